Background: an optimization exercise with open tools, aiming at small area, a short achievable clock period and few clock cycles per item. Do not read the settings as production practice. Where RTL was checked, it was by simulation tests only, not by an equivalence proof against the original. Order is by start time. A run may have started before the one above it ended, and the first run may already hold edits. Not every run is shown, and edits may drop behaviour that the tests do not exercise. No functional check of the RTL was part of runs 3 to 8, 10, 12 to 17, 24 and 25.

--- config.mk ---
export PLATFORM = sky130hd
export DESIGN_NAME = div_top
export DESIGN_NICKNAME = div_top
export VERILOG_FILES = /design/flow/design.v
export SDC_FILE = /design/flow/constraint.sdc
export NUM_CORES = 4
export LEC_CHECK = 0
export CAP_MARGIN = 20
export CORE_MARGIN = 2
export CORE_UTILIZATION = 40
export SLEW_MARGIN = 20
--- constraint.sdc ---
create_clock -name core_clock -period 17.5 [get_ports {clk}]
set_input_delay 3.5000 -clock core_clock [delete_from_list [all_inputs] [get_ports {clk}]]
set_output_delay 3.5000 -clock core_clock [all_outputs]
set_load 0.01 [all_outputs]
--- design.v ---
`default_nettype none
package div_pkg;
    localparam int OP_LN    = 32;             
    localparam int XP_LN    = 4;              
    localparam int C_LN     = OP_LN + XP_LN;  
    localparam int NUM_ITER = 5;              
    localparam int CNT_LN   = 3;              
    localparam int HB_LN    = 5;              
    typedef enum logic [1:0] {
        DIV  = 2'b00,
        DIVU = 2'b01,
        REM  = 2'b10,
        REMU = 2'b11
    } div_fn_t;
    typedef enum logic [1:0] {
        NORMAL = 2'b00,  
        DIV0   = 2'b01,  
        OVFL   = 2'b10   
    } div_kind_t;
    typedef enum logic [1:0] {IDLE, ITERATE, FIXUP} div_state_t;
    typedef struct packed {
        logic [OP_LN-1:0] op1;     
        logic [OP_LN-1:0] op2;     
        logic [2:0]       funct3;
    } div_req_t;
    typedef struct packed {
        div_fn_t          fn;
        div_kind_t        kind;
        logic [OP_LN-1:0] op1_abs;
        logic [OP_LN-1:0] op2_abs;
        logic             op1_neg;  
        logic             quo_neg;  
        logic [HB_LN-1:0] op2_hb;   
        logic [OP_LN-1:0] op1_raw;  
    } div_prep_t;
endpackage
`default_nettype wire
`timescale 1ns/1ps
`default_nettype none
import div_pkg::*;
module div_ctrl (
    input  wire             clk,
    input  wire             rst_n,
    input  wire             start,
    input  wire             ack,
    input  div_pkg::div_kind_t       kind_now,
    output logic            load,
    output logic            step,
    output logic            finish,
    output logic            done
);
    div_pkg::div_state_t        state, state_nxt;
    logic [CNT_LN-1:0] cnt;       
    logic              done_nxt;
    logic              accept;
    assign accept = start && (state == IDLE) && (!done || ack);
    always_comb begin
        state_nxt = state;
        load      = 1'b0;
        step      = 1'b0;
        finish    = 1'b0;
        done_nxt  = done && !ack;  
        case (state)
            IDLE: begin
                if (accept) begin
                    load = 1'b1;
                    if (kind_now != NORMAL) begin
                        finish   = 1'b1;  
                        done_nxt = 1'b1;
                    end else begin
                        state_nxt = ITERATE;
                    end
                end
            end
            ITERATE: begin
                step = 1'b1;
                if (cnt == CNT_LN'(NUM_ITER - 1)) begin
                    state_nxt = FIXUP;
                end
            end
            FIXUP: begin
                finish    = 1'b1;
                done_nxt  = 1'b1;
                state_nxt = IDLE;
            end
            default: state_nxt = IDLE;
        endcase
    end
    always_ff @(posedge clk or negedge rst_n) begin
        if (!rst_n) begin
            state <= IDLE;
            done  <= 1'b0;
            cnt   <= '0;
        end else begin
            state <= state_nxt;
            done  <= done_nxt;
            if (load) begin
                cnt <= '0;
            end else if (step) begin
                cnt <= cnt + 1'b1;
            end
        end
    end
endmodule
`default_nettype wire
`timescale 1ns/1ps
`default_nettype none
import div_pkg::*;
module div_operand_prep (
    input  wire            clk,
    input  wire            rst_n,
    input  wire            load,
    input  div_pkg::div_req_t       req,
    output div_pkg::div_kind_t      kind_now,
    output div_pkg::div_prep_t      prep
);
    div_pkg::div_fn_t          fn;
    logic             is_signed;
    logic             op1_neg, op2_neg;
    logic [OP_LN-1:0] op1_abs, op2_abs;
    logic [HB_LN-1:0] hb_chain [0:OP_LN];  
    div_pkg::div_prep_t        prep_now, prep_q;
    assign fn        = div_pkg::div_fn_t'(req.funct3[1:0]);
    assign is_signed = (fn == DIV) || (fn == REM);
    assign op1_neg = is_signed & req.op1[OP_LN-1];
    assign op2_neg = is_signed & req.op2[OP_LN-1];
    assign op1_abs = op1_neg ? -req.op1 : req.op1;  
    assign op2_abs = op2_neg ? -req.op2 : req.op2;
    assign kind_now = (req.op2 == '0) ? DIV0 :
                      (is_signed && (req.op1 == {1'b1, {(OP_LN-1){1'b0}}}) && (req.op2 == '1))
                      ? OVFL : NORMAL;
    assign hb_chain[0] = '0;
    for (genvar i = 0; i < OP_LN; i++) begin : g_hb
        assign hb_chain[i+1] = op2_abs[i] ? HB_LN'(i) : hb_chain[i];
    end
    always_comb begin
        prep_now.fn      = fn;
        prep_now.kind    = kind_now;
        prep_now.op1_abs = op1_abs;
        prep_now.op2_abs = op2_abs;
        prep_now.op1_neg = op1_neg;
        prep_now.quo_neg = op1_neg ^ op2_neg;
        prep_now.op2_hb  = hb_chain[OP_LN];
        prep_now.op1_raw = req.op1;
    end
    always_ff @(posedge clk or negedge rst_n) begin
        if (!rst_n) begin
            prep_q <= '0;
        end else if (load) begin
            prep_q <= prep_now;
        end
    end
    assign prep = load ? prep_now : prep_q;  
endmodule
`default_nettype wire
`timescale 1ns/1ps
`default_nettype none
import div_pkg::*;
module div_goldschmidt (
    input  wire              clk,
    input  wire              rst_n,
    input  wire              load,
    input  wire              step,
    input  div_pkg::div_prep_t        prep,
    output logic [OP_LN-1:0] quo_est
);
    logic [HB_LN-1:0]  norm_sh;            
    logic [OP_LN-1:0]  d_norm, x_frac;
    logic [C_LN-1:0]   x_init, num_init;
    logic [C_LN-1:0]   x_q, num_q;
    logic [C_LN-1:0]   x_next, num_next;
    logic [2*C_LN-1:0] x_sq;
    logic [C_LN:0]     mul_fac;            
    logic [2*C_LN:0]   num_prod;
    logic              carry;              
    logic [HB_LN:0]    shft_init, shft_q;  
    logic [C_LN:0]     rnd_bit, num_rnd, num_shr;
    assign norm_sh  = HB_LN'(OP_LN - 1) - prep.op2_hb;
    assign d_norm   = prep.op2_abs << norm_sh;
    assign x_frac   = -d_norm;                           
    assign x_init   = {x_frac, {XP_LN{1'b0}}};
    assign num_init = {prep.op1_abs, {XP_LN{1'b0}}};
    assign shft_init = {1'b0, prep.op2_hb} + (HB_LN + 1)'(XP_LN + 1);
    assign x_sq   = x_q * x_q;
    assign x_next = x_sq[2*C_LN-1:C_LN];
    assign mul_fac  = {1'b1, x_q};
    assign num_prod = num_q * mul_fac;
    assign carry    = num_prod[2*C_LN];
    assign num_next = carry ? num_prod[2*C_LN:C_LN+1]  
                            : num_prod[2*C_LN-1:C_LN];
    always_ff @(posedge clk) begin
        if (load) begin
            x_q   <= x_init;
            num_q <= num_init;
        end else if (step) begin
            x_q   <= x_next;
            num_q <= num_next;
        end
    end
    always_ff @(posedge clk or negedge rst_n) begin
        if (!rst_n) begin
            shft_q <= '0;
        end else if (load) begin
            shft_q <= shft_init;
        end else if (step && carry) begin
            shft_q <= shft_q - 1'b1;
        end
    end
    assign rnd_bit = (C_LN + 1)'(1) << (shft_q - 1'b1);
    assign num_rnd = {1'b0, num_q} + rnd_bit;
    assign num_shr = num_rnd >> shft_q;
    assign quo_est = (|num_shr[C_LN:OP_LN]) ? '1 : num_shr[OP_LN-1:0];  
endmodule
`default_nettype wire
`timescale 1ns/1ps
`default_nettype none
import div_pkg::*;
module div_fixup (
    input  wire              clk,
    input  wire              rst_n,
    input  wire              finish,
    input  div_pkg::div_prep_t        prep,
    input  wire [OP_LN-1:0]  quo_est,
    output logic [OP_LN-1:0] result
);
    logic [OP_LN+1:0]        d_ext;
    logic [OP_LN+1:0]        prod_lo;   
    logic signed [OP_LN+1:0] rem_raw;
    logic                    rem_neg, rem_big;
    logic [OP_LN-1:0]        quo_abs, rem_abs;
    logic [OP_LN+1:0]        rem_fix;
    logic [OP_LN-1:0]        quo_s, rem_s;
    logic [OP_LN-1:0]        quo_fin, rem_fin;
    logic                    is_quo;
    assign d_ext   = {2'b00, prep.op2_abs};
    assign prod_lo = prep.op2_abs * quo_est;
    assign rem_raw = $signed({2'b00, prep.op1_abs} - prod_lo);
    assign rem_neg = rem_raw[OP_LN+1];                           
    assign rem_big = !rem_neg && ($unsigned(rem_raw) >= d_ext);  
    always_comb begin
        quo_abs = quo_est;
        rem_fix = rem_raw;
        if (rem_neg) begin
            quo_abs = quo_est - 1'b1;
            rem_fix = rem_raw + d_ext;   
        end else if (rem_big) begin
            quo_abs = quo_est + 1'b1;
            rem_fix = rem_raw - d_ext;
        end
    end
    assign rem_abs = rem_fix[OP_LN-1:0];
    assign quo_s   = prep.quo_neg ? -quo_abs : quo_abs;
    assign rem_s   = prep.op1_neg ? -rem_abs : rem_abs;  
    always_comb begin
        case (prep.kind)
            DIV0: begin
                quo_fin = '1;
                rem_fin = prep.op1_raw;
            end
            OVFL: begin
                quo_fin = prep.op1_raw;
                rem_fin = '0;
            end
            default: begin
                quo_fin = quo_s;
                rem_fin = rem_s;
            end
        endcase
    end
    assign is_quo = (prep.fn == DIV) || (prep.fn == DIVU);
    always_ff @(posedge clk or negedge rst_n) begin
        if (!rst_n) begin
            result <= '0;
        end else if (finish) begin
            result <= is_quo ? quo_fin : rem_fin;
        end
    end
endmodule
`default_nettype wire
`timescale 1ns/1ps
`default_nettype none
import div_pkg::*;
module div_top (
    input  wire              clk,
    input  wire              rst_n,
    input  wire [OP_LN-1:0]  op1,     
    input  wire [OP_LN-1:0]  op2,     
    input  wire [2:0]        funct3,
    input  wire              start,
    input  wire              ack,
    output logic [OP_LN-1:0] result,
    output logic             done
);
    div_pkg::div_kind_t        kind_now;  
    logic             load;      
    logic             step;      
    logic             finish;    
    div_pkg::div_prep_t        prep;
    logic [OP_LN-1:0] quo_est;   
    div_pkg::div_req_t         req;
    assign req.op1    = op1;
    assign req.op2    = op2;
    assign req.funct3 = funct3;
    div_ctrl u_ctrl (
        .clk      (clk),
        .rst_n    (rst_n),
        .start    (start),
        .ack      (ack),
        .kind_now (kind_now),
        .load     (load),
        .step     (step),
        .finish   (finish),
        .done     (done)
    );
    div_operand_prep u_prep (
        .clk      (clk),
        .rst_n    (rst_n),
        .load     (load),
        .req      (req),
        .kind_now (kind_now),
        .prep     (prep)
    );
    div_goldschmidt u_gold (
        .clk     (clk),
        .rst_n   (rst_n),
        .load    (load),
        .step    (step),
        .prep    (prep),
        .quo_est (quo_est)
    );
    div_fixup u_fixup (
        .clk     (clk),
        .rst_n   (rst_n),
        .finish  (finish),
        .prep    (prep),
        .quo_est (quo_est),
        .result  (result)
    );
endmodule
`default_nettype wire
--- run.sh ---
#!/bin/bash
# synth_recipe.tcl (not shown) runs the flow's synth.tcl, then flattens the netlist and writes it again
# the make line also repeats each setting of config.mk as NAME=value (left out here)
make -C /OpenROAD-flow-scripts/flow DESIGN_CONFIG=/design/flow/config.mk WORK_HOME=/design/flow/orfs CLKGATE_MAP_FILE= SYNTH_SCRIPT=/design/flow/synth_recipe.tcl finish
==> flow_summary.json, run 1 <==
{
  "critPathLaunchType": "flip-flop",
  "timing.slew.headroom": 0.248,
  "synth_top_area_cell": "fa_1",
  "cts_tree": "built",
  "start_util": 0.402,
  "final_layout_size_suffix_gt1_frac": 0.0703,
  "cts_buffers": 30,
  "clock_path_buffers": 3,
  "synthCells": 13800,
  "first_iter_violations": 8986,
  "synth.avg_cell_area_sq_um": 8.68,
  "hold_class": "reg2reg",
  "routedWlPerCell_um": 23.5,
  "yosysMostFrequentCell": "inv_1",
  "dp.cells": 17700,
  "cp_max_fo": 14,
  "synth_common_cells": "inv_1 (3,080), fa_1 (2,735), nand2_1 (2,101), ha_1 (859), nor2_1 (687)",
  "tightest_slew_ps": 1120,
  "htree_levels": 1,
  "fin_crit_sh": 0.959,
  "dieArea_sq_um": 303000,
  "drt-vias-per-instance": 5.45,
  "synthesis.area_sq_um": 119000,
  "synth-edff-count": 64,
  "port_buffers": 102,
  "clock_latency_ps": 670,
  "antenna_found_initial": 23,
  "hold_depth": 2,
  "gp_congestion": 1.01,
  "syn_nets": 17400,
  "cp.required_ps": 18020,
  "route.detailed.drc": 0,
  "boundaryPins": 104,
  "cp-end-kind": "flip-flop",
  "cp_common_cell": "fa_1",
  "ys_async_sr_fraction": 0.676,
  "cp_data_arrival_time_ps": 17300,
  "dp_hpwl_um": 327000,
  "synth-warning-count": 5,
  "ys_seq_area_frac": 0.0488,
  "drv_slew": 0,
  "final_nets": 17500,
  "grt_pass1_vias": 100000,
  "fill_cells": 29300,
  "grtUsageTotal": 0.280,
  "ys_types": 117,
  "worstRegToRegCells": 62,
  "synthTopCellsByArea": "fa_1 (46%), inv_1 (9.7%), ha_1 (9.0%), nand2_1 (6.6%), and2_1 (3.4%)",
  "worst-path-buf-inv": 10,
  "core.rowCount": 200,
  "hold_viol_final": 0,
  "criticalPathCategory": "reg2reg",
  "dr.pass1.iters": 8,
  "synth_seq_cells": 222,
  "setup_viol_count_final": 0,
  "skew_ps": 43.9,
  "fin_util": 0.437,
  "clockRootBuffer": "clkbuf_16",
  "area_growth_pct": 8.61,
  "cp_slowest_cell": "fa_1",
  "fmax_mhz": 59.6,
  "dieHeight_um": 551,
  "path_delay_family": "adder cells",
  "detail-route-antenna-nets": 0,
  "critPathMaxStageDelay_ps": 600,
  "yosysTopAreaCellShare": 0.458,
  "postCtsHoldBufs": 0,
  "grt_start_max_net_pins": 99,
  "die_x_um": 551,
  "maxCapViolCount": 0,
  "min_period_ps": 16790,
  "path_clk_slew_ps": 70,
  "ys.flop_type": "dfrtp_1",
  "routed_wl_um": 419000,
  "grt_overflow_total": 0,
  "path_depth": 62,
  "outcome": "complete, no violations",
  "fin_cells": 17800,
  "vias": 97100,
  "grt_pass1_wl_um": 637000,
  "coreArea_sq_um": 297000,
  "cts_sinks": 222
}
-- cells in the final DEF (no fill, tap or decap), drive strengths merged, types with 61 or more instances in the layout --
cell type,n
inv,3097
dfrtp,150
o21ai,279
nand2,2101
a221oi,74
mux2i,116
o211ai,61
nor2,688
clkdlybuf4s50,101
and2,657
a21oi,343
xnor2,229
nor3,134
a21o,113
edfxtp,64
nand4,65
nand3,129
xor2,135
buf,707
fa,2735
ha,859
-- final cells by class --
| cell class | instances | area (sq um) | area share |
|---|---|---|---|
| multi-input combinational | 9679 | 99600 | 0.768 |
| inverter | 3098 | 11600 | 0.0897 |
| timing repair buffer | 809 | 6610 | 0.0510 |
| sequential | 222 | 5850 | 0.0451 |
| tap | 3939 | 4930 | 0.0380 |
| clock buffer | 34 | 776 | 0.00598 |
| clock inverter | 22 | 278 | 0.00214 |
| antenna | 14 | 35.0 | 0.000270 |
-- worst register-to-register path: cells and delay by family (launching register included) --
family	cells	cell delay, ps
xor gates and xnor gates	3	650
AOI/OAI and AO/OA	16	3860
muxes	2	370
adders and majority gates	12	5350
DFF	1	410
buffers and inverters	10	1770
and+or+nand+nor	19	4240
-- cells by family (layout without fill, tap and decap cells) --
kind of cell | count (synthesis) | in the layout | synth area share
xor gates and xnor gates | 369 | 369 | 0.0276
muxes | 152 | 152 | 0.0144
other | 0 | 14 | 0
buffers and inverters | 3856 | 3963 | 0.122
and+or+nand+nor | 4128 | 4128 | 0.157
DFF | 222 | 222 | 0.0488
AOI/OAI and AO/OA | 1436 | 1436 | 0.0817
adders and majority gates | 3594 | 3594 | 0.548
-- flip-flops by register name, indices dropped and copies added, names as in the netlist --
register / flops
u_ctrl.cnt: 3
u_ctrl.done: 1
u_ctrl.state: 2
u_fixup.result: 32
u_gold.num_q: 36
u_gold.shft_q: 6
u_gold.x_q: 36
u_prep.prep_q: 106
-- per-stage QoR --
step	setup TNS (ps)	setup WS, ps	cell area, sq um	hold WS [ps]
after CTS	0	283	129000	502
after global placement	0	38.3	128000	460
after global routing	-29.4	-29.4	130000	513
final	0	713	130000	504
after floorplan	0	124	119000	441
after detailed placement	0	95.8	128000	482
-- routing by layer --
metal  routed length, um  part of all wire  up-vias  GRT usage
met5                 181           0.00043        -          0
met4               21600             0.052       16      0.117
met3               43300              0.10      869     0.0578
met2              184000              0.44     4733      0.430
met1              169000              0.40    49500      0.383
li1                    -                 -    41900          -
-- what timing repair did --
| action | CTS | global route |
|---|---|---|
| resized for setup | 0 | 69 |
| setup buffers | 0 | 8 |
| endpoints found under the setup margin | 0 | 25 |
-- path summary, 6_finish.rpt --
check / endpoint / from / slack [ps]
setup / recovery: u_fixup.result[30]$_DFFE_PN0P_ / u_gold.shft_q[1]$_DFFE_PN0P_ / 710
hold / removal: u_prep.prep_q[2]$_DFF_PN0_ / u_prep.prep_q[2]$_DFF_PN0_ / 500
setup reg to reg: u_fixup.result[30]$_DFFE_PN0P_ / u_gold.shft_q[1]$_DFFE_PN0P_ / 710
hold reg to reg: u_prep.prep_q[2]$_DFF_PN0_ / u_prep.prep_q[2]$_DFF_PN0_ / 500
max in group asynchronous: u_gold.shft_q[0]$_DFFE_PN0P_ / rst_n / 13070
min in group asynchronous: u_fixup.result[13]$_DFFE_PN0P_ / rst_n / 2960
Testbench counts, summed over its fixed seeds: cycles 16,044, items 2,400.
Power of run 1 is left out: the tool's default activity adds up to more than one toggle a clock period on the data nets, which glitch-free logic cannot reach.
==> run 2, diff against run 1 <==
==> design.v (replaced) <==
`timescale 1ns/1ps
`default_nettype none
module div_top (
    input  wire         clk,
    input  wire         rst_n,
    input  wire  [31:0] op1,     
    input  wire  [31:0] op2,     
    input  wire  [2:0]  funct3,
    input  wire         start,
    input  wire         ack,
    output logic [31:0] result,
    output logic        done
);
    localparam logic [1:0] S_IDLE = 2'd0, S_SETUP = 2'd1, S_ITER = 2'd2, S_NEG = 2'd3;
    logic [1:0]  st;
    logic [31:0] a_r;    
    logic [31:0] b_r;    
    logic [31:0] q_r;    
    logic [1:0]  fn;     
    logic [3:0]  cnt;    
    logic        neg;    
    logic accept;
    assign accept = start && (st == S_IDLE) && (!done || ack);
    logic        sgn, a_neg, b_neg, is_rem;
    logic [31:0] a_inv, aa, bb;
    logic        div0, ovfl, zero_q;
    logic [4:0]  hb_a, hb_b, sh;
    logic        nz_a;
    logic [31:0] imm;
    assign is_rem = fn[1];
    assign sgn    = !fn[0];
    assign a_neg  = sgn && a_r[31];
    assign b_neg  = sgn && b_r[31];
    assign a_inv  = -a_r;                
    assign aa     = a_neg ? a_inv : a_r;
    assign bb     = b_neg ? -b_r : b_r;
    assign div0   = (b_r == 32'd0);
    assign ovfl   = sgn && (a_r == 32'h8000_0000) && (b_r == 32'hffff_ffff);
    always_comb begin
        hb_a = 5'd0;
        hb_b = 5'd0;
        for (int i = 0; i < 32; i++) begin
            if (aa[i]) hb_a = 5'(i);
            if (bb[i]) hb_b = 5'(i);
        end
    end
    assign nz_a   = |aa;
    assign zero_q = !nz_a || (hb_a < hb_b);
    assign sh     = hb_a - hb_b;
    always_comb begin
        if (is_rem) imm = ovfl ? 32'd0 : a_r;
        else        imm = div0 ? 32'hffff_ffff : (ovfl ? a_r : 32'd0);
    end
    logic        ge1, ge2;
    logic [32:0] d2;
    logic [33:0] t1;
    logic [31:0] r1, r2;
    logic [32:0] t2;
    logic [31:0] qn;
    assign d2  = {b_r, 1'b0};
    assign t1  = {2'b00, a_r} - {1'b0, d2};
    assign ge1 = !t1[33];
    assign r1  = ge1 ? t1[31:0] : a_r;
    assign t2  = {1'b0, r1} - {1'b0, b_r};
    assign ge2 = !t2[32];
    assign r2  = ge2 ? t2[31:0] : r1;
    assign qn  = {q_r[29:0], ge1, ge2};
    always_ff @(posedge clk or negedge rst_n) begin
        if (!rst_n) begin
            st   <= S_IDLE;
            done <= 1'b0;
        end else begin
            case (st)
                S_IDLE: begin
                    if (accept) begin
                        st   <= S_SETUP;
                        done <= 1'b0;
                    end else if (ack) begin
                        done <= 1'b0;
                    end
                end
                S_SETUP: begin
                    if (div0 || ovfl || zero_q) begin
                        st   <= S_IDLE;
                        done <= 1'b1;
                    end else begin
                        st <= S_ITER;
                    end
                end
                S_ITER: begin
                    if (cnt == 4'd0) begin
                        if (neg) begin
                            st <= S_NEG;
                        end else begin
                            st   <= S_IDLE;
                            done <= 1'b1;
                        end
                    end
                end
                default: begin
                    st   <= S_IDLE;
                    done <= 1'b1;
                end
            endcase
        end
    end
    always_ff @(posedge clk) begin
        case (st)
            S_IDLE: begin
                if (accept) begin
                    a_r <= op1;
                    b_r <= op2;
                    fn  <= funct3[1:0];
                end
            end
            S_SETUP: begin
                q_r <= 32'd0;
                cnt <= sh[4:1];
                neg <= is_rem ? a_neg : (a_neg ^ b_neg);
                if (div0 || ovfl || zero_q) begin
                    a_r <= imm;
                end else begin
                    a_r <= aa;
                    b_r <= bb << {sh[4:1], 1'b0};
                end
            end
            S_ITER: begin
                q_r <= qn;
                b_r <= b_r >> 2;
                cnt <= cnt - 4'd1;
                a_r <= (cnt == 4'd0 && !is_rem) ? qn : r2;
            end
            default: begin
                a_r <= a_inv;
            end
        endcase
    end
    assign result = a_r;
endmodule
`default_nettype wire
==> run 2 against run 1 <==
Effect of this change: cell count down 87%; global-route usage up 2.0 points; sequential cell count down 118; routed wire length down 87%; core utilization up 1.7 points; via count down 85%; count of clock-buffer cells in the layout down 25; clock skew down 23 ps; sequential share of layout area up 15 points; non-clock buffer count down 673; critical endpoint is now a_r[14]$_DFFE_PP_.
==> flow_summary.json, run 2 <==
{
  "min_from": "q_r[3]$_SDFFCE_PN0N_",
  "synthCells": 1817,
  "cts_setup_buffers": 0,
  "start_util": 0.406,
  "regMostFlops": "b_r",
  "path_delay_family": "compound AO/OA/AOI/OAI gates",
  "synthesis.area_sq_um": 14000,
  "detail-route-antenna-nets": 0,
  "dieHeight_um": 191,
  "met1_usage": 0.412,
  "clock_latency_ps": 410,
  "final_nets": 1986,
  "largest_reg_flops": 32,
  "synth-edff-count": 101,
  "cp-end-kind": "flip-flop",
  "clock_path_buffers": 2,
  "boundaryPins": 104,
  "multi_input_area_sq_um": 10100,
  "cp_max_fo": 30,
  "synthTopCellsByArea": "edfxtp_1 (22%), ha_1 (6.7%), xnor2_1 (6.4%), a21oi_1 (5.8%), nand2_1 (4.7%)",
  "finalSetupTns_ps": 0,
  "yosysMostFrequentCell": "nand2_1",
  "synth-warning-count": 1,
  "layout_commonest_cell": "nand2_1",
  "dp_hpwl_um": 41500,
  "cts_sinks": 104,
  "criticalPathCategory": "reg2reg",
  "coreArea_sq_um": 34500,
  "yosysTopAreaCellShare": 0.217,
  "maxCapViolCount": 0,
  "grt_overflow_total": 0,
  "regArea_sq_um": 3110,
  "routedWlPerCell_um": 23.8,
  "core.rowCount": 68,
  "postCtsHoldBufs": 0,
  "grtUsageMet3": 0.0617,
  "fmax_mhz": 120,
  "gp_congestion": 1.01,
  "synth.avg_cell_area_sq_um": 7.70,
  "cp_data_arrival_time_ps": 8440,
  "outcome": "complete, no violations",
  "cp.required_ps": 17610,
  "dieArea_sq_um": 36500,
  "fin_util": 0.454,
  "ys_seq_area_frac": 0.222,
  "hold_end": "q_r[5]$_SDFFCE_PN0N_",
  "reg2reg_from": "a_r[1]$_DFFE_PP_",
  "ys.flop_type": "edfxtp_1",
  "min_period_ps": 8320,
  "path_clk_slew_ps": 80,
  "worst-path-buf-inv": 4,
  "antenna_found_initial": 0,
  "timing.slew.headroom": 0.237,
  "drv_slew": 0,
  "fill_cells": 3530,
  "grt-busiest-layer": "met2",
  "tightest_slew_ps": 1140,
  "drt-vias-per-instance": 6.41,
  "cts_buffers": 9,
  "synth_common_cells": "nand2_1 (174), a21oi_1 (163), nor2_1 (151), o21ai_0 (109), xnor2_1 (102)",
  "grt_setup_unrepaired": "no",
  "grt_use_met2": 0.460,
  "worstRegToRegCells": 27,
  "hold_class": "reg2reg",
  "hold_depth": 1,
  "skew_ps": 20.9,
  "r2r-end": "a_r[14]$_DFFE_PP_",
  "final_cell_mix": "nand2_1 (174), a21oi_1 (163), nor2_1 (150), o21ai_0 (109), clkdlybuf4s50_1 (102)",
  "rrSetupSlack_ps": 9180,
  "vias": 14700,
  "area_growth_pct": 11.9,
  "top_regs": "b_r (32), a_r (31), q_r (30)",
  "cp_slowest_cell": "a211oi_1",
  "syn_nets": 1966,
  "clockRootBuffer": "clkbuf_16",
  "critPathMaxStageDelay_ps": 750,
  "final_layout_size_suffix_gt1_frac": 0.0608,
  "die_x_um": 191,
  "htree_levels": 3,
  "grt_start_max_net_pins": 76,
  "fin_crit_sh": 0.476,
  "cts_resized": 0,
  "grt_pass1_wl_um": 83000,
  "ys_types": 91,
  "first_iter_violations": 1833,
  "ys_async_sr_fraction": 0.0288,
  "setup_viol_count_final": 0,
  "hold_viol_final": 0,
  "dp.cells": 2281,
  "routed_wl_um": 54700,
  "fin_cells": 2297,
  "cts_tree": "built",
  "diodes": 0,
  "critPathLaunchType": "flip-flop",
  "synth_seq_cells": 104,
  "hold_ws_ps": 543,
  "cp-startpoint": "a_r[1]$_DFFE_PP_",
  "port_buffers": 102,
  "route.detailed.drc": 0,
  "dr.pass1.iters": 6,
  "synth_top_area_cell": "edfxtp_1",
  "grt_pass1_vias": 13700,
  "grtUsageTotal": 0.300
}
==> run 2: cell types whose count changed in the layout (fill, tap and decap cells not counted), moves of 90 or more <==
cell,delta
a21oi_1,-163
xnor2_1,-127
buf_4,-650
inv_1,-2989
nor2_1,-533
fa_1,-2732
ha_1,-783
nand3_1,-90
o21ai_0,-150
nand2_1,-1927
xor2_1,-97
dfrtp_1,-146
and2_1,-618
==> run 2: worst max path at each step <==
stage | end | slack, ps | cells after the start
3_3_place_gp | a_r[14]$_DFFE_PP_ | 9450 | 26
2_1_floorplan | b_r[0]$_DFFE_PP_ | 10010 | 20
6_report | a_r[14]$_DFFE_PP_ | 9180 | 27
4_1_cts | a_r[15]$_DFFE_PP_ | 9380 | 26
5_1_grt | a_r[15]$_DFFE_PP_ | 8870 | 26
3_5_place_dp | a_r[15]$_DFFE_PP_ | 9400 | 26
==> run 2: layer usage <==
metal	wire length (um)	up-vias
li1	-	6848
met1	23700	7034
met2	24100	738
met3	5230	109
met4	1710	0
met5	0	-
==> run 2: layout make-up <==
| cell class | instances | area share |
|---|---|---|
| Multi-Input combinational cell | 1496 | 0.644 |
| Tap cell | 455 | 0.0364 |
| Inverter | 90 | 0.0216 |
| Clock inverter | 7 | 0.00400 |
| Clock buffer | 9 | 0.0144 |
| Sequential cell | 104 | 0.199 |
| Timing Repair Buffer | 136 | 0.0815 |
==> run 2: worst reg2reg max path: stages, from the launching register on <==
cell	delay [ps]
edfxtp_1	510
inv_1	160
ha_1	260
inv_1	80
fa_1	240
a211o_1	150
o211ai_1	140
o211ai_1	410
o211a_1	310
o211ai_1	170
a311oi_4	540
buf_4	390
nor2_1	90
a21oi_1	220
inv_1	90
fa_1	430
nor2b_1	200
o31a_1	190
o311ai_0	240
a21oi_1	340
o21ai_0	340
a211oi_1	750
a31oi_1	250
or2_2	610
nand2_1	180
a31oi_1	120
a211oi_1	440
a22oi_1	150
==> run 2: logic make-up (layout without fill, tap and decap cells) <==
family          after synthesis  count (layout)  synth area share
buf+inv                     217             242            0.0625
flops                       104             104             0.222
compound gates              622             622             0.301
fa+ha+maj                    78              78            0.0714
simple gates                596             596             0.209
xor+xnor                    139             139            0.0876
mux                          61              61            0.0463
==> run 2: metrics by stage <==
step	worst slack (ps)	cell area, sq um
4_1_cts	9380	15700
3_3_place_gp	9450	15400
5_1_grt	8870	15700
3_5_place_dp	9400	15400
6_report	9180	15700
2_1_floorplan	10010	14000
Testbench counts for the RTL of run 2, summed over its fixed seeds: cycles 11,534, items 2,400.
Power of run 2 is left out for the same reason.
==> run 3, diff against run 2 <==
==> design.v (replaced) <==
`timescale 1ns/1ps
`default_nettype none
module div_top #(
    parameter int R = 2                  
) (
    input  wire         clk,
    input  wire         rst_n,
    input  wire  [31:0] op1,     
    input  wire  [31:0] op2,     
    input  wire  [2:0]  funct3,
    input  wire         start,
    input  wire         ack,
    output logic [31:0] result,
    output logic        done
);
    localparam logic [1:0] S_IDLE = 2'd0, S_SETUP = 2'd1, S_ITER = 2'd2, S_NEG = 2'd3;
    localparam int DW = 33;              
    localparam int W  = DW + R;          
    logic [1:0]    st;
    logic [31:0]   a_r;    
    logic [DW-1:0] b_r;    
    logic [31:0]   q_r;    
    logic [1:0]    fn;     
    logic [4:0]    cnt;    
    logic          neg;    
    logic accept;
    assign accept = start && (st == S_IDLE) && (!done || ack);
    logic        sgn, a_neg, b_neg, is_rem;
    logic [31:0] a_inv, aa, bb, a_1c, b_1c;
    logic        div0, ovfl, zero_q;
    logic [5:0]  la, lb;                 
    logic [5:0]  sh, sh_lo;
    logic [4:0]  n_it;
    logic [31:0] imm;
    assign is_rem = fn[1];
    assign sgn    = !fn[0];
    assign a_neg  = sgn && a_r[31];
    assign b_neg  = sgn && b_r[31];
    assign a_inv  = -a_r;                
    assign aa     = a_neg ? a_inv : a_r;
    assign bb     = b_neg ? -b_r[31:0] : b_r[31:0];
    assign a_1c   = a_neg ? ~a_r : a_r;
    assign div0   = (b_r[31:0] == 32'd0);
    assign ovfl   = sgn && (a_r == 32'h8000_0000) && (b_r[31:0] == 32'hffff_ffff);
    always_comb begin
        la = 6'd0;
        lb = 6'd0;
        for (int i = 0; i < 32; i++) begin
            if (a_1c[i]) la = 6'(i + 1);
            if (bb[i])   lb = 6'(i + 1);
        end
        la = la + 6'(a_neg);             
    end
    assign zero_q = (a_r == 32'd0) || (la < lb);
    assign sh     = la - lb;
    assign n_it   = 5'(sh / R);
    assign sh_lo  = 6'(n_it * R);
    always_comb begin
        if (is_rem) imm = ovfl ? 32'd0 : a_r;
        else        imm = div0 ? 32'hffff_ffff : (ovfl ? a_r : 32'd0);
    end
    logic [W-1:0]  rem [0:R];
    logic [R-1:0]  qb;
    logic [31:0]   qn;
    always_comb begin
        rem[0] = W'(a_r);
        for (int j = 0; j < R; j++) begin
            logic [W:0] t;
            t = {1'b0, rem[j]} - ({1'b0, W'(b_r)} << (R - 1 - j));
            qb[R-1-j] = !t[W];
            rem[j+1]  = t[W] ? rem[j] : t[W-1:0];
        end
    end
    assign qn = {q_r[31-R:0], qb};
    always_ff @(posedge clk or negedge rst_n) begin
        if (!rst_n) begin
            st   <= S_IDLE;
            done <= 1'b0;
        end else begin
            case (st)
                S_IDLE: begin
                    if (accept) begin
                        st   <= S_SETUP;
                        done <= 1'b0;
                    end else if (ack) begin
                        done <= 1'b0;
                    end
                end
                S_SETUP: begin
                    if (div0 || ovfl || zero_q) begin
                        st   <= S_IDLE;
                        done <= 1'b1;
                    end else begin
                        st <= S_ITER;
                    end
                end
                S_ITER: begin
                    if (cnt == 5'd0) begin
                        if (neg) begin
                            st <= S_NEG;
                        end else begin
                            st   <= S_IDLE;
                            done <= 1'b1;
                        end
                    end
                end
                default: begin
                    st   <= S_IDLE;
                    done <= 1'b1;
                end
            endcase
        end
    end
    always_ff @(posedge clk) begin
        case (st)
            S_IDLE: begin
                if (accept) begin
                    a_r <= op1;
                    b_r <= DW'(op2);
                    fn  <= funct3[1:0];
                end
            end
            S_SETUP: begin
                q_r <= 32'd0;
                cnt <= n_it;
                neg <= is_rem ? a_neg : (a_neg ^ b_neg);
                b_r <= DW'(bb) << sh_lo;
                a_r <= (div0 || ovfl || zero_q) ? imm : aa;
            end
            S_ITER: begin
                q_r <= qn;
                b_r <= b_r >> R;
                cnt <= cnt - 5'd1;
                a_r <= (cnt == 5'd0 && !is_rem) ? qn : rem[R][31:0];
            end
            default: begin
                a_r <= a_inv;
            end
        endcase
    end
    assign result = a_r;
endmodule
`default_nettype wire
--- a/config.mk
+++ b/config.mk
@@ -5,6 +5,7 @@
 export SDC_FILE = /design/flow/constraint.sdc
 export NUM_CORES = 4
 export LEC_CHECK = 0
+export ABC_CLOCK_PERIOD_IN_PS = 3000
 export CAP_MARGIN = 20
 export CORE_MARGIN = 2
 export CORE_UTILIZATION = 40
==> run 3 against run 2 <==
Effect of this change: still clean; first-iteration DRC count decreased by 7.9%; count of clock-buffer cells in the layout stayed put; critical path depth down 4; register-to-register slack improved by 120 ps; cell count fell by 1.6%; core utilization down 0.17 points; clock skew is 6.0 ps lower; critical path type unchanged; critical endpoint is now a_r[29]$_DFFE_PP_; largest cell class unchanged.
==> flow_summary.json, run 3 <==
{
  "synthesis.area_sq_um": 13900,
  "grt_start_max_net_pins": 53,
  "drt-vias-per-instance": 6.43,
  "cp_max_fo": 44,
  "reg2reg_from": "b_r[14]$_DFFE_PP_",
  "core.rowCount": 68,
  "cts_tree": "built",
  "area_growth_pct": 11.9,
  "grt_pass1_wl_um": 81000,
  "grt_setup_unrepaired": "no",
  "criticalPathCategory": "reg2reg",
  "start_util": 0.405,
  "synth_common_cells": "nand2_1 (159), nor2_1 (123), a21oi_1 (118), o21ai_0 (117), edfxtp_1 (103)",
  "synth.avg_cell_area_sq_um": 7.84,
  "cts_sinks": 106,
  "hold_class": "reg2reg",
  "postCtsHoldBufs": 0,
  "final_nets": 1952,
  "min_from": "q_r[5]$_SDFFCE_PN0N_",
  "coreArea_sq_um": 34500,
  "cts_setup_buffers": 0,
  "largest_reg_flops": 33,
  "dr.pass1.iters": 6,
  "port_buffers": 102,
  "drv_slew": 0,
  "skew_ps": 14.9,
  "synth-warning-count": 2,
  "hold_end": "q_r[7]$_SDFFCE_PN0N_",
  "r2r-end": "a_r[29]$_DFFE_PP_",
  "detail-route-antenna-nets": 0,
  "synth_top_area_cell": "edfxtp_1",
  "maxCapViolCount": 0,
  "layout_commonest_cell": "nand2_1",
  "finalSetupTns_ps": 0,
  "vias": 14500,
  "yosysTopAreaCellShare": 0.222,
  "top_regs": "b_r (33), a_r (31), q_r (30)",
  "route.detailed.drc": 0,
  "syn_nets": 1930,
  "cp.required_ps": 17620,
  "synth-edff-count": 103,
  "min_period_ps": 8210,
  "cts_buffers": 9,
  "regMostFlops": "b_r",
  "grt_overflow_total": 0,
  "synthTopCellsByArea": "edfxtp_1 (22%), ha_1 (7.1%), xnor2_1 (5.0%), nand2_1 (4.3%), a21oi_1 (4.2%)",
  "grtUsageTotal": 0.292,
  "outcome": "complete, no violations",
  "fin_crit_sh": 0.469,
  "final_cell_mix": "nand2_1 (159), nor2_1 (120), a21oi_1 (118), o21ai_0 (116), edfxtp_1 (103)",
  "htree_levels": 3,
  "ys.flop_type": "edfxtp_1",
  "ys_async_sr_fraction": 0.0283,
  "clockRootBuffer": "clkbuf_16",
  "critPathLaunchType": "flip-flop",
  "dieHeight_um": 191,
  "dp_hpwl_um": 40800,
  "first_iter_violations": 1689,
  "cp-end-kind": "flip-flop",
  "grt_pass1_vias": 13300,
  "gp_congestion": 0.989,
  "path_clk_slew_ps": 80,
  "worstRegToRegCells": 23,
  "timing.slew.headroom": 0.276,
  "cp_data_arrival_time_ps": 8330,
  "cts_resized": 0,
  "routed_wl_um": 53800,
  "ys_types": 98,
  "fmax_mhz": 122,
  "synthCells": 1777,
  "final_layout_size_suffix_gt1_frac": 0.0743,
  "synth_seq_cells": 106,
  "hold_depth": 1,
  "clock_path_buffers": 2,
  "clock_latency_ps": 390,
  "hold_viol_final": 0,
  "rrSetupSlack_ps": 9290,
  "ys_seq_area_frac": 0.227,
  "setup_viol_count_final": 0,
  "yosysMostFrequentCell": "nand2_1",
  "tightest_slew_ps": 1080,
  "boundaryPins": 104,
  "routedWlPerCell_um": 23.8,
  "antenna_found_initial": 1,
  "die_x_um": 191,
  "dieArea_sq_um": 36400
}
run 3: logic make-up (layout without fill, tap and decap cells):
| family | Yosys count | in the layout | share of synthesized area |
|---|---|---|---|
| xor+xnor | 113 | 113 | 0.0710 |
| compound gates | 589 | 589 | 0.285 |
| fa+ha+maj | 82 | 82 | 0.0752 |
| other cells | 1 | 2 | 0.000269 |
| simple gates | 605 | 605 | 0.222 |
| mux | 82 | 82 | 0.0632 |
| flops | 106 | 106 | 0.227 |
| buf+inv | 199 | 226 | 0.0557 |
run 3: worst max-delay path: stages (launching register included):
cell       delay (ps)
edfxtp_1          480
inv_1             330
ha_1              400
a21o_1            280
a221o_1           350
and2_1            230
nor2b_1           150
nor3_1            440
a21o_1            200
buf_4             460
mux2_2            420
ha_1              330
o21a_1            180
o31a_1            140
o311ai_0          790
a31oi_1           360
o2111ai_1         340
a21oi_1           220
a31o_2            400
nor2_1            490
buf_4             350
o41ai_1           120
nor3b_1           270
o211ai_1          120
run 3: metal layers:
| metal | wire length, um | up-vias | part of all wire | GRT usage |
|---|---|---|---|---|
| met1 | 24100 | 6951 | 0.45 | 0.415 |
| met4 | 1700 | 0 | 0.032 | 0.103 |
| met2 | 23500 | 737 | 0.44 | 0.448 |
| met3 | 4550 | 110 | 0.085 | 0.0416 |
| li1 | - | 6734 | - | - |
| met5 | 0 | - | 0 | 0 |
run 3: layout make-up:
cell class	instances	area, sq um
fillers	3454	18900
diodes	1	2.50
clock inverters	7	63.8
clock buffers	9	225
well taps	455	569
flip-flops and latches	106	3170
repair buffers	126	1200
inverters	84	315
multi-input cells	1472	10000
run 3: worst max path at each step:
stage / start / to / slack, ps / depth (start not counted)
floorplan: a_r[31]$_DFFE_PP_ / flip-flop / 10720 / 24
global placement: b_r[16]$_DFFE_PP_ / a_r[29]$_DFFE_PP_ / 9490 / 24
detailed placement: b_r[16]$_DFFE_PP_ / a_r[12]$_DFFE_PP_ / 9590 / 24
CTS: b_r[10]$_DFFE_PP_ / a_r[29]$_DFFE_PP_ / 9540 / 22
global route: b_r[10]$_DFFE_PP_ / a_r[29]$_DFFE_PP_ / 8930 / 22
finish: b_r[14]$_DFFE_PP_ / a_r[29]$_DFFE_PP_ / 9290 / 23
run 3: metrics by stage:
| stage | util | instances | setup slack [ps] | instance area, sq um | hold WS (ps) |
|---|---|---|---|---|---|
| 2_1_floorplan | - | 1777 | 10720 | 13900 | 500 |
| 3_3_place_gp | 0.444 | 2242 | 9490 | 15300 | 525 |
| 3_5_place_dp | 0.444 | 2243 | 9590 | 15300 | 532 |
| 4_1_cts | 0.452 | 2259 | 9540 | 15600 | 552 |
| 5_1_grt | 0.453 | 2260 | 8930 | 15600 | 573 |
| 6_report | 0.453 | 2260 | 9290 | 15600 | 550 |
Power of run 3 is left out for the same reason.
==> run 4, diff against run 3 <==
--- a/design.v
+++ b/design.v
@@ -1,7 +1,7 @@
 `timescale 1ns/1ps
 `default_nettype none
 module div_top #(
-    parameter int R = 2                  
+    parameter int R = 1                  
 ) (
     input  wire         clk,
     input  wire         rst_n,
==> run 4 against run 3 <==
Effect of this change: sequential cell count grew 1; fmax grew 3.9%; first-iteration DRC count shrank 26%; design area shrank 17%; clock skew grew 3.6 ps; critical path depth grew 6; synthesized cell count shrank 19%; hold slack gained 6.5 ps; worst setup slack gained 310 ps; non-clock buffer count shrank 5; core utilization grew 1.2 points; critical path type unchanged.
==> flow_summary.json, run 4 <==
{
  "die_x_um": 172,
  "synth-edff-count": 104,
  "dp_hpwl_um": 31100,
  "start_util": 0.407,
  "outcome": "complete, no violations",
  "clock_path_buffers": 2,
  "synth_seq_cells": 107,
  "wl_met1_um": 18900,
  "skew_ps": 18.5,
  "clock_latency_ps": 380,
  "final_nets": 1591,
  "routed_wl_um": 42000,
  "synth.avg_cell_area_sq_um": 7.87,
  "grt_setup_unrepaired": "no",
  "cp_slowest_cell": "edfxtp_1",
  "top_regs": "b_r (33), a_r (31), q_r (31)",
  "dieHeight_um": 172,
  "boundaryPins": 104,
  "vias": 11500,
  "dp.cells": 1835,
  "setup_viol_count_final": 0,
  "hold_class": "reg2reg",
  "route.met2.wl_um": 18500,
  "synth_compound_area_frac": 0.265,
  "first_iter_violations": 1255,
  "layout_commonest_cell": "a21oi_1",
  "min_period_ps": 7900,
  "final_cell_mix": "a21oi_1 (154), nor2_1 (147), nand2_1 (141), edfxtp_1 (104), clkdlybuf4s50_1 (102)",
  "grt_pass1_vias": 10500,
  "route.detailed.drc": 0,
  "diodes": 0,
  "core.rowCount": 61,
  "routed-wl-met3_um": 3310,
  "hold_depth": 1,
  "grtUsageTotal": 0.281,
  "critPathMaxStageDelay_ps": 660,
  "synthTopCellsByArea": "edfxtp_1 (28%), a21oi_1 (6.9%), ha_1 (5.4%), xnor2_1 (5.1%), nor2_1 (4.9%)",
  "grt_start_max_net_pins": 64,
  "detail-route-antenna-nets": 0,
  "grt_pass1_wl_um": 62900,
  "postCtsHoldBufs": 0,
  "area_growth_pct": 14.2,
  "cp_common_cell": "a21oi_1",
  "fmax_mhz": 127,
  "tightest_slew_ps": 1010,
  "cp-end-kind": "flip-flop",
  "dr.pass1.iters": 5,
  "cts_sinks": 107,
  "drv_slew": 0,
  "coreArea_sq_um": 27800,
  "synthesis.area_sq_um": 11300,
  "path_clk_slew_ps": 100,
  "synth_common_cells": "a21oi_1 (155), nor2_1 (148), nand2_1 (141), edfxtp_1 (104), clkbuf_1 (84)",
  "port_buffers": 102,
  "synth-warning-count": 2,
  "synth_top_area_cell": "edfxtp_1",
  "hold_viol_final": 0,
  "grt_overflow_total": 0,
  "fill_cells": 2849,
  "cts_buffers": 9,
  "fin_crit_sh": 0.451,
  "fin_cells": 1852,
  "cp_data_arrival_time_ps": 8010,
  "synth_xor_area_frac": 0.0752,
  "gp_congestion": 0.957,
  "worstRegToRegCells": 29,
  "htree_levels": 3,
  "cp.required_ps": 17620,
  "routedWlPerCell_um": 22.7,
  "final_layout_size_suffix_gt1_frac": 0.0522,
  "cts_resized": 0,
  "finalSetupTns_ps": 0,
  "timing.slew.headroom": 0.328,
  "regMostFlops": "b_r",
  "synthCells": 1436,
  "yosysMostFrequentCell": "a21oi_1",
  "maxCapViolCount": 0,
  "ys_seq_area_frac": 0.283,
  "ys_types": 77,
  "synth_comb_area_leader": "compound AO/OA/AOI/OAI gates",
  "cp_max_fo": 35,
  "yosys.area_share.simple": 0.217,
  "yosysTopAreaCellShare": 0.276,
  "synthMuxAreaShare": 0.0442,
  "antenna_found_initial": 0,
  "synth_fa_ha_area_frac": 0.0578,
  "drt-vias-per-instance": 6.23,
  "critPathLaunchType": "flip-flop",
  "largest_reg_flops": 33,
  "ys.flop_type": "edfxtp_1",
  "cts_tree": "built",
  "ys_async_sr_fraction": 0.0280,
  "routed.top_layer": "met4",
  "dieArea_sq_um": 29600,
  "criticalPathCategory": "reg2reg",
  "cts_setup_buffers": 0,
  "clockRootBuffer": "clkbuf_16",
  "syn_nets": 1558
}
[run 4: cell types whose count changed in the layout (fill, tap and decap cells not counted), moves of 14 or more]
cell      delta
a21oi_1     +36
a21o_1      -14
o21ai_1     -26
o211ai_1    -20
nor2_1      +27
o21a_1      -21
ha_1        -29
xnor2_1     -15
nor2b_1     -18
inv_1       -14
mux2_2      -23
nand2_1     -18
o21ai_0     -33
nor3_1      -20
[run 4: kinds of logic after synthesis]
group / Yosys count
AOI/OAI and AO/OA: 462
DFF: 107
adders and majority gates: 51
and+or+nand+nor: 504
muxes: 46
xor gates and xnor gates: 97
buffers and inverters: 169
[run 4: path summary, 6_finish.rpt]
path / start / endpoint / slack (ps)
worst min register to register: q_r[9]$_SDFFCE_PN0N_ / q_r[10]$_SDFFCE_PN0N_ / 560
min in group asynchronous: rst_n / st[0]$_DFFE_PN0P_ / 3300
worst min-delay path: q_r[9]$_SDFFCE_PN0N_ / q_r[10]$_SDFFCE_PN0N_ / 560
worst max register to register: fn[0]$_DFFE_PP_ / a_r[17]$_DFFE_PP_ / 9600
worst max-delay path: fn[0]$_DFFE_PP_ / a_r[17]$_DFFE_PP_ / 9600
max in group asynchronous: rst_n / st[1]$_DFFE_PN0P_ / 14060
[run 4: final cells by class]
| cell class | instances | area, sq um | share of cell area |
|---|---|---|---|
| repair buffers | 121 | 1180 | 0.0917 |
| clock buffers | 10 | 229 | 0.0177 |
| clock inverters | 6 | 70.1 | 0.00543 |
| multi-input cells | 1160 | 7490 | 0.580 |
| well taps | 378 | 473 | 0.0366 |
| flip-flops and latches | 107 | 3200 | 0.248 |
| inverters | 70 | 263 | 0.0204 |
[run 4: metal layers]
| layer | vias up | global-route usage |
|---|---|---|
| met1 | 5561 | 0.397 |
| met2 | 535 | 0.438 |
| li1 | 5377 | - |
| met3 | 74 | 0.0469 |
| met4 | 0 | 0.0862 |
| met5 | - | 0 |
[run 4: worst max-delay path: cells and delay by family, from the launching register on]
family	cells	cell delay [ps]
fa+ha+maj	3	1130
simple gates	8	1960
buf+inv	3	1170
flops	1	660
compound gates	15	2690
[run 4: through the flow]
| step | hold WS (ps) | util | worst slack [ps] | cell area, sq um |
|---|---|---|---|---|
| floorplan | 519 | - | 10980 | 11300 |
| global placement | 529 | 0.453 | 9760 | 12600 |
| detailed placement | 542 | 0.453 | 9670 | 12600 |
| CTS | 551 | 0.464 | 9640 | 12900 |
| global route | 554 | 0.465 | 9090 | 12900 |
| finish | 557 | 0.465 | 9600 | 12900 |
Power of run 4 is left out for the same reason.
==> run 5, diff against run 4 <==
==> design.v (replaced) <==
`timescale 1ns/1ps
`default_nettype none
module div_top (
    input  wire         clk,
    input  wire         rst_n,
    input  wire  [31:0] op1,     
    input  wire  [31:0] op2,     
    input  wire  [2:0]  funct3,
    input  wire         start,
    input  wire         ack,
    output logic [31:0] result,
    output logic        done
);
    localparam logic [1:0] S_IDLE = 2'd0, S_SETUP = 2'd1, S_ITER = 2'd2, S_NEG = 2'd3;
    localparam int DW = 33;              
    localparam int W  = 36;              
    logic [1:0]    st;
    logic [31:0]   a_r;    
    logic [DW-1:0] b_r;    
    logic [31:0]   q_r;    
    logic [1:0]    fn;     
    logic [4:0]    cnt;    
    logic          neg;    
    logic accept;
    assign accept = start && (st == S_IDLE) && (!done || ack);
    logic        sgn_i, an_i, bn_i, rem_i;
    logic [31:0] a1_i, b1_i;
    logic        div0_i, ovfl_i, zq_i, fin_i;
    logic [31:0] imm_i;
    assign rem_i  = funct3[1];
    assign sgn_i  = !funct3[0];
    assign an_i   = sgn_i && op1[31];
    assign bn_i   = sgn_i && op2[31];
    assign a1_i   = an_i ? ~op1 : op1;   
    assign b1_i   = bn_i ? ~op2 : op2;
    assign div0_i = (op2 == 32'd0);
    assign ovfl_i = sgn_i && (op1 == 32'h8000_0000) && (op2 == 32'hffff_ffff);
    assign zq_i   = (a1_i < b1_i) && !(an_i && !bn_i);
    assign fin_i  = div0_i || ovfl_i || zq_i;
    always_comb begin
        if (ovfl_i)      imm_i = rem_i ? 32'd0 : op1;
        else if (rem_i)  imm_i = op1;
        else             imm_i = div0_i ? 32'hffff_ffff : 32'd0;
    end
    logic        sgn, a_neg, b_neg, is_rem;
    logic [31:0] a_inv, aa, bb, a_1c, b_1c;
    logic [5:0]  la, lb;                 
    logic [6:0]  sh;
    logic [5:0]  sh_c;                   
    assign is_rem = fn[1];
    assign sgn    = !fn[0];
    assign a_neg  = sgn && a_r[31];
    assign b_neg  = sgn && b_r[31];
    assign a_inv  = -a_r;                
    assign aa     = a_neg ? a_inv : a_r;
    assign bb     = b_neg ? -b_r[31:0] : b_r[31:0];
    assign a_1c   = a_neg ? ~a_r : a_r;
    assign b_1c   = b_neg ? ~b_r[31:0] : b_r[31:0];
    always_comb begin
        la = 6'd0;
        lb = 6'd0;
        for (int i = 0; i < 32; i++) begin
            if (a_1c[i]) la = 6'(i + 1);
            if (b_1c[i]) lb = 6'(i + 1);
        end
    end
    assign sh   = {1'b0, la} + 7'(a_neg) - {1'b0, lb};
    assign sh_c = sh[6] ? 6'd0 : sh[5:0];
    logic [W-1:0] r0, d1, d2, cs_s, cs_c;
    logic [W:0]   t1, t2, t3;
    logic         ge1, ge2, ge3;
    logic [1:0]   qd;
    logic [31:0]  r_nx, qn;
    assign r0 = W'(a_r);
    assign d1 = W'(b_r);
    assign d2 = W'(b_r) << 1;
    assign cs_s = r0 ^ ~d1 ^ ~d2;
    assign cs_c = (r0 & ~d1) | (r0 & ~d2) | (~d1 & ~d2);
    assign t1 = {1'b0, r0} - {1'b0, d1};
    assign t2 = {1'b0, r0} - {1'b0, d2};
    assign t3 = {1'b0, cs_s} + {cs_c, 1'b1} + (W + 1)'(1);
    assign ge1 = !t1[W];
    assign ge2 = !t2[W];
    assign ge3 = !t3[W];
    always_comb begin
        if (ge3)      begin qd = 2'd3; r_nx = t3[31:0]; end
        else if (ge2) begin qd = 2'd2; r_nx = t2[31:0]; end
        else if (ge1) begin qd = 2'd1; r_nx = t1[31:0]; end
        else          begin qd = 2'd0; r_nx = a_r;      end
    end
    assign qn = {q_r[29:0], qd};
    always_ff @(posedge clk or negedge rst_n) begin
        if (!rst_n) begin
            st   <= S_IDLE;
            done <= 1'b0;
        end else begin
            case (st)
                S_IDLE: begin
                    if (accept) begin
                        st   <= fin_i ? S_IDLE : S_SETUP;
                        done <= fin_i;
                    end else if (ack) begin
                        done <= 1'b0;
                    end
                end
                S_SETUP: st <= S_ITER;
                S_ITER: begin
                    if (cnt == 5'd0) begin
                        if (neg) begin
                            st <= S_NEG;
                        end else begin
                            st   <= S_IDLE;
                            done <= 1'b1;
                        end
                    end
                end
                default: begin
                    st   <= S_IDLE;
                    done <= 1'b1;
                end
            endcase
        end
    end
    always_ff @(posedge clk) begin
        case (st)
            S_IDLE: begin
                if (accept) begin
                    a_r <= fin_i ? imm_i : op1;
                    b_r <= DW'(op2);
                    fn  <= funct3[1:0];
                end
            end
            S_SETUP: begin
                q_r <= 32'd0;
                cnt <= sh_c[5:1];
                neg <= is_rem ? a_neg : (a_neg ^ b_neg);
                a_r <= aa;
                b_r <= DW'(bb) << {sh_c[5:1], 1'b0};
            end
            S_ITER: begin
                q_r <= qn;
                b_r <= b_r >> 2;
                cnt <= cnt - 5'd1;
                a_r <= (cnt == 5'd0 && !is_rem) ? qn : r_nx;
            end
            default: begin
                a_r <= a_inv;
            end
        endcase
    end
    assign result = a_r;
endmodule
`default_nettype wire
--- a/config.mk
+++ b/config.mk
@@ -5,7 +5,6 @@
 export SDC_FILE = /design/flow/constraint.sdc
 export NUM_CORES = 4
 export LEC_CHECK = 0
-export ABC_CLOCK_PERIOD_IN_PS = 3000
 export CAP_MARGIN = 20
 export CORE_MARGIN = 2
 export CORE_UTILIZATION = 40
==> run 5 against run 4 <==
Effect of this change: hold slack got worse by 3.5 ps; design area rose by 47%; core utilization fell by 2.2 points; critical path type is now in2reg.
==> flow_summary.json, run 5 <==
{
  "outcome": "complete, no violations",
  "hold_depth": 1,
  "yosysMostFrequentCell": "nand2_1",
  "dieArea_sq_um": 44800,
  "reg2reg_from": "fn[0]$_DFFE_PP_",
  "ys_types": 92,
  "port_buffers": 102,
  "final_nets": 2502,
  "area_growth_pct": 9.93,
  "detail-route-antenna-nets": 0,
  "critical_path.cell_chain": "clkdlybuf4s50_1 -> nand2b_2 -> xnor2_1 -> ha_1 -> nand4_1 -> nor4_1 -> nand4_1 -> a21oi_1 -> a211oi_2 -> a21oi_1 -> and2_1 -> o21ai_0 -> o221a_2 -> o21ai_0",
  "synth-edff-count": 103,
  "grt_start_max_net_pins": 71,
  "start_util": 0.403,
  "synthesis.area_sq_um": 17200,
  "grtUsageTotal": 0.295,
  "synth.avg_cell_area_sq_um": 7.67,
  "clock_path_buffers": 2,
  "gp_congestion": 0.971,
  "maxCapViolCount": 0,
  "first_iter_violations": 2258,
  "synthCells": 2247,
  "coreArea_sq_um": 42800,
  "grt_pass1_wl_um": 102000,
  "final_layout_size_suffix_gt1_frac": 0.0448,
  "dp.cells": 2784,
  "hold_ws_ps": 553,
  "dr.pass1.iters": 6,
  "cp.required_ps": 17730,
  "drv_slew": 0,
  "route.detailed.drc": 0,
  "tightest_slew_ps": 1120,
  "critPathLaunchType": "input pin",
  "postCtsHoldBufs": 0,
  "critPathMaxStageDelay_ps": 870,
  "routedWlPerCell_um": 23.8,
  "cp-startpoint": "funct3[0]",
  "yosysTopAreaCellShare": 0.179,
  "die_x_um": 212,
  "min_period_ps": 8580,
  "diodes": 0,
  "crit_end": "a_r[15]$_DFFE_PP_",
  "ys_async_sr_fraction": 0.0283,
  "fin_cells": 2800,
  "skew_ps": 17.0,
  "path_delay_family": "simple AND/OR/NAND/NOR gates",
  "cp_slowest_cell": "nand2b_2",
  "path_clk_slew_ps": 100,
  "top_regs": "b_r (33), a_r (31), q_r (30)",
  "cp_max_fo": 32,
  "ys.flop_type": "edfxtp_1",
  "finalSetupTns_ps": 0,
  "worstRegToRegCells": 30,
  "r2r-end": "b_r[31]$_DFFE_PP_",
  "final_cell_mix": "nand2_1 (195), a21oi_1 (192), nor2_1 (181), o21ai_0 (162), ha_1 (145)",
  "syn_nets": 2500,
  "synth-warning-count": 1,
  "timing.slew.headroom": 0.249,
  "grt_pass1_vias": 16900,
  "synthTopCellsByArea": "edfxtp_1 (18%), ha_1 (11%), xnor2_1 (7.0%), a21oi_1 (5.6%), o21ai_0 (4.7%)",
  "fin_util": 0.443,
  "clockRootBuffer": "clkbuf_16",
  "boundaryPins": 104,
  "cts_setup_buffers": 0,
  "drt-vias-per-instance": 6.44,
  "routed_wl_um": 66700,
  "antenna_found_initial": 0,
  "grt_setup_unrepaired": "no",
  "criticalPathCategory": "in2reg",
  "vias": 18000,
  "path_depth": 14,
  "ys_seq_area_frac": 0.184,
  "largest_reg_flops": 33,
  "clock_latency_ps": 380,
  "cts_sinks": 106,
  "regMostFlops": "b_r",
  "synth_top_area_cell": "edfxtp_1",
  "cp-end-kind": "flip-flop",
  "rrSetupSlack_ps": 9330,
  "fmax_mhz": 117,
  "fin_crit_sh": 0.490,
  "hold_class": "reg2reg",
  "htree_levels": 3,
  "core.rowCount": 76,
  "cts_tree": "built",
  "layout_commonest_cell": "nand2_1",
  "dieHeight_um": 212,
  "hold_viol_final": 0,
  "cp_data_arrival_time_ps": 8810,
  "grt_overflow_total": 0,
  "synth_seq_cells": 106,
  "setup_viol_count_final": 0,
  "dp_hpwl_um": 52700,
  "cts_buffers": 9,
  "worst-path-buf-inv": 1,
  "synth_common_cells": "nand2_1 (195), a21oi_1 (193), nor2_1 (185), o21ai_0 (162), ha_1 (147)",
  "cts_resized": 0
}
[run 5: area by class of cell]
cell class	instances	area (sq um)
clock buffers	9	225
multi-input cells	1925	13300
well taps	546	683
repair buffers	124	1190
clock inverters	7	96.3
flip-flops and latches	106	3170
fillers	4391	23800
inverters	83	312
[run 5: cell families after synthesis]
family | after synthesis | synth area share
multiplexers | 31 | 0.0186
XOR/XNOR | 181 | 0.0920
AO/OA/AOI/OAI | 751 | 0.282
adder cells (fa/ha/maj) | 182 | 0.147
buffers and inverters | 216 | 0.0505
AND/OR/NAND/NOR | 780 | 0.225
flip-flops | 106 | 0.184
[run 5: how the worst min path moves through the flow]
stage | from | end | slack (ps)
floorplan | st[1]$_DFFE_PN0P_ | st[1]$_DFFE_PN0P_ | 520
global placement | done$_DFFE_PN0P_ | done$_DFFE_PN0P_ | 510
detailed placement | done$_DFFE_PN0P_ | done$_DFFE_PN0P_ | 530
CTS | done$_DFFE_PN0P_ | done$_DFFE_PN0P_ | 560
global route | q_r[10]$_SDFFCE_PN0N_ | q_r[12]$_SDFFCE_PN0N_ | 580
finish | q_r[10]$_SDFFCE_PN0N_ | q_r[12]$_SDFFCE_PN0N_ | 550
[run 5: metrics by stage]
stage / cell area, sq um / worst slack, ps
global route: 19000 / 8600
CTS: 18900 / 9030
global placement: 18600 / 8700
detailed placement: 18600 / 8630
floorplan: 17200 / 10240
finish: 19000 / 8920
[run 5: worst register-to-register path, delay by kind of cell, from the launching register on]
family,cells,cell delay (ps)
compound gates,14,3470
fa+ha+maj,2,660
buf+inv,4,910
flops,1,680
mux,1,420
simple gates,9,1820
[run 5: per-layer routing]
metal,vias to the layer above,track usage,share of wire
li1,8375,-,-
met1,8731,0.424,0.45
met2,844,0.466,0.44
met3,90,0.0304,0.077
met4,0,0.0872,0.029
met5,-,0,0
Power of run 5 is left out for the same reason.
==> run 6, diff against run 5 <==
==> flow/run.sh (new file) <==
#!/bin/bash
set -uo pipefail
bash standard.sh SETUP_SLACK_MARGIN=11 finish > make_finish.log 2>&1
==> standard.sh (new file) <==
#!/bin/bash
# synth_recipe.tcl (not shown) runs the flow's synth.tcl, then flattens the netlist and writes it again
# the make line also repeats each setting of config.mk as NAME=value (left out here)
make -C /OpenROAD-flow-scripts/flow DESIGN_CONFIG=/design/flow/config.mk WORK_HOME=/design/flow/orfs CLKGATE_MAP_FILE= SYNTH_SCRIPT=/design/flow/synth_recipe.tcl "${@:-finish}"
removed: run.sh
==> run 6 against run 5 <==
Effect of this change: clock skew grew 1.8 ps; largest cell class unchanged; synthesized cell count is the same; hold slack lost 16 ps.
==> flow_summary.json, run 6 <==
{
  "synth-edff-count": 103,
  "regMostFlops": "b_r",
  "cts_sinks": 106,
  "grt_use_met2": 0.487,
  "grt_start_max_net_pins": 80,
  "coreArea_sq_um": 42800,
  "rrSetupSlack_ps": 11120,
  "clockRootBuffer": "clkbuf_16",
  "hold_viol_final": 0,
  "cp_data_arrival_time_ps": 6680,
  "synth-warning-count": 1,
  "clock_path_buffers": 2,
  "synth_top_area_cell": "edfxtp_1",
  "grt-busiest-layer": "met2",
  "ys_seq_area_frac": 0.184,
  "gp_congestion": 0.952,
  "final_cell_mix": "nand2_1 (189), a21oi_1 (184), nor2_1 (177), ha_1 (145), o21ai_0 (144)",
  "ys_async_sr_fraction": 0.0283,
  "skew_ps": 18.9,
  "maxCapViolCount": 0,
  "yosysTopAreaCellShare": 0.179,
  "drv_slew": 0,
  "layout_commonest_cell": "nand2_1",
  "grtUsageMet3": 0.0438,
  "top_regs": "b_r (33), a_r (31), q_r (30)",
  "clock_latency_ps": 380,
  "vias": 18900,
  "final_layout_size_suffix_gt1_frac": 0.129,
  "antenna_found_initial": 2,
  "start_util": 0.403,
  "cp_max_fo": 7,
  "drt-vias-per-instance": 6.49,
  "yosysMostFrequentCell": "nand2_1",
  "cp-end-kind": "flip-flop",
  "cp.required_ps": 17710,
  "area_growth_pct": 20.1,
  "tightest_slew_ps": 1150,
  "fin_crit_sh": 0.369,
  "first_iter_violations": 2342,
  "die_x_um": 212,
  "grt_pass1_wl_um": 104000,
  "htree_levels": 3,
  "synth_common_cells": "nand2_1 (195), a21oi_1 (193), nor2_1 (185), o21ai_0 (162), ha_1 (147)",
  "synthesis.area_sq_um": 17200,
  "synthTopCellsByArea": "edfxtp_1 (18%), ha_1 (11%), xnor2_1 (7.0%), a21oi_1 (5.6%), o21ai_0 (4.7%)",
  "cts_tree": "built",
  "grt_setup_unrepaired": "yes",
  "met1_usage": 0.420,
  "finalSetupTns_ps": 0,
  "grtUsageTotal": 0.302,
  "fmax_mhz": 155,
  "port_buffers": 102,
  "syn_nets": 2500,
  "dr.pass1.iters": 6,
  "criticalPathCategory": "in2reg",
  "synthCells": 2247,
  "dieHeight_um": 212,
  "ys.flop_type": "edfxtp_1",
  "routed_wl_um": 70500,
  "grt_overflow_total": 0,
  "min_period_ps": 6470,
  "dieArea_sq_um": 44800,
  "fill_cells": 4224,
  "setup_viol_count_final": 0,
  "cts_buffers": 9,
  "final_nets": 2619,
  "core.rowCount": 76,
  "hold_class": "reg2reg",
  "dp_hpwl_um": 52400,
  "route.detailed.drc": 0,
  "ys_types": 92,
  "critPathLaunchType": "input pin",
  "path_clk_slew_ps": 90,
  "routedWlPerCell_um": 24.1,
  "boundaryPins": 104,
  "synth.avg_cell_area_sq_um": 7.67,
  "synth_seq_cells": 106,
  "timing.slew.headroom": 0.232,
  "outcome": "complete, no violations",
  "largest_reg_flops": 33,
  "grt_pass1_vias": 17400,
  "detail-route-antenna-nets": 0
}
## run 6: critical path: stages
cell and delay, ps:
clkdlybuf4s50_1 580, xnor2_1 220, ha_1 300, nand4_1 130
nor4_4 330, nand4_1 150, a21oi_2 210, a211oi_2 110
a21oi_2 330, and2_2 320, o21ai_0 310, o211ai_1 180
## run 6: layout make-up
cell class | instances | area (sq um) | share of cell area
timing repair buffer | 235 | 2380 | 0.115
sequential | 106 | 3170 | 0.153
clock buffer | 9 | 225 | 0.0109
tap | 546 | 683 | 0.0330
clock inverter | 7 | 80.1 | 0.00387
multi-input combinational | 1931 | 13800 | 0.668
inverter | 83 | 330 | 0.0159
antenna | 2 | 5.00 | 0.000242
## run 6: timing repair
item	in CTS	in global routing
gates resized for setup	85	130
pin swaps	13	56
hold buffers	0	0
endpoints found under the setup margin	68	62
cloned	9	6
setup buffers	23	79
## run 6: path summary, 6_finish.rpt
path | from | endpoint | cells past startpoint
hold / removal | done$_DFFE_PN0P_ | done$_DFFE_PN0P_ | 2
setup / recovery | op2[22] | a_r[4]$_DFFE_PP_ | 12
max in group asynchronous | rst_n | done$_DFFE_PN0P_ | 1
setup reg to reg | fn[0]$_DFFE_PP_ | b_r[21]$_DFFE_PP_ | 32
min in group asynchronous | rst_n | st[0]$_DFFE_PN0P_ | 1
hold reg to reg | done$_DFFE_PN0P_ | done$_DFFE_PN0P_ | 2
## run 6: kinds of logic after synthesis
group / synth area share
flops: 0.184
xor+xnor: 0.0920
mux: 0.0186
fa+ha+maj: 0.147
simple gates: 0.225
compound gates: 0.282
buf+inv: 0.0505
## run 6: layer usage
metal	part of all wire	vias up
met5	0.00014	-
met4	0.034	2
met3	0.10	176
met2	0.45	1115
met1	0.41	9028
li1	-	8628
## run 6: metrics by stage
stage | util | hold WS (ps) | instance area [sq um] | instances | setup WS (ps)
2_1_floorplan | - | 519 | 17300 | 2247 | 10940
3_3_place_gp | 0.436 | 514 | 18600 | 2783 | 8770
3_5_place_dp | 0.436 | 513 | 18700 | 2784 | 8760
4_1_cts | 0.456 | 541 | 19500 | 2832 | 11000
5_1_grt | 0.484 | 568 | 20700 | 2917 | 10790
6_report | 0.484 | 537 | 20700 | 2919 | 11030
Power of run 6 is left out for the same reason.
==> run 7, diff against run 6 <==
==> flow/run.sh (replaced) <==
#!/bin/bash
set -uo pipefail
bash standard.sh SETUP_SLACK_MARGIN=12.5 finish > make_finish.log 2>&1
==> run 7 against run 6 <==
Effect of this change: still clean; design area rose by 13%; cell count is 6.0% higher; die area did not move; routed wire length grew 13%; synthesized cell count unchanged; first-iteration DRC count up 8.7%; largest cell class unchanged.
==> flow_summary.json, run 7 <==
{
  "outcome": "complete, no violations",
  "cp-end-kind": "flip-flop",
  "synth_compound_area_frac": 0.282,
  "first_iter_violations": 2546,
  "clock_latency_ps": 390,
  "hold_end": "done$_DFFE_PN0P_",
  "criticalPathCategory": "in2reg",
  "worst-path-buf-inv": 4,
  "worstRegToRegCells": 33,
  "grt_pass1_vias": 19100,
  "htree_levels": 3,
  "dieHeight_um": 212,
  "critical_path.cell_chain": "buf_12 -> nand2b_4 -> buf_4 -> buf_4 -> xnor2_1 -> ha_1 -> nand4_1 -> nor4_4 -> nand4_1 -> a21oi_2 -> a211oi_4 -> nor2_1 -> nor2_2 -> buf_6 -> o21a_1 -> a221oi_2 -> o221ai_1",
  "fin_util": 0.546,
  "maxCapViolCount": 0,
  "synthTopCellsByArea": "edfxtp_1 (18%), ha_1 (11%), xnor2_1 (7.0%), a21oi_1 (5.6%), o21ai_0 (4.7%)",
  "synth_fa_ha_area_frac": 0.147,
  "grt_setup_unrepaired": "yes",
  "synth.avg_cell_area_sq_um": 7.67,
  "synth_seq_cells": 106,
  "tightest_slew_ps": 995,
  "cp_data_arrival_time_ps": 6570,
  "boundaryPins": 104,
  "synthesis.area_sq_um": 17200,
  "synth_comb_area_leader": "compound AO/OA/AOI/OAI gates",
  "yosysTopAreaCellShare": 0.179,
  "min_from": "done$_DFFE_PN0P_",
  "largest_reg_flops": 33,
  "synth-warning-count": 1,
  "grtUsageTotal": 0.337,
  "critPathMaxStageDelay_ps": 370,
  "hold_viol_final": 0,
  "final_layout_size_suffix_gt1_frac": 0.242,
  "coreArea_sq_um": 42800,
  "final_cell_mix": "buf_4 (224), nand2_1 (180), nor2_1 (171), a21oi_1 (166), ha_1 (144)",
  "critPathLaunchType": "input pin",
  "synthCells": 2247,
  "postCtsHoldBufs": 0,
  "layout_commonest_cell": "buf_4",
  "dr.pass1.iters": 6,
  "hold_class": "reg2reg",
  "grt_overflow_total": 0,
  "gp_congestion": 0.986,
  "skew_ps": 23.6,
  "drv_slew": 0,
  "dp_hpwl_um": 52800,
  "clockRootBuffer": "clkbuf_16",
  "route.detailed.drc": 0,
  "rrSetupSlack_ps": 11290,
  "path_delay_family": "simple AND/OR/NAND/NOR gates",
  "yosysMostFrequentCell": "nand2_1",
  "cp_slowest_cell": "nor4_4",
  "final_nets": 2796,
  "cts_tree": "built",
  "detail-route-antenna-nets": 0,
  "core.rowCount": 76,
  "synth-edff-count": 103,
  "grt_pass1_wl_um": 115000,
  "regMostFlops": "b_r",
  "drt-vias-per-instance": 6.64,
  "path_clk_slew_ps": 90,
  "start_util": 0.403,
  "ys_types": 92,
  "area_growth_pct": 35.6,
  "r2r-end": "b_r[8]$_DFFE_PP_",
  "ys_seq_area_frac": 0.184,
  "cts_buffers": 9,
  "cp.required_ps": 17620,
  "hold_depth": 2,
  "ys_async_sr_fraction": 0.0283,
  "synth_xor_area_frac": 0.0920,
  "synth_common_cells": "nand2_1 (195), a21oi_1 (193), nor2_1 (185), o21ai_0 (162), ha_1 (147)",
  "antenna_found_initial": 2,
  "port_buffers": 102,
  "vias": 20500,
  "grt_start_max_net_pins": 92,
  "routedWlPerCell_um": 25.7,
  "cts_sinks": 106,
  "finalSetupTns_ps": 0,
  "routed_wl_um": 79700,
  "timing.slew.headroom": 0.337,
  "synth_top_area_cell": "edfxtp_1",
  "reg2reg_from": "b_r[31]$_DFFE_PP_",
  "setup_viol_count_final": 0,
  "dieArea_sq_um": 44800,
  "fin_crit_sh": 0.369,
  "fmax_mhz": 155,
  "top_regs": "b_r (33), a_r (31), q_r (30)",
  "min_period_ps": 6460,
  "ys.flop_type": "edfxtp_1",
  "syn_nets": 2500,
  "yosys.area_share.simple": 0.225,
  "clock_path_buffers": 2,
  "die_x_um": 212,
  "fill_cells": 3880,
  "hold_ws_ps": 534,
  "synthMuxAreaShare": 0.0186,
  "cp_max_fo": 12
}
## run 7: how the worst max path moves through the flow
stage                          from                 to  slack, ps  depth (start not counted)
after floorplan             op2[31]  a_r[29]$_DFFE_PP_      10940                         19
after global placement      op2[31]  a_r[15]$_DFFE_PP_       8970                         14
after detailed placement    op2[31]  a_r[15]$_DFFE_PP_       8820                         14
after CTS                 funct3[0]  a_r[21]$_DFFE_PP_      11110                         17
after global routing        op2[11]  a_r[21]$_DFFE_PP_      10970                         15
final                     funct3[0]  a_r[21]$_DFFE_PP_      11040                         17
## run 7: per-stage QoR
stage | cell area, sq um | worst slack (ps) | instances
after global placement | 19000 | 8970 | 2780
after floorplan | 17800 | 10940 | 2247
final | 23400 | 11040 | 3095
after CTS | 22300 | 11110 | 3036
after detailed placement | 19000 | 8820 | 2780
after global routing | 23400 | 10970 | 3094
## run 7: repair_timing
action,CTS,global route
endpoints found under the hold margin,0,0
resized for setup,305,155
setup endpoints to repair,136,112
gates cloned,17,1
pin swaps,100,81
setup buffers,223,57
## run 7: layout make-up
type | instances | area [sq um] | share of cell area
repair buffers | 409 | 3930 | 0.168
clock inverters | 7 | 91.3 | 0.00391
diodes | 1 | 2.50 | 0.000107
well taps | 546 | 683 | 0.0292
multi-input cells | 1934 | 14900 | 0.639
inverters | 83 | 354 | 0.0151
flip-flops and latches | 106 | 3170 | 0.135
clock buffers | 9 | 225 | 0.00963
## run 7: cell families after synthesis
logic type,after synthesis
simple gates,780
compound gates,751
buf+inv,216
fa+ha+maj,182
xor+xnor,181
flops,106
mux,31
## run 7: routing by layer
| layer | wire length, um | share of wire | global-route usage |
|---|---|---|---|
| met1 | 31500 | 0.39 | 0.447 |
| met2 | 35400 | 0.44 | 0.537 |
| met3 | 8330 | 0.10 | 0.0633 |
| met4 | 4480 | 0.056 | 0.141 |
| met5 | 33 | 0.00041 | 0 |
## run 7: worst reg2reg max path, delay by kind of cell, from the launching register on
| family | cells | cell delay, ps |
|---|---|---|
| AO/OA/AOI/OAI | 15 | 2810 |
| buffers and inverters | 7 | 930 |
| AND/OR/NAND/NOR | 7 | 620 |
| adder cells (fa/ha/maj) | 2 | 620 |
| multiplexers | 2 | 540 |
| flip-flops | 1 | 460 |
Power of run 7 is left out for the same reason.
==> run 8, diff against run 7 <==
--- a/design.v
+++ b/design.v
@@ -19,52 +19,45 @@
     logic [DW-1:0] b_r;    
     logic [31:0]   q_r;    
     logic [1:0]    fn;     
+    logic          a_ng;   
+    logic          b_ng;   
     logic [4:0]    cnt;    
     logic          neg;    
     logic accept;
     assign accept = start && (st == S_IDLE) && (!done || ack);
     logic        sgn_i, an_i, bn_i, rem_i;
-    logic [31:0] a1_i, b1_i;
     logic        div0_i, ovfl_i, zq_i, fin_i;
     logic [31:0] imm_i;
     assign rem_i  = funct3[1];
     assign sgn_i  = !funct3[0];
     assign an_i   = sgn_i && op1[31];
     assign bn_i   = sgn_i && op2[31];
-    assign a1_i   = an_i ? ~op1 : op1;   
-    assign b1_i   = bn_i ? ~op2 : op2;
     assign div0_i = (op2 == 32'd0);
     assign ovfl_i = sgn_i && (op1 == 32'h8000_0000) && (op2 == 32'hffff_ffff);
-    assign zq_i   = (a1_i < b1_i) && !(an_i && !bn_i);
+    assign zq_i   = (op1 < op2) && !an_i && !bn_i;
     assign fin_i  = div0_i || ovfl_i || zq_i;
     always_comb begin
         if (ovfl_i)      imm_i = rem_i ? 32'd0 : op1;
         else if (rem_i)  imm_i = op1;
         else             imm_i = div0_i ? 32'hffff_ffff : 32'd0;
     end
-    logic        sgn, a_neg, b_neg, is_rem;
-    logic [31:0] a_inv, aa, bb, a_1c, b_1c;
+    logic        is_rem;
+    logic [31:0] aa, bb;
     logic [5:0]  la, lb;                 
     logic [6:0]  sh;
     logic [5:0]  sh_c;                   
     assign is_rem = fn[1];
-    assign sgn    = !fn[0];
-    assign a_neg  = sgn && a_r[31];
-    assign b_neg  = sgn && b_r[31];
-    assign a_inv  = -a_r;                
-    assign aa     = a_neg ? a_inv : a_r;
-    assign bb     = b_neg ? -b_r[31:0] : b_r[31:0];
-    assign a_1c   = a_neg ? ~a_r : a_r;
-    assign b_1c   = b_neg ? ~b_r[31:0] : b_r[31:0];
+    assign aa     = a_r + 32'(a_ng);     
+    assign bb     = b_r[31:0] + 32'(b_ng);
     always_comb begin
         la = 6'd0;
         lb = 6'd0;
         for (int i = 0; i < 32; i++) begin
-            if (a_1c[i]) la = 6'(i + 1);
-            if (b_1c[i]) lb = 6'(i + 1);
+            if (a_r[i]) la = 6'(i + 1);
+            if (b_r[i]) lb = 6'(i + 1);
         end
     end
-    assign sh   = {1'b0, la} + 7'(a_neg) - {1'b0, lb};
+    assign sh   = {1'b0, la} + 7'(a_ng) - {1'b0, lb};
     assign sh_c = sh[6] ? 6'd0 : sh[5:0];
     logic [W-1:0] r0, d1, d2, cs_s, cs_c;
     logic [W:0]   t1, t2, t3;
@@ -125,29 +118,32 @@
         case (st)
             S_IDLE: begin
                 if (accept) begin
-                    a_r <= fin_i ? imm_i : op1;
-                    b_r <= DW'(op2);
-                    fn  <= funct3[1:0];
+                    a_r  <= an_i ? ~op1 : op1;
+                    b_r  <= DW'(bn_i ? ~op2 : op2);
+                    q_r  <= imm_i;
+                    fn   <= funct3[1:0];
+                    a_ng <= an_i;
+                    b_ng <= bn_i;
                 end
             end
             S_SETUP: begin
                 q_r <= 32'd0;
                 cnt <= sh_c[5:1];
-                neg <= is_rem ? a_neg : (a_neg ^ b_neg);
+                neg <= is_rem ? a_ng : (a_ng ^ b_ng);
                 a_r <= aa;
                 b_r <= DW'(bb) << {sh_c[5:1], 1'b0};
             end
             S_ITER: begin
-                q_r <= qn;
+                q_r <= (cnt == 5'd0 && is_rem) ? r_nx : qn;
+                a_r <= r_nx;
                 b_r <= b_r >> 2;
                 cnt <= cnt - 5'd1;
-                a_r <= (cnt == 5'd0 && !is_rem) ? qn : r_nx;
             end
             default: begin
-                a_r <= a_inv;
+                q_r <= ~q_r + 32'd1;
             end
         endcase
     end
-    assign result = a_r;
+    assign result = q_r;
 endmodule
 `default_nettype wire
==> flow/run.sh (replaced) <==
#!/bin/bash
# standard layout (standard.sh), with the timing repair asked to leave this much
# setup slack at the design's clock period; the constraints themselves are unchanged
set -uo pipefail
MARGIN=12
bash standard.sh SETUP_SLACK_MARGIN=$MARGIN finish > make_finish.log 2>&1
==> run 8 against run 7 <==
Effect of this change: still clean on timing, DRC and antenna; routed wire length is 2.4% lower; sequential cell count is 3 higher; design area is 5.5% lower; area after synthesis is 5.2% higher; fmax is 12% higher; hold slack better by 28 ps; via count is 2.1% lower; global-route usage is 1.7 points lower; synthesized cell count is 4.5% higher; critical path depth is 10 higher; critical endpoint is now b_r[30]$_DFFE_PP_.
==> flow_summary.json, run 8 <==
{
  "synth_xor_area_frac": 0.0990,
  "largest_reg_flops": 33,
  "tightest_slew_ps": 1090,
  "die_x_um": 217,
  "cts_buffers": 9,
  "timing.slew.headroom": 0.270,
  "final_layout_size_suffix_gt1_frac": 0.177,
  "route.detailed.drc": 0,
  "critPathLaunchType": "flip-flop",
  "top_regs": "b_r (33), a_r (32), q_r (31)",
  "cp-end-kind": "flip-flop",
  "dr.pass1.iters": 6,
  "grt_pass1_vias": 18900,
  "start_util": 0.402,
  "criticalPathCategory": "reg2reg",
  "fin_util": 0.490,
  "ys_async_sr_fraction": 0.0275,
  "setup_viol_count_final": 0,
  "coreArea_sq_um": 45100,
  "maxCapViolCount": 0,
  "postCtsHoldBufs": 0,
  "cts_tree": "built",
  "routedWlPerCell_um": 25.4,
  "hold_viol_final": 0,
  "clock_latency_ps": 370,
  "regMostFlops": "b_r",
  "boundaryPins": 104,
  "dieHeight_um": 217,
  "detail-route-antenna-nets": 0,
  "cp_data_arrival_time_ps": 5890,
  "final_nets": 2719,
  "finalSetupTns_ps": 0,
  "synth_fa_ha_area_frac": 0.141,
  "skew_ps": 11.8,
  "yosys.area_share.simple": 0.209,
  "synthesis.area_sq_um": 18100,
  "antenna_found_initial": 0,
  "cp_max_fo": 8,
  "syn_nets": 2603,
  "synthMuxAreaShare": 0.0250,
  "vias": 20100,
  "grt_start_max_net_pins": 66,
  "grt_pass1_wl_um": 116000,
  "grtUsageTotal": 0.320,
  "synthCells": 2348,
  "synth_top_area_cell": "edfxtp_1",
  "yosysMostFrequentCell": "a21oi_1",
  "hold_class": "reg2reg",
  "ys.flop_type": "edfxtp_1",
  "outcome": "complete, no violations",
  "synth.avg_cell_area_sq_um": 7.72,
  "core.rowCount": 78,
  "gp_congestion": 0.973,
  "port_buffers": 102,
  "routed_wl_um": 77800,
  "final_cell_mix": "nand2_1 (199), a21oi_1 (193), nor2_1 (167), xnor2_1 (142), ha_1 (142)",
  "area_growth_pct": 21.8,
  "cts_sinks": 109,
  "layout_commonest_cell": "nand2_1",
  "synth_comb_area_leader": "compound AO/OA/AOI/OAI gates",
  "dp_hpwl_um": 57300,
  "dp.cells": 2937,
  "dieArea_sq_um": 47100,
  "yosysTopAreaCellShare": 0.176,
  "synth_seq_cells": 109,
  "synthTopCellsByArea": "edfxtp_1 (18%), ha_1 (10%), xnor2_1 (6.9%), a21oi_1 (5.9%), o21ai_0 (4.4%)",
  "diodes": 0,
  "clock_path_buffers": 2,
  "synth_compound_area_frac": 0.291,
  "path_clk_slew_ps": 80,
  "drv_slew": 0,
  "clockRootBuffer": "clkbuf_16",
  "fin_crit_sh": 0.330,
  "fin_cells": 3068,
  "synth-edff-count": 106,
  "grt_overflow_total": 0,
  "htree_levels": 3,
  "ys_seq_area_frac": 0.180,
  "first_iter_violations": 2385,
  "min_period_ps": 5780,
  "ys_types": 101,
  "grt_setup_unrepaired": "yes",
  "cp.required_ps": 17620,
  "fmax_mhz": 173,
  "drt-vias-per-instance": 6.55,
  "synth-warning-count": 1,
  "synth_common_cells": "a21oi_1 (213), nand2_1 (204), nor2_1 (195), o21ai_0 (159), ha_1 (149)"
}
-- run 8: final cells by class --
type / instances / area [sq um]
clock inverters: 6 / 47.5
multi-input cells: 1990 / 15000
flip-flops and latches: 109 / 3260
fillers: 4358 / 23000
well taps: 600 / 751
repair buffers: 241 / 2380
inverters: 113 / 455
clock buffers: 9 / 225
-- run 8: path summary, 6_finish.rpt --
check                                   from  slack, ps           endpoint  depth (start not counted)
hold reg to reg            st[1]$_DFFE_PN0P_        560  st[1]$_DFFE_PN0P_                          2
hold / removal             st[1]$_DFFE_PN0P_        560  st[1]$_DFFE_PN0P_                          2
max in group asynchronous              rst_n      14070   done$_DFFE_PN0P_                          1
min in group asynchronous              rst_n       3300  st[1]$_DFFE_PN0P_                          1
setup reg to reg            a_r[1]$_DFFE_PP_      11720  b_r[30]$_DFFE_PP_                         27
setup / recovery            a_r[1]$_DFFE_PP_      11720  b_r[30]$_DFFE_PP_                         27
-- run 8: through the flow --
stage | hold WS [ps] | area, sq um | setup WS, ps
after floorplan | 498 | 18200 | 11770
after global placement | 538 | 19600 | 10360
after detailed placement | 538 | 19600 | 10310
after CTS | 563 | 21400 | 11760
after global routing | 610 | 22100 | 11450
final | 562 | 22100 | 11720
-- run 8: logic make-up (layout without fill, tap and decap cells) --
family	count (synthesis)	count (layout)
adders and majority gates	184	184
and+or+nand+nor	763	764
muxes	42	42
AOI/OAI and AO/OA	795	795
xor gates and xnor gates	205	205
DFF	109	109
buffers and inverters	250	369
-- run 8: metal layers --
layer	routed length (um)	track usage	vias up
li1	-	-	9058
met1	33500	0.455	9630
met2	32500	0.472	1243
met3	8210	0.0535	168
met4	3600	0.146	0
met5	0	0	-
-- run 8: timing repair --
item | 4_1_cts | 5_1_grt
setup buffers | 72 | 31
cloned | 11 | 2
pin swaps | 92 | 64
setup endpoints to repair | 68 | 69
gates resized for setup | 388 | 132
-- run 8: critical path, stage by stage (launching register included) --
cell and delay [ps]:
edfxtp_1 390, buf_4 150, inv_2 60, a211oi_2 70
o31ai_2 290, a311oi_1 170, o31ai_2 270, a211oi_2 120
nor3_2 240, nor3_1 100, o31ai_1 290, a21oi_1 170
ha_1 360, inv_2 40, fa_2 610, nor4bb_2 70
a211o_1 360, a211oi_4 230, buf_6 180, buf_12 150
buf_4 120, nor2_4 30, a21oi_2 120, a31o_4 200
mux2i_2 100, mux2_4 310, a221oi_2 210, o21ai_1 100
Power of run 8 is left out for the same reason.
==> run 9, diff against run 8 <==
--- a/design.v
+++ b/design.v
@@ -118,8 +118,6 @@
         case (st)
             S_IDLE: begin
                 if (accept) begin
-                    a_r  <= an_i ? ~op1 : op1;
-                    b_r  <= DW'(bn_i ? ~op2 : op2);
                     q_r  <= imm_i;
                     fn   <= funct3[1:0];
                     a_ng <= an_i;
@@ -128,22 +126,33 @@
             end
             S_SETUP: begin
                 q_r <= 32'd0;
-                cnt <= sh_c[5:1];
                 neg <= is_rem ? a_ng : (a_ng ^ b_ng);
-                a_r <= aa;
-                b_r <= DW'(bb) << {sh_c[5:1], 1'b0};
             end
             S_ITER: begin
                 q_r <= (cnt == 5'd0 && is_rem) ? r_nx : qn;
-                a_r <= r_nx;
-                b_r <= b_r >> 2;
-                cnt <= cnt - 5'd1;
             end
             default: begin
                 q_r <= ~q_r + 32'd1;
             end
         endcase
     end
+    always_ff @(posedge clk) begin
+        case (st)
+            S_IDLE: begin
+                a_r <= an_i ? ~op1 : op1;
+                b_r <= DW'(bn_i ? ~op2 : op2);
+            end
+            S_SETUP: begin
+                a_r <= aa;
+                b_r <= DW'(bb) << {sh_c[5:1], 1'b0};
+            end
+            default: begin
+                a_r <= r_nx;
+                b_r <= b_r >> 2;
+            end
+        endcase
+        cnt <= (st == S_SETUP) ? sh_c[5:1] : cnt - 5'd1;
+    end
     assign result = q_r;
 endmodule
 `default_nettype wire
==> flow/run.sh (replaced) <==
#!/bin/bash
# standard layout (standard.sh), with the timing repair asked to leave this much
# setup slack at the design's clock period; the constraints themselves are unchanged
set -uo pipefail
MARGIN=11
bash standard.sh SETUP_SLACK_MARGIN=$MARGIN finish > make_finish.log 2>&1
==> run 9 against run 8 <==
Effect of this change: clock skew increased by 3.9 ps; register-to-register slack lost 570 ps; highest routed layer unchanged; sequential cell count is the same; die area is 5.0% lower; critical path depth shrank 3; sequential share of layout area is 1.3 points lower; worst setup slack lost 570 ps; global-route usage increased by 1.9 points; hold slack worse by 54 ps.
==> flow_summary.json, run 9 <==
{
  "dieArea_sq_um": 44700,
  "hold_viol_final": 0,
  "synthesis.area_sq_um": 17200,
  "htree_levels": 3,
  "final_cell_mix": "a21oi_1 (230), nand2_1 (199), nor2_1 (168), o21ai_0 (151), xnor2_1 (148)",
  "path_clk_slew_ps": 80,
  "skew_ps": 15.7,
  "cts_sinks": 109,
  "ys_async_sr_fraction": 0.0275,
  "yosysTopAreaCellShare": 0.105,
  "die_x_um": 211,
  "ys_types": 99,
  "min_period_ps": 6350,
  "fill_cells": 4308,
  "synth_fa_ha_area_frac": 0.145,
  "drv_slew": 0,
  "cp-end-kind": "flip-flop",
  "port_buffers": 102,
  "layout_commonest_cell": "a21oi_1",
  "hold_class": "reg2reg",
  "dp_hpwl_um": 59000,
  "setup_viol_count_final": 0,
  "criticalPathCategory": "reg2reg",
  "clock_path_buffers": 2,
  "vias": 19500,
  "cts_tree": "built",
  "ys_seq_area_frac": 0.149,
  "fin_crit_sh": 0.363,
  "gp_congestion": 0.984,
  "grt_use_met2": 0.520,
  "outcome": "complete, no violations",
  "final_layout_size_suffix_gt1_frac": 0.0610,
  "start_util": 0.402,
  "synth_xor_area_frac": 0.0997,
  "synth-edff-count": 36,
  "cp.required_ps": 17720,
  "tightest_slew_ps": 1130,
  "area_growth_pct": 10.9,
  "drt-vias-per-instance": 6.73,
  "synth_compound_area_frac": 0.317,
  "grt_pass1_vias": 17900,
  "clock_latency_ps": 380,
  "boundaryPins": 104,
  "synthCells": 2321,
  "synth_seq_cells": 109,
  "maxCapViolCount": 0,
  "routed_wl_um": 77300,
  "dieHeight_um": 211,
  "postCtsHoldBufs": 0,
  "grt_pass1_wl_um": 114000,
  "synth-warning-count": 1,
  "cp_data_arrival_time_ps": 6570,
  "fmax_mhz": 157,
  "routedWlPerCell_um": 26.8,
  "fin_area_sq_um": 19100,
  "synth.avg_cell_area_sq_um": 7.42,
  "grt_overflow_total": 0,
  "hold_ws_ps": 508,
  "syn_nets": 2571,
  "met1_usage": 0.468,
  "regMostFlops": "b_r",
  "yosys.area_share.simple": 0.205,
  "first_iter_violations": 2728,
  "grtUsageMet3": 0.0611,
  "top_regs": "b_r (33), a_r (32), q_r (31)",
  "ys.flop_type": "dfxtp_1",
  "coreArea_sq_um": 42800,
  "final_nets": 2588,
  "synth_comb_area_leader": "compound AO/OA/AOI/OAI gates",
  "critPathLaunchType": "flip-flop",
  "dr.pass1.iters": 6,
  "clockRootBuffer": "clkbuf_16",
  "detail-route-antenna-nets": 0,
  "yosysMostFrequentCell": "a21oi_1",
  "finalSetupTns_ps": 0,
  "cts_buffers": 9,
  "grtUsageTotal": 0.339,
  "diodes": 0,
  "synth_common_cells": "a21oi_1 (231), nand2_1 (203), nor2_1 (171), o21ai_0 (153), xnor2_1 (148)",
  "antenna_found_initial": 0,
  "grt_setup_unrepaired": "no",
  "grt-busiest-layer": "met2",
  "cp_max_fo": 25,
  "synth_top_area_cell": "ha_1",
  "synthMuxAreaShare": 0.0273,
  "largest_reg_flops": 33,
  "timing.slew.headroom": 0.247,
  "placed_area_sq_um": 18600,
  "route.detailed.drc": 0,
  "grt_start_max_net_pins": 68,
  "core.rowCount": 76,
  "fin_util": 0.446,
  "synthTopCellsByArea": "ha_1 (10%), dfxtp_1 (8.1%), xnor2_1 (7.5%), a21oi_1 (6.7%), edfxtp_1 (6.3%)"
}
-- run 9: worst max-delay path: stages (launching register included) --
cell and delay, ps:
dfxtp_1 540, inv_2 180, o211ai_1 120, a311oi_1 120, o311ai_0 470, a311oi_1 220, nor3_1 300, o311ai_1 160
a311oi_1 320, nor3_1 70, o31ai_1 220, ha_1 200, inv_1 60, fa_2 390, nand2b_1 180, a21boi_2 220
o21ai_0 180, a211o_4 480, nand2_4 180, buf_8 260, a31oi_1 160, mux2_2 340, a32oi_1 290, a2bb2oi_1 340
o211ai_1 150
-- run 9: kinds of logic after synthesis --
kind of cell               count (synthesis)
AOI/OAI and AO/OA                        823
xor gates and xnor gates                 196
adders and majority gates                179
buffers and inverters                    252
DFF                                      109
muxes                                     45
and+or+nand+nor                          717
-- run 9: repair_timing --
| action | 4_1_cts | 5_1_grt |
|---|---|---|
| pin swaps | 1 | 1 |
| setup buffers | 1 | 0 |
| gates cloned | 2 | 0 |
| setup endpoints to repair | 40 | 35 |
| resized for setup | 21 | 18 |
-- run 9: stage by stage --
stage	setup WS, ps	std cells
finish	11150	2889
global route	11000	2889
CTS	11020	2889
detailed placement	10250	2870
global placement	10210	2870
floorplan	11710	2321
-- run 9: per-layer routing --
metal	share of wire	vias to the layer above
met5	0	-
met3	0.11	188
li1	-	8734
met1	0.41	9313
met2	0.43	1218
met4	0.046	0
-- run 9: area by class of cell --
type	count	area [sq um]	share of cell area
multi-input cells	1962	13800	0.725
repair buffers	131	1250	0.0652
well taps	546	683	0.0358
flip-flops and latches	109	2560	0.134
inverters	125	474	0.0248
clock inverters	5	58.8	0.00308
clock buffers	11	233	0.0122
-- run 9: final timing paths --
check / cells after the start / end / startpoint / slack [ps]
setup / recovery: 24 / b_r[24]$_DFF_P_ / b_r[4]$_DFF_P_ / 11150
hold / removal: 2 / cnt[4]$_DFF_P_ / cnt[4]$_DFF_P_ / 510
setup reg to reg: 24 / b_r[24]$_DFF_P_ / b_r[4]$_DFF_P_ / 11150
hold reg to reg: 2 / cnt[4]$_DFF_P_ / cnt[4]$_DFF_P_ / 510
max in group asynchronous: 1 / st[1]$_DFFE_PN0P_ / rst_n / 14040
min in group asynchronous: 1 / done$_DFFE_PN0P_ / rst_n / 3310
Testbench counts for the RTL of run 9, summed over its fixed seeds: cycles 10,405, items 2,400.
Power of run 9 is left out for the same reason.
==> run 10, diff against run 9 <==
--- a/design.v
+++ b/design.v
@@ -21,7 +21,7 @@
     logic [1:0]    fn;     
     logic          a_ng;   
     logic          b_ng;   
-    logic [4:0]    cnt;    
+    logic [3:0]    cnt;    
     logic          neg;    
     logic accept;
     assign accept = start && (st == S_IDLE) && (!done || ack);
@@ -36,29 +36,34 @@
     assign ovfl_i = sgn_i && (op1 == 32'h8000_0000) && (op2 == 32'hffff_ffff);
     assign zq_i   = (op1 < op2) && !an_i && !bn_i;
     assign fin_i  = div0_i || ovfl_i || zq_i;
-    always_comb begin
-        if (ovfl_i)      imm_i = rem_i ? 32'd0 : op1;
-        else if (rem_i)  imm_i = op1;
-        else             imm_i = div0_i ? 32'hffff_ffff : 32'd0;
-    end
+    assign imm_i[30:0] = rem_i ? op1[30:0] : {31{div0_i}};
+    assign imm_i[31]   = (rem_i ? op1[31] : div0_i) ^ ovfl_i;
     logic        is_rem;
     logic [31:0] aa, bb;
-    logic [5:0]  la, lb;                 
     logic [6:0]  sh;
     logic [5:0]  sh_c;                   
     assign is_rem = fn[1];
     assign aa     = a_r + 32'(a_ng);     
     assign bb     = b_r[31:0] + 32'(b_ng);
-    always_comb begin
-        la = 6'd0;
-        lb = 6'd0;
-        for (int i = 0; i < 32; i++) begin
-            if (a_r[i]) la = 6'(i + 1);
-            if (b_r[i]) lb = 6'(i + 1);
+    function automatic logic [5:0] top_bit(input logic [31:0] x);  
+        logic [7:0] nz;
+        logic [1:0] loc [0:7];
+        logic [2:0] g;
+        for (int i = 0; i < 8; i++) begin
+            nz[i]  = |x[4*i +: 4];
+            loc[i] = x[4*i+3] ? 2'd3 : x[4*i+2] ? 2'd2 : x[4*i+1] ? 2'd1 : 2'd0;
         end
-    end
-    assign sh   = {1'b0, la} + 7'(a_ng) - {1'b0, lb};
-    assign sh_c = sh[6] ? 6'd0 : sh[5:0];
+        g[2] = |nz[7:4];
+        g[1] = g[2] ? |nz[7:6] : |nz[3:2];
+        g[0] = g[2] ? (g[1] ? nz[7] : nz[5]) : (g[1] ? nz[3] : nz[1]);
+        top_bit = {~|nz, g, loc[g]};
+    endfunction
+    logic [5:0] ta, tb;
+    assign ta = top_bit(a_r);
+    assign tb = top_bit(b_r[31:0]);
+    assign sh   = 7'(signed'(ta[5] ? 6'h3f : {1'b0, ta[4:0]}))
+                - 7'(signed'(tb[5] ? 6'h3f : {1'b0, tb[4:0]})) + 7'(a_ng);
+    assign sh_c = sh[6] ? 6'd0 : (sh[5] ? 6'd31 : sh[5:0]);
     logic [W-1:0] r0, d1, d2, cs_s, cs_c;
     logic [W:0]   t1, t2, t3;
     logic         ge1, ge2, ge3;
@@ -98,7 +103,7 @@
                 end
                 S_SETUP: st <= S_ITER;
                 S_ITER: begin
-                    if (cnt == 5'd0) begin
+                    if (cnt == 4'd0) begin
                         if (neg) begin
                             st <= S_NEG;
                         end else begin
@@ -129,7 +134,7 @@
                 neg <= is_rem ? a_ng : (a_ng ^ b_ng);
             end
             S_ITER: begin
-                q_r <= (cnt == 5'd0 && is_rem) ? r_nx : qn;
+                q_r <= (cnt == 4'd0 && is_rem) ? r_nx : qn;
             end
             default: begin
                 q_r <= ~q_r + 32'd1;
@@ -144,14 +149,14 @@
             end
             S_SETUP: begin
                 a_r <= aa;
-                b_r <= DW'(bb) << {sh_c[5:1], 1'b0};
+                b_r <= DW'(bb) << {sh_c[4:1], 1'b0};
             end
             default: begin
                 a_r <= r_nx;
                 b_r <= b_r >> 2;
             end
         endcase
-        cnt <= (st == S_SETUP) ? sh_c[5:1] : cnt - 5'd1;
+        cnt <= (st == S_SETUP) ? sh_c[4:1] : cnt - 4'd1;
     end
     assign result = q_r;
 endmodule
==> flow/run.sh (replaced) <==
#!/bin/bash
# standard layout (standard.sh) with two changes to how it is made:
#  - the port buffers are buf_4 cells instead of the smallest buffer
#  - the timing repair is asked to leave MARGIN ns of setup slack at the design's
#    clock period (the constraints themselves are unchanged)
set -uo pipefail
MARGIN=12
bash standard.sh "BUFFER_PORTS_ARGS=-buffer_cell sky130_fd_sc_hd__buf_4" \
    SETUP_SLACK_MARGIN=$MARGIN finish > make_finish.log 2>&1
==> run 10 against run 9 <==
Effect of this change: via count rose by 3.8%; non-clock buffer count rose by 68; hold slack improved by 39 ps; register-to-register slack improved by 640 ps; sequential cell count fell by 1; core utilization rose by 2.2 points; still clean on timing, DRC and antenna; cell count rose by 5.6%; fmax rose by 11%; sequential share of layout area fell by 0.92 points; critical path depth did not move; largest cell class unchanged; die area rose by 3.4%.
==> flow_summary.json, run 10 <==
{
  "outcome": "complete, no violations",
  "clockRootBuffer": "clkbuf_16",
  "first_iter_violations": 2370,
  "boundaryPins": 104,
  "synth.avg_cell_area_sq_um": 7.49,
  "maxCapViolCount": 0,
  "fmax_mhz": 175,
  "coreArea_sq_um": 44100,
  "grt_start_max_net_pins": 68,
  "start_util": 0.404,
  "synthesis.area_sq_um": 17800,
  "fin_crit_sh": 0.326,
  "ys_types": 96,
  "cp_data_arrival_time_ps": 5940,
  "clock_latency_ps": 390,
  "critPathMaxStageDelay_ps": 570,
  "timing.slew.headroom": 0.253,
  "regMostFlops": "b_r",
  "cp-end-kind": "flip-flop",
  "final_layout_size_suffix_gt1_frac": 0.160,
  "cts_tree": "built",
  "cts_sinks": 108,
  "grt_use_met2": 0.536,
  "drt-vias-per-instance": 6.62,
  "grtUsageMet3": 0.0645,
  "diodes": 0,
  "final_cell_mix": "nand2_1 (219), buf_4 (177), nor2_1 (175), a21oi_1 (167), xnor2_1 (158)",
  "critical_path.cell_chain": "or4_4 -> nor2_4 -> nand4_1 -> mux2i_2 -> buf_4 -> o21ai_2 -> nand3_1 -> o31ai_1 -> a31oi_1 -> nor3_2 -> ha_1 -> nor2b_2 -> fa_2 -> a211o_1 -> and3_4 -> or3_4 -> buf_12 -> nand2_8 -> o21ai_1 -> o2111ai_2 -> o31ai_2 -> buf_4 -> a222oi_1 -> o21ai_1",
  "gp_congestion": 0.991,
  "grt_overflow_total": 0,
  "skew_ps": 12.9,
  "cp.required_ps": 17740,
  "syn_nets": 2628,
  "rrSetupSlack_ps": 11790,
  "synth_top_area_cell": "ha_1",
  "die_x_um": 215,
  "vias": 20200,
  "largest_reg_flops": 33,
  "synth-edff-count": 36,
  "cp-startpoint": "a_r[26]$_DFF_P_",
  "detail-route-antenna-nets": 0,
  "critPathLaunchType": "flip-flop",
  "synth_seq_cells": 108,
  "criticalPathCategory": "reg2reg",
  "dr.pass1.iters": 8,
  "synth-warning-count": 3,
  "top_regs": "b_r (33), a_r (32), q_r (31)",
  "path_clk_slew_ps": 80,
  "port_buffers": 102,
  "layout_commonest_cell": "nand2_1",
  "grt_pass1_wl_um": 118000,
  "synthCells": 2377,
  "r2r-end": "b_r[19]$_DFF_P_",
  "final_nets": 2706,
  "finalSetupTns_ps": 0,
  "htree_levels": 3,
  "grt_pass1_vias": 18900,
  "tightest_slew_ps": 1090,
  "ys.flop_type": "dfxtp_1",
  "route.detailed.drc": 0,
  "worstRegToRegCells": 24,
  "synth_common_cells": "nand2_1 (222), nor2_1 (181), a21oi_1 (173), xnor2_1 (158), o21ai_0 (155)",
  "ys_async_sr_fraction": 0.0278,
  "setup_viol_count_final": 0,
  "min_period_ps": 5710,
  "hold_class": "reg2reg",
  "routedWlPerCell_um": 26.4,
  "area_growth_pct": 16.1,
  "reg2reg_from": "a_r[26]$_DFF_P_",
  "ys_seq_area_frac": 0.142,
  "met1_usage": 0.415,
  "dp_hpwl_um": 61600,
  "synthTopCellsByArea": "ha_1 (10%), xnor2_1 (7.8%), dfxtp_1 (7.8%), edfxtp_1 (6.1%), a21oi_1 (4.9%)",
  "drv_slew": 0,
  "grt_setup_unrepaired": "yes",
  "clock_path_buffers": 2,
  "routed_wl_um": 80400,
  "cp_max_fo": 6,
  "antenna_found_initial": 0,
  "grt-busiest-layer": "met2",
  "yosysMostFrequentCell": "nand2_1",
  "crit_end": "b_r[19]$_DFF_P_",
  "cts_buffers": 9,
  "cp_slowest_cell": "or4_4",
  "yosysTopAreaCellShare": 0.102,
  "grtUsageTotal": 0.333,
  "dieHeight_um": 215,
  "hold_viol_final": 0,
  "dieArea_sq_um": 46200,
  "core.rowCount": 77
}
[run 10: per-layer routing]
metal	share of wire	vias up
met5	0	-
met3	0.083	310
met1	0.40	9589
met2	0.45	1188
met4	0.070	0
li1	-	9102
[run 10: worst max-delay path, delay by kind of cell, from the launching register on]
kind | cells | cell delay (ps)
AOI/OAI and AO/OA | 9 | 1880
adders and majority gates | 2 | 730
buffers and inverters | 3 | 500
DFF | 1 | 350
muxes | 1 | 280
and+or+nand+nor | 9 | 1840
[run 10: how the worst min path moves through the flow]
stage / start / depth (start not counted) / slack [ps] / end
finish: done$_DFFE_PN0P_ / 1 / 550 / done$_DFFE_PN0P_
global route: done$_DFFE_PN0P_ / 1 / 580 / done$_DFFE_PN0P_
CTS: done$_DFFE_PN0P_ / 1 / 560 / done$_DFFE_PN0P_
detailed placement: done$_DFFE_PN0P_ / 1 / 540 / done$_DFFE_PN0P_
global placement: done$_DFFE_PN0P_ / 1 / 520 / done$_DFFE_PN0P_
floorplan: cnt[0]$_DFF_P_ / 3 / 510 / cnt[0]$_DFF_P_
[run 10: timing repair]
action	CTS	global route
setup buffers	52	13
hold buffers	0	0
setup endpoints to repair	40	35
pin swaps	46	40
gates cloned	4	2
resized for setup	117	76
[run 10: layout make-up]
type	count	area, sq um
fillers	4504	23400
multi-input cells	2023	14900
flip-flops and latches	108	2580
repair buffers	199	1690
well taps	592	741
inverters	114	435
clock buffers	10	250
clock inverters	6	51.3
[run 10: cells by family (layout without fill, tap and decap cells)]
group                      after synthesis  in the layout  synth area share
AOI/OAI and AO/OA                      784            784             0.302
xor gates and xnor gates               213            213             0.105
adders and majority gates              180            180             0.141
buffers and inverters                  247            329            0.0585
DFF                                    108            108             0.142
muxes                                   57             57            0.0337
and+or+nand+nor                        788            789             0.217
[run 10: per-stage QoR]
stage          hold WS, ps  utilization  std cells  cell area [sq um]  worst slack, ps
2_1_floorplan          513            -       2377              17800            12020
3_3_place_gp           516        0.429       2965              18900            10550
3_5_place_dp           540        0.429       2965              18900            10530
4_1_cts                557        0.459       3037              20200            11860
5_1_grt                584        0.469       3052              20700            11700
6_report               547        0.469       3052              20700            11790
Power of run 10 is left out for the same reason.
==> run 11, diff against run 10 <==
==> design.v: back to that of run 9 <==
==> flow/run.sh (replaced) <==
#!/bin/bash
# standard layout (standard.sh), with the timing repair asked to leave this much
# setup slack at the design's clock period; the constraints themselves are unchanged
set -uo pipefail
MARGIN=12
bash standard.sh SETUP_SLACK_MARGIN=$MARGIN finish > make_finish.log 2>&1
==> run 11 against run 10 <==
Effect of this change: still clean; clock skew decreased by 2.2 ps; die area decreased by 3.3%; area after synthesis shrank 3.3%; register-to-register slack better by 60 ps; sequential cell count increased by 1; count of clock-buffer cells in the layout stayed put; first-iteration DRC count increased by 7.0%; critical path type is now in2reg; highest routed layer is now met5.
==> flow_summary.json, run 11 <==
{
  "area_growth_pct": 20.8,
  "ys_seq_area_frac": 0.149,
  "ys_types": 99,
  "top_regs": "b_r (33), a_r (32), q_r (31)",
  "grtUsageTotal": 0.346,
  "maxCapViolCount": 0,
  "syn_nets": 2571,
  "hold_end": "cnt[4]$_DFF_P_",
  "synthMuxAreaShare": 0.0273,
  "synth-edff-count": 36,
  "fmax_mhz": 174,
  "route.detailed.drc": 0,
  "synth_xor_area_frac": 0.0997,
  "final_nets": 2688,
  "setup_viol_count_final": 0,
  "hold_class": "reg2reg",
  "grt_setup_unrepaired": "yes",
  "largest_reg_flops": 33,
  "first_iter_violations": 2535,
  "min_period_ps": 5740,
  "die_x_um": 211,
  "synth-warning-count": 1,
  "cp_max_fo": 5,
  "htree_levels": 3,
  "placed_area_sq_um": 18700,
  "start_util": 0.402,
  "grt_pass1_vias": 18300,
  "synth_common_cells": "a21oi_1 (231), nand2_1 (203), nor2_1 (171), o21ai_0 (153), xnor2_1 (148)",
  "critPathLaunchType": "input pin",
  "routed_wl_um": 79800,
  "reg2reg_from": "b_r[4]$_DFF_P_",
  "postCtsHoldBufs": 0,
  "hold_viol_final": 0,
  "layout_commonest_cell": "a21oi_1",
  "dp.cells": 2868,
  "diodes": 0,
  "r2r-end": "b_r[10]$_DFF_P_",
  "synth_fa_ha_area_frac": 0.145,
  "synth.avg_cell_area_sq_um": 7.42,
  "dieArea_sq_um": 44700,
  "final_layout_size_suffix_gt1_frac": 0.158,
  "ys.flop_type": "dfxtp_1",
  "fill_cells": 4283,
  "fin_area_sq_um": 20800,
  "min_from": "cnt[4]$_DFF_P_",
  "hold_depth": 2,
  "routed-wl-met3_um": 9610,
  "cts_sinks": 109,
  "criticalPathCategory": "in2reg",
  "cp.required_ps": 17620,
  "synth_top_area_cell": "ha_1",
  "synth_seq_cells": 109,
  "coreArea_sq_um": 42800,
  "hold_ws_ps": 509,
  "grt_overflow_total": 0,
  "cp-end-kind": "flip-flop",
  "drv_slew": 0,
  "gp_congestion": 0.978,
  "core.rowCount": 76,
  "port_buffers": 102,
  "dr.pass1.iters": 6,
  "regMostFlops": "b_r",
  "finalSetupTns_ps": 0,
  "cts_tree": "built",
  "synthTopCellsByArea": "ha_1 (10%), dfxtp_1 (8.1%), xnor2_1 (7.5%), a21oi_1 (6.7%), edfxtp_1 (6.3%)",
  "yosysTopAreaCellShare": 0.105,
  "drt-vias-per-instance": 6.67,
  "clock_latency_ps": 390,
  "yosysMostFrequentCell": "a21oi_1",
  "synthesis.area_sq_um": 17200,
  "fin_crit_sh": 0.328,
  "synth_comb_area_leader": "compound AO/OA/AOI/OAI gates",
  "grt_pass1_wl_um": 116000,
  "cp_data_arrival_time_ps": 5860,
  "tightest_slew_ps": 962,
  "final_cell_mix": "a21oi_1 (216), nand2_1 (197), nor2_1 (157), xnor2_1 (148), ha_1 (144)",
  "routedWlPerCell_um": 26.7,
  "grt_start_max_net_pins": 68,
  "dieHeight_um": 211,
  "clock_path_buffers": 2,
  "route.met2.wl_um": 33300,
  "detail-route-antenna-nets": 0,
  "rrSetupSlack_ps": 11850,
  "yosys.area_share.simple": 0.205,
  "routed.top_layer": "met5",
  "synth_compound_area_frac": 0.317,
  "boundaryPins": 104,
  "dp_hpwl_um": 59400,
  "multi_input_area_sq_um": 14700,
  "outcome": "complete, no violations",
  "cts_buffers": 9,
  "regArea_sq_um": 2600,
  "ys_async_sr_fraction": 0.0275,
  "antenna_found_initial": 2,
  "fin_cells": 2989,
  "clockRootBuffer": "clkbuf_16",
  "vias": 19900,
  "wl_met1_um": 32500,
  "path_clk_slew_ps": 80,
  "worstRegToRegCells": 26,
  "timing.slew.headroom": 0.353,
  "skew_ps": 10.7,
  "synthCells": 2321
}
-- run 11: what timing repair did --
item / in CTS / in global routing
gates cloned: 10 / 3
setup buffers: 59 / 33
pin swaps: 69 / 73
resized for setup: 227 / 137
setup endpoints to repair: 93 / 59
-- run 11: area by class of cell --
| class | count | area share |
|---|---|---|
| multi-input combinational | 1969 | 0.706 |
| sequential | 109 | 0.125 |
| timing repair buffer | 224 | 0.0988 |
| tap | 546 | 0.0328 |
| inverter | 125 | 0.0240 |
| clock buffer | 10 | 0.0110 |
| clock inverter | 6 | 0.00223 |
-- run 11: logic make-up (layout without fill, tap and decap cells) --
kind of cell | Yosys count | in the layout
AOI/OAI and AO/OA | 823 | 824
xor gates and xnor gates | 196 | 196
adders and majority gates | 179 | 179
buffers and inverters | 252 | 365
DFF | 109 | 109
muxes | 45 | 45
and+or+nand+nor | 717 | 725
-- run 11: through the flow --
| step | setup WS (ps) | utilization |
|---|---|---|
| after global placement | 10190 | 0.436 |
| after detailed placement | 10270 | 0.436 |
| after CTS | 11860 | 0.468 |
| after floorplan | 11890 | - |
| final | 11760 | 0.486 |
| after global routing | 11740 | 0.486 |
-- run 11: worst max path at each step --
stage / slack (ps) / end / start / depth (start not counted)
after detailed placement: 10270 / b_r[30]$_DFF_P_ / b_r[4]$_DFF_P_ / 24
final: 11760 / q_r[31]$_DFFE_PP_ / op1[25] / 8
after global routing: 11740 / b_r[10]$_DFF_P_ / b_r[3]$_DFF_P_ / 26
after floorplan: 11890 / q_r[19]$_DFFE_PP_ / op1[2] / 9
after global placement: 10190 / q_r[31]$_DFFE_PP_ / funct3[0] / 9
after CTS: 11860 / q_r[31]$_DFFE_PP_ / op1[5] / 9
-- run 11: metal layers --
layer / vias up / global-route usage
li1: 8956 / -
met1: 9443 / 0.468
met2: 1292 / 0.517
met3: 249 / 0.0810
met4: 4 / 0.164
met5: - / 0
-- run 11: critical path, stage by stage --
cell           delay (ps)
dlygate4sd2_1         430
nor4_2                390
nand3_1               110
or4_4                 570
a31oi_1               220
o22ai_1               140
a31oi_2               360
o21ai_1               130
Testbench counts for the RTL of run 11, summed over its fixed seeds: cycles 10,405, items 2,400.
Power of run 11 is left out for the same reason.
==> run 12, diff against run 11 <==
--- a/design.v
+++ b/design.v
@@ -21,7 +21,7 @@
     logic [1:0]    fn;     
     logic          a_ng;   
     logic          b_ng;   
-    logic [4:0]    cnt;    
+    logic [3:0]    cnt;    
     logic          neg;    
     logic accept;
     assign accept = start && (st == S_IDLE) && (!done || ack);
@@ -36,29 +36,34 @@
     assign ovfl_i = sgn_i && (op1 == 32'h8000_0000) && (op2 == 32'hffff_ffff);
     assign zq_i   = (op1 < op2) && !an_i && !bn_i;
     assign fin_i  = div0_i || ovfl_i || zq_i;
-    always_comb begin
-        if (ovfl_i)      imm_i = rem_i ? 32'd0 : op1;
-        else if (rem_i)  imm_i = op1;
-        else             imm_i = div0_i ? 32'hffff_ffff : 32'd0;
-    end
+    assign imm_i[30:0] = rem_i ? op1[30:0] : {31{div0_i}};
+    assign imm_i[31]   = (rem_i ? op1[31] : div0_i) ^ ovfl_i;
     logic        is_rem;
     logic [31:0] aa, bb;
-    logic [5:0]  la, lb;                 
     logic [6:0]  sh;
     logic [5:0]  sh_c;                   
     assign is_rem = fn[1];
     assign aa     = a_r + 32'(a_ng);     
     assign bb     = b_r[31:0] + 32'(b_ng);
-    always_comb begin
-        la = 6'd0;
-        lb = 6'd0;
-        for (int i = 0; i < 32; i++) begin
-            if (a_r[i]) la = 6'(i + 1);
-            if (b_r[i]) lb = 6'(i + 1);
+    function automatic logic [5:0] top_bit(input logic [31:0] x);  
+        logic [7:0] nz;
+        logic [1:0] loc [0:7];
+        logic [2:0] g;
+        for (int i = 0; i < 8; i++) begin
+            nz[i]  = |x[4*i +: 4];
+            loc[i] = x[4*i+3] ? 2'd3 : x[4*i+2] ? 2'd2 : x[4*i+1] ? 2'd1 : 2'd0;
         end
-    end
-    assign sh   = {1'b0, la} + 7'(a_ng) - {1'b0, lb};
-    assign sh_c = sh[6] ? 6'd0 : sh[5:0];
+        g[2] = |nz[7:4];
+        g[1] = g[2] ? |nz[7:6] : |nz[3:2];
+        g[0] = g[2] ? (g[1] ? nz[7] : nz[5]) : (g[1] ? nz[3] : nz[1]);
+        top_bit = {~|nz, g, loc[g]};
+    endfunction
+    logic [5:0] ta, tb;
+    assign ta = top_bit(a_r);
+    assign tb = top_bit(b_r[31:0]);
+    assign sh   = 7'(signed'(ta[5] ? 6'h3f : {1'b0, ta[4:0]}))
+                - 7'(signed'(tb[5] ? 6'h3f : {1'b0, tb[4:0]})) + 7'(a_ng);
+    assign sh_c = sh[6] ? 6'd0 : (sh[5] ? 6'd31 : sh[5:0]);
     logic [W-1:0] r0, d1, d2, cs_s, cs_c;
     logic [W:0]   t1, t2, t3;
     logic         ge1, ge2, ge3;
@@ -98,7 +103,7 @@
                 end
                 S_SETUP: st <= S_ITER;
                 S_ITER: begin
-                    if (cnt == 5'd0) begin
+                    if (cnt == 4'd0) begin
                         if (neg) begin
                             st <= S_NEG;
                         end else begin
@@ -125,11 +130,10 @@
                 end
             end
             S_SETUP: begin
-                q_r <= 32'd0;
                 neg <= is_rem ? a_ng : (a_ng ^ b_ng);
             end
             S_ITER: begin
-                q_r <= (cnt == 5'd0 && is_rem) ? r_nx : qn;
+                q_r <= (cnt == 4'd0 && is_rem) ? r_nx : qn;
             end
             default: begin
                 q_r <= ~q_r + 32'd1;
@@ -144,14 +148,14 @@
             end
             S_SETUP: begin
                 a_r <= aa;
-                b_r <= DW'(bb) << {sh_c[5:1], 1'b0};
+                b_r <= DW'(bb) << {sh_c[4:1], 1'b0};
             end
             default: begin
                 a_r <= r_nx;
                 b_r <= b_r >> 2;
             end
         endcase
-        cnt <= (st == S_SETUP) ? sh_c[5:1] : cnt - 5'd1;
+        cnt <= (st == S_SETUP) ? sh_c[4:1] : cnt - 4'd1;
     end
     assign result = q_r;
 endmodule
==> flow/run.sh (replaced) <==
#!/bin/bash
# standard layout (standard.sh) with two changes to how it is made:
#  - the port buffers are buf_4 cells instead of the smallest buffer
#  - the timing repair is asked to leave MARGIN ns of setup slack at the design's
#    clock period (the constraints themselves are unchanged)
set -uo pipefail
MARGIN=12
bash standard.sh "BUFFER_PORTS_ARGS=-buffer_cell sky130_fd_sc_hd__buf_4" \
    SETUP_SLACK_MARGIN=$MARGIN finish > make_finish.log 2>&1
==> run 12 against run 11 <==
Effect of this change: sequential cell count shrank 1; cell count shrank 2.9%; still clean; synthesized cell count decreased by 0.90%; sequential share of layout area grew 0.74 points; count of clock-buffer cells in the layout decreased by 1; die area decreased by 0.64%; routed wire length shrank 12%; core utilization shrank 2.5 points.
==> flow_summary.json, run 12 <==
{
  "outcome": "complete, no violations",
  "path_delay_family": "simple AND/OR/NAND/NOR gates",
  "cp_data_arrival_time_ps": 5740,
  "postCtsHoldBufs": 0,
  "syn_nets": 2551,
  "placed_area_sq_um": 18300,
  "rrSetupSlack_ps": 12020,
  "synth_top_area_cell": "ha_1",
  "dp_hpwl_um": 54400,
  "path_depth": 22,
  "ys_types": 93,
  "criticalPathCategory": "reg2reg",
  "routed-wl-met3_um": 6930,
  "final_layout_size_suffix_gt1_frac": 0.126,
  "diodes": 0,
  "final_nets": 2608,
  "route.met2.wl_um": 28400,
  "synthTopCellsByArea": "ha_1 (11%), dfxtp_1 (8.1%), xnor2_1 (7.8%), edfxtp_1 (6.3%), a21oi_1 (5.6%)",
  "path_clk_slew_ps": 80,
  "tightest_slew_ps": 1050,
  "layout_commonest_cell": "nand2_1",
  "min_period_ps": 5480,
  "skew_ps": 14.3,
  "antenna_found_initial": 0,
  "drt-vias-per-instance": 6.49,
  "ys.flop_type": "dfxtp_1",
  "first_iter_violations": 2435,
  "finalSetupTns_ps": 0,
  "hold_viol_final": 0,
  "cp-startpoint": "a_r[19]$_DFF_P_",
  "port_buffers": 102,
  "worst-path-buf-inv": 2,
  "synthesis.area_sq_um": 17100,
  "setup_slack_ps": 12020,
  "cp_slowest_cell": "dfxtp_1",
  "grt_overflow_total": 0,
  "synth-warning-count": 3,
  "fin_crit_sh": 0.313,
  "crit_end": "b_r[27]$_DFF_P_",
  "fmax_mhz": 182,
  "final_cell_mix": "nand2_1 (212), a21oi_1 (186), nor2_1 (174), buf_4 (153), xnor2_1 (152)",
  "vias": 18800,
  "routed.top_layer": "met4",
  "core.rowCount": 75,
  "dieArea_sq_um": 44400,
  "drv_slew": 0,
  "gp_congestion": 1.03,
  "regMostFlops": "b_r",
  "synth.avg_cell_area_sq_um": 7.44,
  "clockRootBuffer": "clkbuf_16",
  "grt_start_max_net_pins": 89,
  "dpl_worst_slack_ps": 10660,
  "yosysTopAreaCellShare": 0.106,
  "cp_max_fo": 10,
  "wl_met1_um": 30900,
  "grt_pass1_wl_um": 105000,
  "dieHeight_um": 211,
  "coreArea_sq_um": 42000,
  "route.detailed.drc": 0,
  "yosysMostFrequentCell": "nand2_1",
  "boundaryPins": 104,
  "cts_sinks": 108,
  "die_x_um": 211,
  "ys_seq_area_frac": 0.148,
  "detail-route-antenna-nets": 0,
  "r2r-end": "b_r[27]$_DFF_P_",
  "cp.required_ps": 17760,
  "routedWlPerCell_um": 24.1,
  "clock_path_buffers": 2,
  "area_growth_pct": 13.4,
  "synthCells": 2300,
  "grt_setup_unrepaired": "yes",
  "maxCapViolCount": 0,
  "reg2reg_from": "a_r[19]$_DFF_P_",
  "grtUsageTotal": 0.307,
  "synth-edff-count": 36,
  "routed_wl_um": 70100,
  "largest_reg_flops": 33,
  "critPathLaunchType": "flip-flop",
  "fin_area_sq_um": 19400,
  "cts_tree": "built",
  "dr.pass1.iters": 6,
  "worstRegToRegCells": 22,
  "top_regs": "b_r (33), a_r (32), q_r (31)",
  "hold_class": "reg2reg",
  "start_util": 0.407,
  "synth_common_cells": "nand2_1 (212), a21oi_1 (193), nor2_1 (178), xnor2_1 (152), ha_1 (145)",
  "cts_buffers": 9,
  "grt_pass1_vias": 17200,
  "cp-end-kind": "flip-flop",
  "critPathMaxStageDelay_ps": 490,
  "timing.slew.headroom": 0.296,
  "clock_latency_ps": 380,
  "critical_path.cell_chain": "nor4_2 -> nand3_1 -> or2_2 -> nor3_4 -> o21ai_0 -> o211ai_1 -> nand2_1 -> nand3_1 -> ha_1 -> ha_1 -> nand4b_1 -> a211o_1 -> o211ai_1 -> buf_4 -> o21ai_4 -> buf_12 -> a2111oi_4 -> a221o_1 -> mux2i_2 -> mux2i_1 -> nor4b_2 -> or3_1",
  "ys_async_sr_fraction": 0.0278,
  "htree_levels": 3,
  "hold_ws_ps": 566,
  "synth_seq_cells": 108,
  "setup_viol_count_final": 0
}
-- run 12: cell types whose count changed after synthesis, sizes merged, moves of 10 or more --
cell    before  now
o221ai      23   11
a21oi      231  194
o21ai      158  188
mux2i       30   47
buf         39   22
o211ai      38   49
a221oi      23    4
xor2        48   61
o21a        29   19
clkbuf      88   98
nor3        61   39
nand2b      25   36
a222oi      12   28
-- run 12: layout make-up --
class	count	area (sq um)
clock inverter	7	73.8
multi-input combinational	1949	14000
tap	539	674
clock buffer	9	225
timing repair buffer	165	1390
inverter	124	479
fill	4263	22600
sequential	108	2560
-- run 12: layer usage --
metal	global-route usage	vias to the layer above
met3	0.0473	156
met4	0.153	0
met1	0.445	8909
met2	0.440	1087
li1	-	8684
met5	0	-
-- run 12: worst min-delay path by stage --
stage / start / to / slack (ps) / depth (start not counted)
after detailed placement: cnt[0]$_DFF_P_ / cnt[0]$_DFF_P_ / 550 / 3
final: cnt[1]$_DFF_P_ / cnt[1]$_DFF_P_ / 570 / 3
after floorplan: b_r[8]$_DFF_P_ / b_r[6]$_DFF_P_ / 500 / 2
after global placement: cnt[0]$_DFF_P_ / cnt[0]$_DFF_P_ / 540 / 3
after CTS: cnt[1]$_DFF_P_ / cnt[1]$_DFF_P_ / 570 / 3
after global routing: cnt[1]$_DFF_P_ / cnt[1]$_DFF_P_ / 610 / 3
-- run 12: metrics by stage --
step,utilization,std cells
2_1_floorplan,-,2300
3_3_place_gp,0.434,2842
3_5_place_dp,0.434,2842
4_1_cts,0.450,2872
5_1_grt,0.461,2901
6_report,0.461,2901
-- run 12: repair_timing --
item	in CTS	in global routing
gates resized for setup	49	51
endpoints found under the setup margin	35	33
setup buffers	11	26
cloned	3	3
pin swaps	7	34
-- run 12: cells by family after synthesis --
logic type,Yosys count,share of synthesized area
muxes,57,0.0341
DFF,108,0.148
buffers and inverters,244,0.0567
xor gates and xnor gates,213,0.109
and+or+nand+nor,730,0.210
adders and majority gates,180,0.147
AOI/OAI and AO/OA,768,0.295
-- run 12: worst reg2reg max path, stage by stage (launching register included) --
cell       delay, ps
dfxtp_1          490
nor4_2           400
nand3_1          130
or2_2            380
nor3_4           270
o21ai_0          210
o211ai_1         170
nand2_1           80
nand3_1          240
ha_1             320
ha_1             290
nand4b_1         150
a211o_1          350
o211ai_1         120
buf_4            200
o21ai_4          110
buf_12           160
a2111oi_4        270
a221o_1          250
mux2i_2          110
mux2i_1          260
nor4b_2           90
or3_1            330
Power of run 12 is left out for the same reason.
==> run 13, diff against run 12 <==
--- a/design.v
+++ b/design.v
@@ -41,7 +41,8 @@
     logic        is_rem;
     logic [31:0] aa, bb;
     logic [6:0]  sh;
-    logic [5:0]  sh_c;                   
+    logic        sh_ng;
+    logic [DW-1:0] b_al;                
     assign is_rem = fn[1];
     assign aa     = a_r + 32'(a_ng);     
     assign bb     = b_r[31:0] + 32'(b_ng);
@@ -61,9 +62,9 @@
     logic [5:0] ta, tb;
     assign ta = top_bit(a_r);
     assign tb = top_bit(b_r[31:0]);
-    assign sh   = 7'(signed'(ta[5] ? 6'h3f : {1'b0, ta[4:0]}))
-                - 7'(signed'(tb[5] ? 6'h3f : {1'b0, tb[4:0]})) + 7'(a_ng);
-    assign sh_c = sh[6] ? 6'd0 : (sh[5] ? 6'd31 : sh[5:0]);
+    assign sh    = 7'({1'b0, ta[4:0]}) + 7'(a_ng) - 7'({1'b0, tb[4:0]});
+    assign sh_ng = sh[6];
+    assign b_al  = sh_ng ? DW'(bb) : DW'(bb) << {sh[4:1], 1'b0};
     logic [W-1:0] r0, d1, d2, cs_s, cs_c;
     logic [W:0]   t1, t2, t3;
     logic         ge1, ge2, ge3;
@@ -148,14 +149,14 @@
             end
             S_SETUP: begin
                 a_r <= aa;
-                b_r <= DW'(bb) << {sh_c[4:1], 1'b0};
+                b_r <= b_al;
             end
             default: begin
                 a_r <= r_nx;
                 b_r <= b_r >> 2;
             end
         endcase
-        cnt <= (st == S_SETUP) ? sh_c[4:1] : cnt - 4'd1;
+        cnt <= (st == S_SETUP) ? (sh_ng ? 4'd0 : sh[4:1]) : cnt - 4'd1;
     end
     assign result = q_r;
 endmodule
==> run 13 against run 12 <==
Effect of this change: worst setup slack got worse by 13 ps; fmax down 0.24%; non-clock buffer count shrank 27; routed wire length up 8.6%; first-iteration DRC count up 2.2%; hold slack worse by 83 ps; design area is 0.65% higher; global-route usage rose by 1.7 points; critical endpoint is now q_r[31]$_DFFE_PP_.
==> flow_summary.json, run 13 <==
{
  "routed_wl_um": 76000,
  "min_period_ps": 5490,
  "dieHeight_um": 214,
  "hold_ws_ps": 482,
  "clock_latency_ps": 380,
  "setup_slack_ps": 12010,
  "finalSetupTns_ps": 0,
  "clockRootBuffer": "clkbuf_16",
  "grt_pass1_wl_um": 111000,
  "synthCells": 2367,
  "coreArea_sq_um": 43300,
  "top_regs": "b_r (33), a_r (32), q_r (31)",
  "ys.flop_type": "dfxtp_1",
  "critPathMaxStageDelay_ps": 540,
  "drv_slew": 0,
  "cts_sinks": 108,
  "path_clk_slew_ps": 80,
  "critical_path.cell_chain": "buf_4 -> nor4_1 -> nand3_1 -> nor4_1 -> nand3_4 -> xor2_4 -> a22oi_2 -> o311ai_1",
  "fmax_mhz": 182,
  "yosysMostFrequentCell": "nand2_1",
  "drt-vias-per-instance": 6.56,
  "synth-warning-count": 3,
  "dpl_worst_slack_ps": 10700,
  "routedWlPerCell_um": 25.6,
  "setup_viol_count_final": 0,
  "start_util": 0.406,
  "tightest_slew_ps": 1070,
  "final_cell_mix": "nand2_1 (190), xnor2_1 (179), nor2_1 (174), o21ai_0 (168), a21oi_1 (158)",
  "port_buffers": 102,
  "cts_tree": "built",
  "synthTopCellsByArea": "ha_1 (10%), xnor2_1 (9.0%), dfxtp_1 (7.9%), edfxtp_1 (6.2%), o21ai_0 (4.9%)",
  "ys_types": 97,
  "maxCapViolCount": 0,
  "antenna_found_initial": 1,
  "hold_class": "reg2reg",
  "layout_commonest_cell": "nand2_1",
  "synth_top_area_cell": "ha_1",
  "dieArea_sq_um": 45600,
  "route.detailed.drc": 0,
  "cp_data_arrival_time_ps": 5590,
  "final_layout_size_suffix_gt1_frac": 0.116,
  "die_x_um": 214,
  "skew_ps": 10.2,
  "core.rowCount": 76,
  "htree_levels": 3,
  "grt_start_max_net_pins": 82,
  "area_growth_pct": 11.0,
  "ys_async_sr_fraction": 0.0278,
  "cp-end-kind": "flip-flop",
  "cp_slowest_cell": "nor4_1",
  "cp_max_fo": 4,
  "ys_seq_area_frac": 0.144,
  "synth_seq_cells": 108,
  "yosysTopAreaCellShare": 0.102,
  "rrSetupSlack_ps": 12220,
  "grt_setup_unrepaired": "no",
  "diodes": 0,
  "grt_overflow_total": 0,
  "outcome": "complete, no violations",
  "synthesis.area_sq_um": 17600,
  "synth.avg_cell_area_sq_um": 7.43,
  "largest_reg_flops": 33,
  "final_nets": 2625,
  "dp_hpwl_um": 60000,
  "synth_common_cells": "nand2_1 (192), nor2_1 (184), xnor2_1 (180), o21ai_0 (171), a21oi_1 (161)",
  "dr.pass1.iters": 7,
  "vias": 19400,
  "cp_common_cell": "nor4_1",
  "criticalPathCategory": "in2reg",
  "gp_congestion": 0.984,
  "cp.required_ps": 17590,
  "syn_nets": 2617,
  "first_iter_violations": 2488,
  "hold_viol_final": 0,
  "regMostFlops": "b_r",
  "timing.slew.headroom": 0.280,
  "boundaryPins": 104,
  "grtUsageTotal": 0.325,
  "detail-route-antenna-nets": 0,
  "fin_crit_sh": 0.314,
  "critPathLaunchType": "input pin",
  "clock_path_buffers": 2,
  "cts_buffers": 9,
  "synth-edff-count": 36,
  "fill_cells": 4363,
  "grt_pass1_vias": 17500
}
==> run 13: cell types whose count changed after synthesis, sizes merged, moves of 14 or more <==
cell / previous run / this run
a21oi: 194 / 161
mux2i: 47 / 25
nand2: 212 / 192
nand3: 64 / 90
nor3: 39 / 75
o31ai: 16 / 34
xnor2: 152 / 181
xor2: 61 / 47
==> run 13: critical path: cells and delay by family <==
family                    cells  cell delay [ps]
AOI/OAI and AO/OA             2              330
and+or+nand+nor               4             1350
buffers and inverters         1              150
xor gates and xnor gates      1              250
==> run 13: logic make-up after synthesis <==
kind of cell	share of synthesized area
AO/OA/AOI/OAI	0.297
flip-flops	0.144
XOR/XNOR	0.114
AND/OR/NAND/NOR	0.226
adder cells (fa/ha/maj)	0.143
multiplexers	0.0194
buffers and inverters	0.0563
==> run 13: worst paths after layout <==
check                           startpoint                end  cells after the start
setup / recovery                   op1[20]  q_r[31]$_DFFE_PP_                      8
hold / removal              cnt[0]$_DFF_P_     cnt[0]$_DFF_P_                      1
setup reg to reg           b_r[26]$_DFF_P_    b_r[26]$_DFF_P_                     19
hold reg to reg             cnt[0]$_DFF_P_     cnt[0]$_DFF_P_                      1
max in group asynchronous            rst_n  st[0]$_DFFE_PN0P_                      1
min in group asynchronous            rst_n  st[0]$_DFFE_PN0P_                      1
==> run 13: metal layers <==
metal  vias to the layer above  part of all wire  global-route usage
li1                       8886                 -                   -
met1                      9321              0.45               0.466
met2                      1083              0.42               0.484
met3                       151             0.093              0.0561
met4                         0             0.039               0.119
met5                         -                 0                   0
==> run 13: final cells by class <==
type,count,area [sq um],share of cell area
clock buffers,9,225,0.0115
clock inverters,7,86.3,0.00442
inverters,114,459,0.0235
multi-input cells,2004,14400,0.737
flip-flops and latches,108,2550,0.131
well taps,585,732,0.0375
repair buffers,138,1070,0.0547
==> run 13: what timing repair did <==
item                       CTS  global route
setup endpoints to repair   38            34
hold buffers                 0             0
pin swaps                    5             6
setup buffers                5             6
resized for setup           48            40
==> run 13: per-stage QoR <==
stage | cell area [sq um] | util | instances
floorplan | 17600 | - | 2367
global placement | 18800 | 0.434 | 2938
detailed placement | 18800 | 0.434 | 2938
CTS | 19300 | 0.446 | 2959
global route | 19500 | 0.451 | 2965
finish | 19500 | 0.451 | 2965
Power of run 13 is left out for the same reason.
==> run 14, diff against run 13 <==
--- a/config.mk
+++ b/config.mk
@@ -7,5 +7,5 @@
 export LEC_CHECK = 0
 export CAP_MARGIN = 20
 export CORE_MARGIN = 2
-export CORE_UTILIZATION = 40
+export CORE_UTILIZATION = 65
 export SLEW_MARGIN = 20
==> run 14 against run 13 <==
Effect of this change: via count grew 5.7%; largest cell class unchanged; core utilization grew 27 points; routed wire length shrank 5.4%; synthesized cell count is the same; first-iteration DRC count grew 54%; sequential share of layout area grew 0.23 points; register-to-register slack lost 320 ps.
==> flow_summary.json, run 14 <==
{
  "outcome": "complete, no violations",
  "synthCells": 2367,
  "routedWlPerCell_um": 26.4,
  "dr.pass1.iters": 9,
  "clockRootBuffer": "clkbuf_16",
  "synth_top_area_cell": "ha_1",
  "postCtsHoldBufs": 0,
  "cts_buffers": 9,
  "grt_pass1_vias": 18600,
  "coreArea_sq_um": 26700,
  "dieHeight_um": 168,
  "layout_commonest_cell": "nand2_1",
  "yosysTopAreaCellShare": 0.102,
  "cp_max_fo": 20,
  "drv_slew": 0,
  "final_cell_mix": "nand2_1 (191), xnor2_1 (179), nor2_1 (177), o21ai_0 (167), a21oi_1 (158)",
  "routed_wl_um": 71900,
  "criticalPathCategory": "reg2reg",
  "tightest_slew_ps": 1140,
  "synth-edff-count": 36,
  "cp_data_arrival_time_ps": 5820,
  "yosysMostFrequentCell": "nand2_1",
  "setup_viol_count_final": 0,
  "timing.slew.headroom": 0.239,
  "top_regs": "b_r (33), a_r (32), q_r (31)",
  "start_util": 0.658,
  "htree_levels": 3,
  "grt_pass1_wl_um": 107000,
  "fin_area_sq_um": 19300,
  "cp.required_ps": 17720,
  "drt-vias-per-instance": 7.54,
  "skew_ps": 18.7,
  "fin_util": 0.721,
  "port_buffers": 102,
  "cp-end-kind": "flip-flop",
  "ys_async_sr_fraction": 0.0278,
  "hold_depth": 1,
  "grt_start_max_net_pins": 96,
  "cts_tree": "built",
  "ys.flop_type": "dfxtp_1",
  "largest_reg_flops": 33,
  "area_growth_pct": 9.64,
  "cp_slowest_cell": "fa_2",
  "final_layout_size_suffix_gt1_frac": 0.117,
  "synth.avg_cell_area_sq_um": 7.43,
  "cp_common_cell": "buf_12",
  "critPathMaxStageDelay_ps": 650,
  "placed_area_sq_um": 18400,
  "critical_path.cell_chain": "nor4_4 -> nand3_2 -> or4_4 -> buf_12 -> a31oi_4 -> o21ai_1 -> o21ai_2 -> o31ai_1 -> a31oi_2 -> ha_4 -> fa_2 -> buf_12 -> clkinv_8 -> mux2_2 -> mux2i_4 -> mux2i_2 -> a222oi_1 -> o41ai_2",
  "first_iter_violations": 3841,
  "dp_hpwl_um": 54600,
  "cts_sinks": 108,
  "synthesis.area_sq_um": 17600,
  "boundaryPins": 104,
  "final_nets": 2630,
  "hold_class": "reg2reg",
  "critPathLaunchType": "flip-flop",
  "core.rowCount": 60,
  "min_period_ps": 5600,
  "finalSetupTns_ps": 0,
  "gp_congestion": 1.10,
  "hold_ws_ps": 472,
  "maxCapViolCount": 0,
  "clock_path_buffers": 2,
  "fmax_mhz": 179,
  "diodes": 0,
  "grt_overflow_total": 0,
  "regMostFlops": "b_r",
  "synth-warning-count": 3,
  "hold_viol_final": 0,
  "dieArea_sq_um": 28400,
  "grtUsageTotal": 0.485,
  "syn_nets": 2617,
  "synth_common_cells": "nand2_1 (192), nor2_1 (184), xnor2_1 (180), o21ai_0 (171), a21oi_1 (161)",
  "fin_crit_sh": 0.320,
  "synth_seq_cells": 108,
  "vias": 20500,
  "die_x_um": 168,
  "route.detailed.drc": 0,
  "worstRegToRegCells": 18,
  "antenna_found_initial": 1,
  "synthTopCellsByArea": "ha_1 (10%), xnor2_1 (9.0%), dfxtp_1 (7.9%), edfxtp_1 (6.2%), o21ai_0 (4.9%)",
  "ys_seq_area_frac": 0.144,
  "grt_setup_unrepaired": "yes",
  "detail-route-antenna-nets": 0,
  "ys_types": 97,
  "clock_latency_ps": 380,
  "path_clk_slew_ps": 90
}
==> run 14: cell counts after synthesis <==
No cell type changed its count.
==> run 14: final timing paths <==
kind	from	endpoint	slack (ps)
worst max-delay path	a_r[31]$_DFF_P_	b_r[31]$_DFF_P_	11900
worst min-delay path	cnt[0]$_DFF_P_	cnt[0]$_DFF_P_	470
worst max register to register	a_r[31]$_DFF_P_	b_r[31]$_DFF_P_	11900
worst min register to register	cnt[0]$_DFF_P_	cnt[0]$_DFF_P_	470
max in group asynchronous	rst_n	st[0]$_DFFE_PN0P_	14500
min in group asynchronous	rst_n	st[0]$_DFFE_PN0P_	2890
==> run 14: layout make-up <==
class / count / area, sq um
Clock inverter: 7 / 78.8
Timing Repair Buffer: 143 / 1140
Fill cell: 2226 / 7450
Inverter: 114 / 447
Clock buffer: 9 / 225
Tap cell: 341 / 427
Multi-Input combinational cell: 2004 / 14400
Sequential cell: 108 / 2570
==> run 14: kinds of logic after synthesis <==
group	share of synthesized area
and+or+nand+nor	0.226
adders and majority gates	0.143
xor gates and xnor gates	0.114
DFF	0.144
muxes	0.0194
buffers and inverters	0.0563
AOI/OAI and AO/OA	0.297
==> run 14: what timing repair did <==
| action | CTS | global route |
|---|---|---|
| pin swaps | 5 | 12 |
| gates resized for setup | 42 | 47 |
| cloned | 0 | 1 |
| setup buffers | 1 | 15 |
| endpoints found under the setup margin | 40 | 37 |
==> run 14: stage by stage <==
step / std cells / worst slack [ps]
global route: 2726 / 11810
floorplan: 2367 / 12000
detailed placement: 2693 / 10760
global placement: 2693 / 10940
finish: 2726 / 11900
CTS: 2710 / 12000
==> run 14: per-layer routing <==
metal | vias up | part of all wire | GRT usage | routed length [um]
li1 | 8889 | - | - | -
met1 | 9477 | 0.36 | 0.638 | 26100
met2 | 1747 | 0.41 | 0.724 | 29700
met3 | 427 | 0.15 | 0.122 | 10900
met4 | 2 | 0.073 | 0.277 | 5220
met5 | - | 0.00018 | 0 | 13
==> run 14: worst max-delay path: cells and delay by family (launching register included) <==
kind | cells | cell delay [ps]
buf+inv | 3 | 520
fa+ha+maj | 2 | 940
mux | 3 | 650
simple gates | 3 | 1160
flops | 1 | 430
compound gates | 7 | 1700
Power of run 14 is left out for the same reason.
==> run 15, diff against run 14 <==
--- a/flow/run.sh
+++ b/flow/run.sh
@@ -4,6 +4,6 @@
 #  - the timing repair is asked to leave MARGIN ns of setup slack at the design's
 #    clock period (the constraints themselves are unchanged)
 set -uo pipefail
-MARGIN=12
+MARGIN=12.5
 bash standard.sh "BUFFER_PORTS_ARGS=-buffer_cell sky130_fd_sc_hd__buf_4" \
     SETUP_SLACK_MARGIN=$MARGIN finish > make_finish.log 2>&1
--- a/config.mk
+++ b/config.mk
@@ -7,5 +7,5 @@
 export LEC_CHECK = 0
 export CAP_MARGIN = 20
 export CORE_MARGIN = 2
-export CORE_UTILIZATION = 65
+export CORE_UTILIZATION = 40
 export SLEW_MARGIN = 20
==> run 15 against run 14 <==
Effect of this change: routed wire length rose by 7.4%; first-iteration DRC count fell by 31%; clock skew is 8.0 ps lower; area after synthesis stayed put; global-route usage fell by 16 points.
==> flow_summary.json, run 15 <==
{
  "cts_buffers": 9,
  "worst-path-buf-inv": 2,
  "largest_reg_flops": 33,
  "dr.pass1.iters": 8,
  "min_from": "cnt[0]$_DFF_P_",
  "hold_depth": 1,
  "hold_viol_final": 0,
  "final_layout_size_suffix_gt1_frac": 0.152,
  "die_x_um": 214,
  "cp_max_fo": 3,
  "fill_cells": 4309,
  "drt-vias-per-instance": 6.57,
  "synth_common_cells": "nand2_1 (192), nor2_1 (184), xnor2_1 (180), o21ai_0 (171), a21oi_1 (161)",
  "first_iter_violations": 2652,
  "ys.flop_type": "dfxtp_1",
  "cp-end-kind": "flip-flop",
  "final_cell_mix": "nand2_1 (188), xnor2_1 (178), nor2_1 (171), o21ai_0 (159), buf_4 (156)",
  "reg2reg_from": "a_r[30]$_DFF_P_",
  "clockRootBuffer": "clkbuf_16",
  "outcome": "complete, no violations",
  "routedWlPerCell_um": 25.7,
  "gp_congestion": 1.04,
  "yosysTopAreaCellShare": 0.102,
  "fmax_mhz": 183,
  "layout_commonest_cell": "nand2_1",
  "boundaryPins": 104,
  "cp_data_arrival_time_ps": 5560,
  "hold_ws_ps": 480,
  "path_delay_family": "simple AND/OR/NAND/NOR gates",
  "routed_wl_um": 77200,
  "fin_crit_sh": 0.312,
  "top_regs": "b_r (33), a_r (32), q_r (31)",
  "min_period_ps": 5460,
  "synthesis.area_sq_um": 17600,
  "antenna_found_initial": 1,
  "synthCells": 2367,
  "critPathMaxStageDelay_ps": 550,
  "vias": 19700,
  "setup_slack_ps": 12040,
  "coreArea_sq_um": 43300,
  "grt_pass1_wl_um": 113000,
  "synth-edff-count": 36,
  "grt_overflow_total": 0,
  "skew_ps": 10.6,
  "detail-route-antenna-nets": 0,
  "clock_latency_ps": 390,
  "critical_path.cell_chain": "buf_4 -> inv_1 -> or4_1 -> nor4_1 -> nand3_2 -> xor2_4 -> a22oi_2 -> o311ai_1",
  "grt_pass1_vias": 17800,
  "tightest_slew_ps": 1150,
  "cp_slowest_cell": "or4_1",
  "dieArea_sq_um": 45600,
  "synth-warning-count": 3,
  "r2r-end": "b_r[31]$_DFF_P_",
  "cp.required_ps": 17600,
  "worstRegToRegCells": 20,
  "ys_seq_area_frac": 0.144,
  "final_nets": 2667,
  "dpl_worst_slack_ps": 10730,
  "critPathLaunchType": "input pin",
  "synth.avg_cell_area_sq_um": 7.43,
  "path_clk_slew_ps": 90,
  "fin_util": 0.470,
  "ys_types": 97,
  "hold_class": "reg2reg",
  "clock_path_buffers": 2,
  "grtUsageTotal": 0.328,
  "setup_viol_count_final": 0,
  "drv_slew": 0,
  "criticalPathCategory": "in2reg",
  "timing.slew.headroom": 0.226,
  "core.rowCount": 76,
  "hold_end": "cnt[0]$_DFF_P_",
  "route.detailed.drc": 0,
  "ys_async_sr_fraction": 0.0278,
  "rrSetupSlack_ps": 12270,
  "synth_top_area_cell": "ha_1",
  "diodes": 0,
  "yosysMostFrequentCell": "nand2_1",
  "finalSetupTns_ps": 0,
  "synthTopCellsByArea": "ha_1 (10%), xnor2_1 (9.0%), dfxtp_1 (7.9%), edfxtp_1 (6.2%), o21ai_0 (4.9%)",
  "dp_hpwl_um": 59400,
  "port_buffers": 102,
  "area_growth_pct": 15.6,
  "grt_start_max_net_pins": 94,
  "grt_setup_unrepaired": "yes",
  "synth_seq_cells": 108,
  "regMostFlops": "b_r",
  "dieHeight_um": 214,
  "start_util": 0.406,
  "syn_nets": 2617,
  "htree_levels": 3,
  "maxCapViolCount": 0,
  "cts_sinks": 108,
  "cts_tree": "built"
}
run 15: final cells by class:
| type | count | area, sq um | area share |
|---|---|---|---|
| Multi-Input combinational cell | 2004 | 14700 | 0.724 |
| Sequential cell | 108 | 2560 | 0.126 |
| Timing Repair Buffer | 180 | 1540 | 0.0759 |
| Tap cell | 585 | 732 | 0.0360 |
| Inverter | 114 | 470 | 0.0232 |
| Clock buffer | 9 | 225 | 0.0111 |
| Clock inverter | 7 | 85.1 | 0.00419 |
run 15: timing repair:
item | CTS | global route
endpoints found under the hold margin | 0 | 0
gates cloned | 1 | 4
pin swaps | 11 | 19
resized for setup | 108 | 82
setup endpoints to repair | 60 | 73
hold buffers | 0 | 0
setup buffers | 21 | 27
run 15: kinds of logic (layout without fill, tap and decap cells):
logic type | after synthesis | count (layout) | share of synthesized area
muxes | 33 | 33 | 0.0194
AOI/OAI and AO/OA | 772 | 772 | 0.297
adders and majority gates | 179 | 179 | 0.143
xor gates and xnor gates | 228 | 228 | 0.114
and+or+nand+nor | 792 | 792 | 0.226
buffers and inverters | 255 | 310 | 0.0563
DFF | 108 | 108 | 0.144
run 15: metrics by stage:
step	area, sq um	std cells
2_1_floorplan	17600	2367
3_3_place_gp	18800	2938
3_5_place_dp	18800	2938
4_1_cts	19700	2976
5_1_grt	20300	3007
6_report	20300	3007
run 15: worst max path at each step:
stage | start | to | slack, ps | cells past startpoint
detailed placement | a_r[28]$_DFF_P_ | b_r[7]$_DFF_P_ | 10730 | 21
global placement | a_r[28]$_DFF_P_ | b_r[31]$_DFF_P_ | 10810 | 20
global route | op1[6] | q_r[31]$_DFFE_PP_ | 12080 | 8
floorplan | op1[6] | q_r[31]$_DFFE_PP_ | 12090 | 7
CTS | op1[6] | q_r[31]$_DFFE_PP_ | 12090 | 8
finish | op2[23] | q_r[31]$_DFFE_PP_ | 12040 | 8
run 15: layer usage:
metal | global-route usage | part of all wire | wire length (um)
met1 | 0.460 | 0.43 | 33300
met2 | 0.489 | 0.42 | 32300
met3 | 0.0757 | 0.11 | 8400
met4 | 0.119 | 0.042 | 3260
met5 | 0 | 0 | 0
run 15: worst register-to-register path, delay by kind of cell, from the launching register on:
| family | cells | cell delay [ps] |
|---|---|---|
| flip-flops | 1 | 400 |
| AND/OR/NAND/NOR | 5 | 1470 |
| buffers and inverters | 3 | 470 |
| AO/OA/AOI/OAI | 7 | 1220 |
| multiplexers | 3 | 740 |
| adder cells (fa/ha/maj) | 2 | 780 |
Power of run 15 is left out for the same reason.
==> run 16, diff against run 15 <==
--- a/design.v
+++ b/design.v
@@ -26,24 +26,23 @@
     logic accept;
     assign accept = start && (st == S_IDLE) && (!done || ack);
     logic        sgn_i, an_i, bn_i, rem_i;
-    logic        div0_i, ovfl_i, zq_i, fin_i;
+    logic        div0_i, zq_i, fin_i;
     logic [31:0] imm_i;
     assign rem_i  = funct3[1];
     assign sgn_i  = !funct3[0];
     assign an_i   = sgn_i && op1[31];
     assign bn_i   = sgn_i && op2[31];
     assign div0_i = (op2 == 32'd0);
-    assign ovfl_i = sgn_i && (op1 == 32'h8000_0000) && (op2 == 32'hffff_ffff);
     assign zq_i   = (op1 < op2) && !an_i && !bn_i;
-    assign fin_i  = div0_i || ovfl_i || zq_i;
-    assign imm_i[30:0] = rem_i ? op1[30:0] : {31{div0_i}};
-    assign imm_i[31]   = (rem_i ? op1[31] : div0_i) ^ ovfl_i;
-    logic        is_rem;
+    assign fin_i  = div0_i || zq_i;
+    assign imm_i = rem_i ? op1 : {32{div0_i}};
+    logic        is_rem, ovfl;
     logic [31:0] aa, bb;
     logic [6:0]  sh;
     logic        sh_ng;
     logic [DW-1:0] b_al;                
     assign is_rem = fn[1];
+    assign ovfl   = a_ng && b_ng && (a_r == 32'h7fff_ffff) && (b_r[31:0] == 32'd0);
     assign aa     = a_r + 32'(a_ng);     
     assign bb     = b_r[31:0] + 32'(b_ng);
     function automatic logic [5:0] top_bit(input logic [31:0] x);  
@@ -102,7 +101,14 @@
                         done <= 1'b0;
                     end
                 end
-                S_SETUP: st <= S_ITER;
+                S_SETUP: begin
+                    if (ovfl) begin
+                        st   <= S_IDLE;
+                        done <= 1'b1;
+                    end else begin
+                        st <= S_ITER;
+                    end
+                end
                 S_ITER: begin
                     if (cnt == 4'd0) begin
                         if (neg) begin
@@ -131,7 +137,8 @@
                 end
             end
             S_SETUP: begin
-                neg <= is_rem ? a_ng : (a_ng ^ b_ng);
+                q_r[31] <= q_r[31] ^ ovfl;
+                neg     <= is_rem ? a_ng : (a_ng ^ b_ng);
             end
             S_ITER: begin
                 q_r <= (cnt == 4'd0 && is_rem) ? r_nx : qn;
--- a/flow/run.sh
+++ b/flow/run.sh
@@ -4,6 +4,6 @@
 #  - the timing repair is asked to leave MARGIN ns of setup slack at the design's
 #    clock period (the constraints themselves are unchanged)
 set -uo pipefail
-MARGIN=12.5
+MARGIN=12
 bash standard.sh "BUFFER_PORTS_ARGS=-buffer_cell sky130_fd_sc_hd__buf_4" \
     SETUP_SLACK_MARGIN=$MARGIN finish > make_finish.log 2>&1
==> run 16 against run 15 <==
Effect of this change: still clean; fmax is 2.1% higher; critical path depth grew 3; design area is 5.6% lower; global-route usage down 0.89 points; first-iteration DRC count is 1.1% higher; via count down 3.1%; hold slack got worse by 11 ps; routed wire length fell by 5.3%; synthesized cell count fell by 1.0%.
==> flow_summary.json, run 16 <==
{
  "dp_hpwl_um": 56100,
  "dieHeight_um": 212,
  "yosysTopAreaCellShare": 0.103,
  "ys_types": 97,
  "synth_seq_cells": 108,
  "cp_data_arrival_time_ps": 5490,
  "cp-startpoint": "op2[29]",
  "path_clk_slew_ps": 90,
  "hold_class": "reg2reg",
  "synth-warning-count": 3,
  "setup_viol_count_final": 0,
  "cts_buffers": 9,
  "timing.slew.headroom": 0.364,
  "finalSetupTns_ps": 0,
  "fill_cells": 4351,
  "ys.flop_type": "dfxtp_1",
  "route.met2.wl_um": 30600,
  "routed_wl_um": 73200,
  "first_iter_violations": 2682,
  "synthMuxAreaShare": 0.0270,
  "area_growth_pct": 10.6,
  "antenna_found_initial": 0,
  "cp_slowest_cell": "nor4_1",
  "synth.avg_cell_area_sq_um": 7.40,
  "core.rowCount": 76,
  "critPathMaxStageDelay_ps": 330,
  "grt_setup_unrepaired": "yes",
  "fin_crit_sh": 0.305,
  "worst-path-buf-inv": 2,
  "cts_sinks": 108,
  "synth_compound_area_frac": 0.305,
  "synth_comb_area_leader": "compound AO/OA/AOI/OAI gates",
  "grt_start_max_net_pins": 63,
  "min_period_ps": 5340,
  "grt_pass1_wl_um": 109000,
  "layout_commonest_cell": "o21ai_0",
  "synth-edff-count": 36,
  "synthTopCellsByArea": "ha_1 (10%), xnor2_1 (8.4%), dfxtp_1 (8.0%), edfxtp_1 (6.2%), o21ai_0 (6.0%)",
  "gp_congestion": 1.02,
  "ys_seq_area_frac": 0.146,
  "synth_top_area_cell": "ha_1",
  "grt_overflow_total": 0,
  "skew_ps": 16.1,
  "port_buffers": 102,
  "synth_xor_area_frac": 0.116,
  "coreArea_sq_um": 42900,
  "yosys.area_share.simple": 0.203,
  "final_layout_size_suffix_gt1_frac": 0.102,
  "grt_pass1_vias": 17600,
  "yosysMostFrequentCell": "o21ai_0",
  "start_util": 0.404,
  "critical_path.cell_chain": "buf_4 -> nor4_1 -> nand4_1 -> nor2_1 -> nor2_1 -> nor2_1 -> buf_6 -> o21ai_0 -> a21boi_0 -> a32o_1 -> o41ai_1",
  "vias": 19100,
  "largest_reg_flops": 33,
  "synth_fa_ha_area_frac": 0.145,
  "dieArea_sq_um": 45000,
  "cp_max_fo": 31,
  "ys_async_sr_fraction": 0.0278,
  "clockRootBuffer": "clkbuf_16",
  "criticalPathCategory": "in2reg",
  "cp.required_ps": 17650,
  "wl_met1_um": 30900,
  "maxCapViolCount": 0,
  "routed-wl-met3_um": 8060,
  "tightest_slew_ps": 951,
  "route.detailed.drc": 0,
  "synth_common_cells": "o21ai_0 (208), nand2_1 (200), a21oi_1 (197), nor2_1 (185), xnor2_1 (166)",
  "htree_levels": 3,
  "clock_path_buffers": 2,
  "cp_common_cell": "nor2_1",
  "outcome": "complete, no violations",
  "routed.top_layer": "met4",
  "synthesis.area_sq_um": 17300,
  "grtUsageTotal": 0.319,
  "fmax_mhz": 187,
  "drv_slew": 0,
  "min_from": "cnt[0]$_DFF_P_",
  "hold_viol_final": 0,
  "boundaryPins": 104,
  "routedWlPerCell_um": 24.8,
  "regMostFlops": "b_r",
  "clock_latency_ps": 390,
  "diodes": 0,
  "die_x_um": 212,
  "top_regs": "b_r (33), a_r (32), q_r (31)",
  "dr.pass1.iters": 6,
  "cts_tree": "built",
  "detail-route-antenna-nets": 0,
  "path_delay_family": "simple AND/OR/NAND/NOR gates",
  "cp-end-kind": "flip-flop",
  "reg2reg_from": "b_r[22]$_DFF_P_",
  "syn_nets": 2593,
  "final_cell_mix": "o21ai_0 (205), nand2_1 (199), a21oi_1 (195), nor2_1 (183), xnor2_1 (164)",
  "drt-vias-per-instance": 6.49,
  "critPathLaunchType": "input pin",
  "synthCells": 2343,
  "final_nets": 2611,
  "rrSetupSlack_ps": 12280
}
-- run 16: cell count changes in the layout (fill, tap and decap cells not counted), moves of 15 or more --
cell / previous run / this run
nand3_1: 86 / 69
buf_4: 156 / 141
o21ai_0: 159 / 205
xor2_1: 43 / 62
a21oi_1: 150 / 195
nand4_1: 42 / 27
nor3_1: 73 / 47
o31ai_1: 32 / 14
-- run 16: cell type report --
type	instances	area [sq um]	share of cell area
clock buffers	9	225	0.0117
repair buffers	145	1140	0.0596
well taps	585	732	0.0382
repair inverters	1	5.00	0.000261
clock inverters	7	95.1	0.00496
flip-flops and latches	108	2540	0.133
multi-input cells	1979	14000	0.728
inverters	117	465	0.0243
-- run 16: stage by stage --
step | utilization | area [sq um] | hold slack (ps) | setup slack, ps | cells
detailed placement | 0.432 | 18500 | 452 | 10430 | 2916
floorplan | - | 17300 | 430 | 12040 | 2343
global placement | 0.432 | 18500 | 451 | 10490 | 2916
global route | 0.447 | 19200 | 506 | 11990 | 2951
CTS | 0.441 | 18900 | 468 | 12020 | 2936
finish | 0.447 | 19200 | 468 | 12160 | 2951
-- run 16: metal layers --
| layer | GRT usage | vias up |
|---|---|---|
| met2 | 0.474 | 1142 |
| met4 | 0.141 | 0 |
| met3 | 0.0578 | 164 |
| met5 | 0 | - |
| li1 | - | 8740 |
| met1 | 0.448 | 9093 |
-- run 16: timing repair --
| action | CTS | global route |
|---|---|---|
| setup buffers | 3 | 13 |
| gates resized for setup | 15 | 23 |
| endpoints found under the setup margin | 50 | 33 |
| hold buffers | 0 | 0 |
| pin swaps | 0 | 6 |
| gates cloned | 1 | 1 |
-- run 16: path summary, 6_finish.rpt --
check,depth (start not counted),endpoint
worst max-delay path,11,q_r[31]$_DFFE_PP_
worst min-delay path,1,cnt[0]$_DFF_P_
worst max register to register,20,b_r[32]$_DFF_P_
worst min register to register,1,cnt[0]$_DFF_P_
max in group asynchronous,1,st[0]$_DFFE_PN0P_
min in group asynchronous,1,st[0]$_DFFE_PN0P_
-- run 16: cells by family after synthesis --
family	Yosys count
flops	108
mux	44
simple gates	717
xor+xnor	230
buf+inv	256
compound gates	809
fa+ha+maj	179
Power of run 16 is left out for the same reason.
==> run 17, diff against run 16 <==
--- a/flow/run.sh
+++ b/flow/run.sh
@@ -4,6 +4,6 @@
 #  - the timing repair is asked to leave MARGIN ns of setup slack at the design's
 #    clock period (the constraints themselves are unchanged)
 set -uo pipefail
-MARGIN=12
+MARGIN=12.5
 bash standard.sh "BUFFER_PORTS_ARGS=-buffer_cell sky130_fd_sc_hd__buf_4" \
     SETUP_SLACK_MARGIN=$MARGIN finish > make_finish.log 2>&1
==> run 17 against run 16 <==
Effect of this change: sequential share of layout area fell by 0.72 points; hold slack is essentially flat; synthesized cell count did not move; count of clock-buffer cells in the layout did not move; critical path depth shrank 1; still clean; global-route usage grew 0.90 points; first-iteration DRC count decreased by 12%; sequential cell count unchanged.
==> flow_summary.json, run 17 <==
{
  "grt_setup_unrepaired": "yes",
  "clockRootBuffer": "clkbuf_16",
  "cts_buffers": 9,
  "synth_xor_area_frac": 0.116,
  "dpl_worst_slack_ps": 10450,
  "critical_path.cell_chain": "buf_6 -> nor4_4 -> nand4_1 -> nor2_2 -> nor2_1 -> nor2_2 -> buf_6 -> buf_12 -> a222oi_1 -> o211ai_1",
  "grt_start_max_net_pins": 72,
  "path_clk_slew_ps": 90,
  "worst-path-buf-inv": 3,
  "drv_slew": 0,
  "drt-vias-per-instance": 6.47,
  "cp_max_fo": 7,
  "coreArea_sq_um": 42900,
  "synthCells": 2343,
  "port_buffers": 102,
  "critPathMaxStageDelay_ps": 600,
  "boundaryPins": 104,
  "outcome": "complete, no violations",
  "yosysTopAreaCellShare": 0.103,
  "cp.required_ps": 17580,
  "cp_data_arrival_time_ps": 5180,
  "clock_path_buffers": 2,
  "placed_area_sq_um": 18700,
  "synthesis.area_sq_um": 17300,
  "synth_top_area_cell": "ha_1",
  "hold_viol_final": 0,
  "ys.flop_type": "dfxtp_1",
  "gp_congestion": 1.01,
  "synth_compound_area_frac": 0.305,
  "htree_levels": 3,
  "final_cell_mix": "nand2_1 (196), a21oi_1 (186), o21ai_0 (185), nor2_1 (174), xnor2_1 (164)",
  "finalSetupTns_ps": 0,
  "path_delay_family": "compound AO/OA/AOI/OAI gates",
  "final_layout_size_suffix_gt1_frac": 0.167,
  "synthTopCellsByArea": "ha_1 (10%), xnor2_1 (8.4%), dfxtp_1 (8.0%), edfxtp_1 (6.2%), o21ai_0 (6.0%)",
  "multi_input_area_sq_um": 14500,
  "dieArea_sq_um": 45000,
  "timing.slew.headroom": 0.303,
  "syn_nets": 2593,
  "postCtsHoldBufs": 0,
  "grt_pass1_wl_um": 111000,
  "yosys.area_share.simple": 0.203,
  "routed_wl_um": 76900,
  "setup_viol_count_final": 0,
  "core.rowCount": 76,
  "fill_cells": 4259,
  "fin_crit_sh": 0.291,
  "largest_reg_flops": 33,
  "dieHeight_um": 212,
  "synth-warning-count": 3,
  "start_util": 0.404,
  "cp-end-kind": "flip-flop",
  "ys_types": 97,
  "regMostFlops": "b_r",
  "synth_fa_ha_area_frac": 0.145,
  "synthMuxAreaShare": 0.0270,
  "routedWlPerCell_um": 25.5,
  "dp_hpwl_um": 57500,
  "yosysMostFrequentCell": "o21ai_0",
  "layout_commonest_cell": "nand2_1",
  "fin_area_sq_um": 20500,
  "synth_seq_cells": 108,
  "maxCapViolCount": 0,
  "min_period_ps": 5100,
  "hold_class": "reg2reg",
  "critPathLaunchType": "input pin",
  "synth_common_cells": "o21ai_0 (208), nand2_1 (200), a21oi_1 (197), nor2_1 (185), xnor2_1 (166)",
  "tightest_slew_ps": 1040,
  "regArea_sq_um": 2570,
  "cts_tree": "built",
  "ys_seq_area_frac": 0.146,
  "route.detailed.drc": 0,
  "setup_slack_ps": 12400,
  "antenna_found_initial": 1,
  "grtUsageTotal": 0.328,
  "first_iter_violations": 2352,
  "grt_pass1_vias": 17700,
  "diodes": 0,
  "synth_comb_area_leader": "compound AO/OA/AOI/OAI gates",
  "die_x_um": 212,
  "area_growth_pct": 18.2,
  "cp_slowest_cell": "a222oi_1",
  "final_nets": 2670,
  "synth.avg_cell_area_sq_um": 7.40,
  "top_regs": "b_r (33), a_r (32), q_r (31)",
  "cts_sinks": 108,
  "dr.pass1.iters": 6,
  "vias": 19500,
  "ys_async_sr_fraction": 0.0278,
  "skew_ps": 20.9,
  "clock_latency_ps": 400,
  "detail-route-antenna-nets": 0,
  "synth-edff-count": 36,
  "grt_overflow_total": 0,
  "criticalPathCategory": "in2reg",
  "fmax_mhz": 196
}
## run 17: cell types whose count changed in the layout (fill, tap and decap cells not counted), sizes merged
cell / before / now
clkinv: 4 / 7
buf: 144 / 198
bufinv: 2 / 0
nor2: 185 / 186
inv: 112 / 111
clkbuf: 10 / 12
or2: 8 / 9
clkinvlp: 7 / 8
## run 17: layout make-up
| type | instances | area share |
|---|---|---|
| multi-input combinational | 1981 | 0.710 |
| sequential | 108 | 0.126 |
| timing repair buffer | 201 | 0.0886 |
| tap | 585 | 0.0357 |
| inverter | 117 | 0.0251 |
| clock buffer | 9 | 0.0110 |
| clock inverter | 7 | 0.00330 |
| timing repair inverter | 2 | 0.00110 |
## run 17: through the flow
stage               std cells  utilization  hold WS [ps]
floorplan                2343            -           430
global placement         2919        0.435           454
detailed placement       2919        0.435           459
CTS                      2958        0.455           470
global route             3010        0.478           485
finish                   3010        0.478           468
## run 17: kinds of logic after synthesis
group                      count (synthesis)
adders and majority gates                179
AOI/OAI and AO/OA                        809
xor gates and xnor gates                 230
muxes                                     44
buffers and inverters                    256
DFF                                      108
and+or+nand+nor                          717
## run 17: final timing paths
| kind | from | endpoint | slack (ps) | cells after the start |
|---|---|---|---|---|
| min in group asynchronous | rst_n | st[1]$_DFFE_PN0P_ | 2890 | 1 |
| max | op2[30] | q_r[30]$_DFFE_PP_ | 12400 | 10 |
| max reg2reg | b_r[19]$_DFF_P_ | b_r[23]$_DFF_P_ | 12490 | 18 |
| max in group asynchronous | rst_n | st[0]$_DFFE_PN0P_ | 14500 | 1 |
| min reg2reg | cnt[0]$_DFF_P_ | cnt[0]$_DFF_P_ | 470 | 1 |
| min | cnt[0]$_DFF_P_ | cnt[0]$_DFF_P_ | 470 | 1 |
## run 17: what timing repair did
| item | in CTS | in global routing |
|---|---|---|
| endpoints found under the hold margin | 0 | 0 |
| endpoints found under the setup margin | 80 | 72 |
| resized for setup | 79 | 129 |
| pin swaps | 16 | 47 |
| setup buffers | 19 | 46 |
| gates cloned | 4 | 6 |
## run 17: layer usage
metal	GRT usage	share of wire	wire length, um	vias to the layer above
li1	-	-	-	8872
met1	0.461	0.43	33000	9331
met2	0.493	0.43	32800	1123
met3	0.0619	0.10	8020	146
met4	0.125	0.040	3080	0
met5	0	0	0	-
Power of run 17 is left out for the same reason.
==> run 18, diff against run 17 <==
--- a/design.v
+++ b/design.v
@@ -36,13 +36,17 @@
     assign zq_i   = (op1 < op2) && !an_i && !bn_i;
     assign fin_i  = div0_i || zq_i;
     assign imm_i = rem_i ? op1 : {32{div0_i}};
-    logic        is_rem, ovfl;
+    logic        is_rem, b_one, neg_s, fin_s;
+    logic [31:0] q_s;
     logic [31:0] aa, bb;
     logic [6:0]  sh;
     logic        sh_ng;
     logic [DW-1:0] b_al;                
     assign is_rem = fn[1];
-    assign ovfl   = a_ng && b_ng && (a_r == 32'h7fff_ffff) && (b_r[31:0] == 32'd0);
+    assign b_one  = (b_r[31:1] == 31'd0) && (b_r[0] != b_ng);
+    assign neg_s  = is_rem ? a_ng : (a_ng ^ b_ng);
+    assign fin_s  = b_one || sh_ng;
+    assign q_s    = (b_one != is_rem) ? aa : 32'd0;
     assign aa     = a_r + 32'(a_ng);     
     assign bb     = b_r[31:0] + 32'(b_ng);
     function automatic logic [5:0] top_bit(input logic [31:0] x);  
@@ -63,7 +67,7 @@
     assign tb = top_bit(b_r[31:0]);
     assign sh    = 7'({1'b0, ta[4:0]}) + 7'(a_ng) - 7'({1'b0, tb[4:0]});
     assign sh_ng = sh[6];
-    assign b_al  = sh_ng ? DW'(bb) : DW'(bb) << {sh[4:1], 1'b0};
+    assign b_al  = DW'(bb) << {sh[4:1], 1'b0};
     logic [W-1:0] r0, d1, d2, cs_s, cs_c;
     logic [W:0]   t1, t2, t3;
     logic         ge1, ge2, ge3;
@@ -102,9 +106,9 @@
                     end
                 end
                 S_SETUP: begin
-                    if (ovfl) begin
-                        st   <= S_IDLE;
-                        done <= 1'b1;
+                    if (fin_s) begin
+                        st   <= neg_s ? S_NEG : S_IDLE;
+                        done <= !neg_s;
                     end else begin
                         st <= S_ITER;
                     end
@@ -137,8 +141,8 @@
                 end
             end
             S_SETUP: begin
-                q_r[31] <= q_r[31] ^ ovfl;
-                neg     <= is_rem ? a_ng : (a_ng ^ b_ng);
+                if (fin_s) q_r <= q_s;
+                neg <= neg_s;
             end
             S_ITER: begin
                 q_r <= (cnt == 4'd0 && is_rem) ? r_nx : qn;
@@ -163,7 +167,7 @@
                 b_r <= b_r >> 2;
             end
         endcase
-        cnt <= (st == S_SETUP) ? (sh_ng ? 4'd0 : sh[4:1]) : cnt - 4'd1;
+        cnt <= (st == S_SETUP) ? sh[4:1] : cnt - 4'd1;
     end
     assign result = q_r;
 endmodule
--- a/flow/run.sh
+++ b/flow/run.sh
@@ -4,6 +4,6 @@
 #  - the timing repair is asked to leave MARGIN ns of setup slack at the design's
 #    clock period (the constraints themselves are unchanged)
 set -uo pipefail
-MARGIN=12.5
+MARGIN=12
 bash standard.sh "BUFFER_PORTS_ARGS=-buffer_cell sky130_fd_sc_hd__buf_4" \
     SETUP_SLACK_MARGIN=$MARGIN finish > make_finish.log 2>&1
==> run 18 against run 17 <==
Effect of this change: design area is 6.9% lower; synthesized cell count is 1.4% lower; critical endpoint is now b_r[19]$_DFF_P_; routed wire length is 4.6% lower; highest routed layer is now met5; worst setup slack worse by 270 ps; critical path type is now reg2reg; global-route usage is 1.2 points lower.
==> flow_summary.json, run 18 <==
{
  "coreArea_sq_um": 42200,
  "hold_class": "reg2reg",
  "routed_wl_um": 73400,
  "cp_slowest_cell": "fa_2",
  "grt_start_max_net_pins": 73,
  "port_buffers": 102,
  "final_cell_mix": "nand2_1 (225), a21oi_1 (188), o21ai_0 (173), nor2_1 (163), buf_4 (145)",
  "critPathLaunchType": "flip-flop",
  "maxCapViolCount": 0,
  "fmax_mhz": 186,
  "ys.flop_type": "dfxtp_1",
  "final_nets": 2592,
  "multi_input_area_sq_um": 13900,
  "synth-warning-count": 3,
  "gp_congestion": 0.971,
  "worst-path-buf-inv": 1,
  "ys_seq_area_frac": 0.148,
  "syn_nets": 2559,
  "min_period_ps": 5370,
  "area_growth_pct": 11.0,
  "route.detailed.drc": 0,
  "hold_viol_final": 0,
  "dp_hpwl_um": 57000,
  "fill_cells": 4323,
  "ys_async_sr_fraction": 0.0278,
  "timing.slew.headroom": 0.387,
  "die_x_um": 211,
  "postCtsHoldBufs": 0,
  "outcome": "complete, no violations",
  "top_regs": "b_r (33), a_r (32), q_r (31)",
  "synth_fa_ha_area_frac": 0.145,
  "tightest_slew_ps": 896,
  "fin_crit_sh": 0.307,
  "grt_setup_unrepaired": "no",
  "synthTopCellsByArea": "ha_1 (10%), dfxtp_1 (8.0%), xnor2_1 (7.3%), edfxtp_1 (6.3%), a21oi_1 (5.6%)",
  "synthesis.area_sq_um": 17200,
  "regMostFlops": "b_r",
  "start_util": 0.407,
  "critPathMaxStageDelay_ps": 730,
  "synth_comb_area_leader": "compound AO/OA/AOI/OAI gates",
  "synth.avg_cell_area_sq_um": 7.44,
  "grtUsageMet3": 0.0527,
  "dr.pass1.iters": 6,
  "grtUsageTotal": 0.316,
  "synth_top_area_cell": "ha_1",
  "criticalPathCategory": "reg2reg",
  "routedWlPerCell_um": 25.4,
  "vias": 19200,
  "grt-busiest-layer": "met2",
  "cp_max_fo": 9,
  "setup_viol_count_final": 0,
  "met1_usage": 0.412,
  "core.rowCount": 75,
  "synthMuxAreaShare": 0.0213,
  "finalSetupTns_ps": 0,
  "drt-vias-per-instance": 6.65,
  "cp_data_arrival_time_ps": 5630,
  "path_clk_slew_ps": 90,
  "htree_levels": 3,
  "layout_commonest_cell": "nand2_1",
  "final_layout_size_suffix_gt1_frac": 0.110,
  "boundaryPins": 104,
  "clock_latency_ps": 380,
  "dieHeight_um": 211,
  "dieArea_sq_um": 44700,
  "synth_seq_cells": 108,
  "clockRootBuffer": "clkbuf_16",
  "grt_pass1_wl_um": 108000,
  "fin_cells": 2888,
  "clock_path_buffers": 2,
  "synth-edff-count": 36,
  "drv_slew": 0,
  "largest_reg_flops": 33,
  "antenna_found_initial": 2,
  "yosys.area_share.simple": 0.202,
  "grt_overflow_total": 0,
  "synth_compound_area_frac": 0.320,
  "first_iter_violations": 2266,
  "yosysMostFrequentCell": "nand2_1",
  "grt_pass1_vias": 18000,
  "critical_path.cell_chain": "or4_4 -> nor4b_4 -> nand3_4 -> nor4b_4 -> nand3_2 -> o21ai_4 -> nand3_2 -> nor3_2 -> a21o_1 -> ha_1 -> nand2b_1 -> fa_2 -> clkinv_4 -> a41oi_1 -> o32ai_1 -> a21oi_2 -> mux2_4 -> nor2_1 -> a211oi_1 -> nor3_1 -> a221o_1",
  "cts_tree": "built",
  "cts_sinks": 108,
  "cp.required_ps": 17760,
  "cp-end-kind": "flip-flop",
  "detail-route-antenna-nets": 0,
  "cts_buffers": 9,
  "synth_xor_area_frac": 0.103,
  "skew_ps": 12.9,
  "synth_common_cells": "nand2_1 (225), a21oi_1 (194), o21ai_0 (185), nor2_1 (168), xnor2_1 (144)",
  "ys_types": 101,
  "path_delay_family": "simple AND/OR/NAND/NOR gates",
  "yosysTopAreaCellShare": 0.103,
  "dp.cells": 2847,
  "regArea_sq_um": 2550,
  "grt_use_met2": 0.522,
  "synthCells": 2310
}
## run 18: layer usage
layer / up-vias / wire length [um]
met3: 175 / 6170
met2: 1044 / 34000
met5: - / 13
met1: 9280 / 30200
li1: 8697 / -
met4: 2 / 2960
## run 18: repair_timing
action                     4_1_cts  5_1_grt
gates resized for setup         30       31
setup endpoints to repair       67       73
setup buffers                   11        9
gates cloned                     2        1
pin swaps                        4       12
## run 18: stage by stage
step / utilization / cell area [sq um] / setup WS, ps / hold WS [ps]
2_1_floorplan: - / 17200 / 11960 / 513
3_3_place_gp: 0.434 / 18300 / 10960 / 522
3_5_place_dp: 0.434 / 18300 / 10970 / 524
4_1_cts: 0.446 / 18800 / 12000 / 543
5_1_grt: 0.452 / 19100 / 11950 / 554
6_report: 0.452 / 19100 / 12130 / 543
## run 18: cell families after synthesis
kind of cell | count (synthesis)
flip-flops | 108
adder cells (fa/ha/maj) | 178
XOR/XNOR | 201
multiplexers | 36
buffers and inverters | 260
AND/OR/NAND/NOR | 705
AO/OA/AOI/OAI | 822
## run 18: final cells by class
class	instances	share of cell area
multi-input combinational	1942	0.727
sequential	108	0.134
timing repair buffer	150	0.0633
tap	539	0.0353
inverter	132	0.0262
clock buffer	10	0.0120
clock inverter	6	0.00282
antenna	1	0.000131
## run 18: path summary, 6_finish.rpt
check                                 startpoint  depth (start not counted)                end  slack (ps)
max in group asynchronous                  rst_n                          1  st[1]$_DFFE_PN0P_       14510
min in group asynchronous                  rst_n                          1  st[1]$_DFFE_PN0P_        2890
worst min-delay path            done$_DFFE_PN0P_                          1   done$_DFFE_PN0P_         540
worst max register to register   a_r[23]$_DFF_P_                         21    b_r[19]$_DFF_P_       12130
worst max-delay path             a_r[23]$_DFF_P_                         21    b_r[19]$_DFF_P_       12130
worst min register to register  done$_DFFE_PN0P_                          1   done$_DFFE_PN0P_         540
Testbench counts for the RTL of run 18, summed over its fixed seeds: cycles 9,820, items 2,400.
Power of run 18 is left out for the same reason.
==> run 19, diff against run 18 <==
--- a/design.v
+++ b/design.v
@@ -11,10 +11,11 @@
     output logic [31:0] result,
     output logic        done
 );
-    localparam logic [1:0] S_IDLE = 2'd0, S_SETUP = 2'd1, S_ITER = 2'd2, S_NEG = 2'd3;
     localparam int DW = 33;              
     localparam int W  = 36;              
-    logic [1:0]    st;
+    logic          s_set;  
+    logic          s_it;   
+    logic          s_ng;   
     logic [31:0]   a_r;    
     logic [DW-1:0] b_r;    
     logic [31:0]   q_r;    
@@ -23,8 +24,10 @@
     logic          b_ng;   
     logic [3:0]    cnt;    
     logic          neg;    
-    logic accept;
-    assign accept = start && (st == S_IDLE) && (!done || ack);
+    logic idle, accept, last;
+    assign idle   = !(s_set || s_it || s_ng);
+    assign accept = start && idle && (!done || ack);
+    assign last   = (cnt == 4'd0);
     logic        sgn_i, an_i, bn_i, rem_i;
     logic        div0_i, zq_i, fin_i;
     logic [31:0] imm_i;
@@ -93,81 +96,48 @@
     assign qn = {q_r[29:0], qd};
     always_ff @(posedge clk or negedge rst_n) begin
         if (!rst_n) begin
-            st   <= S_IDLE;
-            done <= 1'b0;
+            s_set <= 1'b0;
+            s_it  <= 1'b0;
+            s_ng  <= 1'b0;
+            done  <= 1'b0;
         end else begin
-            case (st)
-                S_IDLE: begin
-                    if (accept) begin
-                        st   <= fin_i ? S_IDLE : S_SETUP;
-                        done <= fin_i;
-                    end else if (ack) begin
-                        done <= 1'b0;
-                    end
-                end
-                S_SETUP: begin
-                    if (fin_s) begin
-                        st   <= neg_s ? S_NEG : S_IDLE;
-                        done <= !neg_s;
-                    end else begin
-                        st <= S_ITER;
-                    end
-                end
-                S_ITER: begin
-                    if (cnt == 4'd0) begin
-                        if (neg) begin
-                            st <= S_NEG;
-                        end else begin
-                            st   <= S_IDLE;
-                            done <= 1'b1;
-                        end
-                    end
-                end
-                default: begin
-                    st   <= S_IDLE;
-                    done <= 1'b1;
-                end
-            endcase
+            s_set <= accept && !fin_i;
+            s_it  <= (s_set && !fin_s) || (s_it && !last);
+            s_ng  <= (s_set && fin_s && neg_s) || (s_it && last && neg);
+            if (accept) begin
+                done <= fin_i;
+            end else begin
+                done <= (done && !ack) || (s_set && fin_s && !neg_s) || (s_it && last && !neg)
+                        || s_ng;
+            end
         end
     end
     always_ff @(posedge clk) begin
-        case (st)
-            S_IDLE: begin
-                if (accept) begin
-                    q_r  <= imm_i;
-                    fn   <= funct3[1:0];
-                    a_ng <= an_i;
-                    b_ng <= bn_i;
-                end
-            end
-            S_SETUP: begin
-                if (fin_s) q_r <= q_s;
-                neg <= neg_s;
-            end
-            S_ITER: begin
-                q_r <= (cnt == 4'd0 && is_rem) ? r_nx : qn;
-            end
-            default: begin
-                q_r <= ~q_r + 32'd1;
-            end
-        endcase
+        if (accept) begin
+            q_r  <= imm_i;
+            fn   <= funct3[1:0];
+            a_ng <= an_i;
+            b_ng <= bn_i;
+        end
+        if (s_set) begin
+            if (fin_s) q_r <= q_s;
+            neg <= neg_s;
+        end
+        if (s_it) q_r <= (last && is_rem) ? r_nx : qn;
+        if (s_ng) q_r <= ~q_r + 32'd1;
     end
     always_ff @(posedge clk) begin
-        case (st)
-            S_IDLE: begin
-                a_r <= an_i ? ~op1 : op1;
-                b_r <= DW'(bn_i ? ~op2 : op2);
-            end
-            S_SETUP: begin
-                a_r <= aa;
-                b_r <= b_al;
-            end
-            default: begin
-                a_r <= r_nx;
-                b_r <= b_r >> 2;
-            end
-        endcase
-        cnt <= (st == S_SETUP) ? sh[4:1] : cnt - 4'd1;
+        if (s_set) begin
+            a_r <= aa;
+            b_r <= b_al;
+        end else if (s_it) begin
+            a_r <= r_nx;
+            b_r <= b_r >> 2;
+        end else begin
+            a_r <= an_i ? ~op1 : op1;
+            b_r <= DW'(bn_i ? ~op2 : op2);
+        end
+        cnt <= s_set ? sh[4:1] : cnt - 4'd1;
     end
     assign result = q_r;
 endmodule
--- a/flow/run.sh
+++ b/flow/run.sh
@@ -4,6 +4,6 @@
 #  - the timing repair is asked to leave MARGIN ns of setup slack at the design's
 #    clock period (the constraints themselves are unchanged)
 set -uo pipefail
-MARGIN=12
+MARGIN=12.5
 bash standard.sh "BUFFER_PORTS_ARGS=-buffer_cell sky130_fd_sc_hd__buf_4" \
     SETUP_SLACK_MARGIN=$MARGIN finish > make_finish.log 2>&1
==> run 19 against run 18 <==
Effect of this change: core utilization up 1.5 points; worst setup slack better by 200 ps; sequential share of layout area down 1.6 points; first-iteration DRC count grew 13%; design area is 2.6% higher; critical path type is now in2reg; sequential cell count increased by 1; clock skew is 2.5 ps higher; count of clock-buffer cells in the layout is the same; area after synthesis is 0.96% lower; largest cell class unchanged; die area down 0.94%; cell count grew 2.8%.
==> flow_summary.json, run 19 <==
{
  "antenna_found_initial": 0,
  "hold_viol_final": 0,
  "cts_buffers": 9,
  "drt-vias-per-instance": 6.59,
  "dieArea_sq_um": 44200,
  "path_clk_slew_ps": 90,
  "synth.avg_cell_area_sq_um": 7.16,
  "ys_async_sr_fraction": 0.0367,
  "diodes": 0,
  "multi_input_area_sq_um": 14200,
  "final_layout_size_suffix_gt1_frac": 0.135,
  "grt_start_max_net_pins": 77,
  "dieHeight_um": 210,
  "cp_data_arrival_time_ps": 5490,
  "synth-warning-count": 3,
  "tightest_slew_ps": 1140,
  "synth-edff-count": 5,
  "final_nets": 2673,
  "synth_top_area_cell": "dfxtp_1",
  "clock_latency_ps": 380,
  "grt_setup_unrepaired": "yes",
  "synth_common_cells": "nand2_1 (244), a21oi_1 (238), nor2_1 (184), o21ai_0 (181), xnor2_1 (147)",
  "detail-route-antenna-nets": 0,
  "timing.slew.headroom": 0.236,
  "fin_util": 0.467,
  "clockRootBuffer": "clkbuf_16",
  "synthCells": 2377,
  "layout_commonest_cell": "nand2_1",
  "fmax_mhz": 194,
  "synthesis.area_sq_um": 17000,
  "rrSetupSlack_ps": 12460,
  "finalSetupTns_ps": 0,
  "clock_path_buffers": 2,
  "cts_tree": "built",
  "coreArea_sq_um": 41900,
  "criticalPathCategory": "in2reg",
  "htree_levels": 3,
  "outcome": "complete, no violations",
  "die_x_um": 210,
  "postCtsHoldBufs": 0,
  "yosysTopAreaCellShare": 0.118,
  "min_period_ps": 5160,
  "largest_reg_flops": 33,
  "maxCapViolCount": 0,
  "cp.required_ps": 17820,
  "crit_end": "q_r[31]$_DFF_P_",
  "grt_pass1_wl_um": 109000,
  "hold_class": "reg2reg",
  "syn_nets": 2626,
  "dr.pass1.iters": 11,
  "top_regs": "b_r (33), a_r (32), q_r (32)",
  "routed_wl_um": 74500,
  "boundaryPins": 104,
  "cts_sinks": 109,
  "synthTopCellsByArea": "dfxtp_1 (12%), ha_1 (10%), xnor2_1 (7.6%), a21oi_1 (7.0%), nand2_1 (5.4%)",
  "area_growth_pct": 15.0,
  "cp-startpoint": "op2[15]",
  "route.detailed.drc": 0,
  "critPathLaunchType": "input pin",
  "first_iter_violations": 2567,
  "dp_hpwl_um": 56100,
  "grt_pass1_vias": 17800,
  "reg2reg_from": "b_r[24]$_DFF_P_",
  "gp_congestion": 1.02,
  "skew_ps": 15.4,
  "synth_seq_cells": 109,
  "drv_slew": 0,
  "routedWlPerCell_um": 25.1,
  "fill_cells": 4184,
  "r2r-end": "q_r[4]$_DFF_P_",
  "core.rowCount": 75,
  "regMostFlops": "b_r",
  "fin_crit_sh": 0.295,
  "cp_max_fo": 7,
  "cp-end-kind": "flip-flop",
  "ys.flop_type": "dfxtp_1",
  "setup_viol_count_final": 0,
  "vias": 19600,
  "port_buffers": 102,
  "ys_types": 102,
  "start_util": 0.406,
  "regArea_sq_um": 2300,
  "grt_overflow_total": 0,
  "ys_seq_area_frac": 0.132,
  "final_cell_mix": "nand2_1 (243), a21oi_1 (227), nor2_1 (181), buf_4 (155), o21ai_0 (150)",
  "yosysMostFrequentCell": "nand2_1",
  "grtUsageTotal": 0.322,
  "worstRegToRegCells": 19
}
-- run 19: kinds of logic after synthesis --
kind of cell | share of synthesized area
buffers and inverters | 0.0606
AND/OR/NAND/NOR | 0.214
XOR/XNOR | 0.111
flip-flops | 0.132
AO/OA/AOI/OAI | 0.311
adder cells (fa/ha/maj) | 0.147
multiplexers | 0.0252
-- run 19: critical path, cell delays in order --
cell and delay [ps]:
buf_4 140, nor4_2 280, nand4_1 210, nor4_4 210, buf_4 170, buf_12 130, buf_12 140, a21oi_2 30
nand2_1 80, o221ai_2 130, a311oi_1 310, a221o_1 150
-- run 19: worst min-delay path by stage --
stage                           endpoint      startpoint  cells past startpoint
final                     cnt[0]$_DFF_P_  cnt[0]$_DFF_P_                      1
after detailed placement  cnt[0]$_DFF_P_  cnt[0]$_DFF_P_                      1
after global placement    cnt[0]$_DFF_P_  cnt[0]$_DFF_P_                      1
after CTS                 cnt[0]$_DFF_P_  cnt[0]$_DFF_P_                      1
after global routing      cnt[0]$_DFF_P_  cnt[0]$_DFF_P_                      1
after floorplan           cnt[0]$_DFF_P_  cnt[0]$_DFF_P_                      1
-- run 19: timing repair --
action / 4_1_cts / 5_1_grt
setup buffers: 12 / 35
endpoints found under the setup margin: 72 / 86
resized for setup: 59 / 88
hold endpoints to repair: 0 / 0
cloned: 4 / 6
pin swaps: 14 / 92
-- run 19: layout make-up --
| cell class | count | share of cell area |
|---|---|---|
| clock inverters | 6 | 0.00390 |
| well taps | 539 | 0.0344 |
| inverters | 104 | 0.0215 |
| repair buffers | 182 | 0.0841 |
| clock buffers | 10 | 0.0122 |
| flip-flops and latches | 109 | 0.118 |
| repair inverters | 1 | 0.000383 |
| multi-input cells | 2017 | 0.726 |
-- run 19: metrics by stage --
step / worst slack, ps / cell area [sq um] / instances / hold WS, ps
2_1_floorplan: 12420 / 17100 / 2377 / 439
3_3_place_gp: 10930 / 18200 / 2894 / 473
3_5_place_dp: 10870 / 18200 / 2895 / 483
4_1_cts: 12430 / 18900 / 2927 / 501
5_1_grt: 12240 / 19600 / 2968 / 536
6_report: 12340 / 19600 / 2968 / 512
-- run 19: metal layers --
metal,share of wire,up-vias,GRT usage
met5,0,-,0
met4,0.062,0,0.170
met3,0.10,220,0.0450
met2,0.41,1279,0.459
met1,0.43,9184,0.466
li1,-,8869,-
Testbench counts for the RTL of run 19, summed over its fixed seeds: cycles 9,820, items 2,400.
Power of run 19 is left out for the same reason.
==> run 20, diff against run 19 <==
==> flow/run.sh (replaced) <==
#!/bin/bash
# standard layout (standard.sh) with two changes to how it is made:
#  - the port buffers are buf_2 cells instead of the smallest buffer
#  - the timing repair is asked to leave MARGIN ns of setup slack at the design's
#    clock period (the constraints themselves are unchanged)
set -uo pipefail
MARGIN=12
bash standard.sh "BUFFER_PORTS_ARGS=-buffer_cell sky130_fd_sc_hd__buf_2" \
    SETUP_SLACK_MARGIN=$MARGIN finish > make_finish.log 2>&1
==> run 20 against run 19 <==
Effect of this change: count of clock-buffer cells in the layout did not move; die area did not move; design area fell by 5.9%; sequential cell count did not move; non-clock buffer count fell by 40; core utilization fell by 2.8 points; sequential share of layout area rose by 0.50 points; fmax fell by 4.7%; still clean on timing, DRC and antenna; largest cell class unchanged; worst setup slack got worse by 250 ps; clock skew fell by 0.56 ps; cell count fell by 1.4%; via count fell by 2.1%.
==> flow_summary.json, run 20 <==
{
  "outcome": "complete, no violations",
  "clockRootBuffer": "clkbuf_16",
  "rrSetupSlack_ps": 12160,
  "fin_crit_sh": 0.310,
  "synth_common_cells": "nand2_1 (244), a21oi_1 (238), nor2_1 (184), o21ai_0 (181), xnor2_1 (147)",
  "r2r-end": "q_r[25]$_DFF_P_",
  "grtUsageTotal": 0.317,
  "core.rowCount": 75,
  "worst-path-buf-inv": 2,
  "multi_input_area_sq_um": 13900,
  "routedWlPerCell_um": 24.8,
  "diodes": 0,
  "synthesis.area_sq_um": 17000,
  "detail-route-antenna-nets": 0,
  "dieArea_sq_um": 44200,
  "coreArea_sq_um": 41900,
  "grt_setup_unrepaired": "yes",
  "routed_wl_um": 72400,
  "ys_types": 102,
  "route.detailed.drc": 0,
  "grt_pass1_wl_um": 108000,
  "clock_latency_ps": 380,
  "synthTopCellsByArea": "dfxtp_1 (12%), ha_1 (10%), xnor2_1 (7.6%), a21oi_1 (7.0%), nand2_1 (5.4%)",
  "reg2reg_from": "b_r[7]$_DFF_P_",
  "criticalPathCategory": "in2reg",
  "regArea_sq_um": 2260,
  "skew_ps": 14.8,
  "antenna_found_initial": 0,
  "synth-edff-count": 5,
  "maxCapViolCount": 0,
  "cp.required_ps": 17720,
  "final_cell_mix": "nand2_1 (244), a21oi_1 (236), nor2_1 (180), o21ai_0 (180), xnor2_1 (145)",
  "finalSetupTns_ps": 0,
  "synthCells": 2377,
  "htree_levels": 3,
  "cts_buffers": 9,
  "setup_viol_count_final": 0,
  "postCtsHoldBufs": 0,
  "cp-end-kind": "flip-flop",
  "dieHeight_um": 210,
  "fin_cells": 2925,
  "die_x_um": 210,
  "critPathMaxStageDelay_ps": 580,
  "fmax_mhz": 185,
  "hold_class": "reg2reg",
  "cts_tree": "built",
  "dr.pass1.iters": 10,
  "layout_commonest_cell": "nand2_1",
  "regMostFlops": "b_r",
  "drv_slew": 0,
  "critical_path.cell_chain": "buf_2 -> nor4_2 -> buf_4 -> a21oi_1 -> nand2_1 -> o21ai_0 -> o22ai_1 -> a222oi_1 -> o31ai_1",
  "synth-warning-count": 3,
  "cp_slowest_cell": "buf_2",
  "critPathLaunchType": "input pin",
  "synth_top_area_cell": "dfxtp_1",
  "ys_async_sr_fraction": 0.0367,
  "port_buffers": 102,
  "synth_seq_cells": 109,
  "largest_reg_flops": 33,
  "cp_max_fo": 34,
  "top_regs": "b_r (33), a_r (32), q_r (32)",
  "drt-vias-per-instance": 6.54,
  "final_nets": 2630,
  "fin_util": 0.439,
  "grt_pass1_vias": 17500,
  "min_from": "cnt[0]$_DFF_P_",
  "final_layout_size_suffix_gt1_frac": 0.0939,
  "boundaryPins": 104,
  "first_iter_violations": 2033,
  "area_growth_pct": 8.16,
  "dp_hpwl_um": 56600,
  "fill_cells": 4344,
  "grt_start_max_net_pins": 85,
  "cts_sinks": 109,
  "vias": 19100,
  "gp_congestion": 0.979,
  "syn_nets": 2626,
  "ys.flop_type": "dfxtp_1",
  "dp.cells": 2898,
  "hold_viol_final": 0,
  "hold_end": "cnt[0]$_DFF_P_",
  "clock_path_buffers": 2,
  "min_period_ps": 5420,
  "yosysTopAreaCellShare": 0.118,
  "worstRegToRegCells": 12,
  "yosysMostFrequentCell": "nand2_1",
  "path_delay_family": "compound AO/OA/AOI/OAI gates",
  "ys_seq_area_frac": 0.132,
  "synth.avg_cell_area_sq_um": 7.16,
  "timing.slew.headroom": 0.281,
  "grt_overflow_total": 0,
  "start_util": 0.406,
  "hold_depth": 1,
  "tightest_slew_ps": 1080,
  "cp_data_arrival_time_ps": 5640,
  "path_clk_slew_ps": 80
}
-- run 20: cells by family (layout without fill, tap and decap cells) --
group | after synthesis | in the layout | share of synthesized area
AOI/OAI and AO/OA | 827 | 827 | 0.311
xor gates and xnor gates | 214 | 214 | 0.111
adders and majority gates | 178 | 178 | 0.147
buffers and inverters | 254 | 263 | 0.0606
DFF | 109 | 109 | 0.132
muxes | 42 | 42 | 0.0252
and+or+nand+nor | 753 | 753 | 0.214
-- run 20: worst max-delay path by stage --
stage          cells after the start       startpoint               to
6_report                           9        funct3[1]  q_r[26]$_DFF_P_
3_5_place_dp                      18  a_r[28]$_DFF_P_  b_r[28]$_DFF_P_
4_1_cts                           20  b_r[24]$_DFF_P_  q_r[26]$_DFF_P_
5_1_grt                           13  b_r[10]$_DFF_P_  a_r[20]$_DFF_P_
3_3_place_gp                      18  a_r[29]$_DFF_P_  b_r[28]$_DFF_P_
2_1_floorplan                     10          op2[18]  q_r[28]$_DFF_P_
-- run 20: area by class of cell --
class,instances,share of cell area
multi-input combinational,2014,0.755
sequential,109,0.123
timing repair buffer,142,0.0480
tap,539,0.0366
inverter,104,0.0216
clock buffer,10,0.0124
clock inverter,6,0.00380
timing repair inverter,1,0.000408
-- run 20: layer usage --
layer  track usage  up-vias  wire (um)
met5             0        -          0
met4         0.148        0       3710
met3        0.0501      141       7380
met2         0.477     1104      30400
met1         0.442     9112      30900
li1              -     8785          -
-- run 20: timing repair --
action                                  CTS  global route
gates cloned                              1             1
pin swaps                                 1             1
setup buffers                             6             2
resized for setup                         6            19
endpoints found under the setup margin   53            54
-- run 20: per-stage QoR --
stage | setup WS (ps) | instance area [sq um] | hold slack (ps)
after floorplan | 12180 | 17000 | 439
after global placement | 11080 | 17900 | 462
after detailed placement | 10980 | 17900 | 470
after CTS | 12010 | 18200 | 477
after global routing | 12000 | 18400 | 511
final | 12080 | 18400 | 477
Power of run 20 is left out for the same reason.
==> run 21, diff against run 20 <==
==> flow/run.sh (replaced) <==
#!/bin/bash
# standard layout (standard.sh) with two changes to how it is made:
#  - the port buffers are buf_4 cells instead of the smallest buffer
#  - the timing repair is asked to leave MARGIN ns of setup slack at the design's
#    clock period (the constraints themselves are unchanged)
set -uo pipefail
MARGIN=12
bash standard.sh "BUFFER_PORTS_ARGS=-buffer_cell sky130_fd_sc_hd__buf_4" \
    SETUP_SLACK_MARGIN=$MARGIN finish > make_finish.log 2>&1
==> run 21 against run 20 <==
Effect of this change: routed wire length increased by 0.42%; largest cell class unchanged; area after synthesis stayed put; die area is the same.
==> flow_summary.json, run 21 <==
{
  "cp-end-kind": "flip-flop",
  "synth.avg_cell_area_sq_um": 7.16,
  "die_x_um": 210,
  "min_period_ps": 5350,
  "synth_top_area_cell": "dfxtp_1",
  "dr.pass1.iters": 7,
  "start_util": 0.406,
  "synth_common_cells": "nand2_1 (244), a21oi_1 (238), nor2_1 (184), o21ai_0 (181), xnor2_1 (147)",
  "synth_compound_area_frac": 0.311,
  "cp.required_ps": 17740,
  "ys_seq_area_frac": 0.132,
  "hold_depth": 1,
  "clock_latency_ps": 390,
  "synthTopCellsByArea": "dfxtp_1 (12%), ha_1 (10%), xnor2_1 (7.6%), a21oi_1 (7.0%), nand2_1 (5.4%)",
  "area_growth_pct": 9.27,
  "grt_overflow_total": 0,
  "first_iter_violations": 2168,
  "fin_crit_sh": 0.306,
  "min_from": "cnt[0]$_DFF_P_",
  "diodes": 0,
  "grt_use_met2": 0.490,
  "grtUsageMet3": 0.0535,
  "cts_buffers": 9,
  "drt-vias-per-instance": 6.51,
  "grt_start_max_net_pins": 82,
  "fmax_mhz": 187,
  "hold_class": "reg2reg",
  "fill_cells": 4258,
  "core.rowCount": 75,
  "dieArea_sq_um": 44200,
  "ys.flop_type": "dfxtp_1",
  "synth_xor_area_frac": 0.111,
  "synthesis.area_sq_um": 17000,
  "routedWlPerCell_um": 24.9,
  "synth-warning-count": 3,
  "cts_tree": "built",
  "yosysMostFrequentCell": "nand2_1",
  "cp_max_fo": 37,
  "skew_ps": 14.5,
  "grt-busiest-layer": "met2",
  "final_layout_size_suffix_gt1_frac": 0.0944,
  "ys_types": 102,
  "criticalPathCategory": "reg2reg",
  "clock_path_buffers": 2,
  "cts_sinks": 109,
  "layout_commonest_cell": "nand2_1",
  "largest_reg_flops": 33,
  "clockRootBuffer": "clkbuf_16",
  "grt_setup_unrepaired": "no",
  "dp_hpwl_um": 56700,
  "syn_nets": 2626,
  "synthCells": 2377,
  "worstRegToRegCells": 13,
  "synth-edff-count": 5,
  "r2r-end": "a_r[29]$_DFF_P_",
  "met1_usage": 0.443,
  "antenna_found_initial": 0,
  "boundaryPins": 104,
  "setup_viol_count_final": 0,
  "synth_seq_cells": 109,
  "coreArea_sq_um": 41900,
  "drv_slew": 0,
  "synthMuxAreaShare": 0.0252,
  "vias": 19000,
  "grtUsageTotal": 0.319,
  "hold_viol_final": 0,
  "detail-route-antenna-nets": 0,
  "grt_pass1_wl_um": 108000,
  "ys_async_sr_fraction": 0.0367,
  "critPathLaunchType": "flip-flop",
  "tightest_slew_ps": 1130,
  "rrSetupSlack_ps": 12150,
  "regMostFlops": "b_r",
  "final_nets": 2627,
  "timing.slew.headroom": 0.249,
  "synth_fa_ha_area_frac": 0.147,
  "path_clk_slew_ps": 80,
  "route.detailed.drc": 0,
  "grt_pass1_vias": 17500,
  "maxCapViolCount": 0,
  "dieHeight_um": 210,
  "gp_congestion": 0.994,
  "hold_end": "cnt[0]$_DFF_P_",
  "final_cell_mix": "nand2_1 (244), a21oi_1 (235), nor2_1 (180), o21ai_0 (178), xnor2_1 (145)",
  "yosysTopAreaCellShare": 0.118,
  "synth_comb_area_leader": "compound AO/OA/AOI/OAI gates",
  "port_buffers": 102,
  "top_regs": "b_r (33), a_r (32), q_r (32)",
  "postCtsHoldBufs": 0,
  "yosys.area_share.simple": 0.214,
  "finalSetupTns_ps": 0,
  "outcome": "complete, no violations",
  "htree_levels": 3,
  "routed_wl_um": 72700,
  "cp_data_arrival_time_ps": 5600,
  "reg2reg_from": "b_r[10]$_DFF_P_"
}
==> run 21: what timing repair did <==
action	CTS	global route
setup buffers	4	5
gates cloned	1	1
gates resized for setup	8	19
setup endpoints to repair	59	49
hold endpoints to repair	0	0
pin swaps	0	4
==> run 21: cells by family after synthesis <==
kind of cell,Yosys count
fa+ha+maj,178
xor+xnor,214
flops,109
mux,42
buf+inv,254
compound gates,827
simple gates,753
==> run 21: how the worst max path moves through the flow <==
stage | from | to | slack (ps) | cells after the start
2_1_floorplan | op2[18] | q_r[28]$_DFF_P_ | 12180 | 10
3_3_place_gp | a_r[29]$_DFF_P_ | b_r[28]$_DFF_P_ | 11160 | 18
3_5_place_dp | a_r[29]$_DFF_P_ | b_r[28]$_DFF_P_ | 11070 | 18
4_1_cts | b_r[24]$_DFF_P_ | b_r[31]$_DFF_P_ | 12020 | 19
5_1_grt | b_r[8]$_DFF_P_ | q_r[26]$_DFF_P_ | 12010 | 19
6_report | b_r[10]$_DFF_P_ | a_r[29]$_DFF_P_ | 12150 | 13
==> run 21: layout make-up <==
class,count,area (sq um),share of cell area
Sequential cell,109,2260,0.121
Clock buffer,9,225,0.0121
Tap cell,539,674,0.0362
Timing Repair Buffer,138,1080,0.0578
Timing Repair inverter,1,7.51,0.000403
Clock inverter,7,56.3,0.00303
Multi-Input combinational cell,2015,13900,0.748
Inverter,104,398,0.0214
==> run 21: through the flow <==
stage          hold WS [ps]  cell area, sq um  std cells   util  setup slack [ps]
6_report                497             18600       2922  0.444             12150
5_1_grt                 523             18600       2922  0.444             12010
4_1_cts                 483             18500       2915  0.440             12020
3_5_place_dp            479             18100       2894  0.432             11070
3_3_place_gp            460             18100       2894  0.432             11160
2_1_floorplan           439             17000       2377      -             12180
==> run 21: layer usage <==
| metal | up-vias | wire, um |
|---|---|---|
| met5 | - | 0 |
| met4 | 0 | 3280 |
| met3 | 135 | 7500 |
| met2 | 1097 | 31400 |
| met1 | 9012 | 30600 |
| li1 | 8769 | - |
==> run 21: worst max-delay path, cell delays in order (launching register included) <==
cell and delay [ps]:
dfxtp_1 630, inv_1 400, fa_1 570, ha_1 410, a21oi_1 170, o21ai_0 210, a21o_1 300, o211ai_1 360
a21boi_1 230, a31oi_4 210, buf_4 410, nand2_1 410, o221ai_1 670, o21ai_0 190
Power of run 21 is left out for the same reason.
==> run 22, diff against run 21 <==
==> run.sh (new file) <==
#!/bin/bash
# synth_recipe.tcl (not shown) runs the flow's synth.tcl, then flattens the netlist and writes it again
# the make line also repeats each setting of config.mk as NAME=value (left out here)
make -C /OpenROAD-flow-scripts/flow DESIGN_CONFIG=/design/flow/config.mk WORK_HOME=/design/flow/orfs CLKGATE_MAP_FILE= SYNTH_SCRIPT=/design/flow/synth_recipe.tcl finish
removed: flow/run.sh
removed: standard.sh
==> run 22 against run 21 <==
Effect of this change: critical path depth grew 6; worst setup slack worse by 1100 ps; non-clock buffer count is 4 lower; hold slack got worse by 17 ps; design area rose by 0.68%; sequential share of layout area down 0.11 points; register-to-register slack worse by 1100 ps; die area unchanged; core utilization grew 0.30 points; largest cell class unchanged; global-route usage shrank 0.24 points; cell count down 0.21%; highest routed layer unchanged; still clean on timing, DRC and antenna.
==> flow_summary.json, run 22 <==
{
  "synth-warning-count": 3,
  "outcome": "complete, no violations",
  "synthMuxAreaShare": 0.0252,
  "setup_viol_count_final": 0,
  "synth_xor_area_frac": 0.111,
  "hold_viol_final": 0,
  "grt_pass1_wl_um": 108000,
  "synthTopCellsByArea": "dfxtp_1 (12%), ha_1 (10%), xnor2_1 (7.6%), a21oi_1 (7.0%), nand2_1 (5.4%)",
  "min_period_ps": 6410,
  "critPathLaunchType": "flip-flop",
  "grt_overflow_total": 0,
  "synthesis.area_sq_um": 17000,
  "hold_depth": 1,
  "clock_latency_ps": 380,
  "boundaryPins": 104,
  "dr.pass1.iters": 7,
  "synth.avg_cell_area_sq_um": 7.16,
  "layout_commonest_cell": "nand2_1",
  "fin_area_sq_um": 18700,
  "cp_max_fo": 75,
  "detail-route-antenna-nets": 0,
  "worst-path-buf-inv": 3,
  "placed_area_sq_um": 18400,
  "synthCells": 2377,
  "critPathMaxStageDelay_ps": 660,
  "routed_wl_um": 71500,
  "cp_data_arrival_time_ps": 6710,
  "dieHeight_um": 210,
  "timing.slew.headroom": 0.269,
  "synth_comb_area_leader": "compound AO/OA/AOI/OAI gates",
  "syn_nets": 2626,
  "ys_types": 102,
  "path_clk_slew_ps": 80,
  "grt_pass1_vias": 17600,
  "fin_crit_sh": 0.366,
  "routedWlPerCell_um": 24.5,
  "path_delay_family": "compound AO/OA/AOI/OAI gates",
  "cts_buffers": 9,
  "maxCapViolCount": 0,
  "cts_sinks": 109,
  "synth_top_area_cell": "dfxtp_1",
  "ys_seq_area_frac": 0.132,
  "core.rowCount": 75,
  "cp.required_ps": 17800,
  "cp-end-kind": "flip-flop",
  "yosys.area_share.simple": 0.214,
  "cp_slowest_cell": "o21ai_0",
  "fmax_mhz": 156,
  "gp_congestion": 0.995,
  "area_growth_pct": 10.0,
  "synth_seq_cells": 109,
  "grt_start_max_net_pins": 82,
  "htree_levels": 3,
  "hold_class": "reg2reg",
  "path_depth": 19,
  "skew_ps": 14.1,
  "synth_common_cells": "nand2_1 (244), a21oi_1 (238), nor2_1 (184), o21ai_0 (181), xnor2_1 (147)",
  "vias": 18900,
  "grt_setup_unrepaired": "no",
  "port_buffers": 102,
  "dieArea_sq_um": 44200,
  "synth_compound_area_frac": 0.311,
  "criticalPathCategory": "reg2reg",
  "ys.flop_type": "dfxtp_1",
  "finalSetupTns_ps": 0,
  "die_x_um": 210,
  "dp_hpwl_um": 56400,
  "regMostFlops": "b_r",
  "tightest_slew_ps": 1100,
  "worstRegToRegCells": 19,
  "coreArea_sq_um": 41900,
  "top_regs": "b_r (33), a_r (32), q_r (32)",
  "antenna_found_initial": 0,
  "synth_fa_ha_area_frac": 0.147,
  "first_iter_violations": 2397,
  "critical_path.cell_chain": "nor4_1 -> and2_1 -> nand4_1 -> o21ai_0 -> nor2_1 -> o31ai_1 -> a31oi_1 -> ha_1 -> fa_2 -> buf_4 -> inv_1 -> buf_4 -> o211ai_1 -> o21ai_0 -> o21ai_0 -> mux2i_1 -> o221ai_1 -> o21ai_0 -> o21ai_0",
  "route.detailed.drc": 0,
  "cts_tree": "built",
  "drt-vias-per-instance": 6.49,
  "yosysTopAreaCellShare": 0.118,
  "synth-edff-count": 5,
  "start_util": 0.406,
  "clockRootBuffer": "clkbuf_16",
  "cts_setup_buffers": 0,
  "yosysMostFrequentCell": "nand2_1",
  "drv_slew": 0,
  "ys_async_sr_fraction": 0.0367,
  "clock_path_buffers": 2,
  "cp_common_cell": "o21ai_0",
  "postCtsHoldBufs": 0,
  "final_cell_mix": "nand2_1 (244), a21oi_1 (237), nor2_1 (181), o21ai_0 (181), xnor2_1 (145)",
  "grtUsageTotal": 0.317,
  "largest_reg_flops": 33,
  "diodes": 0,
  "cts_resized": 0,
  "final_layout_size_suffix_gt1_frac": 0.0429,
  "final_nets": 2621
}
## run 22: cell count changes in the layout (fill, tap and decap cells not counted), sizes merged, moves of 2 or more
cell           change
buf              -106
clkinv             +2
clkdlybuf4s50    +102
clkinvlp           -4
## run 22: worst reg2reg max path, delay by kind of cell, from the launching register on
kind | cells | cell delay (ps)
flops | 1 | 480
simple gates | 4 | 1360
buf+inv | 3 | 1020
fa+ha+maj | 2 | 940
mux | 1 | 210
compound gates | 9 | 2320
## run 22: kinds of logic after synthesis
logic type	after synthesis
simple gates	753
mux	42
compound gates	827
xor+xnor	214
fa+ha+maj	178
buf+inv	254
flops	109
## run 22: final cells by class
cell class,count,area (sq um)
Fill cell,4241,23200
Multi-Input combinational cell,2014,13800
Sequential cell,109,2250
Timing Repair Buffer,134,1280
Tap cell,539,674
Inverter,104,390
Clock buffer,10,239
Clock inverter,6,61.3
## run 22: path summary, 6_finish.rpt
check                                startpoint         endpoint  slack, ps
max in group asynchronous                 rst_n  s_set$_DFF_PN0_      13990
worst min register to register   cnt[0]$_DFF_P_   cnt[0]$_DFF_P_        480
min in group asynchronous                 rst_n   s_ng$_DFF_PN0_       3320
worst max register to register  a_r[28]$_DFF_P_  b_r[28]$_DFF_P_      11090
worst max-delay path            a_r[28]$_DFF_P_  b_r[28]$_DFF_P_      11090
worst min-delay path             cnt[0]$_DFF_P_   cnt[0]$_DFF_P_        480
## run 22: through the flow
stage	hold WS [ps]	setup WS, ps	utilization	std cells
final	479	11090	0.447	2916
after global routing	495	10870	0.447	2916
after detailed placement	472	11310	0.438	2898
after floorplan	439	12180	-	2377
after global placement	463	11370	0.438	2898
after CTS	482	11340	0.446	2914
## run 22: per-layer routing
metal	routed length, um	share of wire	up-vias	global-route usage
met5	0	0	-	0
met4	3650	0.051	0	0.152
met3	7400	0.10	154	0.0632
met2	30300	0.42	1135	0.478
met1	30100	0.42	8869	0.432
li1	-	-	8753	-
Power of run 22 is left out for the same reason.
==> run 23, diff against run 22 <==
==> flow/run.sh (new file) <==
#!/bin/bash
# standard layout (standard.sh) with two changes to how it is made:
#  - the port buffers are buf_4 cells instead of the smallest buffer
#  - the timing repair is asked to leave MARGIN ns of setup slack at the design's
#    clock period (the constraints themselves are unchanged)
set -uo pipefail
MARGIN=11.5
bash standard.sh "BUFFER_PORTS_ARGS=-buffer_cell sky130_fd_sc_hd__buf_4" \
    SETUP_SLACK_MARGIN=$MARGIN finish > make_finish.log 2>&1
==> standard.sh (new file) <==
#!/bin/bash
# synth_recipe.tcl (not shown) runs the flow's synth.tcl, then flattens the netlist and writes it again
# the make line also repeats each setting of config.mk as NAME=value (left out here)
make -C /OpenROAD-flow-scripts/flow DESIGN_CONFIG=/design/flow/config.mk WORK_HOME=/design/flow/orfs CLKGATE_MAP_FILE= SYNTH_SCRIPT=/design/flow/synth_recipe.tcl "${@:-finish}"
removed: run.sh
==> run 23 against run 22 <==
Effect of this change: design area fell by 1.4%; global-route usage rose by 0.25 points; fmax rose by 9.9%; synthesized cell count did not move; worst setup slack improved by 580 ps; highest routed layer unchanged; hold slack improved by 15 ps; routed wire length rose by 1.4%; clock skew rose by 2.8 ps; non-clock buffer count fell by 2; sequential share of layout area rose by 0.17 points; via count rose by 0.43%; critical endpoint is now a_r[20]$_DFF_P_.
==> flow_summary.json, run 23 <==
{
  "outcome": "complete, no violations",
  "final_cell_mix": "nand2_1 (244), a21oi_1 (237), nor2_1 (181), o21ai_0 (180), xnor2_1 (145)",
  "finalSetupTns_ps": 0,
  "layout_commonest_cell": "nand2_1",
  "die_x_um": 210,
  "antenna_found_initial": 0,
  "first_iter_violations": 2247,
  "syn_nets": 2626,
  "synth_common_cells": "nand2_1 (244), a21oi_1 (238), nor2_1 (184), o21ai_0 (181), xnor2_1 (147)",
  "drv_slew": 0,
  "cp.required_ps": 17770,
  "ys_async_sr_fraction": 0.0367,
  "synthCells": 2377,
  "ys.flop_type": "dfxtp_1",
  "ys_types": 102,
  "synth-edff-count": 5,
  "skew_ps": 16.9,
  "boundaryPins": 104,
  "clockRootBuffer": "clkbuf_16",
  "dr.pass1.iters": 12,
  "area_growth_pct": 8.49,
  "coreArea_sq_um": 41900,
  "synth_top_area_cell": "dfxtp_1",
  "start_util": 0.406,
  "htree_levels": 3,
  "dieArea_sq_um": 44200,
  "rrSetupSlack_ps": 11670,
  "grt_pass1_vias": 17500,
  "final_layout_size_suffix_gt1_frac": 0.0863,
  "cp-startpoint": "b_r[10]$_DFF_P_",
  "cts_tree": "built",
  "crit_end": "a_r[20]$_DFF_P_",
  "dp_hpwl_um": 56700,
  "clock_latency_ps": 390,
  "clock_path_buffers": 2,
  "hold_class": "reg2reg",
  "reg2reg_from": "b_r[10]$_DFF_P_",
  "synth_seq_cells": 109,
  "synthTopCellsByArea": "dfxtp_1 (12%), ha_1 (10%), xnor2_1 (7.6%), a21oi_1 (7.0%), nand2_1 (5.4%)",
  "port_buffers": 102,
  "gp_congestion": 0.994,
  "criticalPathCategory": "reg2reg",
  "cp-end-kind": "flip-flop",
  "core.rowCount": 75,
  "yosysTopAreaCellShare": 0.118,
  "vias": 19000,
  "cp_max_fo": 35,
  "detail-route-antenna-nets": 0,
  "cts_buffers": 9,
  "routedWlPerCell_um": 24.8,
  "yosysMostFrequentCell": "nand2_1",
  "fin_crit_sh": 0.333,
  "r2r-end": "a_r[20]$_DFF_P_",
  "tightest_slew_ps": 1140,
  "critPathLaunchType": "flip-flop",
  "synth.avg_cell_area_sq_um": 7.16,
  "regMostFlops": "b_r",
  "grt_start_max_net_pins": 82,
  "grtUsageTotal": 0.319,
  "grt_setup_unrepaired": "no",
  "dieHeight_um": 210,
  "ys_seq_area_frac": 0.132,
  "postCtsHoldBufs": 0,
  "grt_overflow_total": 0,
  "cp_data_arrival_time_ps": 6100,
  "diodes": 0,
  "worstRegToRegCells": 13,
  "final_nets": 2620,
  "fmax_mhz": 172,
  "setup_viol_count_final": 0,
  "path_clk_slew_ps": 70,
  "top_regs": "b_r (33), a_r (32), q_r (32)",
  "min_period_ps": 5830,
  "synth-warning-count": 3,
  "maxCapViolCount": 0,
  "timing.slew.headroom": 0.240,
  "grt_pass1_wl_um": 108000,
  "drt-vias-per-instance": 6.52,
  "routed_wl_um": 72400,
  "largest_reg_flops": 33,
  "hold_viol_final": 0,
  "route.detailed.drc": 0,
  "synthesis.area_sq_um": 17000,
  "cts_sinks": 109
}
## run 23: cell count changes in the layout (fill, tap and decap cells not counted), sizes merged
cell,delta
buf,+100
bufinv,-1
clkbuf,-1
clkdlybuf4s50,-102
clkinv,-2
clkinvlp,+3
inv,+2
## run 23: per-stage QoR
step / std cells / hold WS [ps] / utilization / cell area, sq um / setup slack (ps)
floorplan: 2377 / 439 / - / 17000 / 12180
global placement: 2894 / 460 / 0.432 / 18100 / 11160
detailed placement: 2894 / 479 / 0.432 / 18100 / 11070
CTS: 2913 / 483 / 0.439 / 18400 / 11560
global route: 2915 / 523 / 0.440 / 18500 / 11570
finish: 2915 / 495 / 0.440 / 18500 / 11670
## run 23: final cells by class
cell class | count | area, sq um
fill | 4264 | 23500
multi-input combinational | 2014 | 13800
sequential | 109 | 2250
timing repair buffer | 132 | 1020
tap | 539 | 674
inverter | 104 | 394
clock buffer | 9 | 225
clock inverter | 7 | 56.3
timing repair inverter | 1 | 5.00
## run 23: worst max-delay path, stage by stage, from the launching register on
cell,delay [ps]
dfxtp_1,620
inv_1,400
fa_1,570
ha_1,420
nand2_1,80
o21ai_0,460
a21o_1,280
o211ai_1,210
a21boi_1,420
a31o_2,800
nor2_1,510
o211ai_1,220
o211ai_1,340
a222oi_1,350
## run 23: per-layer routing
metal | up-vias | GRT usage | part of all wire
met3 | 127 | 0.0507 | 0.10
met2 | 1023 | 0.492 | 0.43
met4 | 0 | 0.130 | 0.043
met1 | 9076 | 0.444 | 0.42
met5 | - | 0 | 0
li1 | 8767 | - | -
## run 23: worst min-delay path by stage
stage	startpoint	endpoint	depth (start not counted)
final	cnt[0]$_DFF_P_	cnt[0]$_DFF_P_	1
after global routing	cnt[0]$_DFF_P_	cnt[0]$_DFF_P_	1
after CTS	cnt[0]$_DFF_P_	cnt[0]$_DFF_P_	1
after detailed placement	cnt[0]$_DFF_P_	cnt[0]$_DFF_P_	1
after global placement	cnt[0]$_DFF_P_	cnt[0]$_DFF_P_	1
after floorplan	cnt[0]$_DFF_P_	cnt[0]$_DFF_P_	1
## run 23: cell families (layout without fill, tap and decap cells)
kind of cell    after synthesis  in the layout  synth area share
fa+ha+maj                   178            178             0.147
xor+xnor                    214            214             0.111
compound gates              827            827             0.311
flops                       109            109             0.132
buf+inv                     254            253            0.0606
mux                          42             42            0.0252
simple gates                753            753             0.214
## run 23: timing repair
action                     4_1_cts  5_1_grt
setup buffers                    2        1
resized for setup                3        5
setup endpoints to repair       18       52
gates cloned                     1        0
pin swaps                        0        0
Power of run 23 is left out for the same reason.
==> run 24, diff against run 23 <==
--- a/design.v
+++ b/design.v
@@ -53,17 +53,15 @@
     assign aa     = a_r + 32'(a_ng);     
     assign bb     = b_r[31:0] + 32'(b_ng);
     function automatic logic [5:0] top_bit(input logic [31:0] x);  
-        logic [7:0] nz;
-        logic [1:0] loc [0:7];
-        logic [2:0] g;
-        for (int i = 0; i < 8; i++) begin
-            nz[i]  = |x[4*i +: 4];
-            loc[i] = x[4*i+3] ? 2'd3 : x[4*i+2] ? 2'd2 : x[4*i+1] ? 2'd1 : 2'd0;
-        end
-        g[2] = |nz[7:4];
-        g[1] = g[2] ? |nz[7:6] : |nz[3:2];
-        g[0] = g[2] ? (g[1] ? nz[7] : nz[5]) : (g[1] ? nz[3] : nz[1]);
-        top_bit = {~|nz, g, loc[g]};
+        logic [32:0] p;                  
+        logic [31:0] h;                  
+        logic [4:0]  idx;
+        p[32] = 1'b0;
+        for (int i = 31; i >= 0; i--) p[i] = p[i+1] | x[i];
+        for (int i = 0; i < 32; i++) h[i] = x[i] & !p[i+1];
+        idx = 5'd0;
+        for (int i = 0; i < 32; i++) idx = idx | (h[i] ? 5'(i) : 5'd0);
+        top_bit = {!p[0], idx};
     endfunction
     logic [5:0] ta, tb;
     assign ta = top_bit(a_r);
--- a/flow/run.sh
+++ b/flow/run.sh
@@ -4,6 +4,6 @@
 #  - the timing repair is asked to leave MARGIN ns of setup slack at the design's
 #    clock period (the constraints themselves are unchanged)
 set -uo pipefail
-MARGIN=11.5
+MARGIN=12
 bash standard.sh "BUFFER_PORTS_ARGS=-buffer_cell sky130_fd_sc_hd__buf_4" \
     SETUP_SLACK_MARGIN=$MARGIN finish > make_finish.log 2>&1
==> run 24 against run 23 <==
Effect of this change: still clean; count of clock-buffer cells in the layout unchanged; register-to-register slack better by 300 ps; clock skew down 3.4 ps.
==> flow_summary.json, run 24 <==
{
  "outcome": "complete, no violations",
  "fmax_mhz": 181,
  "worst-path-buf-inv": 2,
  "syn_nets": 2605,
  "skew_ps": 13.5,
  "cp_data_arrival_time_ps": 5750,
  "grt_overflow_total": 0,
  "antenna_found_initial": 0,
  "drt-vias-per-instance": 6.61,
  "criticalPathCategory": "reg2reg",
  "routedWlPerCell_um": 25.7,
  "final_cell_mix": "a21oi_1 (232), nand2_1 (202), nor2_1 (166), o21ai_0 (155), ha_1 (142)",
  "path_clk_slew_ps": 90,
  "dieHeight_um": 210,
  "reg2reg_from": "b_r[15]$_DFF_P_",
  "top_regs": "b_r (33), a_r (32), q_r (32)",
  "ys_seq_area_frac": 0.133,
  "min_period_ps": 5530,
  "grt_pass1_wl_um": 111000,
  "final_layout_size_suffix_gt1_frac": 0.0945,
  "fill_cells": 4252,
  "start_util": 0.405,
  "cp-startpoint": "b_r[15]$_DFF_P_",
  "path_delay_family": "compound AO/OA/AOI/OAI gates",
  "ys_types": 85,
  "die_x_um": 210,
  "maxCapViolCount": 0,
  "port_buffers": 102,
  "coreArea_sq_um": 41900,
  "synthTopCellsByArea": "dfxtp_1 (12%), ha_1 (10%), a21oi_1 (6.8%), xnor2_1 (6.8%), o21ai_0 (4.6%)",
  "synthCells": 2356,
  "cts_tree": "built",
  "boundaryPins": 104,
  "finalSetupTns_ps": 0,
  "critical_path.cell_chain": "inv_1 -> fa_1 -> ha_1 -> and3_1 -> a221oi_1 -> nand3_1 -> a31oi_1 -> a31oi_4 -> buf_4 -> nor2_2 -> o211ai_1 -> o211ai_1 -> a222oi_1",
  "dpl_worst_slack_ps": 11130,
  "grtUsageTotal": 0.329,
  "hold_class": "reg2reg",
  "worstRegToRegCells": 13,
  "dr.pass1.iters": 6,
  "gp_congestion": 0.998,
  "core.rowCount": 75,
  "route.detailed.drc": 0,
  "path_depth": 13,
  "fin_crit_sh": 0.316,
  "cp-end-kind": "flip-flop",
  "synth-edff-count": 5,
  "largest_reg_flops": 33,
  "critPathLaunchType": "flip-flop",
  "clock_latency_ps": 390,
  "r2r-end": "a_r[25]$_DFF_P_",
  "cts_sinks": 109,
  "ys.flop_type": "dfxtp_1",
  "clockRootBuffer": "clkbuf_16",
  "cp_common_cell": "o211ai_1",
  "vias": 19200,
  "detail-route-antenna-nets": 0,
  "area_growth_pct": 10.1,
  "grt_start_max_net_pins": 59,
  "cp.required_ps": 17720,
  "setup_slack_ps": 11970,
  "setup_viol_count_final": 0,
  "clock_path_buffers": 2,
  "cp_max_fo": 50,
  "grt_pass1_vias": 17600,
  "cts_buffers": 9,
  "crit_end": "a_r[25]$_DFF_P_",
  "timing.slew.headroom": 0.261,
  "critPathMaxStageDelay_ps": 720,
  "hold_viol_final": 0,
  "htree_levels": 3,
  "drv_slew": 0,
  "dieArea_sq_um": 44000,
  "synth_seq_cells": 109,
  "synthesis.area_sq_um": 17000,
  "yosysMostFrequentCell": "a21oi_1",
  "yosysTopAreaCellShare": 0.118,
  "dp_hpwl_um": 57600,
  "synth.avg_cell_area_sq_um": 7.19,
  "layout_commonest_cell": "a21oi_1",
  "ys_async_sr_fraction": 0.0367,
  "final_nets": 2604,
  "synth_common_cells": "a21oi_1 (232), nand2_1 (202), nor2_1 (169), o21ai_0 (156), ha_1 (142)",
  "grt_setup_unrepaired": "yes",
  "synth-warning-count": 1,
  "diodes": 0,
  "regMostFlops": "b_r",
  "routed_wl_um": 74400,
  "tightest_slew_ps": 1090,
  "first_iter_violations": 2604,
  "cp_slowest_cell": "a31oi_1",
  "synth_top_area_cell": "dfxtp_1",
  "postCtsHoldBufs": 0,
  "rrSetupSlack_ps": 11970
}
run 24: changes by cell type in the layout (fill, tap and decap cells not counted), sizes merged, moves of 14 or more:
cell,change
nor2,-17
nor4,-14
o21ai,-48
nand3,+31
xnor2,-16
nand2,-44
a211oi,+18
a222oi,-31
o22ai,+36
run 24: logic make-up (layout without fill, tap and decap cells):
group,after synthesis,count (layout),share of synthesized area
AOI/OAI and AO/OA,851,851,0.325
buffers and inverters,260,264,0.0585
muxes,47,47,0.0282
DFF,109,109,0.133
xor gates and xnor gates,203,203,0.105
and+or+nand+nor,708,708,0.203
adders and majority gates,178,178,0.147
run 24: layout make-up:
cell class	count	area (sq um)	share of cell area
clock buffer	9	225	0.0121
sequential	109	2260	0.121
inverter	111	420	0.0225
clock inverter	7	56.3	0.00302
tap	539	674	0.0361
multi-input combinational	1987	13900	0.745
timing repair buffer	137	1120	0.0600
run 24: worst min path at each step:
| stage | startpoint | endpoint | slack (ps) | depth (start not counted) |
|---|---|---|---|---|
| floorplan | cnt[0]$_DFF_P_ | cnt[0]$_DFF_P_ | 440 | 1 |
| global placement | cnt[0]$_DFF_P_ | cnt[0]$_DFF_P_ | 470 | 1 |
| detailed placement | cnt[0]$_DFF_P_ | cnt[0]$_DFF_P_ | 470 | 1 |
| CTS | cnt[0]$_DFF_P_ | cnt[0]$_DFF_P_ | 490 | 1 |
| global route | cnt[0]$_DFF_P_ | cnt[0]$_DFF_P_ | 530 | 1 |
| finish | cnt[0]$_DFF_P_ | cnt[0]$_DFF_P_ | 490 | 1 |
run 24: worst reg2reg max path: cells and delay by family (launching register included):
kind | cells | cell delay (ps)
AO/OA/AOI/OAI | 6 | 2050
AND/OR/NAND/NOR | 3 | 1160
adder cells (fa/ha/maj) | 2 | 880
buffers and inverters | 2 | 690
flip-flops | 1 | 600
run 24: routing by layer:
metal,vias to the layer above,part of all wire,track usage
met5,-,0,0
met4,0,0.042,0.129
met3,124,0.11,0.0584
met2,1162,0.42,0.489
met1,9095,0.43,0.471
li1,8782,-,-
run 24: timing repair:
item / CTS / global route
gates resized for setup: 10 / 16
setup buffers: 2 / 3
setup endpoints to repair: 44 / 50
pin swaps: 0 / 2
gates cloned: 1 / 1
run 24: stage by stage:
| stage | instances | util | hold slack [ps] | instance area [sq um] |
|---|---|---|---|---|
| floorplan | 2356 | - | 439 | 17000 |
| global placement | 2875 | 0.433 | 474 | 18100 |
| detailed placement | 2875 | 0.433 | 474 | 18100 |
| CTS | 2894 | 0.442 | 491 | 18500 |
| global route | 2899 | 0.446 | 531 | 18700 |
| finish | 2899 | 0.446 | 490 | 18700 |
Power of run 24 is left out for the same reason.
==> run 25, diff against run 24 <==
--- a/design.v
+++ b/design.v
@@ -12,7 +12,6 @@
     output logic        done
 );
     localparam int DW = 33;              
-    localparam int W  = 36;              
     logic          s_set;  
     logic          s_it;   
     logic          s_ng;   
@@ -53,15 +52,17 @@
     assign aa     = a_r + 32'(a_ng);     
     assign bb     = b_r[31:0] + 32'(b_ng);
     function automatic logic [5:0] top_bit(input logic [31:0] x);  
-        logic [32:0] p;                  
-        logic [31:0] h;                  
-        logic [4:0]  idx;
-        p[32] = 1'b0;
-        for (int i = 31; i >= 0; i--) p[i] = p[i+1] | x[i];
-        for (int i = 0; i < 32; i++) h[i] = x[i] & !p[i+1];
-        idx = 5'd0;
-        for (int i = 0; i < 32; i++) idx = idx | (h[i] ? 5'(i) : 5'd0);
-        top_bit = {!p[0], idx};
+        logic [7:0] nz;
+        logic [1:0] loc [0:7];
+        logic [2:0] g;
+        for (int i = 0; i < 8; i++) begin
+            nz[i]  = |x[4*i +: 4];
+            loc[i] = x[4*i+3] ? 2'd3 : x[4*i+2] ? 2'd2 : x[4*i+1] ? 2'd1 : 2'd0;
+        end
+        g[2] = |nz[7:4];
+        g[1] = g[2] ? |nz[7:6] : |nz[3:2];
+        g[0] = g[2] ? (g[1] ? nz[7] : nz[5]) : (g[1] ? nz[3] : nz[1]);
+        top_bit = {~|nz, g, loc[g]};
     endfunction
     logic [5:0] ta, tb;
     assign ta = top_bit(a_r);
@@ -69,22 +70,21 @@
     assign sh    = 7'({1'b0, ta[4:0]}) + 7'(a_ng) - 7'({1'b0, tb[4:0]});
     assign sh_ng = sh[6];
     assign b_al  = DW'(bb) << {sh[4:1], 1'b0};
-    logic [W-1:0] r0, d1, d2, cs_s, cs_c;
-    logic [W:0]   t1, t2, t3;
+    logic [31:0]  d1, d2, cs_s, cs_c;
+    logic [32:0]  t1, t2, t3;
     logic         ge1, ge2, ge3;
     logic [1:0]   qd;
     logic [31:0]  r_nx, qn;
-    assign r0 = W'(a_r);
-    assign d1 = W'(b_r);
-    assign d2 = W'(b_r) << 1;
-    assign cs_s = r0 ^ ~d1 ^ ~d2;
-    assign cs_c = (r0 & ~d1) | (r0 & ~d2) | (~d1 & ~d2);
-    assign t1 = {1'b0, r0} - {1'b0, d1};
-    assign t2 = {1'b0, r0} - {1'b0, d2};
-    assign t3 = {1'b0, cs_s} + {cs_c, 1'b1} + (W + 1)'(1);
-    assign ge1 = !t1[W];
-    assign ge2 = !t2[W];
-    assign ge3 = !t3[W];
+    assign d1 = b_r[31:0];
+    assign d2 = {b_r[30:0], 1'b0};
+    assign cs_s = a_r ^ ~d1 ^ ~d2;
+    assign cs_c = (a_r & ~d1) | (a_r & ~d2) | (~d1 & ~d2);
+    assign t1 = {1'b0, a_r} - {1'b0, d1};
+    assign t2 = {1'b0, a_r} - {1'b0, d2};
+    assign t3 = {1'b0, cs_s} + {1'b0, cs_c[30:0], 1'b1} + 33'd1;
+    assign ge1 = !t1[32] && !b_r[32];
+    assign ge2 = !t2[32] && !b_r[32] && !b_r[31];
+    assign ge3 = t3[32] && cs_c[31] && !b_r[32] && !b_r[31];
     always_comb begin
         if (ge3)      begin qd = 2'd3; r_nx = t3[31:0]; end
         else if (ge2) begin qd = 2'd2; r_nx = t2[31:0]; end
==> run 25 against run 24 <==
Effect of this change: still clean; via count shrank 2.1%; global-route usage fell by 1.8 points; fmax is 2.1% higher; count of clock-buffer cells in the layout unchanged; core utilization increased by 0.45 points; register-to-register slack better by 110 ps; clock skew increased by 5.1 ps; non-clock buffer count increased by 15; design area increased by 1.0%; sequential share of layout area is 0.053 points lower; first-iteration DRC count is 16% lower; critical path depth increased by 8.
==> flow_summary.json, run 25 <==
{
  "synthCells": 2353,
  "synth.avg_cell_area_sq_um": 7.21,
  "grt_start_max_net_pins": 82,
  "layout_commonest_cell": "nand2_1",
  "ys_async_sr_fraction": 0.0367,
  "fill_cells": 4330,
  "die_x_um": 210,
  "start_util": 0.405,
  "drt-vias-per-instance": 6.43,
  "final_nets": 2619,
  "worstRegToRegCells": 21,
  "routed_wl_um": 70300,
  "synth-edff-count": 5,
  "cp-end-kind": "flip-flop",
  "cts_sinks": 109,
  "hold_class": "reg2reg",
  "ys.flop_type": "dfxtp_1",
  "grt_overflow_total": 0,
  "grt_pass1_wl_um": 106000,
  "clock_path_buffers": 2,
  "synth_seq_cells": 109,
  "grt_setup_unrepaired": "yes",
  "synth_common_cells": "a21oi_1 (224), nand2_1 (224), nor2_1 (194), o21ai_0 (162), ha_1 (139)",
  "routedWlPerCell_um": 24.1,
  "criticalPathCategory": "reg2reg",
  "gp_congestion": 0.963,
  "fin_area_sq_um": 18900,
  "cts_buffers": 9,
  "timing.slew.headroom": 0.267,
  "tightest_slew_ps": 1100,
  "multi_input_area_sq_um": 13900,
  "drv_slew": 0,
  "area_growth_pct": 11.2,
  "outcome": "complete, no violations",
  "postCtsHoldBufs": 0,
  "maxCapViolCount": 0,
  "regArea_sq_um": 2270,
  "syn_nets": 2599,
  "boundaryPins": 104,
  "ys_types": 88,
  "ys_seq_area_frac": 0.133,
  "cts_tree": "built",
  "detail-route-antenna-nets": 0,
  "dp_hpwl_um": 55400,
  "cp.required_ps": 17770,
  "synthesis.area_sq_um": 17000,
  "fmax_mhz": 185,
  "setup_viol_count_final": 0,
  "dieHeight_um": 210,
  "dieArea_sq_um": 44000,
  "placed_area_sq_um": 18100,
  "clockRootBuffer": "clkbuf_16",
  "hold_viol_final": 0,
  "vias": 18800,
  "finalSetupTns_ps": 0,
  "coreArea_sq_um": 41900,
  "synth-warning-count": 3,
  "cp_max_fo": 21,
  "port_buffers": 102,
  "core.rowCount": 75,
  "path_clk_slew_ps": 90,
  "diodes": 0,
  "final_layout_size_suffix_gt1_frac": 0.105,
  "grt_pass1_vias": 17200,
  "antenna_found_initial": 0,
  "synth_top_area_cell": "dfxtp_1",
  "top_regs": "b_r (33), a_r (32), q_r (32)",
  "clock_latency_ps": 380,
  "fin_util": 0.450,
  "critPathLaunchType": "flip-flop",
  "grtUsageTotal": 0.311,
  "final_cell_mix": "nand2_1 (223), a21oi_1 (222), nor2_1 (189), o21ai_0 (158), buf_4 (147)",
  "dr.pass1.iters": 6,
  "cp_data_arrival_time_ps": 5690,
  "skew_ps": 18.6,
  "route.detailed.drc": 0,
  "largest_reg_flops": 33,
  "first_iter_violations": 2193,
  "regMostFlops": "b_r",
  "min_period_ps": 5420,
  "synthTopCellsByArea": "dfxtp_1 (12%), ha_1 (10%), a21oi_1 (6.6%), xnor2_1 (6.4%), nand2_1 (5.0%)",
  "hold_depth": 1,
  "fin_crit_sh": 0.309,
  "yosysTopAreaCellShare": 0.118,
  "htree_levels": 3
}
run 25: worst paths after layout:
| path | startpoint | slack, ps | end |
|---|---|---|---|
| max | a_r[24]$_DFF_P_ | 12080 | b_r[29]$_DFF_P_ |
| min | cnt[0]$_DFF_P_ | 500 | cnt[0]$_DFF_P_ |
| max reg2reg | a_r[24]$_DFF_P_ | 12080 | b_r[29]$_DFF_P_ |
| min reg2reg | cnt[0]$_DFF_P_ | 500 | cnt[0]$_DFF_P_ |
| max in group asynchronous | rst_n | 14450 | s_set$_DFF_PN0_ |
| min in group asynchronous | rst_n | 2920 | done$_DFF_PN0_ |
run 25: cell families (layout without fill, tap and decap cells):
kind of cell | after synthesis | count (layout) | share of synthesized area
simple gates | 726 | 726 | 0.206
xor+xnor | 208 | 208 | 0.107
flops | 109 | 109 | 0.133
compound gates | 832 | 833 | 0.322
mux | 47 | 47 | 0.0280
fa+ha+maj | 175 | 175 | 0.145
buf+inv | 256 | 280 | 0.0590
run 25: layer usage:
metal,global-route usage,vias up,part of all wire
li1,-,8779,-
met1,0.462,8834,0.45
met2,0.438,1024,0.40
met3,0.0443,114,0.096
met4,0.148,0,0.052
met5,0,-,0
run 25: layout make-up:
type / instances / share of cell area
multi-input combinational: 1989 / 0.740
sequential: 109 / 0.120
timing repair buffer: 152 / 0.0650
tap: 539 / 0.0358
inverter: 111 / 0.0225
clock buffer: 9 / 0.0119
clock inverter: 7 / 0.00425
timing repair inverter: 1 / 0.000398
run 25: stage by stage:
stage	setup slack [ps]	hold slack (ps)	std cells
2_1_floorplan	12000	439	2353
3_3_place_gp	10860	472	2875
3_5_place_dp	10770	476	2875
4_1_cts	12010	492	2904
5_1_grt	11860	545	2917
6_report	12080	500	2917
run 25: repair_timing:
action                     4_1_cts  5_1_grt
gates cloned                     3        2
pin swaps                        2        9
resized for setup               21       34
setup buffers                   10       11
setup endpoints to repair       65       61
run 25: critical path, cell delays in order (launching register included):
cell and delay, ps:
dfxtp_1 470, or4_1 700, nor2_2 220, nand4_1 160
or2_2 350, nor2b_1 160, o2111ai_1 130, a31oi_1 90
nor2_1 200, ha_1 310, fa_2 670, buf_12 200
clkinvlp_4 150, buf_4 180, a211oi_1 270, a21o_1 150
nor2_1 40, a21oi_1 270, nand2_1 90, o21ai_1 120
a2bb2oi_1 280, nand2_1 80
Power of run 25 is left out for the same reason.

==> re-timing with driven ports <==
Ports are ideal in the flow. The routed layouts listed here were re-timed in OpenROAD.
Step 1 sets driving cells, clkbuf_16 on the clock port and buf_2 on the other inputs (assumed; they add their load-dependent delay and slew).
Step 2 adds t to the input delays and takes it off the output delays; t is the mean of the earliest and latest rising clock arrival at the registers after step 1. Input paths then give back, and output paths get back, about the clock's delay inside the block.
a / b / c = no drivers / after step 1 / after step 2; a / b = the first two.
run	t, ns	slack for setup (ns)	worst hold slack (ns)	worst data-port slew with drivers (ns)
run 1	0.741	0.713 / 0.713 / 0.171	0.504 / 0.504 / 0.504	0.31
run 2	0.452	9.175 / 9.175 / 9.175	0.543 / 0.543 / 0.543	0.06
run 3	0.432	9.292 / 9.292 / 9.292	0.550 / 0.550 / 0.550	0.07
run 4	0.423	9.601 / 9.601 / 9.601	0.557 / 0.557 / 0.557	0.09
run 5	0.425	8.920 / 8.951 / 8.525	0.553 / 0.553 / 0.553	0.04
run 6	0.420	11.034 / 11.043 / 10.622	0.537 / 0.537 / 0.537	0.06
run 7	0.430	11.042 / 11.048 / 10.618	0.534 / 0.534 / 0.534	0.06
run 8	0.412	11.723 / 11.723 / 11.387	0.562 / 0.562 / 0.562	0.05
run 9	0.421	11.150 / 11.150 / 10.810	0.508 / 0.508 / 0.508	0.06
run 10	0.435	11.794 / 11.794 / 11.612	0.547 / 0.547 / 0.547	0.05
run 11	0.436	11.759 / 11.788 / 11.351	0.509 / 0.509 / 0.509	0.07
run 12	0.418	12.019 / 12.019 / 11.725	0.566 / 0.566 / 0.566	0.04
run 13	0.425	12.006 / 12.025 / 11.600	0.482 / 0.482 / 0.482	0.05
run 14	0.419	11.905 / 11.905 / 11.567	0.472 / 0.472 / 0.472	0.05
run 15	0.428	12.044 / 12.061 / 11.633	0.480 / 0.480 / 0.480	0.07
run 16	0.434	12.155 / 12.180 / 11.745	0.468 / 0.468 / 0.468	0.05
run 17	0.446	12.402 / 12.405 / 11.960	0.468 / 0.468 / 0.468	0.06
run 18	0.428	12.131 / 12.131 / 11.757	0.543 / 0.543 / 0.543	0.05
run 19	0.423	12.336 / 12.363 / 11.940	0.512 / 0.512 / 0.512	0.07
run 20	0.425	12.083 / 12.114 / 11.688	0.477 / 0.477 / 0.477	0.05
run 21	0.439	12.145 / 12.145 / 11.824	0.497 / 0.497 / 0.497	0.04
run 22	0.428	11.095 / 11.095 / 11.095	0.479 / 0.479 / 0.479	0.04
run 23	0.434	11.670 / 11.670 / 11.670	0.495 / 0.495 / 0.495	0.04
run 24	0.440	11.972 / 11.972 / 11.727	0.490 / 0.490 / 0.490	0.04
run 25	0.416	12.084 / 12.084 / 11.707	0.500 / 0.500 / 0.500	0.04
After both steps setup and hold are still met in every run listed. The setup slack of run 1, which loses most, moves by 0.000 ns with the drivers and by -0.542 ns with both steps.
